From an optimization exercise on the open Yosys and OpenROAD flow, aimed at small area, a short achievable clock period and few clock cycles per item; shortcuts taken in it are not production practice. At most, simulation tests tie the RTL to the original design; equivalence was not proved. The runs stand in the order in which they began. Some may have run side by side, so a run need not build on the results above it, and the first need not be the original design. Not every run is shown, and edits may drop behaviour that the tests do not exercise. Function not checked in runs 2 to 6: the RTL went through the layout flow alone. Power is estimated from default activity; no workload was simulated. No driver is modelled on the clock port, so clocking that relies on it looks cheaper here than on a real chip.

**run.sh**
```bash
#!/bin/bash
# synth_recipe.tcl (not shown) runs the flow's synth.tcl, then flattens the netlist and writes it again
# the make line also repeats each setting of config.mk as NAME=value (left out here)
make -C /OpenROAD-flow-scripts/flow DESIGN_CONFIG=/design/flow/config.mk WORK_HOME=/design/flow/orfs CLKGATE_MAP_FILE= SYNTH_SCRIPT=/design/flow/synth_recipe.tcl finish
```
**config.mk**
```make
export PLATFORM = sky130hd
export DESIGN_NAME = cobs_sample_framer
export DESIGN_NICKNAME = cobs_sample_framer
export VERILOG_FILES = /design/flow/design.v
export SDC_FILE = /design/flow/constraint.sdc
export NUM_CORES = 4
export LEC_CHECK = 0
export CAP_MARGIN = 20
export CORE_MARGIN = 2
export CORE_UTILIZATION = 40
export SLEW_MARGIN = 20
```
**constraint.sdc**
```tcl
create_clock -name core_clock -period 8.0 [get_ports {clk}]
set_input_delay 1.6000 -clock core_clock [delete_from_list [all_inputs] [get_ports {clk}]]
set_output_delay 1.6000 -clock core_clock [all_outputs]
set_load 0.01 [all_outputs]
```
**design.v**
```verilog
module cobs_sample_framer #(
  parameter int SAMPLES_PER_FRAME = 63
) (
  input  logic        clk,
  input  logic        rst,
  input  logic [31:0] s_tdata,
  input  logic        s_tvalid,
  output logic        s_tready,
  output logic [7:0]  m_tdata,
  output logic        m_tvalid,
  input  logic        m_tready
);
  typedef enum logic [1:0] {COLLECT, EMIT_CODE, EMIT_DATA, EMIT_DELIM} state_e;
  localparam logic [5:0] LAST_SMP = 6'(SAMPLES_PER_FRAME - 1);
  state_e      state_q, state_d;
  logic [31:0] hold_q, hold_d;
  logic        held_q, held_d;
  logic [1:0]  idx_q, idx_d;
  logic [7:0]  cnt_q, cnt_d;
  logic [7:0]  rd_q, rd_d;
  logic [5:0]  smp_q, smp_d;
  logic        final_q, final_d;
  logic        tail_q, tail_d;
  logic [7:0]  m_dat_q, m_dat_d;
  logic        m_vld_q, m_vld_d;
  logic [7:0]  blk_q [252];
  logic        blk_we;
  logic        post;
  logic [7:0]  cur_byte;
  logic        m_hs, s_hs;
  assign s_tready = (state_q == COLLECT) && !held_q;
  assign m_tdata  = m_dat_q;
  assign m_tvalid = m_vld_q;
  assign m_hs     = m_vld_q && m_tready;
  assign s_hs     = s_tvalid && s_tready;
  assign cur_byte = hold_q[{idx_q, 3'b000} +: 8];
  always_comb begin
    state_d = state_q;
    hold_d  = hold_q;
    held_d  = held_q;
    idx_d   = idx_q;
    cnt_d   = cnt_q;
    rd_d    = rd_q;
    smp_d   = smp_q;
    final_d = final_q;
    tail_d  = tail_q;
    blk_we  = 1'b0;
    post    = 1'b0;
    case (state_q)
      COLLECT: begin
        if (s_hs) begin
          hold_d = s_tdata;
          held_d = 1'b1;
          idx_d  = 2'd0;
        end else if (held_q) begin
          idx_d = idx_q + 2'd1;
          if (cur_byte != 8'h00) begin
            blk_we = 1'b1;
            cnt_d  = cnt_q + 8'd1;
          end else begin
            state_d = EMIT_CODE;
            final_d = 1'b0;
          end
          if (idx_q == 2'd3) begin
            held_d = 1'b0;
            if (smp_q == LAST_SMP) begin
              if (cur_byte != 8'h00) begin
                state_d = EMIT_CODE;
                final_d = 1'b1;
              end else begin
                tail_d = 1'b1;
              end
            end else begin
              smp_d = smp_q + 6'd1;
            end
          end
        end
      end
      EMIT_CODE: begin
        if (m_hs) begin
          if (cnt_q != 8'd0) state_d = EMIT_DATA;
          else               post    = 1'b1;
        end
      end
      EMIT_DATA: begin
        if (m_hs) begin
          if (rd_q == cnt_q - 8'd1) post = 1'b1;
          else                      rd_d = rd_q + 8'd1;
        end
      end
      EMIT_DELIM: begin
        if (m_hs) begin
          final_d = 1'b0;
          smp_d   = 6'd0;
          state_d = COLLECT;
        end
      end
      default: state_d = COLLECT;
    endcase
    if (post) begin
      cnt_d = 8'd0;
      rd_d  = 8'd0;
      if (tail_q) begin
        tail_d  = 1'b0;
        final_d = 1'b1;
        state_d = EMIT_CODE;
      end else if (final_q) begin
        state_d = EMIT_DELIM;
      end else begin
        state_d = COLLECT;
      end
    end
  end
  always_comb begin
    m_vld_d = (state_d != COLLECT);
    case (state_d)
      EMIT_CODE: m_dat_d = cnt_d + 8'd1;
      EMIT_DATA: m_dat_d = blk_q[rd_d];
      default:   m_dat_d = 8'h00;
    endcase
  end
  always_ff @(posedge clk) begin
    if (rst) begin
      state_q <= COLLECT;
      hold_q  <= 32'd0;
      held_q  <= 1'b0;
      idx_q   <= 2'd0;
      cnt_q   <= 8'd0;
      rd_q    <= 8'd0;
      smp_q   <= 6'd0;
      final_q <= 1'b0;
      tail_q  <= 1'b0;
      m_dat_q <= 8'h00;
      m_vld_q <= 1'b0;
    end else begin
      state_q <= state_d;
      hold_q  <= hold_d;
      held_q  <= held_d;
      idx_q   <= idx_d;
      cnt_q   <= cnt_d;
      rd_q    <= rd_d;
      smp_q   <= smp_d;
      final_q <= final_d;
      tail_q  <= tail_d;
      m_dat_q <= m_dat_d;
      m_vld_q <= m_vld_d;
    end
  end
  always_ff @(posedge clk) begin
    if (blk_we) blk_q[cnt_q] <= cur_byte;
  end
endmodule
```
==> results of run 1 <==
## layer usage
| layer | vias to the layer above | share of wire, % | track usage, % |
|---|---|---|---|
| li1 | 24300 | - | - |
| met1 | 29300 | 40 | 36.7 |
| met2 | 3694 | 44 | 39.0 |
| met3 | 726 | 11 | 5.58 |
| met4 | 18 | 5.2 | 12.2 |
| met5 | - | 0.038 | 0 |
## how the worst max path moves through the flow
stage	slack [ns]	start	end	cells past startpoint
6_report	0.64	cnt_q[0]	m_dat_q[5]	16
3_3_place_gp	0.35	m_tready	m_dat_q[0]	13
3_5_place_dp	0.88	m_tready	m_dat_q[5]	12
5_1_grt	0.77	cnt_q[0]	m_dat_q[5]	16
4_1_cts	1.02	cnt_q[0]	m_dat_q[5]	16
2_1_floorplan	2.70	idx_q[1]	m_dat_q[7]	12
## worst min-delay path, stage by stage, from the launching register on
cell and delay, ns:
dfxtp_1 0.30, nand2_1 0.05, a21oi_1 0.05
## layout make-up
type                            instances  share of cell area [%]
Tap cell                             2821                    3.67
Clock inverter                        129                    1.26
Sequential cell                      2086                    64.4
Inverter                               19                  0.0742
Clock buffer                          269                    5.81
Timing Repair Buffer                  258                    2.68
Multi-Input combinational cell       3863                    22.1
Antenna cell                            6                  0.0156
## cell families (layout without fill, tap and decap cells)
| group | count (synthesis) | count (layout) |
|---|---|---|
| simple gates | 2605 | 2605 |
| flops | 2086 | 2086 |
| compound gates | 1067 | 1067 |
| buf+inv | 494 | 675 |
| mux | 143 | 143 |
| xor+xnor | 31 | 31 |
| fa+ha+maj | 17 | 17 |
| other cells | 0 | 6 |
## power breakdown
group	internal (mW)	switching, mW
Sequential	12.2	0.0254
Clock	5.49	4.32
Combinational	0.114	0.623
Total	17.8	4.97
## sequential cells by signal (all words and copies together) (netlist names)
register  cells
blk_q      2016
hold_q       32
cnt_q         8
m_dat_q       8
rd_q          8
smp_q         6
idx_q         2
state_q       2
final_q       1
held_q        1
m_vld_q       1
tail_q        1
## layout by cell type, fill, tap and decap left out, types with 40 or more instances in the layout
master           netlist  routed
buf_4                105     170
nor3_1                42      40
mux2i_1              116     116
nor2_1               358     350
dfxtp_1               70      70
a32oi_1               44      44
o211ai_1              41      41
a211oi_1             208     207
a21oi_1              136     135
and3_1               243     241
nand2_1             1488    1483
edfxtp_1            2016    2016
clkinv_1               1      50
clkdlybuf4s50_1        0      44
o21ai_0               85      83
nand3_1              370     369
a311oi_1              99      99
clkbuf_1             136      52
a31oi_1              174     174
clkbuf_16              0     213
clkinv_2               0      44
## Yosys cell counts (17+ instances only)
cell	instances	area share (%)
o2111ai_1	31	0.32
nor3_1	42	0.25
a32oi_1	44	0.45
nand2_1	1488	6.5
nand4_1	39	0.28
o211ai_1	41	0.36
a31oi_1	174	1.3
nand3_1	370	2.2
dfxtp_1	70	1.6
nor2_1	358	1.6
a21oi_1	136	0.79
mux2i_1	116	1.4
buf_4	105	0.92
buf_6	30	0.39
edfxtp_1	2016	71
a311oi_1	99	1.0
inv_1	18	0.079
o22ai_1	39	0.28
xnor2_1	18	0.18
and3_1	243	1.8
a211oi_1	208	1.8
ha_1	17	0.25
mux2_2	17	0.22
buf_2	188	1.1
o21ai_0	85	0.50
clkbuf_1	136	0.60
## stage by stage
| stage | cell area, um2 | hold WS, ns | setup slack, ns | total power [mW] |
|---|---|---|---|---|
| after detailed placement | 89200 | 0.443 | 0.879 | 13.2 |
| after floorplan | 85600 | 0.433 | 2.70 | 12.8 |
| after global placement | 89200 | 0.439 | 0.347 | 13.2 |
| after global routing | 96100 | 0.471 | 0.770 | 23.3 |
| final | 96100 | 0.453 | 0.642 | 22.8 |
| after CTS | 96000 | 0.451 | 1.02 | 22.8 |
==> metrics.yaml, run 1 <==
floorplanning:
  design.core.area_mm2: 0.213
  die_height_um: 467
  start_util_pct: 40.3
  dieArea_mm2: 0.218
  num_rows: 169
  pin_count: 46
  die_w_um: 467
timing:
  fin_crit_sh_pct: 92.0
  setup-tns-final_ns: 0
  setup_viol: 0
  hold_violations: 0
  relSlewSlack_pct: 16.9
  slew_viol_final: 0
  worst_pin_slew_ns: 1.24
  post-route-min-period_ns: 7.36
  fin_worst_skew_ns: 0.0532
  timing.fmax_ghz: 0.136
  rsz0062_at_grt: "no"
yosys:
  syn_area_per_cell_um2: 13.3
  synth_seq_cells: 2086
  async_reset_ff_share_pct: 0
  yosysWarnings: 1
  synth_nets: 6496
  synth_seq_area_share_pct: 72.3
  synth.cell_area_mm2: 0.0856
  synth_xor_area_share_pct: 0.339
  synth-edff-count: 2016
  synth_compound_area_share_pct: 8.99
  synth_ff_type: "edfxtp_1"
  synth_simple_gate_area_share_pct: 13.1
  synthMuxAreaShare_pct: 1.82
  synthAdderAreaFrac_pct: 0.248
  yosysUniqueCellTypes: 93
  syn_inst: 6443
  synth_comb_area_leader: "simple AND/OR/NAND/NOR gates"
critical_path:
  path_buf_inv: 2
  startpoint_type: "flip-flop"
  critPathKind: "reg -> reg"
  crit_chain: "inv_1, ha_1, or3b_2, xnor2_1, o22ai_1, o21a_2, a21oi_2, o32ai_1, nand2b_2, buf_12, a221o_1, a2111oi_0, nor4_1, a32oi_1, a2bb2oi_1, o21ai_1"
  worst_ep_required_time_ns: 8.81
  rrSetupSlack_ns: 0.64
  crit_path_end_kind: "flip-flop"
  reg2reg_depth: 16
  path_max_fanout: 21
  max_stage_delay_ns: 0.99
  r2r_end: "m_dat_q[5]"
  r2r_start: "cnt_q[0]"
  path_delay_family: "compound AO/OA/AOI/OAI gates"
  cp_slowest_cell: "or3b_2"
  cp.arrival_ns: 8.16
route:
  antenna_left: 0
  drt_wl_total_mm: 292
  drtIter0Drc: 9616
  dr_total_vias: 58100
  wire_per_inst_um: 30.9
  drc: 0
  vias_per_cell: 6.14
  drtPass1Iterations: 8
power_and_ir_drop:
  p_leak_nw: 31.4
  powerDensity_mw_per_mm2: 237
  ir_worst_vdd_mv: 0.212
status:
  outcome: "complete, no violations"
finish:
  fillers: 18900
  fin_util_pct: 45.2
  final_nets: 6492
  area_growth_pct: 12.2
  seqCellArea_mm2: 0.0619
  multi_input_area_mm2: 0.0212
  drive_gt1_share_pct: 9.09
  final_cells: 9451
placed_design:
  place_congestion: 0.960
  dp_hpwl_mm: 176
  io_buffer_count: 45
  place_inst: 9043
grt:
  overflow: 0
  grtUsageTotal_pct: 26.2
  antenna_found_initial: 18
  grt_pass1_vias: 53800
  grt_max_degree: 178
  grt_pass1_wl_mm: 412
flow_run:
  cap_violations: 0
clocking:
  cts-resized-gates: 0
  postCtsSetupRepairBufs: 0
  cts-root-buf: "clkbuf_16"
  cts_tree: "built"
  cts_buffer_depth: 3
  clock-sinks: 2086
  clk_pin_slew_worst_paths_ns: 0.07
  ctsHtreeMaxLevel: 4
  cts_buffers: 211
  hold_buffers: 0
  clk_latency_ns: 0.90
hold_path:
  holdPathEnd: "hold_q[26]"
  hp-class: "reg -> reg"
  hold_start: "hold_q[26]"
  worstHoldPathCells: 2
Testbench counts, summed over its fixed seeds: cycles 36,416, samples 4,032.
==> inputs of run 2 (changes only) <==
==> design.v (replaced) <==
module cobs_sample_framer #(
  parameter int SAMPLES_PER_FRAME = 63
) (
  input  logic        clk,
  input  logic        rst,
  input  logic [31:0] s_tdata,
  input  logic        s_tvalid,
  output logic        s_tready,
  output logic [7:0]  m_tdata,
  output logic        m_tvalid,
  input  logic        m_tready
);
  localparam int FB = 4 * SAMPLES_PER_FRAME;   
  localparam int NS = FB + 2;                  
  localparam int SD = FB;                      
  localparam int SC = FB + 1;                  
  localparam int SW = $clog2(NS);
  localparam int TL = $clog2(NS);              
  localparam int TN = 1 << TL;                 
  localparam int K  = 2;                       
  logic [8*NS-1:0] ring;
  logic [SW-1:0]   s_q, s_d;        
  logic [7:0]      port;
  logic [7:0]      in_byte;
  logic [7:0]      wbyte;
  logic            wen;
  assign port    = ring[7:0];
  assign in_byte = s_tdata[{wb_q[1:0], 3'b000} +: 8];
  logic [SW-1:0]   wb_q, wb_d;      
  logic [SW-1:0]   rs_q, rs_d;      
  logic            wok_q, wok_d;    
  logic            srdy_q, srdy_d;
  logic            selc_q, selc_d;  
  logic [7:0]      code_q, code_d;  
  logic [7:0]      fd_q [K];
  logic [7:0]      fd_d [K];
  logic [K-1:0]    fv_q, fv_d;      
  logic            take;            
  logic            pop;
  logic [7:0]      outb;
  assign s_tready = srdy_q;
  assign m_tdata  = fd_q[0];
  assign m_tvalid = fv_q[0];
  assign wen   = wok_q && s_tvalid;
  assign wbyte = (s_q == SW'(SD)) ? 8'h00 : (wen ? in_byte : port);
  assign outb  = selc_q ? code_q : port;
  assign take  = (s_q == rs_q) && !fv_q[K-1] && ((rs_q != SW'(SC)) || (wb_q == SW'(FB)));
  assign pop   = fv_q[0] && m_tready;
  always_comb begin
    s_d = (s_q == SW'(NS - 1)) ? '0 : s_q + SW'(1);
    wb_d = wb_q;
    if (wen) wb_d = wb_q + SW'(1);
    if (take && rs_q == SW'(SC)) wb_d = '0;
    rs_d = rs_q;
    if (take) rs_d = (rs_q == SW'(NS - 1)) ? '0 : rs_q + SW'(1);
    if (take && rs_q == SW'(SD)) rs_d = SW'(SC);
    fv_d = fv_q;
    for (int i = 0; i < K; i++) fd_d[i] = fd_q[i];
    if (pop) begin
      for (int i = 0; i < K - 1; i++) fd_d[i] = fd_q[i + 1];
      fv_d = fv_q >> 1;
    end
    if (take) begin
      for (int i = K - 1; i >= 0; i--)
        if (!fv_d[i] && (i == 0 || fv_d[i - 1])) fd_d[i] = outb;
      fv_d = {fv_d[K-2:0], 1'b1};
    end
    wok_d  = (s_d == wb_d) && (wb_d != SW'(FB)) &&
             ((rs_d == SW'(SC)) || (wb_d != rs_d) || !fv_d[K-1]);
    srdy_d = wok_d && (wb_d[1:0] == 2'd3);
  end
  logic [TN-1:0] leaf;
  always_comb begin
    leaf = '0;
    for (int j = 1; j < NS - 1; j++) leaf[j] = (ring[8*(j+1) +: 8] == 8'h00);
    leaf[NS - 1] = 1'b1;
    selc_d = (s_d == SW'(SC)) || ((ring[15:8] == 8'h00) && (s_d != SW'(SD)));
  end
  genvar l, n;
  generate
    for (l = 0; l <= TL; l++) begin : lv
      logic [(TN >> l)-1:0] v;
      logic [(l > 0 ? l : 1)-1:0] ix [TN >> l];
      if (l == 0) begin : g0
        assign v = leaf;
        for (n = 0; n < TN; n++) begin : gn
          assign ix[n] = 1'b0;
        end
      end else begin : gl
        for (n = 0; n < (TN >> l); n++) begin : gn
          assign v[n] = lv[l-1].v[2*n] | lv[l-1].v[2*n+1];
          if (l == 1) begin : g1
            assign ix[n] = !lv[l-1].v[2*n];
          end else begin : g2
            assign ix[n] = lv[l-1].v[2*n] ? {1'b0, lv[l-1].ix[2*n]} : {1'b1, lv[l-1].ix[2*n+1]};
          end
        end
      end
    end
  endgenerate
  assign code_d = 8'(lv[TL].ix[0]);
  always_ff @(posedge clk) begin
    ring <= {wbyte, ring[8*NS-1:8]};
    selc_q <= selc_d;
    code_q <= code_d;
    for (int i = 0; i < K; i++) fd_q[i] <= fd_d[i];
    if (rst) begin
      s_q    <= '0;
      wb_q   <= '0;
      rs_q   <= SW'(SC);
      wok_q  <= 1'b1;
      srdy_q <= 1'b0;
      fv_q   <= '0;
    end else begin
      s_q    <= s_d;
      wb_q   <= wb_d;
      rs_q   <= rs_d;
      wok_q  <= wok_d;
      srdy_q <= srdy_d;
      fv_q   <= fv_d;
    end
  end
endmodule
==> run 2 against run 1 <==
- via count down 54%
- count of clock-buffer cells in the layout is 16 lower
- global-route usage is 13 points lower
- clock power down 6.0%
- cell area is 37% lower
- still clean
- area after synthesis down 40%
- sequential cell count is 1 lower
- critical path depth fell by 6
- largest power group unchanged
- power down 11%
- first-iteration DRC count shrank 87%
- core utilization up 2.1 points
- clock skew down 0.012 ns
- largest cell class unchanged
==> metrics.yaml, run 2 <==
route:
  wire_per_inst_um: 15.3
  drt_wl_total_mm: 86.9
  drtIter0Drc: 1235
  drc: 0
  drtPass1Iterations: 5
  vias_per_cell: 4.66
  antenna_left: 0
  dr_total_vias: 26500
timing:
  post-route-min-period_ns: 3.82
  worst_pin_slew_ns: 0.964
  slew_viol_final: 0
  fin_crit_sh_pct: 47.7
  relSlewSlack_pct: 34.8
  fin_worst_skew_ns: 0.0408
  fin_ws_ns: 4.18
  setup-tns-final_ns: 0
  rsz0062_at_grt: "no"
  setup_viol: 0
  hold_ws_ns: 0.311
  timing.fmax_ghz: 0.262
  hold_violations: 0
finish:
  antenna_cells: 0
  multi_input_area_mm2: 0.00908
  drive_gt1_share_pct: 9.78
  layout_common_cells: "2077 x dfxtp_1, 465 x nor4_1, 339 x nand2_1"
  final_nets: 3906
  fillers: 11000
  top_regs: "ring (2032), fd_q (16)"
  seqCellArea_mm2: 0.0418
  area_growth_pct: 17.6
  top_register: "ring"
  final_cell_area_mm2: 0.0601
  final_cells: 5680
  fin_util_pct: 47.3
  final_common_cell: "dfxtp_1"
  largest_register_ff_count: 2032
critical_path:
  crit_path_end_kind: "flip-flop"
  critPathKind: "in -> reg"
  r2r_end: "code_q[1]"
  r2r_start: "ring[33]"
  worst_ep_required_time_ns: 8.67
  startpoint: "s_tvalid"
  endpoint: "wok_q"
  rrSetupSlack_ns: 4.57
  reg2reg_depth: 9
  path_max_fanout: 12
  startpoint_type: "input port"
  cp.arrival_ns: 4.49
yosys:
  synth_top_area_share_pct: 81.3
  synthAdderAreaFrac_pct: 0.196
  syn_area_per_cell_um2: 14.0
  synthMuxAreaShare_pct: 0.746
  synth_area_leaders: "dfxtp_1 81%, nor4_1 5.7%, nand2_1 2.5%"
  synth_seq_area_share_pct: 81.8
  synth_compound_area_share_pct: 3.75
  synth_comb_area_leader: "simple AND/OR/NAND/NOR gates"
  yosysMostFrequentCell: "dfxtp_1"
  synth-edff-count: 8
  yosys-top-cells-count: "2077 x dfxtp_1, 466 x nor4_1, 339 x nand2_1, 89 x nor2_1, 68 x a21oi_1"
  yosysWarnings: 13
  yosysUniqueCellTypes: 99
  syn_inst: 3645
  async_reset_ff_share_pct: 0
  synth.cell_area_mm2: 0.0511
  synth_nets: 3689
  synth_ff_type: "dfxtp_1"
  synth_xor_area_share_pct: 0.595
  synth_seq_cells: 2085
  synth_simple_gate_area_share_pct: 12.5
  yosysTopAreaCell: "dfxtp_1"
power_and_ir_drop:
  power_frac_comb_pct: 1.7
  switching_share_pct: 20.1
  p_switching_mw: 4.08
  powerDensity_mw_per_mm2: 337
  pwr-share-seq_pct: 52.8
  ir_worst_vdd_mv: 0.220
  power_frac_clock_pct: 45.4
  p_leak_nw: 22.9
  power.internal_mw: 16.2
  total_power_mw: 20.3
clocking:
  clk_latency_ns: 0.77
  cts_buffers: 185
  cts_buffer_depth: 3
  postCtsSetupRepairBufs: 0
  cts-root-buf: "clkbuf_16"
  clk_pin_slew_worst_paths_ns: 0.07
  ctsHtreeMaxLevel: 4
  clock-sinks: 2085
  cts-resized-gates: 0
  cts_tree: "built"
  hold_buffers: 0
placed_design:
  place_area_mm2: 0.0536
  dp_slack_ns: 3.42
  io_buffer_count: 45
  dp_hpwl_mm: 58.3
  place_inst: 5337
  place_congestion: 0.788
grt:
  overflow: 0
  grt_pass1_wl_mm: 142
  grt_pass1_vias: 27500
  grtUsageTotal_pct: 13.3
  grt_max_degree: 28
  antenna_found_initial: 1
floorplanning:
  die_height_um: 362
  start_util_pct: 40.2
  design.core.area_mm2: 0.127
  die_w_um: 362
  dieArea_mm2: 0.131
  pin_count: 46
  num_rows: 131
flow_run:
  cap_violations: 0
status:
  outcome: "complete, no violations"
hold_path:
  hp-class: "reg -> reg"
run 2: cell families after synthesis:
logic type               count (synthesis)
multiplexers                            27
flip-flops                            2085
AND/OR/NAND/NOR                       1162
buffers and inverters                   48
XOR/XNOR                                33
adder cells (fa/ha/maj)                  8
AO/OA/AOI/OAI                          282
run 2: how the worst min path moves through the flow:
stage,startpoint,end,slack [ns],cells past startpoint
2_1_floorplan,ring[1194],ring[1186],0.32,0
3_3_place_gp,ring[418],ring[410],0.33,0
3_5_place_dp,ring[1230],ring[1222],0.33,0
4_1_cts,ring[1179],ring[1171],0.31,0
5_1_grt,ring[1179],ring[1171],0.32,0
6_report,ring[1179],ring[1171],0.31,0
run 2: power by group through the flow:
stage	clock network [mW]	logic (mW)	registers, mW
5_1_grt	9.85	0.400	10.7
6_report	9.22	0.354	10.7
3_5_place_dp	0	0.356	10.9
3_3_place_gp	0	0.353	10.9
2_1_floorplan	0	0.258	10.9
4_1_cts	9.42	0.357	10.7
run 2: worst max-delay path: stages:
cell and delay (ns):
clkdlybuf4s50_1 0.52, and2_4 0.25, mux2i_1 0.75, xor2_1 0.14, a2111o_1 0.43, a32oi_1 0.16, and4_1 0.20, o21a_1 0.12
a31oi_1 0.09, or2_1 0.22
run 2: layout make-up:
type | instances | share of cell area, %
Clock buffer | 253 | 8.84
Clock inverter | 90 | 2.10
Inverter | 30 | 0.187
Multi-Input combinational cell | 1512 | 15.1
Sequential cell | 2085 | 69.5
Tap cell | 1662 | 3.46
Timing Repair Buffer | 48 | 0.786
run 2: metal layers:
metal | track usage (%) | up-vias | part of all wire [%]
met1 | 18.5 | 12500 | 50
met5 | 0 | - | 0.015
li1 | - | 13500 | -
met4 | 4.77 | 2 | 2.5
met3 | 2.98 | 164 | 4.0
met2 | 20.4 | 357 | 43
==> inputs of run 3 (changes only) <==
--- a/design.v
+++ b/design.v
@@ -14,8 +14,8 @@
   localparam int NS = FB + 2;                  
   localparam int SD = FB;                      
   localparam int SC = FB + 1;                  
-  localparam int SW = $clog2(NS);
-  localparam int TL = $clog2(NS);              
+  localparam int SW = 8;                       
+  localparam int TL = 8;                       
   localparam int TN = 1 << TL;                 
   localparam int K  = 2;                       
   logic [8*NS-1:0] ring;
@@ -29,6 +29,10 @@
   logic [SW-1:0]   wb_q, wb_d;      
   logic [SW-1:0]   rs_q, rs_d;      
   logic            wok_q, wok_d;    
+  logic            ral_q, ral_d;    
+  logic            rgo_q, rgo_d;    
+  logic            wok_w, wok_n;    
+  logic            srdy_w, srdy_n;
   logic            srdy_q, srdy_d;
   logic            selc_q, selc_d;  
   logic [7:0]      code_q, code_d;  
@@ -44,7 +48,7 @@
   assign wen   = wok_q && s_tvalid;
   assign wbyte = (s_q == SW'(SD)) ? 8'h00 : (wen ? in_byte : port);
   assign outb  = selc_q ? code_q : port;
-  assign take  = (s_q == rs_q) && !fv_q[K-1] && ((rs_q != SW'(SC)) || (wb_q == SW'(FB)));
+  assign take  = ral_q && rgo_q && !fv_q[K-1];
   assign pop   = fv_q[0] && m_tready;
   always_comb begin
     s_d = (s_q == SW'(NS - 1)) ? '0 : s_q + SW'(1);
@@ -52,8 +56,9 @@
     if (wen) wb_d = wb_q + SW'(1);
     if (take && rs_q == SW'(SC)) wb_d = '0;
     rs_d = rs_q;
-    if (take) rs_d = (rs_q == SW'(NS - 1)) ? '0 : rs_q + SW'(1);
-    if (take && rs_q == SW'(SD)) rs_d = SW'(SC);
+    if (take) rs_d = s_d;
+    ral_d = take || (s_d == rs_q);
+    rgo_d = (rs_d != SW'(SC)) || (wb_d == SW'(FB));
     fv_d = fv_q;
     for (int i = 0; i < K; i++) fd_d[i] = fd_q[i];
     if (pop) begin
@@ -65,9 +70,18 @@
         if (!fv_d[i] && (i == 0 || fv_d[i - 1])) fd_d[i] = outb;
       fv_d = {fv_d[K-2:0], 1'b1};
     end
-    wok_d  = (s_d == wb_d) && (wb_d != SW'(FB)) &&
-             ((rs_d == SW'(SC)) || (wb_d != rs_d) || !fv_d[K-1]);
-    srdy_d = wok_d && (wb_d[1:0] == 2'd3);
+    wok_w  = (wb_q + SW'(1) != SW'(FB)) &&
+             ((rs_d == SW'(SC)) || (wb_q + SW'(1) != rs_d) || !fv_d[K-1]);
+    srdy_w = wok_w && (wb_q[1:0] == 2'd2);
+    begin
+      logic [SW-1:0] wbn;
+      wbn = (take && rs_q == SW'(SC)) ? '0 : wb_q;
+      wok_n  = (s_d == wbn) && (wbn != SW'(FB)) &&
+               ((rs_d == SW'(SC)) || (wbn != rs_d) || !fv_d[K-1]);
+      srdy_n = wok_n && (wbn[1:0] == 2'd3);
+    end
+    wok_d  = wen ? wok_w : wok_n;
+    srdy_d = wen ? srdy_w : srdy_n;
   end
   logic [TN-1:0] leaf;
   always_comb begin
@@ -110,6 +124,8 @@
       rs_q   <= SW'(SC);
       wok_q  <= 1'b1;
       srdy_q <= 1'b0;
+      ral_q  <= 1'b0;
+      rgo_q  <= 1'b0;
       fv_q   <= '0;
     end else begin
       s_q    <= s_d;
@@ -117,6 +133,8 @@
       rs_q   <= rs_d;
       wok_q  <= wok_d;
       srdy_q <= srdy_d;
+      ral_q  <= ral_d;
+      rgo_q  <= rgo_d;
       fv_q   <= fv_d;
     end
   end
--- a/config.mk
+++ b/config.mk
@@ -8,4 +8,7 @@
 export CAP_MARGIN = 20
 export CORE_MARGIN = 2
 export CORE_UTILIZATION = 40
+export CTS_BUF_LIST = sky130_fd_sc_hd__clkbuf_4 sky130_fd_sc_hd__clkbuf_8
+export CTS_CLUSTER_SIZE = 30
+export SETUP_SLACK_MARGIN = 4.8
 export SLEW_MARGIN = 20
==> run 3 against run 2 <==
- critical endpoint is now s_tready
- synthesized cell count increased by 0.88%
- cell count increased by 3.7%
- still clean on timing, DRC and antenna
- critical path type is now reg -> out
- worst hold slack got worse by 0.021 ns
==> metrics.yaml, run 3 <==
placed_design:
  place_congestion: 0.788
  dp_slack_ns: 4.17
  io_buffer_count: 45
  dp_hpwl_mm: 58.6
grt:
  gr-usage-met3_pct: 2.98
  met1_usage_pct: 18.7
  grt_pass1_wl_mm: 146
  grt_pass1_vias: 29300
  grt_use_met2_pct: 20.4
  top_usage_layer: "met2"
  overflow: 0
  antenna_found_initial: 1
  grt_max_degree: 31
  grtUsageTotal_pct: 13.6
critical_path:
  worst_ep_required_time_ns: 6.40
  max_stage_delay_ns: 0.32
  cp.arrival_ns: 1.48
  critPathKind: "reg -> out"
  crit_path_end_kind: "output pin"
  path_buf_inv: 1
  cp_slowest_cell: "dfxtp_1"
  crit_chain: "clkdlybuf4s15_2"
  startpoint_type: "flip-flop"
  path_max_fanout: 1
  path_delay_family: "flip-flops"
clocking:
  cts_buffer_depth: 4
  clock-sinks: 2087
  cts_buffers: 313
  cts-root-buf: "clkbuf_8"
  clk_pin_slew_worst_paths_ns: 0.06
  ctsHtreeMaxLevel: 5
  clk_latency_ns: 0.95
  cts_tree: "built"
  hold_buffers: 0
route:
  dr_total_vias: 27800
  drt_wl_total_mm: 89.5
  drc: 0
  drtPass1Iterations: 5
  drtIter0Drc: 1432
  antenna_left: 0
  vias_per_cell: 4.71
  wire_per_inst_um: 15.2
yosys:
  syn_inst: 3677
  synth_seq_cells: 2087
  synth_ff_type: "dfxtp_1"
  yosys-top-cells-count: "2079 x dfxtp_1, 408 x nor4_1, 290 x nand2_1, 118 x or4_1, 109 x nor2_1"
  yosysTopAreaCell: "dfxtp_1"
  yosysWarnings: 13
  yosysMostFrequentCell: "dfxtp_1"
  syn_area_per_cell_um2: 14.0
  yosysUniqueCellTypes: 95
  async_reset_ff_share_pct: 0
  synth_top_area_share_pct: 80.7
  synth_area_leaders: "dfxtp_1 81%, nor4_1 5.0%, nand2_1 2.1%"
  synth_seq_area_share_pct: 81.2
  synth-edff-count: 8
  synth.cell_area_mm2: 0.0515
  synth_nets: 3719
floorplanning:
  start_util_pct: 40.4
  design.core.area_mm2: 0.128
  die_height_um: 363
  num_rows: 131
  die_w_um: 363
  pin_count: 46
  dieArea_mm2: 0.132
power_and_ir_drop:
  power_frac_comb_pct: 1.9
  power_frac_clock_pct: 44.1
  switching_share_pct: 20.1
  ir_worst_vdd_mv: 0.158
  powerDensity_mw_per_mm2: 328
  pwr-share-seq_pct: 53.9
  power.internal_mw: 15.9
  p_switching_mw: 4.00
  p_leak_nw: 23.6
hold_path:
  hp-class: "reg -> reg"
timing:
  worst_pin_slew_ns: 1.05
  post-route-min-period_ns: 3.08
  setup_viol: 0
  fin_worst_skew_ns: 0.0535
  hold_ws_ns: 0.290
  timing.fmax_ghz: 0.325
  relSlewSlack_pct: 29.0
  setup-tns-final_ns: 0
  fin_ws_ns: 4.92
  fin_crit_sh_pct: 38.5
  hold_violations: 0
  slew_viol_final: 0
  rsz0062_at_grt: "yes"
flow_run:
  cap_violations: 0
finish:
  area_growth_pct: 17.7
  final_common_cell: "dfxtp_1"
  top_regs: "ring (2032), fd_q (16)"
  fin_util_pct: 47.5
  drive_gt1_share_pct: 14.7
  layout_common_cells: "2073 x dfxtp_1, 405 x nor4_1, 394 x clkbuf_8"
  top_register: "ring"
  largest_register_ff_count: 2032
  final_nets: 4062
status:
  outcome: "complete, no violations"
==> run 3: final timing paths <==
check | start | end | slack, ns | depth (start not counted)
setup / recovery | srdy_q | s_tready | 4.92 | 1
hold / removal | ring[664] | ring[656] | 0.29 | 0
setup reg to reg | ring[1061] | code_q[3] | 4.97 | 8
hold reg to reg | ring[664] | ring[656] | 0.29 | 0
==> run 3: power groups by stage <==
stage               Sequential [mW]  Clock, mW  Combinational (mW)
floorplan                      10.9          0               0.270
global placement               11.0          0               0.380
detailed placement             11.0          0               0.381
CTS                            10.7       9.03               0.381
global route                   10.8       9.52               0.426
finish                         10.7       8.79               0.382
==> run 3: cell families after synthesis <==
family | after synthesis | synth area share [%]
flops | 2087 | 81.2
xor+xnor | 32 | 0.570
fa+ha+maj | 6 | 0.146
simple gates | 1184 | 13.0
buf+inv | 46 | 0.349
mux | 24 | 0.680
compound gates | 298 | 4.09
==> run 3: per-layer routing <==
layer  up-vias  wire, um  share of wire (%)
met3       173      3360                3.7
met4         0      2460                2.7
met1     13100     44700                 50
met2       464     39000                 44
li1      14000         -                  -
met5         -         0                  0
==> run 3: cell type report <==
class,count,area (um2)
sequential,2087,41900
antenna,1,2.50
timing repair buffer,56,489
clock buffer,483,6090
multi-input combinational,1544,9590
clock inverter,41,468
fill,11100,67000
inverter,18,67.6
tap,1662,2080
==> run 3: metrics by stage <==
step                      total power, mW  std cells  instance area [um2]
final                                19.9       5892                60700
after detailed placement             11.3       5360                54000
after floorplan                      11.2       3677                51500
after global placement               11.3       5360                54000
after CTS                            20.2       5884                60500
after global routing                 20.7       5892                60700
==> run 3: timing repair <==
item	in CTS	in global routing
hold endpoints to repair	0	0
resized for setup	46	13
endpoints found under the setup margin	12	5
pin swaps	0	1
setup buffers	0	7
==> inputs of run 4 (changes only) <==
==> config.mk (replaced) <==
export PLATFORM = sky130hd
export DESIGN_NAME = cobs_sample_framer
export DESIGN_NICKNAME = cobs_sample_framer
export VERILOG_FILES = /design/flow/design.v
export SDC_FILE = /design/flow/constraint.sdc
export NUM_CORES = 4
export LEC_CHECK = 0
export CAP_MARGIN = 20
export CORE_MARGIN = 2
export CORE_UTILIZATION = 60
export CTS_BUF_LIST = sky130_fd_sc_hd__clkbuf_8 sky130_fd_sc_hd__clkbuf_16
export CTS_CLUSTER_SIZE = 40
export SETUP_SLACK_MARGIN = 5.0
export SLEW_MARGIN = 20
==> run 4 against run 3 <==
- core utilization is 23 points higher
- largest power group unchanged
- worst hold slack gained 0.043 ns
- register-to-register slack improved by 0.09 ns
- still clean on timing, DRC and antenna
- die area is 33% lower
- sequential share of layout area rose by 0.77 points
- maximum frequency rose by 4.6%
==> metrics.yaml, run 4 <==
hold_path:
  holdPathEnd: "ring[425]"
  hold_start: "ring[433]"
  worstHoldPathCells: 0
  hp-class: "reg -> reg"
critical_path:
  crit_chain: "or4_1, or2_0, and4_1, a211oi_1, o211ai_1, a211oi_2, nor3_2, o32ai_1"
  max_stage_delay_ns: 0.56
  critPathKind: "reg -> reg"
  rrSetupSlack_ns: 5.06
  crit_path_end_kind: "flip-flop"
  worst_ep_required_time_ns: 8.67
  r2r_end: "code_q[1]"
  r2r_start: "ring[1989]"
  cp_slowest_cell: "or4_1"
  startpoint_type: "flip-flop"
  reg2reg_depth: 8
  path_max_fanout: 2
  cp.arrival_ns: 3.61
timing:
  post-route-min-period_ns: 2.94
  fin_ws_ns: 5.06
  timing.fmax_ghz: 0.340
  setup-tns-final_ns: 0
  setup_viol: 0
  slew_viol_final: 0
  worst_pin_slew_ns: 0.753
  rsz0062_at_grt: "yes"
  relSlewSlack_pct: 49.2
  hold_violations: 0
  fin_worst_skew_ns: 0.0202
  fin_crit_sh_pct: 36.8
clocking:
  hold_buffers: 0
  clk_pin_slew_worst_paths_ns: 0.06
  cts_buffers: 184
  cts_buffer_depth: 3
  cts-root-buf: "clkbuf_16"
  cts_tree: "built"
  clock-sinks: 2087
  ctsHtreeMaxLevel: 4
  clk_latency_ns: 0.77
floorplanning:
  num_rows: 107
  pin_count: 46
  dieArea_mm2: 0.0883
  die_height_um: 297
  design.core.area_mm2: 0.0851
  start_util_pct: 60.5
  die_w_um: 297
power_and_ir_drop:
  ir_worst_vdd_mv: 0.289
  powerDensity_mw_per_mm2: 334
  p_leak_nw: 23.5
yosys:
  synth_xor_area_share_pct: 0.570
  syn_inst: 3677
  synth-edff-count: 8
  synth.cell_area_mm2: 0.0515
  synth_ff_type: "dfxtp_1"
  synthAdderAreaFrac_pct: 0.146
  synthMuxAreaShare_pct: 0.680
  yosysUniqueCellTypes: 95
  synth_top_area_share_pct: 80.7
  yosysWarnings: 13
  synth_compound_area_share_pct: 4.09
  synth_area_leaders: "dfxtp_1 81%, nor4_1 5.0%, nand2_1 2.1%"
  synth_nets: 3719
  yosysMostFrequentCell: "dfxtp_1"
  synth_comb_area_leader: "simple AND/OR/NAND/NOR gates"
  synth_seq_cells: 2087
  async_reset_ff_share_pct: 0
  syn_area_per_cell_um2: 14.0
  yosys-top-cells-count: "2079 x dfxtp_1, 408 x nor4_1, 290 x nand2_1, 118 x or4_1, 109 x nor2_1"
  synth_seq_area_share_pct: 81.2
  yosysTopAreaCell: "dfxtp_1"
  synth_simple_gate_area_share_pct: 13.0
placed_design:
  dp_hpwl_mm: 62.1
  place_congestion: 0.871
  dp_slack_ns: 4.32
  io_buffer_count: 45
grt:
  overflow: 0
  grt_max_degree: 31
  antenna_found_initial: 1
  grtUsageTotal_pct: 21.0
  grt_pass1_vias: 29000
  grt_pass1_wl_mm: 151
flow_run:
  cap_violations: 0
route:
  drtPass1Iterations: 5
  antenna_left: 0
  drtIter0Drc: 1280
  drt_wl_total_mm: 92.3
  wire_per_inst_um: 17.7
  drc: 0
  vias_per_cell: 5.27
  dr_total_vias: 27400
finish:
  final_nets: 3943
  largest_register_ff_count: 2032
  final_common_cell: "dfxtp_1"
  layout_common_cells: "2073 x dfxtp_1, 405 x nor4_1, 289 x nand2_1"
  top_register: "ring"
  drive_gt1_share_pct: 10.5
  antenna_cells: 0
  top_regs: "ring (2032), fd_q (16)"
  area_growth_pct: 16.4
status:
  outcome: "complete, no violations"
## run 4: power breakdown
group,switching [mW],internal (mW),leakage (nW)
combinational,0.214,0.170,3.34
sequential,0.128,10.6,16.9
clock,3.70,5.23,3.29
## run 4: cell type report
| class | instances | area (um2) |
|---|---|---|
| clock buffer | 236 | 5370 |
| clock inverter | 104 | 1030 |
| fill | 5820 | 25200 |
| inverter | 18 | 67.6 |
| multi-input combinational | 1544 | 9630 |
| sequential | 2087 | 41900 |
| tap | 1144 | 1430 |
| timing repair buffer | 66 | 594 |
## run 4: worst max-delay path by stage
stage	to	cells past startpoint	start	slack, ns
6_report	code_q[1]	8	ring[1989]	5.06
5_1_grt	srdy_q	9	m_tready	4.98
4_1_cts	code_q[3]	8	ring[119]	4.96
3_5_place_dp	srdy_q	9	m_tready	4.32
2_1_floorplan	wok_q	8	m_tready	5.10
3_3_place_gp	srdy_q	9	m_tready	4.35
## run 4: cells by family after synthesis
kind of cell,count (synthesis)
DFF,2087
adders and majority gates,6
buffers and inverters,46
muxes,24
and+or+nand+nor,1184
xor gates and xnor gates,32
AOI/OAI and AO/OA,298
## run 4: critical path: cells and delay by family, from the launching register on
| kind | cells | cell delay [ns] |
|---|---|---|
| AOI/OAI and AO/OA | 4 | 1.39 |
| DFF | 1 | 0.31 |
| and+or+nand+nor | 4 | 1.16 |
## run 4: through the flow
step           power, mW  hold WS, ns  util [%]  instances  area, um2
6_report            20.1        0.333      70.5       5199      60000
5_1_grt             20.7        0.331      70.5       5199      60000
4_1_cts             20.2        0.333      70.3       5192      59900
3_5_place_dp        11.3        0.327      62.7       4844      53400
3_3_place_gp        11.3        0.325      62.7       4844      53400
2_1_floorplan       11.2        0.323         -       3677      51600
## run 4: timing repair
item,4_1_cts,5_1_grt
endpoints found under the setup margin,19,6
pin swaps,1,3
setup buffers,8,7
gates resized for setup,51,15
## run 4: routing by layer
layer / global-route usage, % / routed length (um) / vias to the layer above
li1: - / - / 13700
met5: 0 / 14 / -
met1: 28.5 / 44000 / 13100
met3: 4.15 / 3540 / 168
met2: 33.7 / 42500 / 420
met4: 7.77 / 2220 / 2
==> inputs of run 5 (changes only) <==
--- a/config.mk
+++ b/config.mk
@@ -8,7 +8,8 @@
 export CAP_MARGIN = 20
 export CORE_MARGIN = 2
 export CORE_UTILIZATION = 60
-export CTS_BUF_LIST = sky130_fd_sc_hd__clkbuf_8 sky130_fd_sc_hd__clkbuf_16
-export CTS_CLUSTER_SIZE = 40
+export CTS_BUF_LIST = sky130_fd_sc_hd__clkbuf_16
+export CTS_CLUSTER_DIAMETER = 100
+export CTS_CLUSTER_SIZE = 30
 export SETUP_SLACK_MARGIN = 5.0
 export SLEW_MARGIN = 20
==> run 5 against run 4 <==
- still clean
- via count is 3.2% lower
- synthesized cell count stayed put
- power is 21% lower
- non-clock buffer count is 3 higher
- cell area is 7.0% lower
- maximum frequency is 0.41% lower
- sequential cell count stayed put
- core utilization is 4.9 points lower
- register-to-register slack hardly changed
- count of clock-buffer cells in the layout is 152 lower
- die area stayed put
- worst hold slack worse by 0.017 ns
- critical endpoint unchanged
- largest cell class unchanged
==> metrics.yaml, run 5 <==
timing:
  timing.fmax_ghz: 0.339
  fin_crit_sh_pct: 36.9
  relSlewSlack_pct: 52.7
  hold_ws_ns: 0.316
  slew_viol_final: 0
  worst_pin_slew_ns: 0.703
  setup_viol: 0
  post-route-min-period_ns: 2.95
  setup-tns-final_ns: 0
  rsz0062_at_grt: "yes"
  hold_violations: 0
  fin_worst_skew_ns: 0.0375
route:
  drc: 0
  dr_total_vias: 26500
  wire_per_inst_um: 18.0
  drtPass1Iterations: 5
  vias_per_cell: 5.35
  drtIter0Drc: 1228
  drt_wl_total_mm: 88.9
  antenna_left: 0
yosys:
  yosysTopAreaCell: "dfxtp_1"
  synth_seq_cells: 2087
  async_reset_ff_share_pct: 0
  syn_area_per_cell_um2: 14.0
  synth_ff_type: "dfxtp_1"
  synth_top_area_share_pct: 80.7
  synth_area_leaders: "dfxtp_1 81%, nor4_1 5.0%, nand2_1 2.1%"
  yosysWarnings: 13
  yosysUniqueCellTypes: 95
  synth_seq_area_share_pct: 81.2
  synth_nets: 3719
  syn_inst: 3677
  synth-edff-count: 8
  yosys-top-cells-count: "2079 x dfxtp_1, 408 x nor4_1, 290 x nand2_1, 118 x or4_1, 109 x nor2_1"
  yosysMostFrequentCell: "dfxtp_1"
  synth.cell_area_mm2: 0.0515
placed_design:
  io_buffer_count: 45
  dp_hpwl_mm: 62.1
  place_inst: 4844
  place_area_mm2: 0.0534
  place_congestion: 0.871
finish:
  final_common_cell: "dfxtp_1"
  top_register: "ring"
  area_growth_pct: 8.23
  top_regs: "ring (2032), fd_q (16)"
  final_nets: 3841
  largest_register_ff_count: 2032
  antenna_cells: 0
  final_cells: 4951
  final_cell_area_mm2: 0.0558
  layout_common_cells: "2073 x dfxtp_1, 405 x nor4_1, 289 x nand2_1"
  fillers: 6268
  drive_gt1_share_pct: 5.33
power_and_ir_drop:
  powerDensity_mw_per_mm2: 284
  p_leak_nw: 21.4
  total_power_mw: 15.9
  ir_worst_vdd_mv: 0.200
clocking:
  cts_buffers: 79
  cts_buffer_depth: 3
  clk_pin_slew_worst_paths_ns: 0.11
  clk_latency_ns: 0.67
  cts-root-buf: "clkbuf_16"
  clock-sinks: 2087
  ctsHtreeMaxLevel: 3
  cts_tree: "built"
critical_path:
  cp.arrival_ns: 3.53
  worst_ep_required_time_ns: 8.58
  cp_slowest_cell: "or4_1"
  startpoint: "ring[1989]"
  max_stage_delay_ns: 0.56
  startpoint_type: "flip-flop"
  crit_chain: "or4_1, or2_0, and4_1, a211oi_1, o211ai_1, a211oi_2, nor3_2, o32ai_1"
  path_max_fanout: 2
  critPathKind: "reg -> reg"
  r2r_start: "ring[1989]"
  crit_path_end_kind: "flip-flop"
flow_run:
  cap_violations: 0
grt:
  grt_pass1_vias: 27700
  grt_pass1_wl_mm: 145
  antenna_found_initial: 0
  overflow: 0
  grt_max_degree: 32
  grtUsageTotal_pct: 20.0
floorplanning:
  start_util_pct: 60.5
  die_w_um: 297
  num_rows: 107
  pin_count: 46
  die_height_um: 297
  dieArea_mm2: 0.0883
  design.core.area_mm2: 0.0851
hold_path:
  hold_start: "ring[28]"
  hp-class: "reg -> reg"
status:
  outcome: "complete, no violations"
==> run 5: cell counts after synthesis <==
Identical to the previous run, type by type.
==> run 5: logic make-up (layout without fill, tap and decap cells) <==
family	after synthesis	after routing	synth area share [%]
flops	2087	2087	81.2
simple gates	1184	1184	13.0
compound gates	298	298	4.09
buf+inv	46	176	0.349
xor+xnor	32	32	0.570
mux	24	24	0.680
fa+ha+maj	6	6	0.146
==> run 5: cell type report <==
type,instances,area [um2],area share (%)
flip-flops and latches,2087,41900,75.0
multi-input cells,1544,9660,17.3
clock buffers,84,2100,3.77
well taps,1144,1430,2.57
repair buffers,69,614,1.10
inverters,18,67.6,0.121
clock inverters,5,48.8,0.0875
==> run 5: power by group <==
part           switching [mW]  internal [mW]
logic                   0.214          0.170
registers               0.128           10.6
clock network            2.84           1.90
==> run 5: final timing paths <==
kind / cells past startpoint / slack (ns) / to
setup / recovery: 8 / 5.05 / code_q[1]
hold / removal: 0 / 0.32 / ring[20]
setup reg to reg: 8 / 5.05 / code_q[1]
hold reg to reg: 0 / 0.32 / ring[20]
==> run 5: metal layers <==
metal	up-vias	GRT usage (%)	routed length (um)	share of wire [%]
li1	13300	-	-	-
met1	12700	28.1	43200	49
met2	335	32.6	40800	46
met3	134	2.94	2690	3.0
met4	0	5.46	2190	2.5
met5	-	0	0	0
==> run 5: repair_timing <==
action / in CTS / in global routing
gates resized for setup: 26 / 25
pin swaps: 2 / 3
endpoints found under the hold margin: 0 / 0
hold buffers: 0 / 0
setup buffers: 7 / 11
endpoints found under the setup margin: 19 / 8
==> run 5: through the flow <==
| stage | utilization, % | setup WS [ns] |
|---|---|---|
| finish | 65.5 | 5.05 |
| global route | 65.5 | 4.99 |
| CTS | 65.3 | 4.95 |
| detailed placement | 62.7 | 4.32 |
| global placement | 62.7 | 4.35 |
| floorplan | - | 5.10 |
==> run 5: worst max-delay path: cells and delay by family (launching register included) <==
| family | cells | cell delay (ns) |
|---|---|---|
| compound gates | 4 | 1.41 |
| flops | 1 | 0.33 |
| simple gates | 4 | 1.17 |
==> inputs of run 6 (changes only) <==
--- a/config.mk
+++ b/config.mk
@@ -8,8 +8,8 @@
 export CAP_MARGIN = 20
 export CORE_MARGIN = 2
 export CORE_UTILIZATION = 60
-export CTS_BUF_LIST = sky130_fd_sc_hd__clkbuf_16
-export CTS_CLUSTER_DIAMETER = 100
-export CTS_CLUSTER_SIZE = 30
+export CTS_BUF_LIST = sky130_fd_sc_hd__clkbuf_8 sky130_fd_sc_hd__clkbuf_16
+export CTS_CLUSTER_DIAMETER = 80
+export CTS_CLUSTER_SIZE = 24
 export SETUP_SLACK_MARGIN = 5.0
 export SLEW_MARGIN = 20
==> run 6 against run 5 <==
- sequential cell count unchanged
- cell area up 0.74%
- non-clock buffer count unchanged
- power up 2.7%
- via count up 0.41%
- critical endpoint is now code_q[3]
- largest cell class unchanged
==> metrics.yaml, run 6 <==
power_and_ir_drop:
  powerDensity_mw_per_mm2: 290
  p_leak_nw: 21.6
  ir_worst_vdd_mv: 0.208
critical_path:
  path_buf_inv: 1
  cp.arrival_ns: 3.47
  crit_path_end_kind: "flip-flop"
  worst_ep_required_time_ns: 8.52
  max_stage_delay_ns: 0.55
  path_max_fanout: 6
  critPathKind: "reg -> reg"
  crit_chain: "nor4_1, and2_1, a2111o_1, nor4_4, nand4_1, buf_4, nand3_1, a2bb2oi_1, a32oi_1"
  path_delay_family: "simple AND/OR/NAND/NOR gates"
  cp_slowest_cell: "nor4_4"
  startpoint_type: "flip-flop"
finish:
  area_growth_pct: 9.03
  final_cells: 4971
  drive_gt1_share_pct: 5.67
  layout_common_cells: "2074 x dfxtp_1, 407 x nor4_1, 289 x nand2_1"
  antenna_cells: 0
  fillers: 6233
  seqCellArea_mm2: 0.0419
  multi_input_area_mm2: 0.00963
  final_nets: 3859
  top_regs: "ring (2032), fd_q (16)"
  final_common_cell: "dfxtp_1"
  largest_register_ff_count: 2032
  top_register: "ring"
  final_cell_area_mm2: 0.0562
hold_path:
  hp-class: "reg -> reg"
yosys:
  syn_inst: 3677
  synth_top_area_share_pct: 80.7
  synth.cell_area_mm2: 0.0515
  synth_area_leaders: "dfxtp_1 81%, nor4_1 5.0%, nand2_1 2.1%"
  yosysWarnings: 13
  syn_area_per_cell_um2: 14.0
  synth_seq_area_share_pct: 81.2
  synth_seq_cells: 2087
  synth-edff-count: 8
  async_reset_ff_share_pct: 0
  synth_ff_type: "dfxtp_1"
  yosys-top-cells-count: "2079 x dfxtp_1, 408 x nor4_1, 290 x nand2_1, 118 x or4_1, 109 x nor2_1"
  synth_nets: 3719
  yosysTopAreaCell: "dfxtp_1"
  yosysMostFrequentCell: "dfxtp_1"
  yosysUniqueCellTypes: 95
clocking:
  hold_buffers: 0
  clk_pin_slew_worst_paths_ns: 0.09
  ctsHtreeMaxLevel: 3
  cts_tree: "built"
  clk_latency_ns: 0.67
  clock-sinks: 2087
  cts-root-buf: "clkbuf_16"
  cts_buffer_depth: 3
  cts_buffers: 97
route:
  drtIter0Drc: 1267
  vias_per_cell: 5.35
  dr_total_vias: 26600
  drt_wl_total_mm: 89.3
  wire_per_inst_um: 18.0
  drc: 0
  drtPass1Iterations: 5
  antenna_left: 0
floorplanning:
  num_rows: 107
  design.core.area_mm2: 0.0851
  pin_count: 46
  die_height_um: 297
  die_w_um: 297
  dieArea_mm2: 0.0883
  start_util_pct: 60.5
timing:
  relSlewSlack_pct: 48.8
  setup-tns-final_ns: 0
  hold_violations: 0
  timing.fmax_ghz: 0.338
  fin_crit_sh_pct: 36.9
  fin_worst_skew_ns: 0.0234
  post-route-min-period_ns: 2.95
  worst_pin_slew_ns: 0.758
  rsz0062_at_grt: "no"
  hold_ws_ns: 0.330
  slew_viol_final: 0
  setup_viol: 0
grt:
  grt_pass1_vias: 28100
  antenna_found_initial: 0
  overflow: 0
  grtUsageTotal_pct: 20.2
  grt_pass1_wl_mm: 146
  grt_max_degree: 31
placed_design:
  place_area_mm2: 0.0534
  place_inst: 4844
  dp_hpwl_mm: 62.1
  place_congestion: 0.871
  io_buffer_count: 45
status:
  outcome: "complete, no violations"
flow_run:
  cap_violations: 0
==> run 6: cell type report <==
class	instances	share of cell area, %
sequential	2087	74.5
multi-input combinational	1544	17.1
clock buffer	99	4.41
tap	1144	2.55
timing repair buffer	69	1.10
clock inverter	10	0.203
inverter	18	0.120
==> run 6: kinds of logic after synthesis <==
| family | count (synthesis) | synth area share, % |
|---|---|---|
| AO/OA/AOI/OAI | 298 | 4.09 |
| multiplexers | 24 | 0.680 |
| XOR/XNOR | 32 | 0.570 |
| adder cells (fa/ha/maj) | 6 | 0.146 |
| AND/OR/NAND/NOR | 1184 | 13.0 |
| flip-flops | 2087 | 81.2 |
| buffers and inverters | 46 | 0.349 |
==> run 6: metrics by stage <==
step | utilization (%) | setup WS [ns] | power [mW]
after global placement | 62.7 | 4.35 | 11.3
after detailed placement | 62.7 | 4.32 | 11.3
final | 66.0 | 5.05 | 16.3
after floorplan | - | 5.10 | 11.2
after CTS | 65.9 | 4.98 | 16.4
after global routing | 66.0 | 4.99 | 16.9
==> run 6: path summary, 6_finish.rpt <==
check / end / from / slack (ns) / cells past startpoint
hold / removal: ring[778] / ring[786] / 0.33 / 0
setup reg to reg: code_q[3] / ring[369] / 5.05 / 9
setup / recovery: code_q[3] / ring[369] / 5.05 / 9
hold reg to reg: ring[778] / ring[786] / 0.33 / 0
==> run 6: repair_timing <==
action                                 4_1_cts  5_1_grt
pin swaps                                    2        2
setup endpoints to repair                   19        8
setup buffers                                9        9
endpoints found under the hold margin        0        0
resized for setup                           27       19
==> run 6: power breakdown <==
part / switching, mW / total (mW) / internal [mW] / leakage, nW
sequential: 0.127 / 10.7 / 10.6 / 16.9
clock: 2.95 / 5.18 / 2.23 / 1.28
combinational: 0.213 / 0.383 / 0.170 / 3.37
==> run 6: routing by layer <==
metal / routed length (um) / vias to the layer above / track usage, %
met3: 2580 / 158 / 2.78
met1: 43100 / 12700 / 28.0
met5: 0 / - / 0
met4: 3020 / 0 / 7.43
li1: - / 13400 / -
met2: 40600 / 330 / 32.5
==> inputs of run 7 (changes only) <==
==> design.v (replaced) <==
module cobs_sample_framer #(
  parameter int SAMPLES_PER_FRAME = 63
) (
  input  logic        clk,
  input  logic        rst,
  input  logic [31:0] s_tdata,
  input  logic        s_tvalid,
  output logic        s_tready,
  output logic [7:0]  m_tdata,
  output logic        m_tvalid,
  input  logic        m_tready
);
  localparam int FB = 4 * SAMPLES_PER_FRAME;   
  localparam int NS = FB + 2;                  
  localparam int SD = FB;                      
  localparam int SC = FB + 1;                  
  localparam int SW = 8;                       
  localparam int TL = 8;                       
  localparam int TN = 1 << TL;                 
  localparam int K  = 2;                       
  localparam int KA = TN - (TN >> 2) - 1;      
  localparam int KB = TN - (TN >> 1) - 1;      
  localparam int DA = NS - KA;                 
  localparam int DB = NS - KB;                 
  logic [8*NS-1:0] ring;
  logic [SW-1:0]   s_q, s_d;        
  logic [7:0]      in_byte;
  logic [7:0]      wbyte;
  logic            wen;
  logic [SW-1:0]   wb_q, wb_d;      
  logic            ahd_q, ahd_d;    
  logic            wok_q, wok_d;    
  logic            srdy_q, srdy_d;
  logic [6:0]      run_q, run_d;    
  logic [SW-1:0]   rs_q, rs_d;      
  logic [SW-1:0]   dl_q, dl_d;      
  logic            al_q, al_d;      
  logic            ok_q, ok_d;      
  logic [7:0]      ob_q, ob_d;      
  logic [7:0]      fd_q [K];
  logic [7:0]      fd_d [K];
  logic [K-1:0]    fv_q, fv_d;      
  logic            take;            
  logic            pop;
  assign s_tready = srdy_q;
  assign m_tdata  = fd_q[0];
  assign m_tvalid = fv_q[0];
  assign in_byte = s_tdata[{wb_q[1:0], 3'b000} +: 8];
  assign wen     = wok_q && s_tvalid;
  assign wbyte   = (s_q == SW'(SD)) ? 8'h00 : (wen ? in_byte : ring[7:0]);
  assign take    = al_q && ok_q && !fv_q[K-1];
  assign pop     = fv_q[0] && m_tready;
  logic [TN-1:0] leaf;
  always_comb begin
    leaf = '0;
    for (int j = 1; j <= SD; j++) leaf[j] = (ring[8*(j+1) +: 8] == 8'h00);
  end
  genvar l, n;
  generate
    for (l = 0; l <= TL; l++) begin : lv
      logic [(TN >> l)-1:0] v;
      logic [(l > 0 ? l : 1)-1:0] ix [TN >> l];
      if (l == 0) begin : g0
        assign v = leaf;
        for (n = 0; n < TN; n++) begin : gn
          assign ix[n] = 1'b0;
        end
      end else begin : gl
        for (n = 0; n < (TN >> l); n++) begin : gn
          assign v[n] = lv[l-1].v[2*n] | lv[l-1].v[2*n+1];
          if (l == 1) begin : g1
            assign ix[n] = !lv[l-1].v[2*n];
          end else begin : g2
            assign ix[n] = lv[l-1].v[2*n] ? {1'b0, lv[l-1].ix[2*n]} : {1'b1, lv[l-1].ix[2*n+1]};
          end
        end
      end
    end
  endgenerate
  logic [7:0] by_p, by_a, by_b, cd_p, cd_a, cd_b;
  logic       zf_p, zf_a, zf_b, fn_a, fn_b;
  assign by_p = ring[15:8];
  assign by_a = ring[8*(KA+1) +: 8];
  assign by_b = ring[8*(KB+1) +: 8];
  assign zf_p = (by_p == 8'h00);
  assign zf_a = leaf[KA];
  assign zf_b = leaf[KB];
  assign cd_p = lv[TL].v[0] ? 8'(lv[TL].ix[0]) : 8'(SC);    
  assign cd_a = 8'(lv[TL-2].ix[3]) + 8'd1;
  assign cd_b = 8'(lv[TL-1].ix[1]) + 8'd1;
  assign fn_a = lv[TL-2].v[3];
  assign fn_b = lv[TL-1].v[1];
  always_comb begin
    logic [SW-1:0] wbn;
    logic          ahn;
    logic          is_sc, is_sd, ncode, wr_a, wr_b;
    logic [7:0]    byt, cod;
    logic          zf, fnd, wrt;
    s_d = (s_q == SW'(NS - 1)) ? '0 : s_q + SW'(1);
    wbn = wb_q;
    if (wen) wbn = (wb_q == SW'(FB - 1)) ? SW'(SD) : wb_q + SW'(1);
    ahn = ahd_q;
    if (take && rs_q == SW'(SD)) ahn = 1'b0;
    wb_d  = wbn;
    ahd_d = ahn;
    if (wbn == SW'(SD) && !ahn) begin
      wb_d  = '0;
      ahd_d = 1'b1;
    end
    run_d = (wen || s_q >= SW'(SD)) ? ((run_q == 7'h7f) ? run_q : run_q + 7'd1) : 7'd0;
    rs_d = rs_q;
    dl_d = dl_q;
    if (take) rs_d = (rs_q == SW'(NS - 1)) ? '0 : rs_q + SW'(1);
    else      dl_d = (dl_q == '0) ? SW'(NS - 1) : dl_q - SW'(1);
    al_d = (dl_d == '0) || (dl_d == SW'(KA)) || (dl_d == SW'(KB));
    is_sc = (rs_d == SW'(SC));
    is_sd = (rs_d == SW'(SD));
    wr_a  = ahd_d || (run_d >= 7'(DA));
    wr_b  = ahd_d || (run_d >= 7'(DB));
    if (dl_d == SW'(KA)) begin
      byt = by_a; zf = zf_a; cod = cd_a; fnd = fn_a; wrt = wr_a;
    end else if (dl_d == SW'(KB)) begin
      byt = by_b; zf = zf_b; cod = cd_b; fnd = fn_b; wrt = wr_b;
    end else begin
      byt = by_p; zf = zf_p; cod = cd_p; fnd = 1'b1; wrt = ahd_d;
    end
    ncode = is_sc || (zf && !is_sd);
    ob_d  = ncode ? cod : byt;
    ok_d  = wrt && (!ncode || fnd);
    fv_d = fv_q;
    for (int i = 0; i < K; i++) fd_d[i] = fd_q[i];
    if (pop) begin
      for (int i = 0; i < K - 1; i++) fd_d[i] = fd_q[i + 1];
      fv_d = fv_q >> 1;
    end
    if (take) begin
      if (!fv_d[0]) fd_d[0] = ob_q;
      for (int i = 1; i < K; i++)
        if (!fv_d[i] && fv_d[i - 1]) fd_d[i] = ob_q;
      fv_d = {fv_d[K-2:0], 1'b1};
    end
    wok_d  = (s_d == wb_d) && (wb_d != SW'(SD)) &&
             (!ahd_d || (rs_d != SW'(SC) && (wb_d != rs_d || !fv_d[K-1])));
    srdy_d = wok_d && (wb_d[1:0] == 2'd3);
  end
  always_ff @(posedge clk) begin
    ring <= {wbyte, ring[8*NS-1:8]};
    ob_q <= ob_d;
    for (int i = 0; i < K; i++) fd_q[i] <= fd_d[i];
    if (rst) begin
      s_q    <= '0;
      wb_q   <= '0;
      ahd_q  <= 1'b0;
      wok_q  <= 1'b1;
      srdy_q <= 1'b0;
      run_q  <= 7'd1;
      rs_q   <= SW'(SC);
      dl_q   <= SW'(SC);
      al_q   <= 1'b0;
      ok_q   <= 1'b0;
      fv_q   <= '0;
    end else begin
      s_q    <= s_d;
      wb_q   <= wb_d;
      ahd_q  <= ahd_d;
      wok_q  <= wok_d;
      srdy_q <= srdy_d;
      run_q  <= run_d;
      rs_q   <= rs_d;
      dl_q   <= dl_d;
      al_q   <= al_d;
      ok_q   <= ok_d;
      fv_q   <= fv_d;
    end
  end
endmodule
--- a/config.mk
+++ b/config.mk
@@ -8,8 +8,8 @@
 export CAP_MARGIN = 20
 export CORE_MARGIN = 2
 export CORE_UTILIZATION = 60
-export CTS_BUF_LIST = sky130_fd_sc_hd__clkbuf_8 sky130_fd_sc_hd__clkbuf_16
-export CTS_CLUSTER_DIAMETER = 80
-export CTS_CLUSTER_SIZE = 24
+export CTS_BUF_LIST = sky130_fd_sc_hd__clkbuf_16
+export CTS_CLUSTER_DIAMETER = 100
+export CTS_CLUSTER_SIZE = 30
 export SETUP_SLACK_MARGIN = 5.0
 export SLEW_MARGIN = 20
==> run 7 against run 6 <==
- power shrank 2.0%
- via count grew 6.5%
- clock skew about the same
- synthesized cell count increased by 4.5%
- global-route usage increased by 0.63 points
- combinational power increased by 5.2%
- cell count grew 4.3%
- largest cell class unchanged
==> metrics.yaml, run 7 <==
clocking:
  hold_buffers: 0
  cts_buffers: 80
  clock-sinks: 2102
  clk_pin_slew_worst_paths_ns: 0.11
  cts_buffer_depth: 3
  ctsHtreeMaxLevel: 3
  cts_tree: "built"
  cts-root-buf: "clkbuf_16"
  clk_latency_ns: 0.67
route:
  drc: 0
  drt_wl_total_mm: 94.4
  antenna_left: 0
  drtPass1Iterations: 6
  dr_total_vias: 28300
  vias_per_cell: 5.46
  drtIter0Drc: 1672
  wire_per_inst_um: 18.2
critical_path:
  cp_slowest_cell: "or4bb_4"
  critPathKind: "reg -> reg"
  path_common_cell: "or4_4"
  r2r_end: "ok_q"
  crit_path_end_kind: "flip-flop"
  path_depth: 11
  crit_chain: "or4_4, nor2_4, or4bb_4, or4_4, nor4_4, buf_4, o311ai_4, a221oi_4, nand4_1, or4_4, o211a_1"
  max_stage_delay_ns: 0.55
  path_delay_family: "simple AND/OR/NAND/NOR gates"
  rrSetupSlack_ns: 4.59
  r2r_start: "ring[1416]"
  path_max_fanout: 3
  cp.arrival_ns: 3.97
  reg2reg_depth: 11
  startpoint_type: "flip-flop"
  path_buf_inv: 1
  worst_ep_required_time_ns: 8.56
yosys:
  synth_xor_area_share_pct: 0.517
  synthMuxAreaShare_pct: 0.631
  yosysTopAreaCell: "dfxtp_1"
  synth_comb_area_leader: "simple AND/OR/NAND/NOR gates"
  synth_area_leaders: "dfxtp_1 80%, nor4_1 5.3%, nand2_1 2.3%"
  synth_ff_type: "dfxtp_1"
  yosysMostFrequentCell: "dfxtp_1"
  synth.cell_area_mm2: 0.0525
  async_reset_ff_share_pct: 0
  yosys-top-cells-count: "2094 x dfxtp_1, 445 x nor4_1, 326 x nand2_1, 116 x nor2_1, 94 x or4_1"
  synth_simple_gate_area_share_pct: 13.2
  synth_compound_area_share_pct: 4.71
  synth_seq_area_share_pct: 80.2
  synth_seq_cells: 2102
  yosysUniqueCellTypes: 85
  synthAdderAreaFrac_pct: 0.262
  synth_top_area_share_pct: 79.8
  syn_area_per_cell_um2: 13.7
  synth-edff-count: 8
  synth_nets: 3888
  yosysWarnings: 12
  syn_inst: 3841
timing:
  rsz0062_at_grt: "yes"
  setup-tns-final_ns: 0
  hold_violations: 0
  timing.fmax_ghz: 0.293
  fin_worst_skew_ns: 0.0229
  relSlewSlack_pct: 38.7
  fin_crit_sh_pct: 42.6
  slew_viol_final: 0
  setup_viol: 0
  fin_ws_ns: 4.59
  post-route-min-period_ns: 3.41
  worst_pin_slew_ns: 0.907
grt:
  grt_max_degree: 38
  grt_pass1_wl_mm: 152
  grtUsageTotal_pct: 20.8
  antenna_found_initial: 0
  overflow: 0
  grt_pass1_vias: 29100
placed_design:
  dp_hpwl_mm: 64.6
  dp_slack_ns: 2.71
  io_buffer_count: 45
  place_congestion: 0.824
power_and_ir_drop:
  p_leak_nw: 22.0
  ir_worst_vdd_mv: 0.237
  powerDensity_mw_per_mm2: 274
hold_path:
  worstHoldPathCells: 0
  holdPathEnd: "ring[450]"
  hold_start: "ring[458]"
  hp-class: "reg -> reg"
finish:
  fin_util_pct: 67.1
  antenna_cells: 0
  fillers: 6286
  top_regs: "ring (2032), fd_q (16)"
  area_growth_pct: 10.8
  top_register: "ring"
  final_common_cell: "dfxtp_1"
  layout_common_cells: "2051 x dfxtp_1, 428 x nor4_1, 321 x nand2_1"
  final_nets: 4070
  drive_gt1_share_pct: 9.55
  largest_register_ff_count: 2032
floorplanning:
  design.core.area_mm2: 0.0868
  die_w_um: 300
  pin_count: 46
  start_util_pct: 60.6
  die_height_um: 300
  num_rows: 108
  dieArea_mm2: 0.0900
flow_run:
  cap_violations: 0
status:
  outcome: "complete, no violations"
==> run 7: worst max-delay path by stage <==
stage                    to        from  slack [ns]
finish                 ok_q  ring[1416]        4.59
global route        ob_q[6]  ring[1421]        4.53
CTS                    ok_q  ring[1126]        4.60
detailed placement   srdy_q    s_tvalid        2.71
global placement      wok_q    s_tvalid        2.73
floorplan             wok_q    s_tvalid        4.38
==> run 7: area by class of cell <==
class,instances,area (um2),share of cell area [%]
Sequential cell,2102,42200,72.5
Multi-Input combinational cell,1674,11100,19.0
Clock buffer,83,2080,3.57
Tap cell,1155,1450,2.48
Timing Repair Buffer,132,1160,2.00
Inverter,33,124,0.213
Clock inverter,8,114,0.195
==> run 7: logic make-up after synthesis <==
family / Yosys count
adders and majority gates: 11
DFF: 2102
muxes: 23
buffers and inverters: 66
xor gates and xnor gates: 31
AOI/OAI and AO/OA: 358
and+or+nand+nor: 1250
==> run 7: metal layers <==
| layer | track usage [%] | vias up | wire length, um |
|---|---|---|---|
| met2 | 33.9 | 401 | 43500 |
| li1 | - | 14100 | - |
| met5 | 0 | - | 0 |
| met3 | 2.62 | 135 | 2950 |
| met4 | 5.86 | 0 | 2370 |
| met1 | 29.5 | 13700 | 45600 |
==> run 7: power by group <==
part | total (mW) | leakage (nW) | internal, mW | switching, mW
registers | 10.8 | 17.0 | 10.7 | 0.113
clock network | 4.80 | 1.08 | 1.90 | 2.90
logic | 0.403 | 3.95 | 0.178 | 0.225
total | 16.0 | 22.0 | 12.7 | 3.23
==> run 7: timing repair <==
item,in CTS,in global routing
cloned,3,1
setup buffers,55,15
endpoints found under the setup margin,29,12
gates resized for setup,185,72
pin swaps,43,22
==> run 7: metrics by stage <==
| step | hold slack [ns] | area [um2] | std cells | total power [mW] |
|---|---|---|---|---|
| 2_1_floorplan | 0.323 | 52600 | 3841 | 11.2 |
| 3_5_place_dp | 0.330 | 54500 | 5022 | 11.4 |
| 6_report | 0.338 | 58200 | 5187 | 16.0 |
| 3_3_place_gp | 0.325 | 54500 | 5022 | 11.3 |
| 4_1_cts | 0.337 | 57900 | 5171 | 16.1 |
| 5_1_grt | 0.352 | 58200 | 5187 | 16.5 |
Testbench counts for the RTL of run 7, summed over its fixed seeds: cycles 16,760, samples 4,032.
==> inputs of run 8 (changes only) <==
--- a/design.v
+++ b/design.v
@@ -53,11 +53,11 @@
   logic [TN-1:0] leaf;
   always_comb begin
     leaf = '0;
-    for (int j = 1; j <= SD; j++) leaf[j] = (ring[8*(j+1) +: 8] == 8'h00);
+    for (int j = 1; j < SD; j++) leaf[j] = (ring[8*(j+2) +: 8] == 8'h00);
   end
   genvar l, n;
   generate
-    for (l = 0; l <= TL; l++) begin : lv
+    for (l = 0; l <= TL - 2; l++) begin : lv
       logic [(TN >> l)-1:0] v;
       logic [(l > 0 ? l : 1)-1:0] ix [TN >> l];
       if (l == 0) begin : g0
@@ -77,49 +77,78 @@
       end
     end
   endgenerate
+  logic [3:0]      qv_q;
+  logic [TL-3:0]   qi_q [4];
+  always_ff @(posedge clk) begin
+    qv_q <= lv[TL-2].v;
+    for (int i = 0; i < 4; i++) qi_q[i] <= lv[TL-2].ix[i];
+  end
+  logic [1:0]    hv;
+  logic [TL-2:0] hi [2];
+  logic          rv;
+  logic [TL-1:0] ri;
+  always_comb begin
+    for (int i = 0; i < 2; i++) begin
+      hv[i] = qv_q[2*i] | qv_q[2*i+1];
+      hi[i] = qv_q[2*i] ? {1'b0, qi_q[2*i]} : {1'b1, qi_q[2*i+1]};
+    end
+    rv = hv[0] | hv[1];
+    ri = hv[0] ? {1'b0, hi[0]} : {1'b1, hi[1]};
+  end
   logic [7:0] by_p, by_a, by_b, cd_p, cd_a, cd_b;
   logic       zf_p, zf_a, zf_b, fn_a, fn_b;
   assign by_p = ring[15:8];
   assign by_a = ring[8*(KA+1) +: 8];
   assign by_b = ring[8*(KB+1) +: 8];
   assign zf_p = (by_p == 8'h00);
-  assign zf_a = leaf[KA];
-  assign zf_b = leaf[KB];
-  assign cd_p = lv[TL].v[0] ? 8'(lv[TL].ix[0]) : 8'(SC);    
-  assign cd_a = 8'(lv[TL-2].ix[3]) + 8'd1;
-  assign cd_b = 8'(lv[TL-1].ix[1]) + 8'd1;
-  assign fn_a = lv[TL-2].v[3];
-  assign fn_b = lv[TL-1].v[1];
+  assign zf_a = leaf[KA-1];
+  assign zf_b = leaf[KB-1];
+  assign cd_p = rv ? 8'(ri) : ((ring[8*(NS-1) +: 8] == 8'h00) ? 8'(SD) : 8'(SC));
+  assign cd_a = 8'(qi_q[3]) + 8'd1;
+  assign cd_b = 8'(hi[1]) + 8'd1;
+  assign fn_a = qv_q[3];
+  assign fn_b = hv[1];
+  logic [SW-1:0] wb_w [2];          
+  logic          ah_w [2];
+  logic          wk_w [2];
+  logic          sr_w [2];
+  logic [2:0]    pt_q, pt_d;        
   always_comb begin
-    logic [SW-1:0] wbn;
+    logic [SW-1:0] rsn, dln, wbn;
     logic          ahn;
+    logic [2:0]    ptn;
     logic          is_sc, is_sd, ncode, wr_a, wr_b;
     logic [7:0]    byt, cod;
     logic          zf, fnd, wrt;
     s_d = (s_q == SW'(NS - 1)) ? '0 : s_q + SW'(1);
-    wbn = wb_q;
-    if (wen) wbn = (wb_q == SW'(FB - 1)) ? SW'(SD) : wb_q + SW'(1);
-    ahn = ahd_q;
-    if (take && rs_q == SW'(SD)) ahn = 1'b0;
-    wb_d  = wbn;
-    ahd_d = ahn;
-    if (wbn == SW'(SD) && !ahn) begin
-      wb_d  = '0;
-      ahd_d = 1'b1;
-    end
     run_d = (wen || s_q >= SW'(SD)) ? ((run_q == 7'h7f) ? run_q : run_q + 7'd1) : 7'd0;
-    rs_d = rs_q;
-    dl_d = dl_q;
-    if (take) rs_d = (rs_q == SW'(NS - 1)) ? '0 : rs_q + SW'(1);
-    else      dl_d = (dl_q == '0) ? SW'(NS - 1) : dl_q - SW'(1);
-    al_d = (dl_d == '0) || (dl_d == SW'(KA)) || (dl_d == SW'(KB));
-    is_sc = (rs_d == SW'(SC));
-    is_sd = (rs_d == SW'(SD));
+    rsn  = (rs_q == SW'(NS - 1)) ? '0 : rs_q + SW'(1);
+    dln  = (dl_q == '0) ? SW'(NS - 1) : dl_q - SW'(1);
+    ptn  = {dl_q == SW'(KB + 1), dl_q == SW'(KA + 1), dl_q == SW'(1)};
+    rs_d = take ? rsn : rs_q;
+    dl_d = take ? dl_q : dln;
+    pt_d = take ? pt_q : ptn;
+    al_d = |pt_d;
+    is_sc = take ? (rs_q == SW'(SC - 1)) : (rs_q == SW'(SC));
+    is_sd = take ? (rs_q == SW'(SD - 1)) : (rs_q == SW'(SD));
+    ahn = ahd_q && !(take && rs_q == SW'(SD));
+    for (int w = 0; w < 2; w++) begin
+      wbn = wb_q;
+      if (w == 1) wbn = (wb_q == SW'(FB - 1)) ? SW'(SD) : wb_q + SW'(1);
+      wb_w[w] = wbn;
+      ah_w[w] = ahn;
+      if (wbn == SW'(SD) && !ahn) begin
+        wb_w[w] = '0;
+        ah_w[w] = 1'b1;
+      end
+    end
+    wb_d  = wen ? wb_w[1] : wb_w[0];
+    ahd_d = wen ? ah_w[1] : ah_w[0];
     wr_a  = ahd_d || (run_d >= 7'(DA));
     wr_b  = ahd_d || (run_d >= 7'(DB));
-    if (dl_d == SW'(KA)) begin
+    if (pt_d[1]) begin
       byt = by_a; zf = zf_a; cod = cd_a; fnd = fn_a; wrt = wr_a;
-    end else if (dl_d == SW'(KB)) begin
+    end else if (pt_d[2]) begin
       byt = by_b; zf = zf_b; cod = cd_b; fnd = fn_b; wrt = wr_b;
     end else begin
       byt = by_p; zf = zf_p; cod = cd_p; fnd = 1'b1; wrt = ahd_d;
@@ -139,9 +168,13 @@
         if (!fv_d[i] && fv_d[i - 1]) fd_d[i] = ob_q;
       fv_d = {fv_d[K-2:0], 1'b1};
     end
-    wok_d  = (s_d == wb_d) && (wb_d != SW'(SD)) &&
-             (!ahd_d || (rs_d != SW'(SC) && (wb_d != rs_d || !fv_d[K-1])));
-    srdy_d = wok_d && (wb_d[1:0] == 2'd3);
+    for (int w = 0; w < 2; w++) begin
+      wk_w[w] = (s_d == wb_w[w]) && (wb_w[w] != SW'(SD)) &&
+                (!ah_w[w] || (rs_d != SW'(SC) && (wb_w[w] != rs_d || !fv_d[K-1])));
+      sr_w[w] = wk_w[w] && (wb_w[w][1:0] == 2'd3);
+    end
+    wok_d  = wen ? wk_w[1] : wk_w[0];
+    srdy_d = wen ? sr_w[1] : sr_w[0];
   end
   always_ff @(posedge clk) begin
     ring <= {wbyte, ring[8*NS-1:8]};
@@ -157,6 +190,7 @@
       rs_q   <= SW'(SC);
       dl_q   <= SW'(SC);
       al_q   <= 1'b0;
+      pt_q   <= 3'b000;
       ok_q   <= 1'b0;
       fv_q   <= '0;
     end else begin
@@ -169,6 +203,7 @@
       rs_q   <= rs_d;
       dl_q   <= dl_d;
       al_q   <= al_d;
+      pt_q   <= pt_d;
       ok_q   <= ok_d;
       fv_q   <= fv_d;
     end
==> run 8 against run 7 <==
- sequential power is essentially flat
- cell area fell by 1.1%
- synthesized cell count increased by 3.4%
- cell count grew 0.96%
==> metrics.yaml, run 8 <==
status:
  outcome: "complete, no violations"
timing:
  fin_worst_skew_ns: 0.0325
  worst_pin_slew_ns: 1.01
  fin_crit_sh_pct: 36.7
  relSlewSlack_pct: 32.0
  setup-tns-final_ns: 0
  setup_viol: 0
  hold_violations: 0
  rsz0062_at_grt: "no"
  hold_ws_ns: 0.330
  timing.fmax_ghz: 0.340
  slew_viol_final: 0
  fin_ws_ns: 5.06
  post-route-min-period_ns: 2.94
power_and_ir_drop:
  powerDensity_mw_per_mm2: 280
  p_leak_nw: 22.0
  ir_worst_vdd_mv: 0.262
  total_power_mw: 16.1
route:
  drtPass1Iterations: 6
  drc: 0
  antenna_left: 0
  wire_per_inst_um: 18.3
  drtIter0Drc: 1776
  vias_per_cell: 5.44
  drt_wl_total_mm: 95.7
  dr_total_vias: 28500
finish:
  final_nets: 4112
  largest_register_ff_count: 2032
  final_cells: 5237
  final_common_cell: "dfxtp_1"
  area_growth_pct: 7.68
  top_regs: "ring (2032), qi_q (24), fd_q (16)"
  top_register: "ring"
  drive_gt1_share_pct: 4.40
  layout_common_cells: "2116 x dfxtp_1, 411 x nor4_1, 354 x nand2_1"
  fin_util_pct: 65.2
  final_cell_area_mm2: 0.0576
floorplanning:
  dieArea_mm2: 0.0915
  die_height_um: 303
  pin_count: 46
  start_util_pct: 60.5
  die_w_um: 303
  num_rows: 109
  design.core.area_mm2: 0.0884
critical_path:
  worst_ep_required_time_ns: 6.40
  crit_chain: "clkdlybuf4s15_1"
  path_max_fanout: 2
  crit_path_end_kind: "output pin"
  critPathKind: "reg -> out"
  max_stage_delay_ns: 0.37
  path_delay_family: "flip-flops"
  rrSetupSlack_ns: 5.07
  path_buf_inv: 1
  startpoint_type: "flip-flop"
  cp.arrival_ns: 1.34
  cp_slowest_cell: "dfxtp_1"
clocking:
  clk_latency_ns: 0.67
  cts_buffer_depth: 3
  clock-sinks: 2133
  ctsHtreeMaxLevel: 3
  cts_buffers: 81
  clk_pin_slew_worst_paths_ns: 0.11
  cts-root-buf: "clkbuf_16"
  cts_tree: "built"
  hold_buffers: 0
yosys:
  synth.cell_area_mm2: 0.0535
  synth_seq_cells: 2133
  syn_inst: 3972
  async_reset_ff_share_pct: 0
  synth_ff_type: "dfxtp_1"
  yosysTopAreaCell: "dfxtp_1"
  synth_seq_area_share_pct: 80.0
  synth_area_leaders: "dfxtp_1 80%, nor4_1 4.8%, nand2_1 2.5%"
  yosys-top-cells-count: "2125 x dfxtp_1, 413 x nor4_1, 357 x nand2_1, 143 x nor2_1, 111 x or4_1"
  synth_top_area_share_pct: 79.6
  yosysMostFrequentCell: "dfxtp_1"
  yosysUniqueCellTypes: 85
  synth_nets: 4021
  yosysWarnings: 16
  synth-edff-count: 8
  syn_area_per_cell_um2: 13.5
grt:
  grt_pass1_wl_mm: 154
  antenna_found_initial: 3
  overflow: 0
  grt_pass1_vias: 29000
  grt_max_degree: 32
  grtUsageTotal_pct: 20.9
placed_design:
  dp_hpwl_mm: 67.8
  place_inst: 5137
  place_area_mm2: 0.0552
  place_congestion: 0.860
  dp_slack_ns: 4.23
  io_buffer_count: 45
hold_path:
  hp-class: "reg -> reg"
flow_run:
  cap_violations: 0
run 8: cell types whose count changed after synthesis, sizes merged, moves of 9 or more:
| cell | previous run | this run |
|---|---|---|
| nor2 | 116 | 144 |
| dfxtp | 2094 | 2125 |
| nand3 | 38 | 54 |
| a21oi | 64 | 96 |
| clkbuf | 28 | 37 |
| nor4 | 446 | 415 |
| a211o | 12 | 3 |
| nand2b | 18 | 5 |
| and2 | 43 | 27 |
| or4 | 95 | 111 |
| o21ai | 75 | 107 |
| nand2 | 326 | 357 |
run 8: report_power, final:
part / switching [mW] / leakage, nW / internal, mW
clock network: 2.92 / 1.07 / 1.92
registers: 0.106 / 17.3 / 10.8
logic: 0.204 / 3.66 / 0.150
run 8: final cells by class:
type,count,area (um2)
Sequential cell,2133,42800
Fill cell,6488,30800
Multi-Input combinational cell,1750,10500
Clock buffer,83,2080
Tap cell,1165,1460
Timing Repair Buffer,57,526
Inverter,40,150
Clock inverter,7,90.1
Antenna cell,2,5.00
run 8: path summary, 6_finish.rpt:
| kind | from | end | cells past startpoint |
|---|---|---|---|
| hold / removal | ring[930] | ring[922] | 0 |
| setup / recovery | fd_q[0][7] | m_tdata[7] | 1 |
| setup reg to reg | ring[445] | qi_q[0][2] | 8 |
| hold reg to reg | ring[930] | ring[922] | 0 |
run 8: routing by layer:
metal | wire [um] | global-route usage [%] | share of wire, %
met5 | 0 | 0 | 0
met4 | 2170 | 5.56 | 2.3
met3 | 2870 | 2.47 | 3.0
met2 | 44400 | 34.4 | 46
met1 | 46200 | 29.4 | 48
run 8: logic make-up after synthesis:
kind of cell	Yosys count	synth area share, %
AND/OR/NAND/NOR	1280	12.9
AO/OA/AOI/OAI	385	4.66
adder cells (fa/ha/maj)	13	0.304
multiplexers	31	0.786
flip-flops	2133	80.0
XOR/XNOR	40	0.655
buffers and inverters	90	0.671
run 8: timing repair:
action / in CTS / in global routing
setup buffers: 0 / 7
endpoints found under the setup margin: 21 / 15
resized for setup: 31 / 37
pin swaps: 1 / 2
gates cloned: 1 / 0
Testbench counts for the RTL of run 8, summed over its fixed seeds: cycles 16,760, samples 4,032.
==> inputs of run 9 (changes only) <==
==> flow/run.sh (new file) <==
#!/bin/bash
set -euo pipefail
bash standard.sh SETUP_SLACK_MARGIN=5.6 finish > layout.log 2>&1
==> standard.sh (new file) <==
#!/bin/bash
# synth_recipe.tcl (not shown) runs the flow's synth.tcl, then flattens the netlist and writes it again
# the make line also repeats each setting of config.mk as NAME=value (left out here)
make -C /OpenROAD-flow-scripts/flow DESIGN_CONFIG=/design/flow/config.mk WORK_HOME=/design/flow/orfs CLKGATE_MAP_FILE= SYNTH_SCRIPT=/design/flow/synth_recipe.tcl "${@:-finish}"
--- a/config.mk
+++ b/config.mk
@@ -11,5 +11,4 @@
 export CTS_BUF_LIST = sky130_fd_sc_hd__clkbuf_16
 export CTS_CLUSTER_DIAMETER = 100
 export CTS_CLUSTER_SIZE = 30
-export SETUP_SLACK_MARGIN = 5.0
 export SLEW_MARGIN = 20
removed: run.sh
==> run 9 against run 8 <==
- sequential share of layout area shrank 2.7 points
- critical path depth is the same
- worst hold slack is essentially flat
- worst setup slack gained 0.16 ns
- register-to-register slack gained 0.33 ns
- area after synthesis is the same
- sequential power is essentially flat
- still clean
- cell area grew 3.9%
- first-iteration DRC count shrank 18%
==> metrics.yaml, run 9 <==
finish:
  top_regs: "ring (2032), qi_q (24), fd_q (16)"
  final_cell_area_mm2: 0.0598
  antenna_cells: 0
  top_register: "ring"
  fin_util_pct: 67.7
  drive_gt1_share_pct: 12.3
  layout_common_cells: "2077 x dfxtp_1, 391 x nor4_1, 352 x nand2_1"
  area_growth_pct: 11.8
  final_cells: 5329
  final_nets: 4204
  largest_register_ff_count: 2032
  final_common_cell: "dfxtp_1"
yosys:
  synth_seq_cells: 2133
  synth_top_area_share_pct: 79.6
  yosysTopAreaCell: "dfxtp_1"
  synth_nets: 4021
  async_reset_ff_share_pct: 0
  synth_seq_area_share_pct: 80.0
  synth_area_leaders: "dfxtp_1 80%, nor4_1 4.8%, nand2_1 2.5%"
  yosysMostFrequentCell: "dfxtp_1"
  yosysUniqueCellTypes: 85
  synth.cell_area_mm2: 0.0535
  yosys-top-cells-count: "2125 x dfxtp_1, 413 x nor4_1, 357 x nand2_1, 143 x nor2_1, 111 x or4_1"
  syn_area_per_cell_um2: 13.5
  synth-edff-count: 8
  syn_inst: 3972
  yosysWarnings: 16
  synth_ff_type: "dfxtp_1"
clocking:
  clk_pin_slew_worst_paths_ns: 0.11
  cts-root-buf: "clkbuf_16"
  cts_buffers: 82
  cts_tree: "built"
  clock-sinks: 2133
  clk_latency_ns: 0.69
  cts_buffer_depth: 3
  ctsHtreeMaxLevel: 3
critical_path:
  path_delay_family: "flip-flops"
  rrSetupSlack_ns: 5.40
  reg2reg_depth: 11
  critPathKind: "reg -> out"
  cp.arrival_ns: 1.18
  max_stage_delay_ns: 0.39
  r2r_start: "rs_q[1]"
  worst_ep_required_time_ns: 6.40
  crit_chain: "buf_6"
  r2r_end: "srdy_q"
  crit_path_end_kind: "output pin"
  cp_slowest_cell: "dfxtp_2"
  path_buf_inv: 1
  path_max_fanout: 1
  startpoint_type: "flip-flop"
power_and_ir_drop:
  power.internal_mw: 13.0
  ir_worst_vdd_mv: 0.285
  total_power_mw: 16.3
  pwr-share-seq_pct: 67.0
  switching_share_pct: 20.4
  p_switching_mw: 3.32
  p_leak_nw: 22.8
  power_frac_clock_pct: 30.4
  powerDensity_mw_per_mm2: 272
  power_frac_comb_pct: 2.5
grt:
  grt_pass1_vias: 29400
  overflow: 0
  antenna_found_initial: 0
  grt_max_degree: 32
  grtUsageTotal_pct: 21.0
  grt_pass1_wl_mm: 155
timing:
  setup-tns-final_ns: 0
  worst_pin_slew_ns: 1.06
  relSlewSlack_pct: 28.7
  timing.fmax_ghz: 0.360
  fin_worst_skew_ns: 0.0281
  hold_ws_ns: 0.330
  post-route-min-period_ns: 2.78
  hold_violations: 0
  fin_ws_ns: 5.22
  slew_viol_final: 0
  rsz0062_at_grt: "yes"
  fin_crit_sh_pct: 34.8
  setup_viol: 0
placed_design:
  dp_hpwl_mm: 65.5
  place_area_mm2: 0.0553
  place_inst: 5141
  io_buffer_count: 45
  dp_slack_ns: 4.26
  place_congestion: 0.849
floorplanning:
  design.core.area_mm2: 0.0884
  start_util_pct: 60.5
  num_rows: 109
  dieArea_mm2: 0.0915
  die_height_um: 303
  pin_count: 46
  die_w_um: 303
route:
  dr_total_vias: 28800
  drtIter0Drc: 1464
  wire_per_inst_um: 18.3
  drtPass1Iterations: 5
  antenna_left: 0
  vias_per_cell: 5.40
  drt_wl_total_mm: 97.6
  drc: 0
flow_run:
  cap_violations: 0
hold_path:
  holdPathEnd: "ring[1249]"
  hold_start: "ring[1257]"
  hp-class: "reg -> reg"
  worstHoldPathCells: 0
status:
  outcome: "complete, no violations"
## run 9: changes by cell type in the layout (fill, tap and decap cells not counted), moves of 25 or more
cell | before | now
buf_4 | 11 | 85
dfxtp_1 | 2116 | 2077
or4_1 | 111 | 72
or4_4 | 0 | 39
nor2_1 | 141 | 105
dfxtp_2 | 7 | 41
o21ai_0 | 103 | 77
nor2_4 | 2 | 27
## run 9: worst max-delay path by stage
stage          slack [ns]  cells after the start  startpoint        to
2_1_floorplan        5.43                      8    m_tready     wok_q
3_3_place_gp         4.20                      7    s_tvalid      ok_q
3_5_place_dp         4.26                      7    s_tvalid      ok_q
4_1_cts              5.18                      1      srdy_q  s_tready
5_1_grt              5.18                      1      srdy_q  s_tready
6_report             5.22                      1      srdy_q  s_tready
## run 9: cells by family (layout without fill, tap and decap cells)
logic type	Yosys count	after routing	synth area share [%]
adder cells (fa/ha/maj)	13	13	0.304
multiplexers	31	31	0.786
flip-flops	2133	2133	80.0
buffers and inverters	90	277	0.671
AO/OA/AOI/OAI	385	385	4.66
XOR/XNOR	40	40	0.655
AND/OR/NAND/NOR	1280	1285	12.9
## run 9: worst reg2reg max path: stages (launching register included)
cell	delay, ns
dfxtp_4	0.38
inv_4	0.07
ha_4	0.13
nand4b_1	0.21
o31a_4	0.43
buf_6	0.13
o22ai_4	0.19
o2bb2ai_2	0.07
a221o_1	0.31
a2111oi_4	0.26
o31ai_2	0.14
o22ai_1	0.19
## run 9: cell type report
type	count	area [um2]
Sequential cell	2133	42900
Timing Repair Buffer	144	1320
Tap cell	1165	1460
Clock buffer	86	2150
Inverter	40	159
Clock inverter	7	133
Multi-Input combinational cell	1754	11700
Fill cell	6351	28600
## run 9: routing by layer
layer | wire length (um) | GRT usage, %
met1 | 47700 | 30.2
met3 | 3500 | 3.25
met2 | 44400 | 33.6
met4 | 2060 | 5.20
met5 | 0 | 0
## run 9: power groups by stage
stage | sequential [mW] | combinational [mW] | clock (mW)
after floorplan | 11.1 | 0.238 | 0
after CTS | 10.9 | 0.384 | 5.07
final | 10.9 | 0.414 | 4.95
after detailed placement | 11.1 | 0.353 | 0
after global routing | 10.9 | 0.453 | 5.44
after global placement | 11.1 | 0.349 | 0
## run 9: timing repair
item | 4_1_cts | 5_1_grt
endpoints found under the hold margin | 0 | 0
setup endpoints to repair | 68 | 46
setup buffers | 63 | 25
pin swaps | 55 | 79
hold buffers | 0 | 0
gates cloned | 5 | 2
gates resized for setup | 276 | 167
==> inputs of run 10 (changes only) <==
==> flow/run.sh (replaced) <==
#!/bin/bash
set -euo pipefail
bash standard.sh SETUP_SLACK_MARGIN=5.3 finish > layout.log 2>&1
==> run 10 against run 9 <==
- area after synthesis unchanged
- critical endpoint unchanged
- register-to-register slack got worse by 0.06 ns
- sequential share of layout area increased by 1.9 points
- largest power group unchanged
- worst setup slack improved by 0.023 ns
- core utilization decreased by 1.8 points
- clock power decreased by 3%
- maximum frequency increased by 0.85%
- die area unchanged
- still clean
- cell area decreased by 2.7%
- global-route usage about the same
==> metrics.yaml, run 10 <==
finish:
  final_common_cell: "dfxtp_1"
  fin_util_pct: 65.8
  top_register: "ring"
  final_nets: 4139
  drive_gt1_share_pct: 6.61
  antenna_cells: 0
  final_cell_area_mm2: 0.0582
  area_growth_pct: 8.81
  top_regs: "ring (2032), qi_q (24), fd_q (16)"
  largest_register_ff_count: 2032
  layout_common_cells: "2101 x dfxtp_1, 408 x nor4_1, 353 x nand2_1"
yosys:
  syn_inst: 3972
  synth-edff-count: 8
  synth.cell_area_mm2: 0.0535
  async_reset_ff_share_pct: 0
  yosysTopAreaCell: "dfxtp_1"
  yosysUniqueCellTypes: 85
  yosys-top-cells-count: "2125 x dfxtp_1, 413 x nor4_1, 357 x nand2_1, 143 x nor2_1, 111 x or4_1"
  synth_ff_type: "dfxtp_1"
  synth_area_leaders: "dfxtp_1 80%, nor4_1 4.8%, nand2_1 2.5%"
  syn_area_per_cell_um2: 13.5
  yosysMostFrequentCell: "dfxtp_1"
  synth_nets: 4021
  synth_top_area_share_pct: 79.6
  synth_seq_cells: 2133
  synth_seq_area_share_pct: 80.0
  yosysWarnings: 16
route:
  dr_total_vias: 28600
  antenna_left: 0
  wire_per_inst_um: 18.5
  drtPass1Iterations: 7
  drtIter0Drc: 1739
  drt_wl_total_mm: 97.3
  drc: 0
  vias_per_cell: 5.43
critical_path:
  path_max_fanout: 1
  crit_chain: "buf_6"
  startpoint_type: "flip-flop"
  cp.arrival_ns: 1.16
  critPathKind: "reg -> out"
  reg2reg_depth: 8
  cp_slowest_cell: "dfxtp_4"
  path_delay_family: "flip-flops"
  rrSetupSlack_ns: 5.34
  path_buf_inv: 1
  max_stage_delay_ns: 0.38
  r2r_start: "fv_q[1]"
  crit_path_end_kind: "output pin"
  worst_ep_required_time_ns: 6.40
  r2r_end: "wok_q"
flow_run:
  cap_violations: 0
clocking:
  cts_tree: "built"
  clock-sinks: 2133
  ctsHtreeMaxLevel: 3
  cts-root-buf: "clkbuf_16"
  cts_buffer_depth: 3
  clk_latency_ns: 0.68
  cts_buffers: 81
  clk_pin_slew_worst_paths_ns: 0.11
  hold_buffers: 0
timing:
  timing.fmax_ghz: 0.363
  post-route-min-period_ns: 2.76
  worst_pin_slew_ns: 0.824
  hold_ws_ns: 0.327
  relSlewSlack_pct: 45.0
  fin_worst_skew_ns: 0.0282
  setup_viol: 0
  rsz0062_at_grt: "yes"
  hold_violations: 0
  slew_viol_final: 0
  setup-tns-final_ns: 0
  fin_crit_sh_pct: 34.5
floorplanning:
  die_w_um: 303
  pin_count: 46
  design.core.area_mm2: 0.0884
  num_rows: 109
  die_height_um: 303
  start_util_pct: 60.5
  dieArea_mm2: 0.0915
grt:
  grt_pass1_vias: 29300
  antenna_found_initial: 5
  grt_pass1_wl_mm: 155
  grtUsageTotal_pct: 21.0
  overflow: 0
  grt_max_degree: 32
hold_path:
  holdPathEnd: "ring[15]"
  hold_start: "ring[23]"
  worstHoldPathCells: 0
  hp-class: "reg -> reg"
power_and_ir_drop:
  powerDensity_mw_per_mm2: 277
  ir_worst_vdd_mv: 0.283
  p_leak_nw: 22.2
  total_power_mw: 16.1
placed_design:
  place_area_mm2: 0.0553
  place_congestion: 0.844
  dp_hpwl_mm: 68.1
  io_buffer_count: 45
status:
  outcome: "complete, no violations"
run 10: logic make-up (layout without fill, tap and decap cells):
group,after synthesis,in the layout,synth area share (%)
simple gates,1280,1282,12.9
buf+inv,90,214,0.671
xor+xnor,40,40,0.655
mux,31,31,0.786
compound gates,385,386,4.66
flops,2133,2133,80.0
fa+ha+maj,13,13,0.304
run 10: timing repair:
item / CTS / global route
setup buffers: 10 / 19
cloned: 2 / 1
resized for setup: 132 / 62
pin swaps: 6 / 17
endpoints found under the setup margin: 30 / 30
run 10: worst max path at each step:
stage	startpoint	endpoint	slack, ns	depth (start not counted)
6_report	srdy_q	s_tready	5.24	1
5_1_grt	srdy_q	s_tready	5.19	1
4_1_cts	srdy_q	s_tready	5.19	1
3_5_place_dp	s_tvalid	ok_q	4.26	7
3_3_place_gp	s_tvalid	ok_q	4.29	7
2_1_floorplan	m_tready	wok_q	5.33	8
run 10: final cells by class:
cell class / instances / area, um2
inverter: 40 / 154
clock inverter: 10 / 124
timing repair buffer: 82 / 783
multi-input combinational: 1752 / 10800
sequential: 2133 / 42800
fill: 6419 / 30200
tap: 1165 / 1460
clock buffer: 82 / 2050
run 10: routing by layer:
metal | GRT usage (%) | part of all wire [%] | up-vias
met5 | 0 | 0.071 | -
met3 | 3.19 | 3.9 | 132
met1 | 29.6 | 48 | 13700
met4 | 5.01 | 1.7 | 10
met2 | 34.3 | 46 | 375
li1 | - | - | 14300
run 10: through the flow:
step / setup WS (ns) / std cells
after detailed placement: 4.26 / 5140
final: 5.24 / 5264
after global placement: 4.29 / 5140
after CTS: 5.19 / 5244
after floorplan: 5.33 / 3972
after global routing: 5.19 / 5264
run 10: power breakdown:
part,internal [mW],switching (mW),total [mW]
clock,1.88,2.93,4.81
combinational,0.162,0.211,0.374
sequential,10.8,0.107,10.9
==> inputs of run 11 (changes only) <==
==> flow/run.sh (replaced) <==
#!/bin/bash
set -euo pipefail
bash standard.sh SETUP_SLACK_MARGIN=5.3 \
  "CTS_ARGS=-sink_clustering_enable -repair_clock_nets -sink_clustering_size 30 -sink_clustering_max_diameter 100 -buf_list sky130_fd_sc_hd__clkbuf_16 -dont_use_dummy_load" \
  finish > layout.log 2>&1
==> run 11 against run 10 <==
- synthesized cell count unchanged
- non-clock buffer count up 2
- power decreased by 0.75%
- sequential power is essentially flat
- core utilization down 0.24 points
- count of clock-buffer cells in the layout fell by 1
- sequential share of layout area grew 0.27 points
- first-iteration DRC count fell by 9.7%
- critical path type unchanged
- critical endpoint is now m_tdata[5]
- largest power group unchanged
==> metrics.yaml, run 11 <==
route:
  wire_per_inst_um: 18.5
  vias_per_cell: 5.42
  drtPass1Iterations: 5
  drtIter0Drc: 1570
  dr_total_vias: 28500
  antenna_left: 0
  drt_wl_total_mm: 97.3
  drc: 0
timing:
  setup_viol: 0
  worst_pin_slew_ns: 0.820
  hold_violations: 0
  setup-tns-final_ns: 0
  slew_viol_final: 0
  fin_ws_ns: 5.27
  fin_crit_sh_pct: 34.1
  timing.fmax_ghz: 0.366
  rsz0062_at_grt: "yes"
  fin_worst_skew_ns: 0.0667
  relSlewSlack_pct: 45.3
  post-route-min-period_ns: 2.73
  hold_ws_ns: 0.317
yosys:
  yosysMostFrequentCell: "dfxtp_1"
  synthAdderAreaFrac_pct: 0.304
  synth_seq_area_share_pct: 80.0
  synth_seq_cells: 2133
  yosysUniqueCellTypes: 85
  synthMuxAreaShare_pct: 0.786
  synth_simple_gate_area_share_pct: 12.9
  synth_ff_type: "dfxtp_1"
  synth_xor_area_share_pct: 0.655
  synth.cell_area_mm2: 0.0535
  synth-edff-count: 8
  synth_nets: 4021
  syn_area_per_cell_um2: 13.5
  yosys-top-cells-count: "2125 x dfxtp_1, 413 x nor4_1, 357 x nand2_1, 143 x nor2_1, 111 x or4_1"
  yosysTopAreaCell: "dfxtp_1"
  synth_comb_area_leader: "simple AND/OR/NAND/NOR gates"
  synth_compound_area_share_pct: 4.66
  async_reset_ff_share_pct: 0
  yosysWarnings: 16
  syn_inst: 3972
  synth_area_leaders: "dfxtp_1 80%, nor4_1 4.8%, nand2_1 2.5%"
  synth_top_area_share_pct: 79.6
flow_run:
  cap_violations: 0
placed_design:
  io_buffer_count: 45
  dp_slack_ns: 4.26
  place_inst: 5140
  dp_hpwl_mm: 68.1
  place_congestion: 0.844
  place_area_mm2: 0.0553
critical_path:
  cp_slowest_cell: "dfxtp_2"
  crit_path_end_kind: "output pin"
  startpoint_type: "flip-flop"
  critPathKind: "reg -> out"
  worst_ep_required_time_ns: 6.40
  crit_chain: "buf_6"
  max_stage_delay_ns: 0.36
  r2r_start: "rs_q[1]"
  startpoint: "fd_q[0][5]"
  path_delay_family: "flip-flops"
  path_max_fanout: 2
  path_buf_inv: 1
  cp.arrival_ns: 1.13
clocking:
  clk_latency_ns: 0.67
  cts-root-buf: "clkbuf_16"
  ctsHtreeMaxLevel: 3
  clock-sinks: 2133
  clk_pin_slew_worst_paths_ns: 0.11
  cts_buffer_depth: 3
  cts_buffers: 81
  cts_tree: "built"
floorplanning:
  num_rows: 109
  design.core.area_mm2: 0.0884
  die_height_um: 303
  start_util_pct: 60.5
  pin_count: 46
  die_w_um: 303
  dieArea_mm2: 0.0915
grt:
  grtUsageTotal_pct: 21.0
  grt_max_degree: 31
  antenna_found_initial: 5
  grt_pass1_vias: 29400
  overflow: 0
  grt_pass1_wl_mm: 155
hold_path:
  hold_start: "ring[1679]"
  hp-class: "reg -> reg"
finish:
  largest_register_ff_count: 2032
  area_growth_pct: 8.41
  final_common_cell: "dfxtp_1"
  fillers: 6421
  top_regs: "ring (2032), qi_q (24), fd_q (16)"
  final_nets: 4142
  top_register: "ring"
  fin_util_pct: 65.6
  layout_common_cells: "2101 x dfxtp_1, 408 x nor4_1, 354 x nand2_1"
  final_cells: 5257
  multi_input_area_mm2: 0.0107
  drive_gt1_share_pct: 6.16
  final_cell_area_mm2: 0.0580
  seqCellArea_mm2: 0.0428
power_and_ir_drop:
  p_leak_nw: 22.1
  total_power_mw: 16.0
  ir_worst_vdd_mv: 0.285
  powerDensity_mw_per_mm2: 276
status:
  outcome: "complete, no violations"
[run 11: layout make-up]
class	count	share of cell area, %
Tap cell	1165	2.51
Inverter	40	0.265
Sequential cell	2133	73.9
Antenna cell	1	0.00432
Clock buffer	81	3.50
Multi-Input combinational cell	1753	18.5
Timing Repair Buffer	84	1.36
[run 11: cells by family (layout without fill, tap and decap cells)]
logic type / Yosys count / count (layout)
adder cells (fa/ha/maj): 13 / 13
buffers and inverters: 90 / 205
AND/OR/NAND/NOR: 1280 / 1283
multiplexers: 31 / 31
XOR/XNOR: 40 / 40
flip-flops: 2133 / 2133
other: 0 / 1
AO/OA/AOI/OAI: 385 / 386
[run 11: repair_timing]
action / 4_1_cts / 5_1_grt
pin swaps: 6 / 11
gates resized for setup: 138 / 36
setup endpoints to repair: 34 / 31
gates cloned: 2 / 2
setup buffers: 15 / 16
endpoints found under the hold margin: 0 / 0
hold buffers: 0 / 0
[run 11: worst paths after layout]
path	end	slack [ns]	cells after the start
worst min register to register	ring[1671]	0.32	0
worst max register to register	wok_q	5.33	10
worst min-delay path	ring[1671]	0.32	0
worst max-delay path	m_tdata[5]	5.27	1
[run 11: report_power, final]
part           internal, mW  switching (mW)  total, mW
logic                 0.161           0.211      0.372
registers              10.8           0.108       10.9
clock network          1.83            2.86       4.69
total                  12.8            3.18       16.0
[run 11: layer usage]
layer | up-vias | wire [um] | global-route usage [%] | part of all wire [%]
met2 | 377 | 44500 | 34.4 | 46
met1 | 13700 | 47400 | 29.5 | 49
met5 | - | 65 | 0 | 0.067
met3 | 135 | 3600 | 3.11 | 3.7
li1 | 14300 | - | - | -
met4 | 10 | 1760 | 5.14 | 1.8
==> inputs of run 12 (changes only) <==
==> flow/run.sh (replaced) <==
#!/bin/bash
set -euo pipefail
bash standard.sh SETUP_SLACK_MARGIN=5.3 finish > layout.log 2>&1
--- a/config.mk
+++ b/config.mk
@@ -7,7 +7,7 @@
 export LEC_CHECK = 0
 export CAP_MARGIN = 20
 export CORE_MARGIN = 2
-export CORE_UTILIZATION = 60
+export CORE_UTILIZATION = 70
 export CTS_BUF_LIST = sky130_fd_sc_hd__clkbuf_16
 export CTS_CLUSTER_DIAMETER = 100
 export CTS_CLUSTER_SIZE = 30
==> run 12 against run 11 <==
- first-iteration DRC count grew 4.8%
- largest cell class unchanged
- highest routed layer is now met4
- area after synthesis is the same
- non-clock buffer count down 1
==> metrics.yaml, run 12 <==
grt:
  grt_pass1_vias: 30400
  grt_pass1_wl_mm: 159
  overflow: 0
  grt_max_degree: 32
  antenna_found_initial: 0
  grtUsageTotal_pct: 25.0
timing:
  relSlewSlack_pct: 28.9
  slew_viol_final: 0
  setup-tns-final_ns: 0
  hold_violations: 0
  fin_ws_ns: 5.25
  worst_pin_slew_ns: 1.06
  timing.fmax_ghz: 0.363
  fin_crit_sh_pct: 34.4
  rsz0062_at_grt: "yes"
  fin_worst_skew_ns: 0.0303
  post-route-min-period_ns: 2.75
  setup_viol: 0
placed_design:
  dp_hpwl_mm: 66.3
  place_area_mm2: 0.0550
  dp_slack_ns: 4.16
  io_buffer_count: 45
  place_congestion: 0.837
clocking:
  clock-sinks: 2133
  clk_pin_slew_worst_paths_ns: 0.11
  clk_latency_ns: 0.68
  cts_buffers: 81
  ctsHtreeMaxLevel: 3
  cts_tree: "built"
  cts_buffer_depth: 3
  cts-root-buf: "clkbuf_16"
  hold_buffers: 0
floorplanning:
  start_util_pct: 70.5
  pin_count: 46
  die_w_um: 280
  num_rows: 101
  dieArea_mm2: 0.0786
  design.core.area_mm2: 0.0758
  die_height_um: 280
status:
  outcome: "complete, no violations"
finish:
  final_cell_area_mm2: 0.0579
  layout_common_cells: "2098 x dfxtp_1, 410 x nor4_1, 353 x nand2_1"
  final_common_cell: "dfxtp_1"
  top_regs: "ring (2032), qi_q (24), fd_q (16)"
  fillers: 4590
  final_nets: 4139
  top_register: "ring"
  drive_gt1_share_pct: 6.39
  antenna_cells: 0
  area_growth_pct: 8.22
  largest_register_ff_count: 2032
critical_path:
  path_depth: 1
  worst_ep_required_time_ns: 6.40
  cp_slowest_cell: "dfxtp_4"
  reg2reg_depth: 10
  r2r_end: "wok_q"
  path_max_fanout: 1
  startpoint_type: "flip-flop"
  path_buf_inv: 1
  crit_chain: "buf_6"
  r2r_start: "rs_q[1]"
  max_stage_delay_ns: 0.38
  rrSetupSlack_ns: 5.31
  crit_path_end_kind: "output pin"
  path_delay_family: "flip-flops"
  critPathKind: "reg -> out"
  cp.arrival_ns: 1.15
route:
  wire_per_inst_um: 19.4
  drtPass1Iterations: 5
  drt_wl_total_mm: 98.7
  dr_total_vias: 29000
  vias_per_cell: 5.71
  drc: 0
  drtIter0Drc: 1645
  antenna_left: 0
power_and_ir_drop:
  total_power_mw: 16.1
  p_leak_nw: 22.2
  powerDensity_mw_per_mm2: 279
  ir_worst_vdd_mv: 0.260
  power_frac_clock_pct: 30.0
  power_frac_comb_pct: 2.3
  switching_share_pct: 20.3
  pwr-share-seq_pct: 67.7
  p_switching_mw: 3.28
  power.internal_mw: 12.9
yosys:
  synth-edff-count: 8
  async_reset_ff_share_pct: 0
  synth_seq_cells: 2133
  synth.cell_area_mm2: 0.0535
  yosysUniqueCellTypes: 85
  yosys-top-cells-count: "2125 x dfxtp_1, 413 x nor4_1, 357 x nand2_1, 143 x nor2_1, 111 x or4_1"
  synth_ff_type: "dfxtp_1"
  yosysTopAreaCell: "dfxtp_1"
  synth_nets: 4021
  yosysMostFrequentCell: "dfxtp_1"
  synth_seq_area_share_pct: 80.0
  yosysWarnings: 16
  syn_area_per_cell_um2: 13.5
  syn_inst: 3972
  synth_area_leaders: "dfxtp_1 80%, nor4_1 4.8%, nand2_1 2.5%"
  synth_top_area_share_pct: 79.6
hold_path:
  worstHoldPathCells: 0
  hold_start: "ring[1930]"
  hp-class: "reg -> reg"
  holdPathEnd: "ring[1922]"
flow_run:
  cap_violations: 0
[run 12: changes by cell type in the layout (fill, tap and decap cells not counted), moves of 3 or more]
| cell | previous run | this run |
|---|---|---|
| a221oi_2 | 3 | 0 |
| nor4_2 | 6 | 3 |
| dfxtp_1 | 2101 | 2098 |
| ha_2 | 5 | 2 |
| dfxtp_4 | 4 | 7 |
| inv_6 | 0 | 3 |
[run 12: timing repair]
| action | CTS | global route |
|---|---|---|
| gates resized for setup | 130 | 43 |
| cloned | 2 | 0 |
| endpoints found under the setup margin | 43 | 32 |
| pin swaps | 9 | 5 |
| setup buffers | 21 | 13 |
[run 12: how the worst max path moves through the flow]
stage,start,to
floorplan,m_tready,wok_q
global placement,s_tvalid,ok_q
detailed placement,s_tvalid,ok_q
CTS,srdy_q,s_tready
global route,rs_q[1],wok_q
finish,srdy_q,s_tready
[run 12: routing by layer]
metal	up-vias	wire (um)	share of wire (%)	global-route usage [%]
met3	140	3020	3.1	2.86
li1	14300	-	-	-
met5	-	0	0	0
met4	0	1850	1.9	6.18
met2	501	47500	48	42.9
met1	14100	46300	47	34.3
[run 12: cells by family after synthesis]
| logic type | count (synthesis) | synth area share (%) |
|---|---|---|
| and+or+nand+nor | 1280 | 12.9 |
| xor gates and xnor gates | 40 | 0.655 |
| muxes | 31 | 0.786 |
| AOI/OAI and AO/OA | 385 | 4.66 |
| buffers and inverters | 90 | 0.671 |
| DFF | 2133 | 80.0 |
| adders and majority gates | 13 | 0.304 |
[run 12: final cells by class]
cell class	instances	area (um2)	area share, %
flip-flops and latches	2133	42800	74.0
multi-input cells	1751	10700	18.5
clock buffers	82	2050	3.55
well taps	978	1220	2.11
repair buffers	83	762	1.32
inverters	40	154	0.266
clock inverters	9	115	0.199
[run 12: per-stage QoR]
stage / std cells / hold WS (ns) / utilization, %
after CTS: 5063 / 0.329 / 76.0
after global placement: 4949 / 0.314 / 72.5
after floorplan: 3972 / 0.310 / -
after global routing: 5076 / 0.337 / 76.3
after detailed placement: 4949 / 0.312 / 72.5
final: 5076 / 0.336 / 76.3
[run 12: power by group through the flow]
| stage | logic (mW) | registers, mW | clock network, mW |
|---|---|---|---|
| global route | 0.412 | 10.9 | 5.25 |
| finish | 0.369 | 10.9 | 4.84 |
| CTS | 0.363 | 10.9 | 4.90 |
| floorplan | 0.237 | 11.1 | 0 |
| global placement | 0.331 | 11.2 | 0 |
| detailed placement | 0.339 | 11.2 | 0 |
==> inputs of run 13 (changes only) <==
==> design.v (replaced) <==
module cobs_sample_framer #(
  parameter int SAMPLES_PER_FRAME = 63
) (
  input  logic        clk,
  input  logic        rst,
  input  logic [31:0] s_tdata,
  input  logic        s_tvalid,
  output logic        s_tready,
  output logic [7:0]  m_tdata,
  output logic        m_tvalid,
  input  logic        m_tready
);
  localparam int FB = 4 * SAMPLES_PER_FRAME;   
  localparam int NS = FB + 2;                  
  localparam int SD = FB;                      
  localparam int SC = FB + 1;                  
  localparam int SW = 8;                       
  localparam int TL = 6;                       
  localparam int TN = 1 << TL;                 
  localparam int KW = TN - 3;                  
  localparam int KA = NS - 2 - KW;             
  localparam int DA = NS - KA;                 
  localparam int K  = 2;                       
  logic [8*NS-1:0] ring;
  logic [SW-1:0]   s_q, s_d;        
  logic [7:0]      in_byte;
  logic [7:0]      wbyte;
  logic            wen;
  logic [SW-1:0]   wb_q, wb_d;      
  logic            ahd_q, ahd_d;    
  logic            wok_q, wok_d;    
  logic            srdy_q, srdy_d;
  logic [5:0]      run_q, run_d;    
  logic [SW-1:0]   rs_q, rs_d;      
  logic [SW-1:0]   dl_q, dl_d;      
  logic            al_q, al_d;      
  logic            ok_q, ok_d;      
  logic            nf_q, nf_d;      
  logic [7:0]      ob_q, ob_d;      
  logic            sc_q, sc_d;      
  logic [7:0]      sn_q, sn_d;      
  logic            lk_q, lk_d;      
  logic [7:0]      lc_q, lc_d;      
  logic [7:0]      fd_q [K];
  logic [7:0]      fd_d [K];
  logic [K-1:0]    fv_q, fv_d;      
  logic            take;            
  logic            pop;
  assign s_tready = srdy_q;
  assign m_tdata  = fd_q[0];
  assign m_tvalid = fv_q[0];
  assign in_byte = s_tdata[{wb_q[1:0], 3'b000} +: 8];
  assign wen     = wok_q && s_tvalid;
  assign wbyte   = (s_q == SW'(SD)) ? 8'h00 : (wen ? in_byte : ring[7:0]);
  assign take    = ok_q && !fv_q[K-1];
  assign pop     = fv_q[0] && m_tready;
  logic [TN-1:0] leaf;
  always_comb begin
    leaf = '0;
    for (int d = 1; d <= KW; d++) leaf[d] = (ring[8*(KA+1+d) +: 8] == 8'h00);
  end
  genvar l, n;
  generate
    for (l = 0; l <= TL; l++) begin : lv
      logic [(TN >> l)-1:0] v;
      logic [(l > 0 ? l : 1)-1:0] ix [TN >> l];
      if (l == 0) begin : g0
        assign v = leaf;
        for (n = 0; n < TN; n++) begin : gn
          assign ix[n] = 1'b0;
        end
      end else begin : gl
        for (n = 0; n < (TN >> l); n++) begin : gn
          assign v[n] = lv[l-1].v[2*n] | lv[l-1].v[2*n+1];
          if (l == 1) begin : g1
            assign ix[n] = !lv[l-1].v[2*n];
          end else begin : g2
            assign ix[n] = lv[l-1].v[2*n] ? {1'b0, lv[l-1].ix[2*n]} : {1'b1, lv[l-1].ix[2*n+1]};
          end
        end
      end
    end
  endgenerate
  logic [SW-1:0] wb_w [2];          
  logic          ah_w [2];
  logic          wk_w [2];
  logic          sr_w [2];
  always_comb begin
    logic [SW-1:0] rsn, wbn;
    logic          ahn;
    logic          is_sc, is_sd, ncode, wrt, fnd, zf;
    logic [7:0]    byt, cod, sn;
    s_d   = (s_q == SW'(NS - 1)) ? '0 : s_q + SW'(1);
    run_d = (wen || s_q >= SW'(SD)) ? ((run_q == 6'h3f) ? run_q : run_q + 6'd1) : 6'd0;
    rsn  = (rs_q == SW'(NS - 1)) ? '0 : rs_q + SW'(1);
    rs_d = take ? rsn : rs_q;
    dl_d = take ? dl_q : ((dl_q == '0) ? SW'(NS - 1) : dl_q - SW'(1));
    al_d = take || (dl_q == SW'(KA + 1));
    is_sc = take ? (rs_q == SW'(SC - 1)) : (rs_q == SW'(SC));
    is_sd = take ? (rs_q == SW'(SD - 1)) : (rs_q == SW'(SD));
    sn   = sc_q ? sn_q : 8'(NS - 1 - KA);
    sc_d = 1'b0;
    sn_d = sn_q;
    lk_d = lk_q && !take;
    lc_d = lc_q;
    if (sc_q || (al_q && nf_q && !lk_q)) begin
      if (ahd_q || run_q != 6'd0) begin
        if (ring[8*(NS-1) +: 8] == 8'h00) begin
          lk_d = 1'b1;
          lc_d = sn;
        end else begin
          sc_d = 1'b1;
          sn_d = sn + 8'd1;
        end
      end
    end
    ahn = ahd_q && !(take && rs_q == SW'(SD));
    for (int w = 0; w < 2; w++) begin
      wbn = wb_q;
      if (w == 1) wbn = (wb_q == SW'(FB - 1)) ? SW'(SD) : wb_q + SW'(1);
      wb_w[w] = wbn;
      ah_w[w] = ahn;
      if (wbn == SW'(SD) && !ahn) begin
        wb_w[w] = '0;
        ah_w[w] = 1'b1;
      end
    end
    wb_d  = wen ? wb_w[1] : wb_w[0];
    ahd_d = wen ? ah_w[1] : ah_w[0];
    byt   = ring[8*(KA+1) +: 8];
    zf    = (byt == 8'h00);
    cod   = 8'(lv[TL].ix[0]);
    fnd   = lv[TL].v[0];
    wrt   = ahd_d || (run_d >= 6'(DA));
    ncode = is_sc || (zf && !is_sd);
    ob_d  = ncode ? (lk_d ? lc_d : cod) : byt;
    ok_d  = al_d && wrt && (!ncode || fnd || lk_d);
    nf_d  = al_d && wrt && ncode && !fnd && !lk_d;
    fv_d = fv_q;
    for (int i = 0; i < K; i++) fd_d[i] = fd_q[i];
    if (pop) begin
      for (int i = 0; i < K - 1; i++) fd_d[i] = fd_q[i + 1];
      fv_d = fv_q >> 1;
    end
    if (take) begin
      if (!fv_d[0]) fd_d[0] = ob_q;
      for (int i = 1; i < K; i++)
        if (!fv_d[i] && fv_d[i - 1]) fd_d[i] = ob_q;
      fv_d = {fv_d[K-2:0], 1'b1};
    end
    for (int w = 0; w < 2; w++) begin
      wk_w[w] = (s_d == wb_w[w]) && (wb_w[w] != SW'(SD)) &&
                (!ah_w[w] || (rs_d != SW'(SC) && wb_w[w] != rs_d));
      sr_w[w] = wk_w[w] && (wb_w[w][1:0] == 2'd3);
    end
    wok_d  = wen ? wk_w[1] : wk_w[0];
    srdy_d = wen ? sr_w[1] : sr_w[0];
  end
  always_ff @(posedge clk) begin
    ring <= {wbyte, ring[8*NS-1:8]};
    ob_q <= ob_d;
    sn_q <= sn_d;
    lc_q <= lc_d;
    for (int i = 0; i < K; i++) fd_q[i] <= fd_d[i];
    if (rst) begin
      s_q    <= '0;
      wb_q   <= '0;
      ahd_q  <= 1'b0;
      wok_q  <= 1'b1;
      srdy_q <= 1'b0;
      run_q  <= 6'd1;
      rs_q   <= SW'(SC);
      dl_q   <= SW'(SC);
      al_q   <= 1'b0;
      ok_q   <= 1'b0;
      nf_q   <= 1'b0;
      sc_q   <= 1'b0;
      lk_q   <= 1'b0;
      fv_q   <= '0;
    end else begin
      s_q    <= s_d;
      wb_q   <= wb_d;
      ahd_q  <= ahd_d;
      wok_q  <= wok_d;
      srdy_q <= srdy_d;
      run_q  <= run_d;
      rs_q   <= rs_d;
      dl_q   <= dl_d;
      al_q   <= al_d;
      ok_q   <= ok_d;
      nf_q   <= nf_d;
      sc_q   <= sc_d;
      lk_q   <= lk_d;
      fv_q   <= fv_d;
    end
  end
endmodule
==> flow/run.sh (replaced) <==
#!/bin/bash
set -euo pipefail
bash standard.sh SETUP_SLACK_MARGIN=5.3 \
  "CTS_ARGS=-sink_clustering_enable -repair_clock_nets -sink_clustering_size 30 -sink_clustering_max_diameter 100 -buf_list sky130_fd_sc_hd__clkbuf_16 -dont_use_dummy_load" \
  finish > layout.log 2>&1
--- a/config.mk
+++ b/config.mk
@@ -7,7 +7,7 @@
 export LEC_CHECK = 0
 export CAP_MARGIN = 20
 export CORE_MARGIN = 2
-export CORE_UTILIZATION = 70
+export CORE_UTILIZATION = 60
 export CTS_BUF_LIST = sky130_fd_sc_hd__clkbuf_16
 export CTS_CLUSTER_DIAMETER = 100
 export CTS_CLUSTER_SIZE = 30
==> run 13 against run 12 <==
- power down 1.6%
- count of clock-buffer cells in the layout down 1
- global-route usage is 8.7 points lower
- routed wire length down 33%
- cell area fell by 9.7%
- worst hold slack worse by 0.064 ns
- critical path depth did not move
- critical path type unchanged
- core utilization fell by 10 points
- cell count fell by 18%
- area after synthesis down 10%
- combinational power increased by 8.7%
- largest cell class unchanged
- clock power decreased by 4.8%
==> metrics.yaml, run 13 <==
critical_path:
  path_delay_family: "flip-flops"
  max_stage_delay_ns: 0.38
  path_buf_inv: 1
  crit_chain: "buf_6"
  worst_ep_required_time_ns: 6.40
  r2r_end: "srdy_q"
  r2r_start: "rs_q[3]"
  rrSetupSlack_ns: 5.32
  startpoint_type: "flip-flop"
  reg2reg_depth: 8
  path_max_fanout: 2
  startpoint: "fd_q[0][6]"
  critPathKind: "reg -> out"
  crit_path_end_kind: "output pin"
  cp_slowest_cell: "dfxtp_2"
  cp.arrival_ns: 1.14
power_and_ir_drop:
  powerDensity_mw_per_mm2: 304
  p_leak_nw: 20.4
  ir_worst_vdd_mv: 0.202
timing:
  fin_worst_skew_ns: 0.0667
  setup_viol: 0
  fin_crit_sh_pct: 34.2
  hold_violations: 0
  slew_viol_final: 0
  setup-tns-final_ns: 0
  timing.fmax_ghz: 0.365
  worst_pin_slew_ns: 0.891
  rsz0062_at_grt: "yes"
  relSlewSlack_pct: 40.1
  post-route-min-period_ns: 2.74
floorplanning:
  die_height_um: 287
  start_util_pct: 60.7
  pin_count: 46
  num_rows: 103
  die_w_um: 287
  design.core.area_mm2: 0.0790
  dieArea_mm2: 0.0822
yosys:
  syn_inst: 2998
  yosys-top-cells-count: "2104 x dfxtp_1, 128 x nand2_1, 115 x nor4_1, 93 x nor2_1, 50 x a21oi_1"
  synth_seq_cells: 2120
  yosysMostFrequentCell: "dfxtp_1"
  synth_seq_area_share_pct: 88.9
  synth-edff-count: 16
  synth_ff_type: "dfxtp_1"
  yosysUniqueCellTypes: 82
  syn_area_per_cell_um2: 16.0
  yosysWarnings: 14
  yosysTopAreaCell: "dfxtp_1"
  async_reset_ff_share_pct: 0
  synth.cell_area_mm2: 0.0479
  synth_area_leaders: "dfxtp_1 88%, nor4_1 1.5%, edfxtp_1 1.0%"
  synth_nets: 3047
  synth_top_area_share_pct: 87.9
finish:
  largest_register_ff_count: 2032
  top_register: "ring"
  final_common_cell: "dfxtp_1"
  final_nets: 3175
  layout_common_cells: "2080 x dfxtp_1, 126 x nand2_1, 112 x nor4_1"
  drive_gt1_share_pct: 7.23
  area_growth_pct: 8.97
  top_regs: "ring (2032), fd_q (16)"
  fin_util_pct: 66.1
placed_design:
  io_buffer_count: 45
  dp_hpwl_mm: 40.6
  place_congestion: 0.803
clocking:
  ctsHtreeMaxLevel: 3
  cts_tree: "built"
  clk_latency_ns: 0.65
  cts_buffers: 81
  cts-root-buf: "clkbuf_16"
  cts_buffer_depth: 3
  clock-sinks: 2120
  clk_pin_slew_worst_paths_ns: 0.11
route:
  drt_wl_total_mm: 66.4
  wire_per_inst_um: 15.9
  drc: 0
  drtPass1Iterations: 5
  antenna_left: 0
  vias_per_cell: 4.83
  drtIter0Drc: 1015
  dr_total_vias: 20100
hold_path:
  worstHoldPathCells: 0
  hold_start: "ring[1102]"
  hp-class: "reg -> reg"
  holdPathEnd: "ring[1094]"
flow_run:
  cap_violations: 0
grt:
  grt_pass1_vias: 20400
  overflow: 0
  grt_pass1_wl_mm: 108
  grt_max_degree: 38
  antenna_found_initial: 1
  grtUsageTotal_pct: 16.3
status:
  outcome: "complete, no violations"
## run 13: changes by cell type after synthesis, moves of 21 or more
| cell | previous run | this run |
|---|---|---|
| nor4_1 | 413 | 115 |
| or4_1 | 111 | 21 |
| nor2_1 | 143 | 93 |
| dfxtp_1 | 2125 | 2104 |
| nand4_1 | 51 | 16 |
| nand2_1 | 357 | 128 |
| a21oi_1 | 96 | 50 |
| o21ai_0 | 105 | 49 |
## run 13: worst max-delay path by stage
stage,end,cells after the start
2_1_floorplan,fd_q[1][0],4
3_3_place_gp,ok_q,7
3_5_place_dp,ok_q,7
4_1_cts,srdy_q,10
5_1_grt,srdy_q,6
6_report,m_tdata[6],1
## run 13: per-layer routing
layer	wire, um	up-vias	global-route usage (%)
li1	-	10100	-
met1	33400	9604	23.8
met2	28200	271	24.5
met3	2770	132	3.08
met4	2030	0	5.89
met5	0	-	0
## run 13: timing repair
item | 4_1_cts | 5_1_grt
resized for setup | 117 | 49
setup endpoints to repair | 40 | 24
cloned | 0 | 0
hold buffers | 0 | 0
setup buffers | 9 | 21
pin swaps | 2 | 18
## run 13: through the flow
step           worst slack [ns]  power [mW]  cells  instance area [um2]  hold slack [ns]
6_report                   5.26        15.9   4175                52200            0.272
5_1_grt                    5.22        16.5   4175                52200            0.270
4_1_cts                    5.19        16.0   4153                51900            0.275
3_5_place_dp               4.15        11.5   4063                49600            0.312
3_3_place_gp               4.12        11.5   4063                49600            0.311
2_1_floorplan              5.37        11.3   2998                47900            0.310
## run 13: report_power, final
part	total [mW]	internal, mW	switching [mW]
Sequential	10.9	10.7	0.110
Clock	4.61	1.83	2.78
Combinational	0.401	0.175	0.225
## run 13: cells by family after synthesis
| group | share of synthesized area (%) |
|---|---|
| flip-flops | 88.9 |
| multiplexers | 0.462 |
| buffers and inverters | 0.613 |
| AO/OA/AOI/OAI | 3.36 |
| adder cells (fa/ha/maj) | 0.339 |
| AND/OR/NAND/NOR | 5.71 |
| XOR/XNOR | 0.639 |
## run 13: area by class of cell
class / count / area, um2
sequential: 2120 / 42700
fill: 5469 / 26800
multi-input combinational: 815 / 5370
clock buffer: 81 / 2030
tap: 1050 / 1310
timing repair buffer: 81 / 764
inverter: 27 / 105
antenna: 1 / 2.50
Testbench counts for the RTL of run 13, summed over its fixed seeds: cycles 16,760, samples 4,032.
==> inputs of run 14 (changes only) <==
--- a/design.v
+++ b/design.v
@@ -40,7 +40,6 @@
   logic            sc_q, sc_d;      
   logic [7:0]      sn_q, sn_d;      
   logic            lk_q, lk_d;      
-  logic [7:0]      lc_q, lc_d;      
   logic [7:0]      fd_q [K];
   logic [7:0]      fd_d [K];
   logic [K-1:0]    fv_q, fv_d;      
@@ -102,12 +101,11 @@
     sc_d = 1'b0;
     sn_d = sn_q;
     lk_d = lk_q && !take;
-    lc_d = lc_q;
     if (sc_q || (al_q && nf_q && !lk_q)) begin
       if (ahd_q || run_q != 6'd0) begin
         if (ring[8*(NS-1) +: 8] == 8'h00) begin
           lk_d = 1'b1;
-          lc_d = sn;
+          sn_d = sn;
         end else begin
           sc_d = 1'b1;
           sn_d = sn + 8'd1;
@@ -133,7 +131,7 @@
     fnd   = lv[TL].v[0];
     wrt   = ahd_d || (run_d >= 6'(DA));
     ncode = is_sc || (zf && !is_sd);
-    ob_d  = ncode ? (lk_d ? lc_d : cod) : byt;
+    ob_d  = ncode ? (lk_d ? sn_d : cod) : byt;
     ok_d  = al_d && wrt && (!ncode || fnd || lk_d);
     nf_d  = al_d && wrt && ncode && !fnd && !lk_d;
     fv_d = fv_q;
@@ -160,7 +158,6 @@
     ring <= {wbyte, ring[8*NS-1:8]};
     ob_q <= ob_d;
     sn_q <= sn_d;
-    lc_q <= lc_d;
     for (int i = 0; i < K; i++) fd_q[i] <= fd_d[i];
     if (rst) begin
       s_q    <= '0;
==> run 14 against run 13 <==
- register-to-register slack better by 0.07 ns
- critical path type unchanged
- critical path depth unchanged
- synthesized cell count down 0.90%
- maximum frequency rose by 0.99%
- core utilization fell by 0.31 points
- global-route usage shrank 0.67 points
- sequential cell count is 8 lower
- routed wire length is 5.2% lower
- via count shrank 0.86%
- largest cell class unchanged
- count of clock-buffer cells in the layout did not move
==> metrics.yaml, run 14 <==
status:
  outcome: "complete, no violations"
critical_path:
  path_buf_inv: 1
  r2r_start: "fv_q[1]"
  reg2reg_depth: 8
  crit_path_end_kind: "output pin"
  cp.arrival_ns: 1.11
  crit_chain: "buf_6"
  rrSetupSlack_ns: 5.39
  path_max_fanout: 2
  worst_ep_required_time_ns: 6.40
  max_stage_delay_ns: 0.38
  path_delay_family: "flip-flops"
  startpoint_type: "flip-flop"
  cp_slowest_cell: "dfxtp_4"
  r2r_end: "srdy_q"
  critPathKind: "reg -> out"
power_and_ir_drop:
  pwr-share-seq_pct: 68.5
  powerDensity_mw_per_mm2: 305
  ir_worst_vdd_mv: 0.241
  power.internal_mw: 12.7
  total_power_mw: 15.8
  p_switching_mw: 3.10
  power_frac_clock_pct: 29.1
  power_frac_comb_pct: 2.4
  switching_share_pct: 19.6
  p_leak_nw: 20.2
finish:
  drive_gt1_share_pct: 7.27
  final_common_cell: "dfxtp_1"
  top_regs: "ring (2032), fd_q (16)"
  final_nets: 3147
  layout_common_cells: "2077 x dfxtp_1, 125 x nand2_1, 111 x nor4_1"
  largest_register_ff_count: 2032
  area_growth_pct: 9.04
  top_register: "ring"
  fin_util_pct: 65.8
  final_cell_area_mm2: 0.0518
  antenna_cells: 0
yosys:
  yosysTopAreaCell: "dfxtp_1"
  synth_seq_cells: 2112
  syn_inst: 2971
  synth_ff_type: "dfxtp_1"
  syn_area_per_cell_um2: 16.0
  synth_nets: 3020
  yosysWarnings: 14
  synth-edff-count: 8
  async_reset_ff_share_pct: 0
  synth_area_leaders: "dfxtp_1 89%, nor4_1 1.5%, nand2_1 1.0%"
  yosysMostFrequentCell: "dfxtp_1"
  yosysUniqueCellTypes: 79
  synth.cell_area_mm2: 0.0475
  yosys-top-cells-count: "2104 x dfxtp_1, 130 x nand2_1, 115 x nor4_1, 94 x nor2_1, 59 x a21oi_1"
  synth_seq_area_share_pct: 89.1
  synth_top_area_share_pct: 88.6
route:
  vias_per_cell: 4.82
  drc: 0
  drt_wl_total_mm: 62.9
  drtIter0Drc: 852
  wire_per_inst_um: 15.2
  dr_total_vias: 20000
  antenna_left: 0
  drtPass1Iterations: 5
timing:
  setup-tns-final_ns: 0
  fin_crit_sh_pct: 33.9
  fin_worst_skew_ns: 0.0468
  hold_violations: 0
  setup_viol: 0
  timing.fmax_ghz: 0.369
  relSlewSlack_pct: 36.8
  post-route-min-period_ns: 2.71
  rsz0062_at_grt: "yes"
  slew_viol_final: 0
  worst_pin_slew_ns: 0.934
clocking:
  clock-sinks: 2112
  clk_latency_ns: 0.65
  cts_buffer_depth: 3
  cts-root-buf: "clkbuf_16"
  cts_tree: "built"
  ctsHtreeMaxLevel: 3
  clk_pin_slew_worst_paths_ns: 0.11
  cts_buffers: 81
floorplanning:
  dieArea_mm2: 0.0815
  design.core.area_mm2: 0.0787
  num_rows: 103
  die_height_um: 285
  die_w_um: 285
  start_util_pct: 60.4
  pin_count: 46
grt:
  overflow: 0
  met1_usage_pct: 23.7
  grtUsageTotal_pct: 15.6
  grt_use_met2_pct: 23.2
  grt_max_degree: 38
  top_usage_layer: "met1"
  grt_pass1_vias: 20300
  gr-usage-met3_pct: 2.66
  grt_pass1_wl_mm: 105
  antenna_found_initial: 3
placed_design:
  place_area_mm2: 0.0492
  place_congestion: 0.829
  dp_hpwl_mm: 37.0
  io_buffer_count: 45
flow_run:
  cap_violations: 0
hold_path:
  holdPathEnd: "ring[275]"
  worstHoldPathCells: 0
  hold_start: "ring[283]"
  hp-class: "reg -> reg"
-- run 14: cell types whose count changed after synthesis, sizes merged, moves of 7 or more --
cell,before,now
o21ai,49,33
edfxtp,16,8
o211ai,13,6
nand2b,14,7
nand3,43,33
a21oi,52,59
-- run 14: layer usage --
| layer | up-vias | part of all wire [%] |
|---|---|---|
| met3 | 109 | 3.4 |
| met1 | 9576 | 52 |
| met5 | - | 0 |
| met4 | 0 | 2.5 |
| met2 | 256 | 42 |
| li1 | 10000 | - |
-- run 14: worst max path at each step --
| stage | startpoint | to | cells after the start |
|---|---|---|---|
| floorplan | m_tready | fd_q[1][0] | 4 |
| global placement | s_tvalid | ok_q | 6 |
| detailed placement | s_tvalid | ok_q | 6 |
| CTS | fd_q[0][4] | m_tdata[4] | 1 |
| global route | s_q[1] | srdy_q | 11 |
| finish | fv_q[0] | m_tvalid | 1 |
-- run 14: timing repair --
action | in CTS | in global routing
hold buffers | 0 | 0
gates resized for setup | 116 | 44
pin swaps | 7 | 8
setup endpoints to repair | 44 | 21
setup buffers | 20 | 10
cloned | 1 | 0
-- run 14: area by class of cell --
| type | count | area, um2 |
|---|---|---|
| flip-flops and latches | 2112 | 42400 |
| fillers | 5546 | 26900 |
| multi-input cells | 798 | 5240 |
| clock buffers | 81 | 2030 |
| well taps | 1050 | 1310 |
| repair buffers | 79 | 726 |
| inverters | 26 | 103 |
-- run 14: cells by family after synthesis --
logic type | count (synthesis) | share of synthesized area (%)
adders and majority gates | 13 | 0.342
xor gates and xnor gates | 38 | 0.729
AOI/OAI and AO/OA | 224 | 3.16
DFF | 2112 | 89.1
and+or+nand+nor | 509 | 5.62
buffers and inverters | 62 | 0.529
muxes | 13 | 0.484
-- run 14: metrics by stage --
stage               hold WS [ns]  setup slack, ns  instances
floorplan                  0.310             5.37       2971
global placement           0.311             4.12       4034
detailed placement         0.312             4.05       4034
CTS                        0.283             5.24       4136
global route               0.298             5.22       4146
finish                     0.291             5.29       4146
-- run 14: power groups by stage --
stage                     Clock [mW]  Combinational, mW  Sequential [mW]
final                           4.60              0.386             10.8
after global routing            5.14              0.432             10.9
after CTS                       4.76              0.380             10.8
after detailed placement           0              0.360             11.1
after global placement             0              0.356             11.1
after floorplan                    0              0.250             11.0
Testbench counts for the RTL of run 14, summed over its fixed seeds: cycles 16,760, samples 4,032.
==> inputs of run 15 (changes only) <==
==> flow/run.sh (replaced) <==
#!/bin/bash
set -euo pipefail
bash standard.sh SETUP_SLACK_MARGIN=5.3 \
  "CTS_ARGS=-sink_clustering_enable -repair_clock_nets -sink_clustering_size 20 -sink_clustering_max_diameter 80 -buf_list sky130_fd_sc_hd__clkbuf_8 -dont_use_dummy_load" \
  finish > layout.log 2>&1
==> run 15 against run 14 <==
- register-to-register slack worse by 0.02 ns
- core utilization down 0.55 points
- via count rose by 0.80%
- area after synthesis is the same
==> metrics.yaml, run 15 <==
yosys:
  synth_area_leaders: "dfxtp_1 89%, nor4_1 1.5%, nand2_1 1.0%"
  yosysMostFrequentCell: "dfxtp_1"
  synth_seq_cells: 2112
  synth_top_area_share_pct: 88.6
  synth-edff-count: 8
  async_reset_ff_share_pct: 0
  yosysWarnings: 14
  synth_ff_type: "dfxtp_1"
  synth_nets: 3020
  yosysUniqueCellTypes: 79
  yosys-top-cells-count: "2104 x dfxtp_1, 130 x nand2_1, 115 x nor4_1, 94 x nor2_1, 59 x a21oi_1"
  synth.cell_area_mm2: 0.0475
  syn_inst: 2971
  syn_area_per_cell_um2: 16.0
  yosysTopAreaCell: "dfxtp_1"
  synth_seq_area_share_pct: 89.1
route:
  wire_per_inst_um: 15.0
  wl_met2_mm: 26.0
  antenna_left: 0
  top_layer: "met4"
  drtIter0Drc: 848
  drt_wl_total_mm: 62.7
  wl_met3_mm: 2.48
  drc: 0
  dr_total_vias: 20100
  vias_per_cell: 4.81
  met1_length_mm: 32.4
  drtPass1Iterations: 5
placed_design:
  place_area_mm2: 0.0492
  place_congestion: 0.829
  dp_hpwl_mm: 37.0
  io_buffer_count: 45
  place_inst: 4034
timing:
  post-route-min-period_ns: 2.80
  relSlewSlack_pct: 33.6
  rsz0062_at_grt: "yes"
  fin_worst_skew_ns: 0.0877
  fin_crit_sh_pct: 35.0
  setup-tns-final_ns: 0
  hold_violations: 0
  slew_viol_final: 0
  setup_viol: 0
  timing.fmax_ghz: 0.357
  worst_pin_slew_ns: 0.982
critical_path:
  startpoint_type: "flip-flop"
  path_delay_family: "flip-flops"
  path_buf_inv: 1
  critPathKind: "reg -> out"
  cp_slowest_cell: "dfxtp_4"
  worst_ep_required_time_ns: 6.40
  cp.arrival_ns: 1.20
  max_stage_delay_ns: 0.38
  path_max_fanout: 2
  crit_path_end_kind: "output pin"
  crit_chain: "buf_6"
grt:
  grt_max_degree: 38
  grt_pass1_vias: 20500
  grtUsageTotal_pct: 15.6
  antenna_found_initial: 4
  grt_pass1_wl_mm: 105
  overflow: 0
clocking:
  cts_buffer_depth: 3
  cts_tree: "built"
  ctsHtreeMaxLevel: 3
  cts_buffers: 117
  clk_pin_slew_worst_paths_ns: 0.12
  clk_latency_ns: 0.77
  hold_buffers: 0
  cts-root-buf: "clkbuf_8"
  clock-sinks: 2112
finish:
  area_growth_pct: 8.13
  fillers: 5597
  drive_gt1_share_pct: 8.39
  final_nets: 3185
  final_common_cell: "dfxtp_1"
  final_cell_area_mm2: 0.0514
  final_cells: 4185
  top_regs: "ring (2032), fd_q (16)"
  top_register: "ring"
  layout_common_cells: "2077 x dfxtp_1, 126 x nand2_1, 117 x clkbuf_8"
  largest_register_ff_count: 2032
power_and_ir_drop:
  p_leak_nw: 20.0
  total_power_mw: 15.3
  powerDensity_mw_per_mm2: 297
  ir_worst_vdd_mv: 0.199
status:
  outcome: "complete, no violations"
floorplanning:
  die_height_um: 285
  num_rows: 103
  start_util_pct: 60.4
  design.core.area_mm2: 0.0787
  pin_count: 46
  dieArea_mm2: 0.0815
  die_w_um: 285
flow_run:
  cap_violations: 0
hold_path:
  hp-class: "reg -> reg"
==> run 15: per-stage QoR <==
step           util [%]  hold slack (ns)  setup slack [ns]
2_1_floorplan         -            0.310              5.37
3_3_place_gp       62.4            0.311              4.12
3_5_place_dp       62.4            0.312              4.05
4_1_cts            64.9            0.248              5.13
5_1_grt            65.3            0.252              5.13
6_report           65.3            0.272              5.20
==> run 15: final timing paths <==
| kind | startpoint | to | slack (ns) | cells past startpoint |
|---|---|---|---|---|
| hold reg to reg | ring[479] | ring[471] | 0.27 | 0 |
| hold / removal | ring[479] | ring[471] | 0.27 | 0 |
| setup reg to reg | s_q[1] | srdy_q | 5.37 | 11 |
| setup / recovery | fv_q[0] | m_tvalid | 5.20 | 1 |
==> run 15: repair_timing <==
item | 4_1_cts | 5_1_grt
gates cloned | 1 | 0
endpoints found under the hold margin | 0 | 0
setup buffers | 21 | 11
endpoints found under the setup margin | 35 | 21
pin swaps | 8 | 9
gates resized for setup | 108 | 46
==> run 15: cell type report <==
cell class | count | area [um2] | share of cell area, %
multi-input cells | 798 | 5220 | 10.2
repair buffers | 81 | 741 | 1.44
clock buffers | 117 | 1610 | 3.13
inverters | 26 | 100 | 0.195
diodes | 1 | 2.50 | 0.00487
well taps | 1050 | 1310 | 2.56
flip-flops and latches | 2112 | 42400 | 82.5
==> run 15: power breakdown <==
group | internal [mW] | leakage [nW] | switching (mW)
clock network | 1.31 | 0.841 | 2.72
registers | 10.7 | 17.1 | 0.116
logic | 0.173 | 2.07 | 0.216
==> run 15: logic make-up (layout without fill, tap and decap cells) <==
| logic type | Yosys count | count (layout) | synth area share [%] |
|---|---|---|---|
| other | 0 | 1 | 0 |
| multiplexers | 13 | 13 | 0.484 |
| AND/OR/NAND/NOR | 509 | 510 | 5.62 |
| AO/OA/AOI/OAI | 224 | 224 | 3.16 |
| XOR/XNOR | 38 | 38 | 0.729 |
| buffers and inverters | 62 | 224 | 0.529 |
| flip-flops | 2112 | 2112 | 89.1 |
| adder cells (fa/ha/maj) | 13 | 13 | 0.342 |
==> run 15: routing by layer <==
layer  global-route usage, %  up-vias
li1                        -    10100
met1                    23.6     9578
met2                    22.8      329
met3                    2.76      130
met4                    5.38        0
met5                       0        -
==> inputs of run 16 (changes only) <==
--- a/design.v
+++ b/design.v
@@ -20,7 +20,6 @@
   localparam int KW = TN - 3;                  
   localparam int KA = NS - 2 - KW;             
   localparam int DA = NS - KA;                 
-  localparam int K  = 2;                       
   logic [8*NS-1:0] ring;
   logic [SW-1:0]   s_q, s_d;        
   logic [7:0]      in_byte;
@@ -40,19 +39,18 @@
   logic            sc_q, sc_d;      
   logic [7:0]      sn_q, sn_d;      
   logic            lk_q, lk_d;      
-  logic [7:0]      fd_q [K];
-  logic [7:0]      fd_d [K];
-  logic [K-1:0]    fv_q, fv_d;      
+  logic [7:0]      md_q, md_d;      
+  logic            mv_q, mv_d;
   logic            take;            
   logic            pop;
   assign s_tready = srdy_q;
-  assign m_tdata  = fd_q[0];
-  assign m_tvalid = fv_q[0];
+  assign m_tdata  = md_q;
+  assign m_tvalid = mv_q;
   assign in_byte = s_tdata[{wb_q[1:0], 3'b000} +: 8];
   assign wen     = wok_q && s_tvalid;
   assign wbyte   = (s_q == SW'(SD)) ? 8'h00 : (wen ? in_byte : ring[7:0]);
-  assign take    = ok_q && !fv_q[K-1];
-  assign pop     = fv_q[0] && m_tready;
+  assign pop     = mv_q && m_tready;
+  assign take    = ok_q && (!mv_q || m_tready);
   logic [TN-1:0] leaf;
   always_comb begin
     leaf = '0;
@@ -134,18 +132,8 @@
     ob_d  = ncode ? (lk_d ? sn_d : cod) : byt;
     ok_d  = al_d && wrt && (!ncode || fnd || lk_d);
     nf_d  = al_d && wrt && ncode && !fnd && !lk_d;
-    fv_d = fv_q;
-    for (int i = 0; i < K; i++) fd_d[i] = fd_q[i];
-    if (pop) begin
-      for (int i = 0; i < K - 1; i++) fd_d[i] = fd_q[i + 1];
-      fv_d = fv_q >> 1;
-    end
-    if (take) begin
-      if (!fv_d[0]) fd_d[0] = ob_q;
-      for (int i = 1; i < K; i++)
-        if (!fv_d[i] && fv_d[i - 1]) fd_d[i] = ob_q;
-      fv_d = {fv_d[K-2:0], 1'b1};
-    end
+    md_d = take ? ob_q : md_q;
+    mv_d = take || (mv_q && !pop);
     for (int w = 0; w < 2; w++) begin
       wk_w[w] = (s_d == wb_w[w]) && (wb_w[w] != SW'(SD)) &&
                 (!ah_w[w] || (rs_d != SW'(SC) && wb_w[w] != rs_d));
@@ -158,7 +146,7 @@
     ring <= {wbyte, ring[8*NS-1:8]};
     ob_q <= ob_d;
     sn_q <= sn_d;
-    for (int i = 0; i < K; i++) fd_q[i] <= fd_d[i];
+    md_q <= md_d;
     if (rst) begin
       s_q    <= '0;
       wb_q   <= '0;
@@ -173,7 +161,7 @@
       nf_q   <= 1'b0;
       sc_q   <= 1'b0;
       lk_q   <= 1'b0;
-      fv_q   <= '0;
+      mv_q   <= 1'b0;
     end else begin
       s_q    <= s_d;
       wb_q   <= wb_d;
@@ -188,7 +176,7 @@
       nf_q   <= nf_d;
       sc_q   <= sc_d;
       lk_q   <= lk_d;
-      fv_q   <= fv_d;
+      mv_q   <= mv_d;
     end
   end
 endmodule
==> flow/run.sh (replaced) <==
#!/bin/bash
set -euo pipefail
bash standard.sh SETUP_SLACK_MARGIN=5.3 \
  "CTS_ARGS=-sink_clustering_enable -repair_clock_nets -sink_clustering_size 30 -sink_clustering_max_diameter 100 -buf_list sky130_fd_sc_hd__clkbuf_16 -dont_use_dummy_load" \
  finish > layout.log 2>&1
==> run 16 against run 15 <==
- combinational power fell by 9.5%
- synthesized cell count fell by 3.3%
- sequential share of layout area is essentially flat
- core utilization grew 0.82 points
- critical endpoint is now wok_q
- largest cell class unchanged
- highest routed layer unchanged
==> metrics.yaml, run 16 <==
status:
  outcome: "complete, no violations"
critical_path:
  r2r_start: "wb_q[0]"
  startpoint: "m_tready"
  cp_slowest_cell: "o31a_1"
  crit_chain: "buf_8, nand2b_4, nand2_4, o31a_1, nor2_4, buf_4, o21ai_0, o21ai_0, a31oi_2, or3_1"
  reg2reg_depth: 9
  worst_ep_required_time_ns: 8.45
  critPathKind: "in -> reg"
  path_delay_family: "simple AND/OR/NAND/NOR gates"
  startpoint_type: "input port"
  r2r_end: "wok_q"
  path_depth: 10
  max_stage_delay_ns: 0.43
  rrSetupSlack_ns: 5.15
  cp.arrival_ns: 3.48
  path_buf_inv: 2
  endpoint: "wok_q"
  path_max_fanout: 7
  path_common_cell: "o21ai_0"
  crit_path_end_kind: "flip-flop"
route:
  drtIter0Drc: 998
  vias_per_cell: 4.73
  drt_wl_total_mm: 61.6
  dr_total_vias: 19100
  wire_per_inst_um: 15.3
  drtPass1Iterations: 4
  drc: 0
  antenna_left: 0
clocking:
  ctsHtreeMaxLevel: 3
  cts-root-buf: "clkbuf_16"
  clk_pin_slew_worst_paths_ns: 0.10
  cts_buffers: 80
  cts_buffer_depth: 3
  hold_buffers: 0
  cts_tree: "built"
  clock-sinks: 2103
  clk_latency_ns: 0.62
yosys:
  yosysTopAreaCell: "dfxtp_1"
  synth_top_area_share_pct: 89.6
  synth_seq_area_share_pct: 90.1
  yosysWarnings: 12
  synth_area_leaders: "dfxtp_1 90%, nor4_1 1.5%, nand2_1 1.0%"
  synth_ff_type: "dfxtp_1"
  synth_nets: 2921
  syn_inst: 2872
  async_reset_ff_share_pct: 0
  yosys-top-cells-count: "2095 x dfxtp_1, 128 x nand2_1, 110 x nor4_1, 77 x nor2_1, 38 x a21oi_1"
  yosysUniqueCellTypes: 73
  yosysMostFrequentCell: "dfxtp_1"
  syn_area_per_cell_um2: 16.3
  synth-edff-count: 8
  synth_seq_cells: 2103
  synth.cell_area_mm2: 0.0468
finish:
  top_register: "ring"
  drive_gt1_share_pct: 7.17
  antenna_cells: 0
  fillers: 5470
  seqCellArea_mm2: 0.0422
  multi_input_area_mm2: 0.00481
  layout_common_cells: "2088 x dfxtp_1, 124 x nand2_1, 107 x nor4_1"
  largest_register_ff_count: 2032
  final_common_cell: "dfxtp_1"
  area_growth_pct: 9.23
  final_nets: 3050
floorplanning:
  num_rows: 102
  dieArea_mm2: 0.0802
  die_height_um: 283
  design.core.area_mm2: 0.0773
  die_w_um: 283
  start_util_pct: 60.5
  pin_count: 46
timing:
  setup-tns-final_ns: 0
  setup_viol: 0
  worst_pin_slew_ns: 0.739
  relSlewSlack_pct: 50.4
  hold_violations: 0
  slew_viol_final: 0
  post-route-min-period_ns: 3.03
  fin_crit_sh_pct: 37.8
  timing.fmax_ghz: 0.330
  fin_ws_ns: 4.97
  fin_worst_skew_ns: 0.0509
  rsz0062_at_grt: "yes"
placed_design:
  dp_slack_ns: 3.45
  place_congestion: 0.811
  io_buffer_count: 45
  dp_hpwl_mm: 36.1
grt:
  overflow: 0
  grt_max_degree: 37
  grt_pass1_vias: 19400
  antenna_found_initial: 0
  grt_pass1_wl_mm: 102
  grtUsageTotal_pct: 15.5
power_and_ir_drop:
  p_leak_nw: 20.0
  powerDensity_mw_per_mm2: 307
  ir_worst_vdd_mv: 0.222
hold_path:
  hp-class: "reg -> reg"
flow_run:
  cap_violations: 0
run 16: what timing repair did:
action                                  in CTS  in global routing
pin swaps                                   17                 10
endpoints found under the setup margin      41                 20
setup buffers                               17                  9
gates resized for setup                    111                 26
run 16: cell families (layout without fill, tap and decap cells):
kind of cell             count (synthesis)  in the layout  synth area share [%]
flip-flops                            2103           2103                  90.1
AND/OR/NAND/NOR                        484            484                  5.39
AO/OA/AOI/OAI                          165            165                  2.38
buffers and inverters                   49            176                 0.404
XOR/XNOR                                46             46                 0.861
adder cells (fa/ha/maj)                 13             13                 0.348
multiplexers                            12             12                 0.473
run 16: area by class of cell:
| class | instances | share of cell area (%) |
|---|---|---|
| repair buffers | 73 | 1.40 |
| multi-input cells | 720 | 9.41 |
| well taps | 1040 | 2.55 |
| clock buffers | 80 | 3.92 |
| flip-flops and latches | 2103 | 82.6 |
| inverters | 23 | 0.179 |
run 16: metrics by stage:
stage	hold slack, ns	cell area, um2	total power, mW	utilization, %	cells
after floorplan	0.310	46900	11.2	-	2872
after global routing	0.306	51100	16.3	66.1	4039
after global placement	0.310	48500	11.3	62.7	3933
after detailed placement	0.312	48500	11.3	62.7	3933
final	0.308	51100	15.7	66.1	4039
after CTS	0.297	50900	15.8	65.8	4030
run 16: worst min-delay path by stage:
stage | start | endpoint | slack [ns] | cells past startpoint
3_3_place_gp | ring[199] | ring[191] | 0.31 | 0
6_report | ring[1367] | ring[1359] | 0.31 | 0
5_1_grt | ring[831] | ring[823] | 0.31 | 0
3_5_place_dp | ring[1233] | ring[1225] | 0.31 | 0
2_1_floorplan | ring[8] | ring[0] | 0.31 | 0
4_1_cts | ring[855] | ring[847] | 0.30 | 0
run 16: power by group:
part | internal (mW) | switching [mW]
clock network | 1.81 | 2.77
registers | 10.7 | 0.105
logic | 0.153 | 0.199
total | 12.6 | 3.07
run 16: routing by layer:
metal	routed length [um]	GRT usage, %	up-vias	part of all wire (%)
met1	32100	23.2	9092	52
li1	-	-	9629	-
met4	1700	5.26	0	2.8
met5	0	0	-	0
met3	2120	2.35	122	3.4
met2	25800	23.2	270	42
Testbench counts for the RTL of run 16, summed over its fixed seeds: cycles 16,760, samples 4,032.
==> inputs of run 17 (changes only) <==
==> design.v: back to that of run 14 <==
==> flow/run.sh (replaced) <==
#!/bin/bash
set -euo pipefail
bash standard.sh SETUP_SLACK_MARGIN=5.45 \
  "CTS_ARGS=-sink_clustering_enable -repair_clock_nets -sink_clustering_size 30 -sink_clustering_max_diameter 100 -buf_list sky130_fd_sc_hd__clkbuf_16 -dont_use_dummy_load" \
  finish > layout.log 2>&1
==> run 17 against run 16 <==
- area after synthesis up 1.6%
- critical path type is now reg -> out
- via count grew 4.5%
- cell area rose by 1.6%
- power is 0.76% higher
==> metrics.yaml, run 17 <==
floorplanning:
  design.core.area_mm2: 0.0787
  num_rows: 103
  die_w_um: 285
  start_util_pct: 60.4
  die_height_um: 285
  pin_count: 46
  dieArea_mm2: 0.0815
grt:
  antenna_found_initial: 1
  grt_max_degree: 38
  overflow: 0
  grtUsageTotal_pct: 16.0
  grt_pass1_vias: 20200
  grt_pass1_wl_mm: 106
finish:
  final_cell_area_mm2: 0.0519
  drive_gt1_share_pct: 7.93
  largest_register_ff_count: 2032
  area_growth_pct: 9.25
  fillers: 5532
  top_register: "ring"
  final_nets: 3152
  layout_common_cells: "2075 x dfxtp_1, 122 x nand2_1, 111 x nor4_1"
  final_common_cell: "dfxtp_1"
  top_regs: "ring (2032), fd_q (16)"
timing:
  rsz0062_at_grt: "yes"
  setup_viol: 0
  hold_ws_ns: 0.293
  timing.fmax_ghz: 0.362
  worst_pin_slew_ns: 0.788
  fin_worst_skew_ns: 0.0610
  post-route-min-period_ns: 2.76
  relSlewSlack_pct: 47.3
  setup-tns-final_ns: 0
  fin_crit_sh_pct: 34.5
  slew_viol_final: 0
  hold_violations: 0
yosys:
  syn_inst: 2971
  yosysUniqueCellTypes: 79
  synth_top_area_share_pct: 88.6
  synth_seq_cells: 2112
  synth_ff_type: "dfxtp_1"
  synth-edff-count: 8
  yosys-top-cells-count: "2104 x dfxtp_1, 130 x nand2_1, 115 x nor4_1, 94 x nor2_1, 59 x a21oi_1"
  synth_seq_area_share_pct: 89.1
  yosysMostFrequentCell: "dfxtp_1"
  yosysTopAreaCell: "dfxtp_1"
  async_reset_ff_share_pct: 0
  synth_nets: 3020
  synth_area_leaders: "dfxtp_1 89%, nor4_1 1.5%, nand2_1 1.0%"
  yosysWarnings: 14
  synth.cell_area_mm2: 0.0475
  syn_area_per_cell_um2: 16.0
flow_run:
  cap_violations: 0
critical_path:
  r2r_end: "srdy_q"
  path_max_fanout: 2
  critPathKind: "reg -> out"
  rrSetupSlack_ns: 5.37
  startpoint_type: "flip-flop"
  cp.arrival_ns: 1.16
  r2r_start: "rs_q[2]"
  crit_path_end_kind: "output pin"
  path_buf_inv: 1
  max_stage_delay_ns: 0.40
  reg2reg_depth: 8
  path_depth: 1
  path_delay_family: "flip-flops"
  crit_chain: "buf_6"
  cp_slowest_cell: "dfxtp_4"
  worst_ep_required_time_ns: 6.40
hold_path:
  hp-class: "reg -> reg"
  hold_start: "ring[27]"
  holdPathEnd: "ring[19]"
  worstHoldPathCells: 0
clocking:
  cts-root-buf: "clkbuf_16"
  clock-sinks: 2112
  clk_latency_ns: 0.64
  clk_pin_slew_worst_paths_ns: 0.11
  cts_tree: "built"
  hold_buffers: 0
  cts_buffer_depth: 3
  ctsHtreeMaxLevel: 3
  cts_buffers: 80
route:
  drtPass1Iterations: 5
  antenna_left: 0
  dr_total_vias: 20000
  drt_wl_total_mm: 64.5
  vias_per_cell: 4.81
  wire_per_inst_um: 15.5
  drtIter0Drc: 1123
  drc: 0
placed_design:
  place_congestion: 0.866
  dp_hpwl_mm: 38.1
  place_area_mm2: 0.0492
  io_buffer_count: 45
power_and_ir_drop:
  ir_worst_vdd_mv: 0.218
  p_leak_nw: 20.2
  powerDensity_mw_per_mm2: 304
status:
  outcome: "complete, no violations"
[run 17: worst max-delay path by stage]
stage	start	end	slack (ns)
CTS	fv_q[0]	m_tvalid	5.19
global route	fv_q[0]	m_tvalid	5.19
finish	fv_q[0]	m_tvalid	5.24
floorplan	s_tvalid	srdy_q	5.47
detailed placement	s_tvalid	ok_q	4.38
global placement	s_tvalid	ok_q	4.36
[run 17: logic make-up after synthesis]
family	Yosys count	synth area share, %
AO/OA/AOI/OAI	224	3.16
XOR/XNOR	38	0.729
AND/OR/NAND/NOR	509	5.62
adder cells (fa/ha/maj)	13	0.342
flip-flops	2112	89.1
buffers and inverters	62	0.529
multiplexers	13	0.484
[run 17: per-stage QoR]
stage	power (mW)	std cells	util [%]	worst slack, ns
3_3_place_gp	11.4	4035	62.5	4.36
2_1_floorplan	11.3	2971	-	5.47
6_report	15.8	4152	65.9	5.24
5_1_grt	16.4	4152	65.9	5.19
4_1_cts	16.0	4142	65.7	5.19
3_5_place_dp	11.4	4035	62.5	4.38
[run 17: per-layer routing]
layer	up-vias	share of wire [%]	track usage, %
met3	114	4.4	3.25
met1	9531	51	23.9
li1	10100	-	-
met2	281	42	23.6
met4	0	2.3	4.88
met5	-	0	0
[run 17: cell type report]
cell class                 count  area, um2  share of cell area (%)
sequential                  2112      42400                    81.7
multi-input combinational    797       5290                    10.2
tap                         1050       1310                    2.53
inverter                      26        103                   0.198
clock buffer                  80       2000                    3.86
antenna                        1       2.50                 0.00482
timing repair buffer          86        793                    1.53
[run 17: repair_timing]
action,4_1_cts,5_1_grt
setup endpoints to repair,35,30
resized for setup,160,26
pin swaps,12,7
setup buffers,27,9
[run 17: where the power goes]
group | switching [mW] | internal (mW) | leakage [nW]
Sequential | 0.119 | 10.7 | 17.1
Combinational | 0.230 | 0.176 | 2.11
Clock | 2.76 | 1.81 | 0.986
Total | 3.11 | 12.7 | 20.2
Testbench counts for the RTL of run 17, summed over its fixed seeds: cycles 16,760, samples 4,032.
==> inputs of run 18 (changes only) <==
==> design.v (replaced) <==
module cobs_sample_framer #(
  parameter int SAMPLES_PER_FRAME = 63
) (
  input  logic        clk,
  input  logic        rst,
  input  logic [31:0] s_tdata,
  input  logic        s_tvalid,
  output logic        s_tready,
  output logic [7:0]  m_tdata,
  output logic        m_tvalid,
  input  logic        m_tready
);
  localparam int FB = 4 * SAMPLES_PER_FRAME;   
  localparam int NS = FB + 2;                  
  localparam int SD = FB;                      
  localparam int SC = FB + 1;                  
  localparam int SW = 8;                       
  localparam int TL = 6;                       
  localparam int TN = 1 << TL;                 
  localparam int KW = TN - 3;                  
  localparam int KA = NS - 2 - KW;             
  localparam int DA = NS - KA;                 
  logic [8*NS-1:0] ring;
  logic [SW-1:0]   s_q, s_d;        
  logic [7:0]      in_byte;
  logic [7:0]      wbyte;
  logic            wen;
  logic [SW-1:0]   wb_q, wb_d;      
  logic            ahd_q, ahd_d;    
  logic            wok_q, wok_d;    
  logic            srdy_q, srdy_d;
  logic [5:0]      run_q, run_d;    
  logic [SW-1:0]   rs_q, rs_d;      
  logic [SW-1:0]   dl_q, dl_d;      
  logic            al_q, al_d;      
  logic            ok_q, ok_d;      
  logic            nf_q, nf_d;      
  logic [7:0]      ob_q, ob_d;      
  logic            sc_q, sc_d;      
  logic [7:0]      sn_q, sn_d;      
  logic            lk_q, lk_d;      
  logic [7:0]      md_q, md_d;      
  logic            mv_q, mv_d;
  logic            take;            
  logic            pop;
  assign s_tready = srdy_q;
  assign m_tdata  = md_q;
  assign m_tvalid = mv_q;
  assign in_byte = s_tdata[{wb_q[1:0], 3'b000} +: 8];
  assign wen     = wok_q && s_tvalid;
  assign wbyte   = (s_q == SW'(SD)) ? 8'h00 : (wen ? in_byte : ring[7:0]);
  assign pop     = mv_q && m_tready;
  assign take    = ok_q && (!mv_q || m_tready);
  logic [TN-1:0] leaf;
  always_comb begin
    leaf = '0;
    for (int d = 1; d <= KW; d++) leaf[d] = (ring[8*(KA+1+d) +: 8] == 8'h00);
  end
  genvar l, n;
  generate
    for (l = 0; l <= TL; l++) begin : lv
      logic [(TN >> l)-1:0] v;
      logic [(l > 0 ? l : 1)-1:0] ix [TN >> l];
      if (l == 0) begin : g0
        assign v = leaf;
        for (n = 0; n < TN; n++) begin : gn
          assign ix[n] = 1'b0;
        end
      end else begin : gl
        for (n = 0; n < (TN >> l); n++) begin : gn
          assign v[n] = lv[l-1].v[2*n] | lv[l-1].v[2*n+1];
          if (l == 1) begin : g1
            assign ix[n] = !lv[l-1].v[2*n];
          end else begin : g2
            assign ix[n] = lv[l-1].v[2*n] ? {1'b0, lv[l-1].ix[2*n]} : {1'b1, lv[l-1].ix[2*n+1]};
          end
        end
      end
    end
  endgenerate
  logic [SW-1:0] wb_c [2][2];
  logic          ah_c [2][2];
  logic          wk_c [2][2];
  logic          sr_c [2][2];
  logic          ok_c [2][2];
  logic          nf_c [2][2];
  logic [7:0]    ob_c [2];
  logic [SW-1:0] rs_c [2];
  logic [SW-1:0] dl_c [2];
  logic          al_c [2];
  logic          lk_c [2];
  always_comb begin
    logic [SW-1:0] rsn, wbn;
    logic          ahn, fl;
    logic          is_sc, is_sd, ncode, wrt, fnd, zf;
    logic [7:0]    byt, cod, sn;
    logic [5:0]    run_w;
    s_d   = (s_q == SW'(NS - 1)) ? '0 : s_q + SW'(1);
    run_d = (wen || s_q >= SW'(SD)) ? ((run_q == 6'h3f) ? run_q : run_q + 6'd1) : 6'd0;
    sn   = sc_q ? sn_q : 8'(NS - 1 - KA);
    sc_d = 1'b0;
    sn_d = sn_q;
    fl   = 1'b0;
    if (sc_q || (al_q && nf_q && !lk_q)) begin
      if (ahd_q || run_q != 6'd0) begin
        if (ring[8*(NS-1) +: 8] == 8'h00) begin
          fl   = 1'b1;
          sn_d = sn;
        end else begin
          sc_d = 1'b1;
          sn_d = sn + 8'd1;
        end
      end
    end
    byt = ring[8*(KA+1) +: 8];
    zf  = (byt == 8'h00);
    cod = 8'(lv[TL].ix[0]);
    fnd = lv[TL].v[0];
    rsn = (rs_q == SW'(NS - 1)) ? '0 : rs_q + SW'(1);
    for (int tk = 0; tk < 2; tk++) begin
      rs_c[tk] = (tk == 1) ? rsn : rs_q;
      dl_c[tk] = (tk == 1) ? dl_q : ((dl_q == '0) ? SW'(NS - 1) : dl_q - SW'(1));
      al_c[tk] = (tk == 1) || (dl_q == SW'(KA + 1));
      is_sc = (tk == 1) ? (rs_q == SW'(SC - 1)) : (rs_q == SW'(SC));
      is_sd = (tk == 1) ? (rs_q == SW'(SD - 1)) : (rs_q == SW'(SD));
      lk_c[tk] = fl || (lk_q && tk == 0);
      ncode = is_sc || (zf && !is_sd);
      ob_c[tk] = ncode ? (lk_c[tk] ? sn_d : cod) : byt;
      ahn = ahd_q && !(tk == 1 && rs_q == SW'(SD));
      for (int w = 0; w < 2; w++) begin
        wbn = wb_q;
        if (w == 1) wbn = (wb_q == SW'(FB - 1)) ? SW'(SD) : wb_q + SW'(1);
        wb_c[tk][w] = wbn;
        ah_c[tk][w] = ahn;
        if (wbn == SW'(SD) && !ahn) begin
          wb_c[tk][w] = '0;
          ah_c[tk][w] = 1'b1;
        end
        run_w = (w == 1 || s_q >= SW'(SD)) ? ((run_q == 6'h3f) ? run_q : run_q + 6'd1) : 6'd0;
        wrt   = ah_c[tk][w] || (run_w >= 6'(DA));
        ok_c[tk][w] = al_c[tk] && wrt && (!ncode || fnd || lk_c[tk]);
        nf_c[tk][w] = al_c[tk] && wrt && ncode && !fnd && !lk_c[tk];
        wk_c[tk][w] = (s_d == wb_c[tk][w]) && (wb_c[tk][w] != SW'(SD)) &&
                      (!ah_c[tk][w] || (rs_c[tk] != SW'(SC) && wb_c[tk][w] != rs_c[tk]));
        sr_c[tk][w] = wk_c[tk][w] && (wb_c[tk][w][1:0] == 2'd3);
      end
    end
    rs_d   = take ? rs_c[1] : rs_c[0];
    dl_d   = take ? dl_c[1] : dl_c[0];
    al_d   = take ? al_c[1] : al_c[0];
    lk_d   = take ? lk_c[1] : lk_c[0];
    ob_d   = take ? ob_c[1] : ob_c[0];
    wb_d   = take ? (wen ? wb_c[1][1] : wb_c[1][0]) : (wen ? wb_c[0][1] : wb_c[0][0]);
    ahd_d  = take ? (wen ? ah_c[1][1] : ah_c[1][0]) : (wen ? ah_c[0][1] : ah_c[0][0]);
    ok_d   = take ? (wen ? ok_c[1][1] : ok_c[1][0]) : (wen ? ok_c[0][1] : ok_c[0][0]);
    nf_d   = take ? (wen ? nf_c[1][1] : nf_c[1][0]) : (wen ? nf_c[0][1] : nf_c[0][0]);
    wok_d  = take ? (wen ? wk_c[1][1] : wk_c[1][0]) : (wen ? wk_c[0][1] : wk_c[0][0]);
    srdy_d = take ? (wen ? sr_c[1][1] : sr_c[1][0]) : (wen ? sr_c[0][1] : sr_c[0][0]);
    md_d = take ? ob_q : md_q;
    mv_d = take || (mv_q && !pop);
  end
  always_ff @(posedge clk) begin
    ring <= {wbyte, ring[8*NS-1:8]};
    ob_q <= ob_d;
    sn_q <= sn_d;
    md_q <= md_d;
    if (rst) begin
      s_q    <= '0;
      wb_q   <= '0;
      ahd_q  <= 1'b0;
      wok_q  <= 1'b1;
      srdy_q <= 1'b0;
      run_q  <= 6'd1;
      rs_q   <= SW'(SC);
      dl_q   <= SW'(SC);
      al_q   <= 1'b0;
      ok_q   <= 1'b0;
      nf_q   <= 1'b0;
      sc_q   <= 1'b0;
      lk_q   <= 1'b0;
      mv_q   <= 1'b0;
    end else begin
      s_q    <= s_d;
      wb_q   <= wb_d;
      ahd_q  <= ahd_d;
      wok_q  <= wok_d;
      srdy_q <= srdy_d;
      run_q  <= run_d;
      rs_q   <= rs_d;
      dl_q   <= dl_d;
      al_q   <= al_d;
      ok_q   <= ok_d;
      nf_q   <= nf_d;
      sc_q   <= sc_d;
      lk_q   <= lk_d;
      mv_q   <= mv_d;
    end
  end
endmodule
==> flow/run.sh (replaced) <==
#!/bin/bash
set -euo pipefail
bash standard.sh SETUP_SLACK_MARGIN=5.3 \
  "CTS_ARGS=-sink_clustering_enable -repair_clock_nets -sink_clustering_size 30 -sink_clustering_max_diameter 100 -buf_list sky130_fd_sc_hd__clkbuf_16 -dont_use_dummy_load" \
  finish > layout.log 2>&1
==> run 18 against run 17 <==
- critical path depth stayed put
- register-to-register slack worse by 0.08 ns
- die area is 1.7% higher
- critical endpoint is now m_tdata[1]
- still clean
- highest routed layer unchanged
==> metrics.yaml, run 18 <==
timing:
  relSlewSlack_pct: 38.9
  setup-tns-final_ns: 0
  fin_worst_skew_ns: 0.0505
  slew_viol_final: 0
  worst_pin_slew_ns: 0.908
  hold_violations: 0
  rsz0062_at_grt: "yes"
  post-route-min-period_ns: 3.01
  setup_viol: 0
  timing.fmax_ghz: 0.332
  fin_crit_sh_pct: 37.6
finish:
  antenna_cells: 0
  drive_gt1_share_pct: 10.7
  final_nets: 3324
  final_common_cell: "dfxtp_1"
  area_growth_pct: 10.8
  final_cells: 4332
  largest_register_ff_count: 2032
  layout_common_cells: "2072 x dfxtp_1, 135 x nand2_1, 111 x nor4_1"
  top_register: "ring"
critical_path:
  worst_ep_required_time_ns: 6.40
  path_max_fanout: 1
  crit_path_end_kind: "output pin"
  path_delay_family: "flip-flops"
  crit_chain: "buf_2"
  path_buf_inv: 1
  startpoint_type: "flip-flop"
  critPathKind: "reg -> out"
  cp_slowest_cell: "edfxtp_1"
  max_stage_delay_ns: 0.57
  cp.arrival_ns: 1.41
yosys:
  synth_top_area_share_pct: 86.7
  synth_ff_type: "dfxtp_1"
  synth_seq_area_share_pct: 87.2
  yosysTopAreaCell: "dfxtp_1"
  yosys-top-cells-count: "2095 x dfxtp_1, 143 x nand2_1, 112 x nor4_1, 97 x nor2_1, 71 x a21oi_1"
  synth_seq_cells: 2103
  synth_nets: 3158
  yosysWarnings: 19
  synth-edff-count: 8
  syn_inst: 3108
  async_reset_ff_share_pct: 0
  synth_area_leaders: "dfxtp_1 87%, nor4_1 1.4%, nand2_1 1.1%"
  synth.cell_area_mm2: 0.0484
  yosysUniqueCellTypes: 94
  yosysMostFrequentCell: "dfxtp_1"
  syn_area_per_cell_um2: 15.6
clocking:
  clock-sinks: 2103
  ctsHtreeMaxLevel: 3
  cts_buffers: 80
  clk_latency_ns: 0.67
  cts_buffer_depth: 3
  cts-root-buf: "clkbuf_16"
  clk_pin_slew_worst_paths_ns: 0.11
  cts_tree: "built"
floorplanning:
  design.core.area_mm2: 0.0802
  dieArea_mm2: 0.0829
  pin_count: 46
  die_w_um: 288
  die_height_um: 288
  start_util_pct: 60.3
  num_rows: 104
power_and_ir_drop:
  powerDensity_mw_per_mm2: 294
  ir_worst_vdd_mv: 0.228
  p_leak_nw: 20.9
hold_path:
  hp-class: "reg -> reg"
route:
  vias_per_cell: 5.01
  met1_length_mm: 38.1
  dr_total_vias: 21700
  drc: 0
  drtPass1Iterations: 5
  wl_met3_mm: 3.57
  drt_wl_total_mm: 76.4
  top_layer: "met4"
  wire_per_inst_um: 17.6
  wl_met2_mm: 32.8
  drtIter0Drc: 1271
  antenna_left: 0
status:
  outcome: "complete, no violations"
placed_design:
  place_congestion: 0.888
  io_buffer_count: 45
  dp_hpwl_mm: 45.0
  place_inst: 4166
grt:
  overflow: 0
  grtUsageTotal_pct: 18.3
  grt_pass1_vias: 21800
  grt_pass1_wl_mm: 120
  grt_max_degree: 38
  antenna_found_initial: 4
flow_run:
  cap_violations: 0
## run 18: per-layer routing
metal  vias to the layer above  track usage (%)
li1                      10700                -
met1                     10500             26.9
met2                       453             27.9
met3                       121             3.01
met4                         0             5.97
met5                         -                0
## run 18: area by class of cell
| type | instances | area [um2] |
|---|---|---|
| clock buffers | 80 | 2000 |
| multi-input cells | 927 | 6580 |
| fillers | 5612 | 26600 |
| flip-flops and latches | 2103 | 42200 |
| inverters | 22 | 103 |
| well taps | 1060 | 1330 |
| repair buffers | 140 | 1330 |
## run 18: stage by stage
step	total power, mW	area (um2)	utilization, %	worst slack (ns)	hold WS (ns)
floorplan	11.2	48400	-	5.20	0.310
global placement	11.3	50000	62.4	3.78	0.310
detailed placement	11.4	50000	62.4	3.77	0.312
CTS	15.9	52900	66.0	4.92	0.290
global route	16.3	53600	66.9	4.93	0.289
finish	15.8	53600	66.9	4.99	0.288
## run 18: cells by family (layout without fill, tap and decap cells)
kind of cell,count (synthesis),in the layout,share of synthesized area [%]
simple gates,557,559,6.00
fa+ha+maj,14,14,0.362
xor+xnor,50,50,0.952
mux,17,17,0.562
buf+inv,81,242,0.732
compound gates,286,287,4.16
flops,2103,2103,87.2
## run 18: worst paths after layout
check	start	endpoint	slack, ns	cells after the start
max	md_q[1]	m_tdata[1]	4.99	1
min	ring[691]	ring[683]	0.29	0
max reg2reg	s_q[7]	wok_q	5.29	11
min reg2reg	ring[691]	ring[683]	0.29	0
## run 18: power breakdown
| group | switching [mW] | internal [mW] |
|---|---|---|
| clock | 2.77 | 1.81 |
| sequential | 0.107 | 10.6 |
| combinational | 0.246 | 0.191 |
| total | 3.13 | 12.6 |
## run 18: repair_timing
action,4_1_cts,5_1_grt
pin swaps,15,32
gates resized for setup,192,72
gates cloned,5,3
setup buffers,38,40
endpoints found under the setup margin,51,29
endpoints found under the hold margin,0,0
hold buffers,0,0
Testbench counts for the RTL of run 18, summed over its fixed seeds: cycles 16,760, samples 4,032.
==> inputs of run 19 (changes only) <==
==> design.v: back to that of run 14 <==
==> flow/run.sh (replaced) <==
#!/bin/bash
set -euo pipefail
bash standard.sh SETUP_SLACK_MARGIN=5.3 \
  "CTS_ARGS=-sink_clustering_enable -repair_clock_nets -sink_clustering_size 30 -sink_clustering_max_diameter 100 -buf_list sky130_fd_sc_hd__clkbuf_16 -dont_use_dummy_load -branching_point_buffers_distance 400 -distance_between_buffers 400" \
  finish > layout.log 2>&1
==> run 19 against run 18 <==
- still clean
- non-clock buffer count is 61 lower
- power grew 0.31%
- critical path depth unchanged
- sequential power is essentially flat
- global-route usage shrank 2.7 points
- core utilization fell by 1.0 points
- clock power hardly changed
- routed wire length fell by 18%
- combinational power down 12%
==> metrics.yaml, run 19 <==
clocking:
  cts-root-buf: "clkbuf_16"
  clock-sinks: 2112
  clk_latency_ns: 0.65
  cts_buffers: 81
  clk_pin_slew_worst_paths_ns: 0.11
  hold_buffers: 0
  ctsHtreeMaxLevel: 3
  cts_tree: "built"
  cts_buffer_depth: 3
critical_path:
  path_max_fanout: 2
  path_delay_family: "flip-flops"
  crit_chain: "buf_6"
  cp_slowest_cell: "dfxtp_4"
  max_stage_delay_ns: 0.38
  crit_path_end_kind: "output pin"
  startpoint_type: "flip-flop"
  path_buf_inv: 1
  critPathKind: "reg -> out"
  worst_ep_required_time_ns: 6.40
  cp.arrival_ns: 1.11
route:
  wire_per_inst_um: 15.2
  antenna_left: 0
  vias_per_cell: 4.82
  drt_wl_total_mm: 62.9
  drtPass1Iterations: 5
  drc: 0
  dr_total_vias: 20000
  drtIter0Drc: 852
grt:
  grtUsageTotal_pct: 15.6
  grt_use_met2_pct: 23.2
  overflow: 0
  grt_max_degree: 38
  antenna_found_initial: 3
  top_usage_layer: "met1"
  grt_pass1_wl_mm: 105
  met1_usage_pct: 23.7
  gr-usage-met3_pct: 2.66
  grt_pass1_vias: 20300
timing:
  rsz0062_at_grt: "yes"
  fin_crit_sh_pct: 33.9
  setup_viol: 0
  worst_pin_slew_ns: 0.934
  hold_violations: 0
  post-route-min-period_ns: 2.71
  relSlewSlack_pct: 36.8
  setup-tns-final_ns: 0
  slew_viol_final: 0
  hold_ws_ns: 0.291
  timing.fmax_ghz: 0.369
  fin_worst_skew_ns: 0.0468
floorplanning:
  die_height_um: 285
  start_util_pct: 60.4
  dieArea_mm2: 0.0815
  pin_count: 46
  design.core.area_mm2: 0.0787
  num_rows: 103
  die_w_um: 285
power_and_ir_drop:
  p_switching_mw: 3.10
  powerDensity_mw_per_mm2: 305
  pwr-share-seq_pct: 68.5
  total_power_mw: 15.8
  power_frac_comb_pct: 2.4
  power.internal_mw: 12.7
  p_leak_nw: 20.2
  ir_worst_vdd_mv: 0.241
  power_frac_clock_pct: 29.1
  switching_share_pct: 19.6
flow_run:
  cap_violations: 0
yosys:
  yosysMostFrequentCell: "dfxtp_1"
  synth-edff-count: 8
  synth.cell_area_mm2: 0.0475
  syn_inst: 2971
  yosysTopAreaCell: "dfxtp_1"
  yosysUniqueCellTypes: 79
  synth_seq_cells: 2112
  yosysWarnings: 14
  syn_area_per_cell_um2: 16.0
  synth_top_area_share_pct: 88.6
  synth_ff_type: "dfxtp_1"
  synth_seq_area_share_pct: 89.1
  yosys-top-cells-count: "2104 x dfxtp_1, 130 x nand2_1, 115 x nor4_1, 94 x nor2_1, 59 x a21oi_1"
  synth_nets: 3020
  async_reset_ff_share_pct: 0
  synth_area_leaders: "dfxtp_1 89%, nor4_1 1.5%, nand2_1 1.0%"
finish:
  seqCellArea_mm2: 0.0424
  antenna_cells: 0
  largest_register_ff_count: 2032
  final_common_cell: "dfxtp_1"
  final_cell_area_mm2: 0.0518
  top_register: "ring"
  final_nets: 3147
  final_cells: 4146
  fillers: 5546
  layout_common_cells: "2077 x dfxtp_1, 125 x nand2_1, 111 x nor4_1"
  multi_input_area_mm2: 0.00524
  drive_gt1_share_pct: 7.27
  area_growth_pct: 9.04
  top_regs: "ring (2032), fd_q (16)"
status:
  outcome: "complete, no violations"
hold_path:
  hp-class: "reg -> reg"
placed_design:
  place_congestion: 0.829
  place_inst: 4034
  io_buffer_count: 45
  place_area_mm2: 0.0492
  dp_hpwl_mm: 37.0
-- run 19: routing by layer --
| layer | routed length, um | vias to the layer above | part of all wire [%] |
|---|---|---|---|
| met3 | 2120 | 109 | 3.4 |
| met4 | 1550 | 0 | 2.5 |
| met1 | 32700 | 9576 | 52 |
| li1 | - | 10000 | - |
| met2 | 26500 | 256 | 42 |
| met5 | 0 | - | 0 |
-- run 19: through the flow --
stage	worst slack, ns	utilization (%)
after floorplan	5.37	-
after global placement	4.12	62.4
after detailed placement	4.05	62.4
after CTS	5.24	65.5
after global routing	5.22	65.8
final	5.29	65.8
-- run 19: cell type report --
cell class | count | area share, %
multi-input combinational | 798 | 10.1
inverter | 26 | 0.198
timing repair buffer | 79 | 1.40
clock buffer | 81 | 3.91
tap | 1050 | 2.54
sequential | 2112 | 81.8
-- run 19: cells by family after synthesis --
family	synth area share, %
AND/OR/NAND/NOR	5.62
adder cells (fa/ha/maj)	0.342
XOR/XNOR	0.729
buffers and inverters	0.529
multiplexers	0.484
AO/OA/AOI/OAI	3.16
flip-flops	89.1
-- run 19: repair_timing --
item,4_1_cts,5_1_grt
pin swaps,7,8
setup buffers,20,10
cloned,1,0
gates resized for setup,116,44
setup endpoints to repair,44,21
-- run 19: path summary, 6_finish.rpt --
kind / start / to / slack, ns / cells past startpoint
setup / recovery: fv_q[0] / m_tvalid / 5.29 / 1
hold / removal: ring[283] / ring[275] / 0.29 / 0
setup reg to reg: fv_q[1] / srdy_q / 5.39 / 8
hold reg to reg: ring[283] / ring[275] / 0.29 / 0
-- run 19: power by group through the flow --
stage	logic, mW	registers (mW)	clock network (mW)
3_5_place_dp	0.360	11.1	0
2_1_floorplan	0.250	11.0	0
6_report	0.386	10.8	4.60
5_1_grt	0.432	10.9	5.14
4_1_cts	0.380	10.8	4.76
3_3_place_gp	0.356	11.1	0
Testbench counts for the RTL of run 19, summed over its fixed seeds: cycles 16,760, samples 4,032.
==> inputs of run 20 (changes only) <==
==> flow/run.sh (replaced) <==
#!/bin/bash
set -euo pipefail
bash standard.sh SETUP_SLACK_MARGIN=5.3 \
  "CTS_ARGS=-sink_clustering_enable -repair_clock_nets -sink_clustering_size 30 -sink_clustering_max_diameter 100 -buf_list sky130_fd_sc_hd__clkbuf_16 -dont_use_dummy_load -sink_clustering_levels 1" \
  finish > layout.log 2>&1
==> run 20 against run 19 <==
- maximum frequency stayed put
- sequential cell count stayed put
- routed wire length stayed put
- cell count stayed put
- global-route usage stayed put
- largest cell class unchanged
- via count stayed put
- first-iteration DRC count stayed put
- sequential power hardly changed
- critical endpoint unchanged
- largest power group unchanged
- clock skew stayed put
- synthesized cell count stayed put
- clock power hardly changed
==> metrics.yaml, run 20 <==
power_and_ir_drop:
  power_frac_clock_pct: 29.1
  power_frac_comb_pct: 2.4
  ir_worst_vdd_mv: 0.241
  p_switching_mw: 3.10
  p_leak_nw: 20.2
  powerDensity_mw_per_mm2: 305
  pwr-share-seq_pct: 68.5
  switching_share_pct: 19.6
  power.internal_mw: 12.7
critical_path:
  reg2reg_depth: 8
  r2r_start: "fv_q[1]"
  worst_ep_required_time_ns: 6.40
  path_buf_inv: 1
  critPathKind: "reg -> out"
  r2r_end: "srdy_q"
  cp.arrival_ns: 1.11
  crit_path_end_kind: "output pin"
  rrSetupSlack_ns: 5.39
  max_stage_delay_ns: 0.38
  crit_chain: "buf_6"
  path_delay_family: "flip-flops"
  cp_slowest_cell: "dfxtp_4"
  path_max_fanout: 2
  startpoint_type: "flip-flop"
floorplanning:
  pin_count: 46
  die_height_um: 285
  design.core.area_mm2: 0.0787
  dieArea_mm2: 0.0815
  num_rows: 103
  die_w_um: 285
  start_util_pct: 60.4
clocking:
  clock-sinks: 2112
  cts_tree: "built"
  ctsHtreeMaxLevel: 3
  cts_buffers: 81
  cts_buffer_depth: 3
  clk_pin_slew_worst_paths_ns: 0.11
  cts-root-buf: "clkbuf_16"
  clk_latency_ns: 0.65
grt:
  grt_pass1_vias: 20300
  overflow: 0
  grt_max_degree: 38
  grtUsageTotal_pct: 15.6
  antenna_found_initial: 3
  grt_pass1_wl_mm: 105
hold_path:
  hold_start: "ring[283]"
  holdPathEnd: "ring[275]"
  hp-class: "reg -> reg"
  worstHoldPathCells: 0
yosys:
  synth-edff-count: 8
  synth_top_area_share_pct: 88.6
  syn_inst: 2971
  syn_area_per_cell_um2: 16.0
  synth_seq_area_share_pct: 89.1
  synth_ff_type: "dfxtp_1"
  yosys-top-cells-count: "2104 x dfxtp_1, 130 x nand2_1, 115 x nor4_1, 94 x nor2_1, 59 x a21oi_1"
  yosysMostFrequentCell: "dfxtp_1"
  yosysUniqueCellTypes: 79
  synth.cell_area_mm2: 0.0475
  async_reset_ff_share_pct: 0
  synth_seq_cells: 2112
  synth_area_leaders: "dfxtp_1 89%, nor4_1 1.5%, nand2_1 1.0%"
  yosysWarnings: 14
  yosysTopAreaCell: "dfxtp_1"
  synth_nets: 3020
finish:
  area_growth_pct: 9.04
  largest_register_ff_count: 2032
  final_common_cell: "dfxtp_1"
  layout_common_cells: "2077 x dfxtp_1, 125 x nand2_1, 111 x nor4_1"
  drive_gt1_share_pct: 7.27
  final_nets: 3147
  top_register: "ring"
  top_regs: "ring (2032), fd_q (16)"
  antenna_cells: 0
timing:
  timing.fmax_ghz: 0.369
  fin_crit_sh_pct: 33.9
  rsz0062_at_grt: "yes"
  post-route-min-period_ns: 2.71
  fin_ws_ns: 5.29
  setup-tns-final_ns: 0
  slew_viol_final: 0
  fin_worst_skew_ns: 0.0468
  setup_viol: 0
  relSlewSlack_pct: 36.8
  hold_violations: 0
  worst_pin_slew_ns: 0.934
route:
  wire_per_inst_um: 15.2
  vias_per_cell: 4.82
  drtIter0Drc: 852
  antenna_left: 0
  drtPass1Iterations: 5
  drt_wl_total_mm: 62.9
  drc: 0
  dr_total_vias: 20000
placed_design:
  dp_slack_ns: 4.05
  place_congestion: 0.829
  dp_hpwl_mm: 37.0
  io_buffer_count: 45
flow_run:
  cap_violations: 0
status:
  outcome: "complete, no violations"
==> run 20: cell counts in the layout (fill, tap and decap cells not counted) <==
No cell type changed its count.
==> run 20: layout make-up <==
class / instances / area [um2]
inverters: 26 / 103
fillers: 5546 / 26900
flip-flops and latches: 2112 / 42400
well taps: 1050 / 1310
clock buffers: 81 / 2030
repair buffers: 79 / 726
multi-input cells: 798 / 5240
==> run 20: through the flow <==
stage	cells	power, mW	hold slack (ns)	util, %	instance area [um2]
after global placement	4034	11.4	0.311	62.4	49200
after detailed placement	4034	11.4	0.312	62.4	49200
after floorplan	2971	11.3	0.310	-	47500
after global routing	4146	16.4	0.298	65.8	51800
after CTS	4136	16.0	0.283	65.5	51600
final	4146	15.8	0.291	65.8	51800
==> run 20: worst max-delay path by stage <==
stage | startpoint | to | slack (ns) | cells past startpoint
3_5_place_dp | s_tvalid | ok_q | 4.05 | 6
3_3_place_gp | s_tvalid | ok_q | 4.12 | 6
4_1_cts | fd_q[0][4] | m_tdata[4] | 5.24 | 1
5_1_grt | s_q[1] | srdy_q | 5.22 | 11
6_report | fv_q[0] | m_tvalid | 5.29 | 1
2_1_floorplan | m_tready | fd_q[1][0] | 5.37 | 4
==> run 20: per-layer routing <==
layer	global-route usage, %	part of all wire [%]	vias up	wire [um]
met1	23.7	52	9576	32700
met2	23.2	42	256	26500
met3	2.66	3.4	109	2120
li1	-	-	10000	-
met4	4.58	2.5	0	1550
met5	0	0	-	0
==> run 20: timing repair <==
| item | in CTS | in global routing |
|---|---|---|
| cloned | 1 | 0 |
| pin swaps | 7 | 8 |
| gates resized for setup | 116 | 44 |
| hold buffers | 0 | 0 |
| endpoints found under the setup margin | 44 | 21 |
| setup buffers | 20 | 10 |
==> run 20: cell families (layout without fill, tap and decap cells) <==
group | count (synthesis) | after routing | synth area share, %
DFF | 2112 | 2112 | 89.1
adders and majority gates | 13 | 13 | 0.342
buffers and inverters | 62 | 186 | 0.529
AOI/OAI and AO/OA | 224 | 224 | 3.16
xor gates and xnor gates | 38 | 38 | 0.729
muxes | 13 | 13 | 0.484
and+or+nand+nor | 509 | 510 | 5.62
==> run 20: power groups by stage <==
stage | combinational, mW | clock, mW | sequential (mW)
floorplan | 0.250 | 0 | 11.0
global placement | 0.356 | 0 | 11.1
detailed placement | 0.360 | 0 | 11.1
CTS | 0.380 | 4.76 | 10.8
global route | 0.432 | 5.14 | 10.9
finish | 0.386 | 4.60 | 10.8

afterwards: timing with drivers on the ports:
No port has a modelled driver above. Below, the same layouts with a new extraction and two added sets of constraints.
Step 1, drivers: a clkbuf_16 drives clk and a buf_2 each remaining input, both assumed.
Step 2 adds t to the input delays and takes it off the output delays; t is the mean of the earliest and latest rising clock arrival at the registers after step 1. Input paths then give back, and output paths get back, about the clock's delay inside the block.
Three values: no drivers, after step 1, after step 2; two values: the first two.
| run | t, ns | setup slack, ns | worst setup path after step 2 | clock arrival spread, ns | worst register clock-pin slew, ns |
|---|---|---|---|---|---|
| run 1 | 0.959 | 0.642 / 0.642 / 0.627 | input to register | 0.055 / 0.055 | 0.07 / 0.07 |
| run 2 | 0.818 | 4.183 / 4.157 / 3.339 | input to register | 0.048 / 0.048 | 0.07 / 0.07 |
| run 3 | 0.992 | 4.921 / 4.844 / 4.124 | input to register | 0.074 / 0.074 | 0.07 / 0.07 |
| run 4 | 0.823 | 5.058 / 5.003 / 4.309 | input to register | 0.022 / 0.023 | 0.07 / 0.07 |
| run 5 | 0.710 | 5.046 / 5.006 / 4.424 | input to register | 0.041 / 0.041 | 0.11 / 0.11 |
| run 6 | 0.725 | 5.045 / 5.019 / 4.426 | input to register | 0.030 / 0.030 | 0.09 / 0.09 |
| run 7 | 0.714 | 4.588 / 4.588 / 4.054 | input to register | 0.028 / 0.027 | 0.11 / 0.11 |
| run 8 | 0.724 | 5.062 / 4.997 / 4.506 | input to register | 0.037 / 0.036 | 0.11 / 0.11 |
| run 9 | 0.740 | 5.219 / 5.158 / 4.904 | input to register | 0.033 / 0.033 | 0.11 / 0.11 |
| run 10 | 0.728 | 5.242 / 5.180 / 4.666 | input to register | 0.034 / 0.033 | 0.11 / 0.11 |
| run 11 | 0.701 | 5.271 / 5.209 / 4.631 | input to register | 0.076 / 0.076 | 0.11 / 0.11 |
| run 12 | 0.727 | 5.246 / 5.179 / 4.687 | input to register | 0.038 / 0.038 | 0.11 / 0.11 |
| run 13 | 0.689 | 5.262 / 5.194 / 4.595 | input to register | 0.082 / 0.082 | 0.12 / 0.12 |
| run 14 | 0.690 | 5.289 / 5.224 / 4.708 | input to register | 0.056 / 0.055 | 0.12 / 0.12 |
| run 15 | 0.770 | 5.200 / 5.142 / 4.589 | input to register | 0.120 / 0.120 | 0.12 / 0.12 |
| run 16 | 0.684 | 4.974 / 4.985 / 4.304 | input to register | 0.096 / 0.097 | 0.11 / 0.11 |
| run 17 | 0.687 | 5.240 / 5.177 / 4.781 | input to register | 0.082 / 0.082 | 0.11 / 0.11 |
| run 18 | 0.701 | 4.989 / 4.920 / 4.614 | input to register | 0.086 / 0.086 | 0.11 / 0.11 |
| run 19 | 0.690 | 5.289 / 5.224 / 4.708 | input to register | 0.056 / 0.055 | 0.12 / 0.12 |
| run 20 | 0.690 | 5.289 / 5.224 / 4.708 | input to register | 0.056 / 0.055 | 0.12 / 0.12 |
After both steps setup and hold are still met in every run listed. The setup slack of run 2, which loses most, moves by -0.026 ns with the drivers and by -0.844 ns with both steps.
